Source: an optimization exercise on an open RTL-to-GDS flow (aim: small area, a short achievable clock period and few clock cycles per item). Production flows keep margins and buffers that such runs may drop. Function was checked by simulation only, so behaviour that the tests miss may differ from the original. Runs are listed by start time; runs that overlapped did not see each other's results, and the first one shown may already differ from the original design. Not every run is shown, and edits may drop behaviour that the tests do not exercise. Power and IR drop assume default switching activity.

File: flow/run.sh
#!/bin/bash
# synth_recipe.tcl (not shown) runs the flow's synth.tcl, then flattens the netlist and writes it again
# the make line also repeats each setting of config.mk as NAME=value (left out here)
make -C /OpenROAD-flow-scripts/flow DESIGN_CONFIG=/design/flow/config.mk WORK_HOME=/design/flow/orfs CLKGATE_MAP_FILE= SYNTH_SCRIPT=/design/flow/synth_recipe.tcl finish
File: flow/config.mk
export PLATFORM = sky130hd
export DESIGN_NAME = pedal_plausibility_filter
export DESIGN_NICKNAME = pedal_plausibility_filter
export VERILOG_FILES = /design/flow/design.v
export SDC_FILE = /design/flow/constraint.sdc
export NUM_CORES = 4
export LEC_CHECK = 0
export CAP_MARGIN = 20
export CORE_MARGIN = 2
export CORE_UTILIZATION = 40
export PLACE_DENSITY = 0.6
export SLEW_MARGIN = 20
File: flow/constraint.sdc
create_clock -name core_clock -period 7.0 [get_ports {clk}]
set_input_delay 1.4000 -clock core_clock [delete_from_list [all_inputs] [get_ports {clk}]]
set_output_delay 1.4000 -clock core_clock [all_outputs]
set_load 0.01 [all_outputs]
File: flow/design.v
package ppf_pkg;
  localparam int ADC_BITS   = 12;
  localparam int PCT_W      = 15;
  localparam int CNT_W      = 8;
  localparam int ALPHA_W    = 16;
  localparam int CFG_W      = 16;
  localparam int STEP_W     = 4;
  localparam int MUL_DIGITS = ALPHA_W / 2;
  localparam logic [PCT_W-1:0]   FULL_PCT  = 15'd25600;
  localparam logic [ALPHA_W-1:0] ALPHA_ONE = 16'd32768;
  localparam logic [CNT_W-1:0]   COUNT_MAX = 8'hFF;
  localparam logic [STEP_W-1:0] DIV_LAST = STEP_W'(PCT_W - 1);
  localparam logic [STEP_W-1:0] MUL_LAST = STEP_W'(MUL_DIGITS - 1);
  typedef enum logic [2:0] {
    REG_ADC_LOW,
    REG_ADC_HIGH,
    REG_TOLERANCE,
    REG_DEBOUNCE,
    REG_FLOOR,
    REG_CEILING,
    REG_ALPHA,
    REG_RISE
  } reg_index_t;
  typedef enum logic [2:0] {
    ST_IDLE,
    ST_CHECK,
    ST_LOAD,
    ST_DIV,
    ST_EMA,
    ST_MUL,
    ST_ACC,
    ST_FIN
  } state_t;
  typedef struct packed {
    logic [ADC_BITS-1:0] sample_a;
    logic [ADC_BITS-1:0] sample_b;
  } sample_t;
  typedef struct packed {
    logic [PCT_W-1:0] demand_percent;
    logic [PCT_W-1:0] filtered_percent;
    logic [PCT_W-1:0] converted_percent;
    logic             plausible;
    logic             contradiction;
    logic             rate_clamped;
  } result_t;
endpackage
import ppf_pkg::*;
module pedal_plausibility_filter (
  input  logic                 clk,
  input  logic                 rst,
  input  logic                 sample_valid,
  output logic                 sample_ready,
  input  ppf_pkg::sample_t     sample,
  output logic                 result_valid,
  input  logic                 result_ready,
  output ppf_pkg::result_t     result,
  input  logic                 cfg_valid,
  output logic                 cfg_ready,
  input  ppf_pkg::reg_index_t  cfg_index,
  input  logic [ppf_pkg::CFG_W-1:0] cfg_data
);
  logic [ADC_BITS-1:0] cfg_low;
  logic [ADC_BITS-1:0] cfg_high;
  logic [ADC_BITS-1:0] cfg_tol;
  logic [CNT_W-1:0]    cfg_debounce;
  logic [ADC_BITS-1:0] cfg_floor;
  logic [ADC_BITS-1:0] cfg_ceil;
  logic [ALPHA_W-1:0]  cfg_alpha;
  logic [PCT_W-1:0]    cfg_rise;
  logic [PCT_W-1:0] demand_value;
  logic [PCT_W-1:0] ema_value;
  logic             ema_seeded;
  logic [CNT_W-1:0] disagree_count;
  logic [PCT_W-1:0] unfiltered_value;
  ppf_pkg::state_t state;
  ppf_pkg::state_t state_next;
  logic   out_load;
  logic [ADC_BITS-1:0] samp_a;
  logic [ADC_BITS-1:0] samp_b;
  logic [ADC_BITS-1:0] x_off;
  logic [ADC_BITS-1:0] den;
  logic [ADC_BITS-1:0] rem;
  logic [PCT_W-1:0]    quo;
  logic [STEP_W-1:0]   step;
  logic [ALPHA_W-1:0]  alpha_sh;
  logic [PCT_W:0]      m1;
  logic [PCT_W+2:0]    m3;
  logic [PCT_W:0]      acc;
  logic                run_rate;
  logic                plaus_r;
  logic                contra_r;
  logic [ADC_BITS:0]   sum_ab;
  logic [ADC_BITS-1:0] avg;
  logic [ADC_BITS-1:0] diff;
  logic                disagree;
  logic                range_fault;
  logic                at_low;
  logic                at_high;
  logic [CNT_W-1:0]    count_inc;
  logic                contra_now;
  logic [ADC_BITS+6:0] x100;
  logic [ADC_BITS:0]   trial;
  logic [ADC_BITS:0]   trial_sub;
  logic                trial_ge;
  logic [PCT_W-1:0]    pct_gap;
  logic [PCT_W:0]      m1_new;
  logic [ALPHA_W-1:0]  alpha_sat;
  logic [PCT_W+2:0]    addend;
  logic [PCT_W+2:0]    mul_sum;
  logic [PCT_W-1:0]    rise_gap;
  logic                clamp;
  logic [PCT_W-1:0]    demand_fin;
  assign cfg_ready = !rst;
  always_ff @(posedge clk) begin
    if (rst) begin
      cfg_low      <= '0;
      cfg_high     <= 12'd4095;
      cfg_tol      <= 12'd100;
      cfg_debounce <= 8'd3;
      cfg_floor    <= '0;
      cfg_ceil     <= 12'd4095;
      cfg_alpha    <= 16'd8192;
      cfg_rise     <= 15'd512;
    end else if (cfg_valid) begin
      unique case (cfg_index)
        REG_ADC_LOW:   cfg_low      <= cfg_data[ADC_BITS-1:0];
        REG_ADC_HIGH:  cfg_high     <= cfg_data[ADC_BITS-1:0];
        REG_TOLERANCE: cfg_tol      <= cfg_data[ADC_BITS-1:0];
        REG_DEBOUNCE:  cfg_debounce <= cfg_data[CNT_W-1:0];
        REG_FLOOR:     cfg_floor    <= cfg_data[ADC_BITS-1:0];
        REG_CEILING:   cfg_ceil     <= cfg_data[ADC_BITS-1:0];
        REG_ALPHA:     cfg_alpha    <= cfg_data[ALPHA_W-1:0];
        REG_RISE:      cfg_rise     <= cfg_data[PCT_W-1:0];
      endcase
    end
  end
  assign sum_ab      = {1'b0, samp_a} + {1'b0, samp_b};
  assign avg         = sum_ab[ADC_BITS:1];
  assign diff        = (samp_a >= samp_b) ? (samp_a - samp_b) : (samp_b - samp_a);
  assign disagree    = diff > cfg_tol;
  assign range_fault = (avg < cfg_floor) || (avg > cfg_ceil);
  assign at_low      = avg <= cfg_low;
  assign at_high     = avg >= cfg_high;
  assign count_inc   = (disagree_count == COUNT_MAX) ? disagree_count
                                                     : disagree_count + 1'b1;
  assign contra_now  = count_inc >= cfg_debounce;
  assign x100 = {1'b0, x_off, 6'b0} + {2'b0, x_off, 5'b0} + {5'b0, x_off, 2'b0};
  assign trial     = {rem, quo[PCT_W-1]};
  assign trial_ge  = trial >= {1'b0, den};
  assign trial_sub = trial - {1'b0, den};
  assign pct_gap   = quo - ema_value;
  assign m1_new    = {pct_gap, 1'b0};
  assign alpha_sat = (cfg_alpha > ALPHA_ONE) ? ALPHA_ONE : cfg_alpha;
  always_comb begin
    unique case (alpha_sh[1:0])
      2'd0: addend = '0;
      2'd1: addend = {2'b0, m1};
      2'd2: addend = {1'b0, m1, 1'b0};
      2'd3: addend = m3;
    endcase
  end
  assign mul_sum = {2'b0, acc} + addend;
  assign rise_gap   = ema_value - demand_value;
  assign clamp      = (ema_value > demand_value) && (rise_gap > cfg_rise);
  assign demand_fin = !run_rate ? demand_value
                    : clamp     ? demand_value + cfg_rise
                                : ema_value;
  always_comb begin
    state_next = state;
    unique case (state)
      ST_IDLE:  if (sample_valid) state_next = ST_CHECK;
      ST_CHECK: begin
        if (disagree || range_fault) state_next = ST_FIN;
        else if (at_low || at_high)  state_next = ST_EMA;
        else                         state_next = ST_LOAD;
      end
      ST_LOAD:  state_next = ST_DIV;
      ST_DIV:   if (step == DIV_LAST) state_next = ST_EMA;
      ST_EMA:   state_next = (ema_seeded && quo >= ema_value) ? ST_MUL : ST_FIN;
      ST_MUL:   if (step == MUL_LAST) state_next = ST_ACC;
      ST_ACC:   state_next = ST_FIN;
      ST_FIN:   if (out_load) state_next = ST_IDLE;
    endcase
  end
  always_comb begin
    sample_ready = 1'b0;
    out_load     = 1'b0;
    unique case (state)
      ST_IDLE: sample_ready = !rst;
      ST_FIN:  out_load     = !result_valid || result_ready;
      default: ;
    endcase
  end
  always_ff @(posedge clk) begin
    if (rst) begin
      state            <= ST_IDLE;
      result_valid     <= 1'b0;
      demand_value     <= '0;
      ema_value        <= '0;
      ema_seeded       <= 1'b0;
      disagree_count   <= '0;
      unfiltered_value <= '0;
    end else begin
      state <= state_next;
      if (out_load) begin
        result_valid <= 1'b1;
      end else if (result_ready) begin
        result_valid <= 1'b0;
      end
      unique case (state)
        ST_CHECK: begin
          if (disagree) begin
            disagree_count <= count_inc;
            if (contra_now) demand_value <= '0;
          end else begin
            disagree_count <= '0;
            if (range_fault) begin
              demand_value     <= '0;
              unfiltered_value <= '0;
              ema_value        <= '0;
              ema_seeded       <= 1'b0;
            end
          end
        end
        ST_EMA: begin
          unfiltered_value <= quo;
          ema_seeded       <= 1'b1;
          if (!(ema_seeded && quo >= ema_value)) ema_value <= quo;
        end
        ST_ACC:  ema_value <= ema_value + acc[PCT_W-1:0];
        ST_FIN:  if (out_load) demand_value <= demand_fin;
        default: ;
      endcase
    end
  end
  always_ff @(posedge clk) begin
    unique case (state)
      ST_IDLE: begin
        if (sample_valid) begin
          samp_a <= sample.sample_a;
          samp_b <= sample.sample_b;
        end
      end
      ST_CHECK: begin
        x_off    <= avg - cfg_low;
        den      <= cfg_high - cfg_low;
        quo      <= at_low ? '0 : FULL_PCT;
        run_rate <= !disagree && !range_fault;
        plaus_r  <= disagree ? !contra_now : !range_fault;
        contra_r <= disagree && contra_now;
      end
      ST_LOAD: begin
        rem  <= x100[ADC_BITS+6:7];
        quo  <= {x100[6:0], 8'b0};
        step <= '0;
      end
      ST_DIV: begin
        rem  <= trial_ge ? trial_sub[ADC_BITS-1:0] : trial[ADC_BITS-1:0];
        quo  <= {quo[PCT_W-2:0], trial_ge};
        step <= step + 1'b1;
      end
      ST_EMA: begin
        m1       <= m1_new;
        m3       <= {2'b0, m1_new} + {1'b0, m1_new, 1'b0};
        alpha_sh <= alpha_sat;
        acc      <= '0;
        step     <= '0;
      end
      ST_MUL: begin
        acc      <= mul_sum[PCT_W+2:2];
        alpha_sh <= {2'b0, alpha_sh[ALPHA_W-1:2]};
        step     <= step + 1'b1;
      end
      ST_FIN: begin
        if (out_load) begin
          result.demand_percent    <= demand_fin;
          result.filtered_percent  <= ema_value;
          result.converted_percent <= unfiltered_value;
          result.plausible         <= plaus_r;
          result.contradiction     <= contra_r;
          result.rate_clamped      <= run_rate && clamp;
        end
      end
      default: ;
    endcase
  end
endmodule
==> results of run 1 <==
==> synth_stat cells, drive strengths merged, types with 23 or more instances <==
cell / number
a211oi: 28
nand4: 29
xor2: 40
a21o: 56
nand2: 230
nor2b: 30
mux2i: 42
and3: 23
a31oi: 30
nor2: 134
o21bai: 25
nand3: 49
o211ai: 42
a22o: 42
ha: 248
xnor2: 91
dfxtp: 157
a21oi: 228
clkbuf: 69
nand2b: 23
o21ai: 61
nor3: 46
inv: 214
edfxtp: 193
==> report_power, final <==
group | internal [W] | switching, W | leakage, nW
combinational | 0.00316 | 0.00421 | 6.57
clock | 0.00132 | 0.000879 | 0.699
sequential | 0.00301 | 0.000389 | 3.06
total | 0.00750 | 0.00548 | 10.3
==> cell families after synthesis <==
group	after synthesis	share of synthesized area, %
simple gates	633	13.3
compound gates	621	18.0
flops	350	39.8
buf+inv	300	5.27
fa+ha+maj	269	15.7
xor+xnor	131	5.11
mux	62	2.87
==> critical path: stages, from the launching register on <==
cell	delay, ns
edfxtp_1	0.42
inv_1	0.08
ha_1	0.14
inv_1	0.06
fa_1	0.39
a21o_1	0.18
a21oi_2	0.20
nor2_1	0.11
o41ai_2	0.32
a21oi_1	0.11
a211oi_2	0.16
buf_4	0.25
mux2_2	0.36
ha_1	0.28
nor2b_1	0.14
o211ai_1	0.16
a211oi_1	0.11
o31ai_1	0.67
o211ai_1	0.51
nand3_1	0.64
o41ai_1	0.19
o2bb2ai_1	0.17
==> per-layer routing <==
metal / GRT usage (%) / part of all wire (%) / wire (microns) / vias up
met3: 2.56 / 4.5 / 2670 / 60
met5: 0 / 0 / 0 / -
met1: 27.7 / 47 / 27800 / 8324
met2: 33.7 / 46 / 27200 / 392
li1: - / - / - / 8662
met4: 5.50 / 2.0 / 1200 / 0
==> stage by stage <==
| step | setup WS (ns) | hold WS [ns] | total power (W) |
|---|---|---|---|
| after floorplan | 2.47 | 0.400 | 0.00903 |
| after global placement | 1.39 | 0.417 | 0.0105 |
| after detailed placement | 1.20 | 0.408 | 0.0108 |
| after CTS | 1.19 | 0.422 | 0.0130 |
| after global routing | 0.826 | 0.437 | 0.0141 |
| final | 1.21 | 0.421 | 0.0130 |
==> final cells by class <==
type	instances	area, sq um
Inverter	214	803
Clock buffer	67	1350
Multi-Input combinational cell	1716	12400
Tap cell	748	936
Clock inverter	9	56.3
Sequential cell	350	8940
Fill cell	5267	29700
Timing Repair Buffer	117	1130
==> worst max path at each step <==
stage	from	to	slack, ns	cells after the start
2_1_floorplan	result_ready	demand_value[10]$_SDFFE_PP0P_	2.47	7
3_3_place_gp	samp_a[0]$_DFFE_PP_	demand_value[14]$_SDFFE_PP0P_	1.39	22
3_5_place_dp	samp_a[0]$_DFFE_PP_	demand_value[14]$_SDFFE_PP0P_	1.20	21
4_1_cts	samp_a[0]$_DFFE_PP_	demand_value[14]$_SDFFE_PP0P_	1.19	21
5_1_grt	samp_a[0]$_DFFE_PP_	demand_value[14]$_SDFFE_PP0P_	0.83	21
6_report	samp_a[0]$_DFFE_PP_	demand_value[14]$_SDFFE_PP0P_	1.21	21
==> placed cells by master, fill, tap and decap left out, types with 11 or more instances in the layout <==
cell type        netlist  routed
or2_2                 16      16
a31oi_1               30      30
xnor2_1               91      91
nand2_1              230     230
a21oi_1              227     226
o21a_1                16      16
nand2b_1              23      23
clkdlybuf4s50_1        0      97
clkbuf_16              0      47
o21bai_1              25      25
mux2_2                20      20
buf_4                  2      19
xor2_1                40      40
nand3_1               48      48
a22o_1                42      42
and3_1                22      22
o31ai_1               12      12
a211oi_1              25      25
o21ai_0               60      60
o211ai_1              42      42
edfxtp_1             193     193
a21o_1                56      56
a22oi_1               11      11
or3_1                 16      16
nor3_1                46      43
dfxtp_1              157     157
mux2i_1               42      42
inv_1                214     214
nor2_1               134     129
o22ai_1               14      14
fa_1                  21      21
and2_1                12      12
ha_1                 248     248
nand4_1               29      29
nor2b_1               30      29
==> flip-flops by register name, summed over array words and instances, names as in the netlist, 4 cells and up <==
signal / flops
cfg_floor: 12
cfg_low: 12
cfg_rise: 15
samp_b: 12
acc: 16
result: 48
demand_value: 15
m3: 16
disagree_count: 8
unfiltered_value: 15
samp_a: 12
rem: 12
alpha_sh: 16
cfg_high: 12
m1: 15
cfg_tol: 12
den: 12
step: 4
cfg_ceil: 12
cfg_alpha: 16
x_off: 12
cfg_debounce: 8
ema_value: 15
quo: 15
==> flow_summary.json, run 1 <==
{
  "status": "timing/DRC/antenna clean",
  "final_core_util_pct": 46.3,
  "path_max_fanout": 13,
  "synth_cell_type_count": 76,
  "avgSynthCellArea_sq_um": 9.50,
  "start_util_pct": 40.6,
  "syn_to_final_growth_pct": 14.0,
  "layout_worst_path_cycle_share_pct": 82.7,
  "cts_resized": 0,
  "required_ns": 7.45,
  "syn_area_sq_um": 22500,
  "cts_tree": "built",
  "slew_violations": 0,
  "syn_nets": 2683,
  "diodes": 0,
  "io_buffers": 98,
  "end_kind": "flip-flop",
  "track_usage_pct": 20.3,
  "worstPathArrival_ns": 6.24,
  "p_leak_nw": 10.3,
  "power_density_nw_per_um2": 507,
  "cts_buffers": 41,
  "antenna_found_initial": 1,
  "min_path_type": "flip-flop to flip-flop",
  "postCtsHoldBufs": 0,
  "drc": 0,
  "rsz0062_at_grt": "no",
  "wl_per_cell_microns": 18.3,
  "worstSkewPairLatency_ns": 0.59,
  "drive_gt1_share_pct": 5.90,
  "vias": 17400,
  "ioPinCount": 99,
  "wirelength_mm": 58.9,
  "place_congestion": 0.883,
  "path_class": "flip-flop to flip-flop",
  "max_freq_mhz": 173,
  "reg2reg_to": "demand_value[14]$_SDFFE_PP0P_",
  "hold_end": "result[1]$_DFFE_PP_",
  "yosysWarnings": 1,
  "clock_sinks": 350,
  "coreArea_sq_um": 55300,
  "grt_max_degree": 81,
  "period_needed_ns": 5.79,
  "reg2reg_depth": 21,
  "grt_pass1_vias": 17200,
  "synth_edf_count": 193,
  "cts-root-buf": "clkbuf_16",
  "ys_seq_area_share_pct": 39.8,
  "fp-row-count": 86,
  "ir_worst_vdd_mv": 0.249,
  "cap_violations": 0,
  "synth-main-ff-cell": "edfxtp_1",
  "hold_start": "contra_r$_DFFE_PP_",
  "die-height_microns": 241,
  "placed_cell_area_sq_um": 24200,
  "grt_pass1_wl_mm": 93.1,
  "worst_clock_skew_ns": 0.0300,
  "setup_tns_ns": 0,
  "synth_top_area_cell": "edfxtp_1",
  "die_w_microns": 241,
  "via_per_inst": 5.41,
  "clockBufferDepth": 3,
  "dieArea_sq_um": 58100,
  "ys_seq_elements": 350,
  "ff2ff_setup_slack_ns": 1.21,
  "dpl.hpwl_mm": 44.1,
  "postSynth.asyncResetShare_pct": 0,
  "place_inst": 3144,
  "htreeDepth": 2,
  "grt_overflow": 0,
  "drtIter0Drc": 1110,
  "tightestPinTransition_ns": 1.07,
  "cts_setup_buffers": 0,
  "fin_area_sq_um": 25600,
  "netlist_instances": 2366,
  "max_slew_margin_pct": 28.5,
  "whs_path_depth": 0,
  "synth_top_area_share_pct": 25.8,
  "finalHoldViolations": 0,
  "nNetsFinal": 2757,
  "r2r_start": "samp_a[0]$_DFFE_PP_",
  "dr.pass1.iters": 5,
  "start_kind": "flip-flop",
  "path_clk_slew_ns": 0.06,
  "setup_violations": 0,
  "yosys-top-cells-area": "edfxtp_1 26%, dfxtp_1 14%, ha_1 14%",
  "finalNonFillerCells": 3221,
  "ant_nets": 0
}
Testbench counts, summed over its fixed seeds: cycles 38,010, items 1,600.
==> inputs of run 2 (changes only) <==
==> flow/design.v (replaced) <==
package ppf_pkg;
  localparam int ADC_BITS   = 12;
  localparam int PCT_W      = 15;
  localparam int CNT_W      = 8;
  localparam int ALPHA_W    = 16;
  localparam int CFG_W      = 16;
  localparam int STEP_W     = 4;
  localparam int MUL_DIGITS = ALPHA_W / 2;
  localparam logic [PCT_W-1:0]   FULL_PCT  = 15'd25600;
  localparam logic [ALPHA_W-1:0] ALPHA_ONE = 16'd32768;
  localparam logic [CNT_W-1:0]   COUNT_MAX = 8'hFF;
  localparam logic [STEP_W-1:0] DIV_LAST = STEP_W'(PCT_W - 1);
  localparam logic [STEP_W-1:0] MUL_LAST = STEP_W'(MUL_DIGITS - 1);
  typedef enum logic [2:0] {
    REG_ADC_LOW,
    REG_ADC_HIGH,
    REG_TOLERANCE,
    REG_DEBOUNCE,
    REG_FLOOR,
    REG_CEILING,
    REG_ALPHA,
    REG_RISE
  } reg_index_t;
  typedef enum logic [2:0] {
    ST_IDLE,
    ST_CHECK,
    ST_LOAD,
    ST_DIV,
    ST_EMA,
    ST_MUL,
    ST_ACC,
    ST_FIN
  } state_t;
  typedef struct packed {
    logic [ADC_BITS-1:0] sample_a;
    logic [ADC_BITS-1:0] sample_b;
  } sample_t;
  typedef struct packed {
    logic [PCT_W-1:0] demand_percent;
    logic [PCT_W-1:0] filtered_percent;
    logic [PCT_W-1:0] converted_percent;
    logic             plausible;
    logic             contradiction;
    logic             rate_clamped;
  } result_t;
endpackage
import ppf_pkg::*;
module pedal_plausibility_filter (
  input  logic                 clk,
  input  logic                 rst,
  input  logic                 sample_valid,
  output logic                 sample_ready,
  input  ppf_pkg::sample_t     sample,
  output logic                 result_valid,
  input  logic                 result_ready,
  output ppf_pkg::result_t     result,
  input  logic                 cfg_valid,
  output logic                 cfg_ready,
  input  ppf_pkg::reg_index_t  cfg_index,
  input  logic [ppf_pkg::CFG_W-1:0] cfg_data
);
  localparam int NS = 5;
  localparam logic [NS*4-1:0] STEPS = {4'd1, 4'd2, 4'd2, 4'd2, 4'd1};
  localparam int TW = 16;                   
  localparam int WW = ADC_BITS + TW;        
  localparam logic [1:0] K_PLAUS = 2'd0;    
  localparam logic [1:0] K_FAULT = 2'd1;    
  localparam logic [1:0] K_DIS   = 2'd2;    
  localparam logic [1:0] K_CONTR = 2'd3;    
  logic [ADC_BITS-1:0] cfg_low;
  logic [ADC_BITS-1:0] cfg_high;
  logic [ADC_BITS-1:0] cfg_tol;
  logic [CNT_W-1:0]    cfg_debounce;
  logic [ADC_BITS-1:0] cfg_floor;
  logic [ADC_BITS-1:0] cfg_ceil;
  logic [ALPHA_W-1:0]  cfg_alpha;
  logic [PCT_W-1:0]    cfg_rise;
  assign cfg_ready = !rst;
  always_ff @(posedge clk) begin
    if (rst) begin
      cfg_low      <= '0;
      cfg_high     <= 12'd4095;
      cfg_tol      <= 12'd100;
      cfg_debounce <= 8'd3;
      cfg_floor    <= '0;
      cfg_ceil     <= 12'd4095;
      cfg_alpha    <= 16'd8192;
      cfg_rise     <= 15'd512;
    end else if (cfg_valid) begin
      unique case (cfg_index)
        REG_ADC_LOW:   cfg_low      <= cfg_data[ADC_BITS-1:0];
        REG_ADC_HIGH:  cfg_high     <= cfg_data[ADC_BITS-1:0];
        REG_TOLERANCE: cfg_tol      <= cfg_data[ADC_BITS-1:0];
        REG_DEBOUNCE:  cfg_debounce <= cfg_data[CNT_W-1:0];
        REG_FLOOR:     cfg_floor    <= cfg_data[ADC_BITS-1:0];
        REG_CEILING:   cfg_ceil     <= cfg_data[ADC_BITS-1:0];
        REG_ALPHA:     cfg_alpha    <= cfg_data[ALPHA_W-1:0];
        REG_RISE:      cfg_rise     <= cfg_data[PCT_W-1:0];
      endcase
    end
  end
  logic [ADC_BITS-1:0] span, den;
  logic [ADC_BITS-1:0] den_r;
  logic [ADC_BITS+1:0] den3_r;
  assign span = cfg_high - cfg_low;
  assign den  = (span == '0) ? ADC_BITS'(1) : span;
  always_ff @(posedge clk) begin
    den_r  <= den;
    den3_r <= {2'b0, den} + {1'b0, den, 1'b0};
  end
  function automatic logic [WW-1:0] div_step(input logic [WW-1:0] w,
                                             input logic [ADC_BITS-1:0] d,
                                             input logic [ADC_BITS+1:0] d3);
    logic [ADC_BITS+1:0] t;
    logic [ADC_BITS+2:0] s1, s2, s3;
    t  = {w[WW-1:TW], w[TW-1:TW-2]};
    s1 = {1'b0, t} - {3'b0, d};
    s2 = {1'b0, t} - {2'b0, d, 1'b0};
    s3 = {1'b0, t} - {1'b0, d3};
    if (!s3[ADC_BITS+2])
      div_step = {s3[ADC_BITS-1:0], w[TW-3:0], 2'd3};
    else if (!s2[ADC_BITS+2])
      div_step = {s2[ADC_BITS-1:0], w[TW-3:0], 2'd2};
    else if (!s1[ADC_BITS+2])
      div_step = {s1[ADC_BITS-1:0], w[TW-3:0], 2'd1};
    else
      div_step = {t[ADC_BITS-1:0], w[TW-3:0], 2'd0};
  endfunction
  function automatic logic [WW-1:0] live_mask(input int k);
    live_mask = '1;
    for (int p = 0; p < TW; p++)
      if (p >= 2 * k && p <= 2 * k + 7) live_mask[p] = 1'b0;
  endfunction
  function automatic int steps_of(input int s);
    steps_of = int'(STEPS[s*4 +: 4]);
  endfunction
  function automatic int steps_before(input int s);
    steps_before = 0;
    for (int i = 0; i < s; i++) steps_before += steps_of(i);
  endfunction
  logic adv, take;
  assign adv          = !result_valid || result_ready;
  assign sample_ready = !rst && adv;
  assign take         = sample_valid && sample_ready;
  logic [ADC_BITS-1:0] sa, sb;
  logic [ADC_BITS:0]   sum_ab;
  logic [ADC_BITS-1:0] avg, diff, x_off, x_div;
  logic                disagree, range_fault, at_low, at_high, contra_now;
  logic [CNT_W-1:0]    disagree_count, count_inc;
  logic [1:0]          kind0;
  assign sa          = sample.sample_a;
  assign sb          = sample.sample_b;
  assign sum_ab      = {1'b0, sa} + {1'b0, sb};
  assign avg         = sum_ab[ADC_BITS:1];
  assign diff        = (sa >= sb) ? (sa - sb) : (sb - sa);
  assign disagree    = diff > cfg_tol;
  assign range_fault = (avg < cfg_floor) || (avg > cfg_ceil);
  assign at_low      = avg <= cfg_low;
  assign at_high     = avg >= cfg_high;
  assign count_inc   = (disagree_count == COUNT_MAX) ? disagree_count
                                                     : disagree_count + 1'b1;
  assign contra_now  = count_inc >= cfg_debounce;
  assign x_off       = avg - cfg_low;
  assign x_div       = at_low ? '0 : at_high ? den : x_off;
  assign kind0       = disagree    ? (contra_now ? K_CONTR : K_DIS)
                     : range_fault ? K_FAULT : K_PLAUS;
  always_ff @(posedge clk) begin
    if (rst) begin
      disagree_count <= '0;
    end else if (take) begin
      disagree_count <= disagree ? count_inc : '0;
    end
  end
  logic [ADC_BITS-1:0] x_1;
  logic [1:0]          kind_1;
  logic                v_1;
  always_ff @(posedge clk) begin
    if (rst) v_1 <= 1'b0;
    else if (adv) v_1 <= take;
  end
  always_ff @(posedge clk) begin
    if (adv) begin
      x_1    <= x_div;
      kind_1 <= kind0;
    end
  end
  logic [ADC_BITS+6:0]   x100;
  assign x100 = {1'b0, x_1, 6'b0} + {2'b0, x_1, 5'b0} + {5'b0, x_1, 2'b0};
  logic [NS-1:0][WW-1:0] w_in, w_out;
  logic [NS-1:0][1:0]    k_in;
  logic [NS-1:0]         v_in;
  assign w_in[0] = {1'b0, x100, 8'b0};
  assign k_in[0] = kind_1;
  assign v_in[0] = v_1;
  for (genvar s = 0; s < NS; s++) begin : g_div
    always_comb begin
      w_out[s] = w_in[s] & live_mask(steps_before(s));
      for (int i = 0; i < steps_of(s); i++)
        w_out[s] = div_step(w_out[s], den_r, den3_r);
    end
    if (s + 1 < NS) begin : g_reg
      always_ff @(posedge clk) begin
        if (rst) v_in[s+1] <= 1'b0;
        else if (adv) v_in[s+1] <= v_in[s];
      end
      always_ff @(posedge clk) begin
        if (adv) begin
          w_in[s+1] <= w_out[s];
          k_in[s+1] <= k_in[s];
        end
      end
    end
  end
  logic [PCT_W-1:0] pct_f;
  logic [1:0]       kind_f;
  logic             v_f;
  always_ff @(posedge clk) begin
    if (rst) v_f <= 1'b0;
    else if (adv) v_f <= v_in[NS-1];
  end
  always_ff @(posedge clk) begin
    if (adv) begin
      pct_f  <= w_out[NS-1][PCT_W-1:0];
      kind_f <= k_in[NS-1];
    end
  end
  localparam int MW = 2 * PCT_W;            
  localparam int ND = 8;                    
  logic [PCT_W-1:0] ema_value, conv_value, demand_value;
  logic             ema_seeded;
  logic [1:0]       kind_r;
  logic [PCT_W-1:0] gap;
  logic             rising, use_mul;
  logic [PCT_W:0]   a_ext;                  
  logic [ND-1:0][MW-1:0] rows;
  logic [MW-1:0]    negs, bias, msum;
  logic [PCT_W-1:0] ema_next;
  assign gap     = pct_f - ema_value;
  assign rising  = pct_f >= ema_value;
  assign use_mul = ema_seeded && rising && !cfg_alpha[ALPHA_W-1];
  assign a_ext   = {cfg_alpha[PCT_W-1:0], 1'b0};
  always_comb begin
    negs = '0;
    bias = '0;
    for (int j = 0; j < ND; j++) begin
      logic [2:0]       dg;
      logic             neg, one, two;
      logic [PCT_W:0]   mag, u;
      dg   = (j == ND - 1) ? {1'b0, a_ext[2*j+1 -: 2]} : a_ext[2*j+2 -: 3];
      neg  = dg[2] && !(dg[1] && dg[0]);
      one  = dg[1] ^ dg[0];
      two  = (dg == 3'b011) || (dg == 3'b100);
      mag  = one ? {1'b0, gap} : two ? {gap, 1'b0} : '0;
      u    = mag ^ {(PCT_W+1){neg}};
      rows[j] = MW'({!neg, u} << (2 * j));
      negs[2*j] = neg;
      bias = bias - (MW'(1) << (PCT_W + 1 + 2 * j));
    end
  end
  assign msum = rows[0] + rows[1] + rows[2] + rows[3] + rows[4] + rows[5]
              + rows[6] + rows[7] + (negs | {ema_value, {PCT_W{1'b0}}}) + bias;
  assign ema_next = use_mul ? msum[MW-1:PCT_W] : pct_f;
  always_ff @(posedge clk) begin
    if (rst) begin
      result_valid <= 1'b0;
      ema_value    <= '0;
      conv_value   <= '0;
      ema_seeded   <= 1'b0;
      kind_r       <= K_FAULT;
    end else if (adv) begin
      result_valid <= v_f;
      if (v_f) begin
        kind_r <= kind_f;
        if (kind_f == K_FAULT) begin
          ema_value  <= '0;
          conv_value <= '0;
          ema_seeded <= 1'b0;
        end else if (kind_f == K_PLAUS) begin
          ema_value  <= ema_next;
          conv_value <= pct_f;
          ema_seeded <= 1'b1;
        end
      end
    end
  end
  logic [PCT_W:0]   rise_top;
  logic             clamp;
  logic [PCT_W-1:0] demand_out;
  assign rise_top   = {1'b0, demand_value} + {1'b0, cfg_rise};
  assign clamp      = (kind_r == K_PLAUS) && ({1'b0, ema_value} > rise_top);
  assign demand_out = (kind_r == K_FAULT || kind_r == K_CONTR) ? '0
                    : (kind_r == K_DIS)                         ? demand_value
                    : clamp                                     ? rise_top[PCT_W-1:0]
                                                                : ema_value;
  always_ff @(posedge clk) begin
    if (rst) begin
      demand_value <= '0;
    end else if (result_valid && result_ready) begin
      demand_value <= demand_out;
    end
  end
  assign result.demand_percent    = demand_out;
  assign result.filtered_percent  = ema_value;
  assign result.converted_percent = conv_value;
  assign result.plausible         = (kind_r == K_PLAUS) || (kind_r == K_DIS);
  assign result.contradiction     = (kind_r == K_CONTR);
  assign result.rate_clamped      = clamp;
endmodule
--- a/flow/config.mk
+++ b/flow/config.mk
@@ -5,6 +5,7 @@
 export SDC_FILE = /design/flow/constraint.sdc
 export NUM_CORES = 4
 export LEC_CHECK = 0
+export ABC_AREA = 1
 export CAP_MARGIN = 20
 export CORE_MARGIN = 2
 export CORE_UTILIZATION = 40
==> run 2 against run 1 <==
  * Via count is 120% higher
  * Register-to-register slack worse by 0.88 ns
  * Global-route usage is 5.5 points higher
  * Clock skew is 0.020 ns higher
  * Largest cell class unchanged
  * Synthesized cell count is 140% higher
  * Maximum frequency is 13% lower
  * Wire length is 130% higher
  * Still clean
==> flow_summary.json, run 2 <==
{
  "status": "timing/DRC/antenna clean",
  "cts-root-buf": "clkbuf_16",
  "yosys-top-cells-area": "ha_1 18%, nand2_1 11%, dfxtp_1 9.5%",
  "coreArea_sq_um": 98000,
  "netlist_instances": 5611,
  "cts_buffers": 40,
  "synth_top_area_cell": "ha_1",
  "timing.final.ws_setup_ns": 0.334,
  "max_freq_mhz": 150,
  "track_usage_pct": 25.8,
  "end_kind": "flip-flop",
  "start_kind": "flip-flop",
  "yosys.area_share.simple_pct": 24.9,
  "cts_tree": "built",
  "io_buffers": 98,
  "path_clk_slew_ns": 0.08,
  "synth_top_area_share_pct": 17.9,
  "worst_clock_skew_ns": 0.0498,
  "top_register": "w_in",
  "required_ns": 7.53,
  "slowest_stage": "fa_1",
  "worstPathArrival_ns": 7.19,
  "slew_violations": 0,
  "avgSynthCellArea_sq_um": 7.02,
  "tightestPinTransition_ns": 1.12,
  "wl_per_cell_microns": 19.0,
  "wirelength_mm": 134,
  "synthXorXnorAreaFrac_pct": 7.09,
  "drive_gt1_share_pct": 5.54,
  "syn_area_sq_um": 39400,
  "grt_pass1_vias": 35600,
  "reg.largest.list": "w_in (80), cfg_alpha (16)",
  "dpl.hpwl_mm": 106,
  "ys_seq_area_share_pct": 18.6,
  "finalHoldViolations": 0,
  "ys_top_cells_by_count": "1202 x nand2_1, 803 x inv_1, 564 x ha_1",
  "path_class": "flip-flop to flip-flop",
  "postCtsHoldBufs": 0,
  "synth_fa_ha_area_share_pct": 24.2,
  "vias": 38200,
  "most-common-layout-cells": "1194 x nand2_1, 800 x inv_1, 556 x ha_1",
  "drtIter0Drc": 3392,
  "synth-main-ff-cell": "dfxtp_1",
  "via_per_inst": 5.43,
  "dr.pass1.iters": 6,
  "ant_nets": 0,
  "drc": 0,
  "syn_to_final_growth_pct": 10.9,
  "clock_sinks": 306,
  "antenna_found_initial": 0,
  "layout_commonest_cell": "nand2_1",
  "synth_compound_area_share_pct": 15.5,
  "n_fill_cell": 10100,
  "die-height_microns": 318,
  "diodes": 0,
  "max_stage_delay_ns": 0.57,
  "htreeDepth": 2,
  "place_congestion": 0.962,
  "yosys-mux-area-fraction_pct": 0.235,
  "seq_area_sq_um": 7320,
  "crit_top_cell": "inv_1",
  "max_slew_margin_pct": 25.1,
  "dieArea_sq_um": 101000,
  "ys_seq_elements": 306,
  "place_ws_ns": 0.0675,
  "layout_worst_path_cycle_share_pct": 95.2,
  "synth_most_common_cell": "nand2_1",
  "grt_max_degree": 78,
  "grt_pass1_wl_mm": 206,
  "period_needed_ns": 6.67,
  "min_path_type": "flip-flop to flip-flop",
  "path_max_fanout": 8,
  "clockBufferDepth": 3,
  "start_util_pct": 40.2,
  "yosysWarnings": 1,
  "cap_violations": 0,
  "synth_comb_area_leader": "simple AND/OR/NAND/NOR gates",
  "path_buf_inv": 6,
  "grt_overflow": 0,
  "synth_edf_count": 119,
  "critPathTopFamily": "adder cells",
  "syn_nets": 6347,
  "fp-row-count": 115,
  "largest_reg_flops": 80,
  "ioPinCount": 99,
  "worstSkewPairLatency_ns": 0.62,
  "postSynth.asyncResetShare_pct": 0,
  "die_w_microns": 318,
  "whs_ns": 0.382,
  "nNetsFinal": 6447,
  "synth_cell_type_count": 69,
  "setup_violations": 0,
  "multi_input_area_sq_um": 28500
}
run 2: kinds of logic after synthesis:
family,Yosys count
fa+ha+maj,688
xor+xnor,319
simple gates,2243
flops,306
mux,9
buf+inv,967
compound gates,1079
run 2: worst reg2reg max path: cells and delay by family, from the launching register on:
kind	cells	cell delay (ns)
simple gates	12	1.60
flops	1	0.37
fa+ha+maj	8	3.27
xor+xnor	1	0.19
buf+inv	6	0.56
compound gates	5	0.66
run 2: cell type report:
class                   instances  share of cell area (%)
clock buffers                  62                    2.84
multi-input cells            4338                    65.2
well taps                    1287                    3.69
clock inverters                11                   0.341
flip-flops and latches        306                    16.7
inverters                     827                    7.13
repair buffers                198                    4.07
run 2: timing repair:
| item | in CTS | in global routing |
|---|---|---|
| setup endpoints to repair | 0 | 15 |
| setup buffers | 0 | 1 |
| gates resized for setup | 0 | 38 |
run 2: routing by layer:
metal	track usage (%)	wire length (microns)	up-vias
met5	0	0	-
met3	3.33	8740	238
met2	42.1	59600	1262
met1	34.8	60000	17700
met4	9.25	5270	0
li1	-	-	19000
run 2: metrics by stage:
stage	std cells	cell area (sq um)	TNS, ns	util (%)
after floorplan	5611	39400	0	-
after global placement	6955	42100	0	43.0
after detailed placement	6955	42100	0	43.0
after CTS	7028	43500	0	44.4
after global routing	7029	43700	-0.0456	44.6
final	7029	43700	0	44.6
run 2: path summary, 6_finish.rpt:
| kind | start | end | slack [ns] | depth (start not counted) |
|---|---|---|---|---|
| worst max register to register | pct_f[0]$_SDFFCE_PN1N_ | ema_value[12]$_SDFFE_PP0P_ | 0.33 | 32 |
| worst min-delay path | w_in[121]$_DFFE_PN_ | pct_f[11]$_DFFE_PN_ | 0.38 | 0 |
| worst max-delay path | pct_f[0]$_SDFFCE_PN1N_ | ema_value[12]$_SDFFE_PP0P_ | 0.33 | 32 |
| worst min register to register | w_in[121]$_DFFE_PN_ | pct_f[11]$_DFFE_PN_ | 0.38 | 0 |
Testbench counts for the RTL of run 2, summed over its fixed seeds: cycles 1,656, items 1,600.
Power of run 2 is not shown: default switching activity piles up to over one toggle a cycle in this logic, so the estimate is an artifact.
==> inputs of run 3 (changes only) <==
--- a/flow/design.v
+++ b/flow/design.v
@@ -59,9 +59,9 @@
   input  ppf_pkg::reg_index_t  cfg_index,
   input  logic [ppf_pkg::CFG_W-1:0] cfg_data
 );
-  localparam int NS = 5;
-  localparam logic [NS*4-1:0] STEPS = {4'd1, 4'd2, 4'd2, 4'd2, 4'd1};
-  localparam int TW = 16;                   
+  localparam int NS = 6;
+  localparam logic [NS*4-1:0] STEPS = {4'd2, 4'd3, 4'd3, 4'd3, 4'd3, 4'd1};
+  localparam int TW = PCT_W;                
   localparam int WW = ADC_BITS + TW;        
   localparam logic [1:0] K_PLAUS = 2'd0;    
   localparam logic [1:0] K_FAULT = 2'd1;    
@@ -101,35 +101,26 @@
   end
   logic [ADC_BITS-1:0] span, den;
   logic [ADC_BITS-1:0] den_r;
-  logic [ADC_BITS+1:0] den3_r;
   assign span = cfg_high - cfg_low;
   assign den  = (span == '0) ? ADC_BITS'(1) : span;
   always_ff @(posedge clk) begin
     den_r  <= den;
-    den3_r <= {2'b0, den} + {1'b0, den, 1'b0};
   end
   function automatic logic [WW-1:0] div_step(input logic [WW-1:0] w,
-                                             input logic [ADC_BITS-1:0] d,
-                                             input logic [ADC_BITS+1:0] d3);
-    logic [ADC_BITS+1:0] t;
-    logic [ADC_BITS+2:0] s1, s2, s3;
-    t  = {w[WW-1:TW], w[TW-1:TW-2]};
-    s1 = {1'b0, t} - {3'b0, d};
-    s2 = {1'b0, t} - {2'b0, d, 1'b0};
-    s3 = {1'b0, t} - {1'b0, d3};
-    if (!s3[ADC_BITS+2])
-      div_step = {s3[ADC_BITS-1:0], w[TW-3:0], 2'd3};
-    else if (!s2[ADC_BITS+2])
-      div_step = {s2[ADC_BITS-1:0], w[TW-3:0], 2'd2};
-    else if (!s1[ADC_BITS+2])
-      div_step = {s1[ADC_BITS-1:0], w[TW-3:0], 2'd1};
+                                             input logic [ADC_BITS-1:0] d);
+    logic [ADC_BITS:0]   t;
+    logic [ADC_BITS+1:0] s1;
+    t  = {w[WW-1:TW], w[TW-1]};
+    s1 = {1'b0, t} - {2'b0, d};
+    if (!s1[ADC_BITS+1])
+      div_step = {s1[ADC_BITS-1:0], w[TW-2:0], 1'b1};
     else
-      div_step = {t[ADC_BITS-1:0], w[TW-3:0], 2'd0};
+      div_step = {t[ADC_BITS-1:0], w[TW-2:0], 1'b0};
   endfunction
   function automatic logic [WW-1:0] live_mask(input int k);
     live_mask = '1;
     for (int p = 0; p < TW; p++)
-      if (p >= 2 * k && p <= 2 * k + 7) live_mask[p] = 1'b0;
+      if (p >= k && p <= k + 7) live_mask[p] = 1'b0;
   endfunction
   function automatic int steps_of(input int s);
     steps_of = int'(STEPS[s*4 +: 4]);
@@ -189,14 +180,14 @@
   logic [NS-1:0][WW-1:0] w_in, w_out;
   logic [NS-1:0][1:0]    k_in;
   logic [NS-1:0]         v_in;
-  assign w_in[0] = {1'b0, x100, 8'b0};
+  assign w_in[0] = {x100, 8'b0};
   assign k_in[0] = kind_1;
   assign v_in[0] = v_1;
   for (genvar s = 0; s < NS; s++) begin : g_div
     always_comb begin
       w_out[s] = w_in[s] & live_mask(steps_before(s));
       for (int i = 0; i < steps_of(s); i++)
-        w_out[s] = div_step(w_out[s], den_r, den3_r);
+        w_out[s] = div_step(w_out[s], den_r);
     end
     if (s + 1 < NS) begin : g_reg
       always_ff @(posedge clk) begin
@@ -232,33 +223,35 @@
   logic [PCT_W-1:0] gap;
   logic             rising, use_mul;
   logic [PCT_W:0]   a_ext;                  
+  logic [ND-1:0]    negs;
   logic [ND-1:0][MW-1:0] rows;
-  logic [MW-1:0]    negs, bias, msum;
+  logic [MW-1:0]    msum;
   logic [PCT_W-1:0] ema_next;
   assign gap     = pct_f - ema_value;
   assign rising  = pct_f >= ema_value;
   assign use_mul = ema_seeded && rising && !cfg_alpha[ALPHA_W-1];
   assign a_ext   = {cfg_alpha[PCT_W-1:0], 1'b0};
   always_comb begin
-    negs = '0;
-    bias = '0;
     for (int j = 0; j < ND; j++) begin
-      logic [2:0]       dg;
-      logic             neg, one, two;
-      logic [PCT_W:0]   mag, u;
-      dg   = (j == ND - 1) ? {1'b0, a_ext[2*j+1 -: 2]} : a_ext[2*j+2 -: 3];
-      neg  = dg[2] && !(dg[1] && dg[0]);
-      one  = dg[1] ^ dg[0];
-      two  = (dg == 3'b011) || (dg == 3'b100);
-      mag  = one ? {1'b0, gap} : two ? {gap, 1'b0} : '0;
-      u    = mag ^ {(PCT_W+1){neg}};
-      rows[j] = MW'({!neg, u} << (2 * j));
-      negs[2*j] = neg;
-      bias = bias - (MW'(1) << (PCT_W + 1 + 2 * j));
+      logic [2:0]     dg;
+      logic           one, two;
+      logic [PCT_W:0] mag, u;
+      dg      = (j == ND - 1) ? {1'b0, a_ext[2*j+1 -: 2]} : a_ext[2*j+2 -: 3];
+      negs[j] = dg[2] && !(dg[1] && dg[0]);
+      one     = dg[1] ^ dg[0];
+      two     = (dg == 3'b011) || (dg == 3'b100);
+      mag     = one ? {1'b0, gap} : two ? {gap, 1'b0} : '0;
+      u       = mag ^ {(PCT_W+1){negs[j]}};
+      if (j == 0)
+        rows[j] = MW'({!negs[j], negs[j], negs[j], u});
+      else if (j < ND - 1)
+        rows[j] = MW'({1'b1, !negs[j], u, 1'b0, negs[j-1]} << (2 * j - 2));
+      else
+        rows[j] = MW'({u, 1'b0, negs[j-1]} << (2 * j - 2));
     end
   end
   assign msum = rows[0] + rows[1] + rows[2] + rows[3] + rows[4] + rows[5]
-              + rows[6] + rows[7] + (negs | {ema_value, {PCT_W{1'b0}}}) + bias;
+              + rows[6] + rows[7] + {ema_value, {PCT_W{1'b0}}};
   assign ema_next = use_mul ? msum[MW-1:PCT_W] : pct_f;
   always_ff @(posedge clk) begin
     if (rst) begin
==> run 3 against run 2 <==
  * Sequential share of layout area increased by 3.9 points
  * Critical endpoint is now result[40]
  * Via count decreased by 20%
  * Maximum frequency increased by 1.3%
  * Critical path depth decreased by 10
  * Design area decreased by 14%
  * Still clean on timing, DRC and antenna
  * First-iteration DRC count decreased by 31%
  * Wire length decreased by 21%
  * Core utilization increased by 0.22 points
  * Clock-buffer cell count decreased by 14
  * Die area decreased by 14%
  * Register-to-register slack improved by 0.12 ns
==> flow_summary.json, run 3 <==
{
  "use_met2_pct": 39.5,
  "path_max_fanout": 16,
  "worstPathArrival_ns": 5.18,
  "dr.pass1.iters": 6,
  "cts_buffers": 38,
  "ys_top_cells_by_count": "1040 x nand2_1, 622 x inv_1, 421 x ha_1",
  "grt_max_degree": 106,
  "dieArea_sq_um": 87000,
  "place_congestion": 0.941,
  "postSynth.asyncResetShare_pct": 0,
  "grt_pass1_wl_mm": 164,
  "multi_input_area_sq_um": 23000,
  "worstSkewPairLatency_ns": 0.57,
  "clock_sinks": 316,
  "required_ns": 5.60,
  "grt_use_met3_pct": 3.00,
  "largest_reg_flops": 100,
  "netlist_instances": 4584,
  "die-height_microns": 295,
  "ioPinCount": 99,
  "grt_overflow": 0,
  "drtIter0Drc": 2325,
  "path_clk_slew_ns": 0.05,
  "cap_violations": 0,
  "max_stage_delay_ns": 0.56,
  "nNetsFinal": 5257,
  "wirelength_mm": 105,
  "top_register": "w_in",
  "diodes": 0,
  "worst_clock_skew_ns": 0.0189,
  "postCtsHoldBufs": 0,
  "path_class": "flip-flop to output port",
  "max_freq_mhz": 152,
  "end_kind": "output port",
  "crit_chain": "ha_1 -> fa_1 -> nand3_1 -> nand2_1 -> nand2_1 -> a21oi_1 -> o21ai_0 -> nand2_1 -> ha_1 -> nand3_1 -> nor2_1 -> a21oi_1 -> nand2_1 -> nand2_1 -> nand2_1 -> nand2_1 -> nand2_1 -> nand3_4 -> nand2_1 -> nand3_1 -> nand2_1 -> clkdlybuf4s50_1",
  "cts_tree": "built",
  "yosys-top-cells-area": "ha_1 16%, edfxtp_1 13%, nand2_1 12%",
  "antenna_found_initial": 0,
  "syn_nets": 5176,
  "dpl.hpwl_mm": 83.0,
  "finalHoldViolations": 0,
  "status": "timing/DRC/antenna clean",
  "drc": 0,
  "reg2reg_depth": 32,
  "drive_gt1_share_pct": 6.26,
  "coreArea_sq_um": 83700,
  "avgSynthCellArea_sq_um": 7.39,
  "syn_to_final_growth_pct": 10.7,
  "grt.met1_usage_pct": 32.7,
  "slew_violations": 0,
  "crit_top_cell": "nand2_1",
  "synth_cell_type_count": 68,
  "start_kind": "flip-flop",
  "period_needed_ns": 6.58,
  "setup_violations": 0,
  "synth_edf_count": 141,
  "clockBufferDepth": 3,
  "die_w_microns": 295,
  "io_buffers": 98,
  "track_usage_pct": 24.0,
  "tightestPinTransition_ns": 1.04,
  "via_per_inst": 5.26,
  "whs_path_depth": 0,
  "ant_nets": 0,
  "wl_per_cell_microns": 18.0,
  "rsz0062_at_grt": "yes",
  "reg.largest.list": "w_in (100), cfg_alpha (16)",
  "min_path_type": "flip-flop to flip-flop",
  "yosysWarnings": 1,
  "synth_top_area_share_pct": 15.6,
  "layout_worst_path_cycle_share_pct": 94.0,
  "synth-main-ff-cell": "dfxtp_1",
  "seq_area_sq_um": 7740,
  "syn_area_sq_um": 33900,
  "max_slew_margin_pct": 30.7,
  "layout_commonest_cell": "nand2_1",
  "synth_most_common_cell": "nand2_1",
  "start_util_pct": 40.5,
  "whs_ns": 0.417,
  "most-common-layout-cells": "1038 x nand2_1, 620 x inv_1, 419 x ha_1",
  "vias": 30700,
  "cts-root-buf": "clkbuf_16",
  "synth_top_area_cell": "ha_1",
  "ys_seq_elements": 316,
  "grt_pass1_vias": 29000,
  "n_fill_cell": 8508,
  "fp-row-count": 106,
  "ys_seq_area_share_pct": 22.9,
  "slowest_stage": "clkdlybuf4s50_1",
  "grt-busiest-layer": "met2",
  "htreeDepth": 2
}
run 3: cell count changes after synthesis, sizes merged, moves of 41 or more:
cell | previous run | this run
nand4 | 105 | 60
xor2 | 241 | 196
nand2 | 1220 | 1073
nand3 | 393 | 261
a21oi | 488 | 395
inv | 821 | 642
nand3b | 51 | 10
ha | 564 | 421
nor2 | 363 | 264
run 3: logic make-up after synthesis:
logic type	count (synthesis)	share of synthesized area, %
mux	7	0.211
simple gates	1738	21.9
buf+inv	773	9.22
flops	316	22.9
xor+xnor	270	7.04
compound gates	936	15.9
fa+ha+maj	544	22.8
run 3: area by class of cell:
type,instances,share of cell area [%]
clock buffer,48,2.77
sequential,316,20.6
tap,1134,3.78
timing repair buffer,168,4.00
multi-input combinational,3495,61.4
inverter,646,6.51
clock inverter,22,0.871
run 3: layer usage:
metal | wire [microns] | vias to the layer above
met1 | 48800 | 14300
met5 | 0 | -
met2 | 47500 | 823
li1 | - | 15400
met4 | 3340 | 0
met3 | 5500 | 155
run 3: what timing repair did:
item	CTS	global route
endpoints found under the hold margin	0	0
gates resized for setup	0	9
endpoints found under the setup margin	0	13
setup buffers	0	0
run 3: critical path, delay by kind of cell (launching register included):
kind            cells  cell delay (ns)
compound gates      3             0.33
fa+ha+maj           3             1.04
buf+inv             1             0.56
flops               1             0.33
simple gates       15             2.37
run 3: per-stage QoR:
stage / cell area, sq um / setup TNS, ns / worst slack [ns] / utilization, % / cells
final: 37500 / 0 / 0.417 / 44.8 / 5829
after global routing: 37500 / -0.0293 / -0.0255 / 44.8 / 5829
after CTS: 37500 / 0 / 0.233 / 44.8 / 5829
after detailed placement: 36100 / 0 / 0.388 / 43.1 / 5759
after global placement: 36100 / 0 / 0.462 / 43.1 / 5759
after floorplan: 33900 / 0 / 1.06 / - / 4584
run 3: final timing paths:
kind                                end  slack, ns                       from
min                 w_in[117]$_DFFE_PN_       0.42         w_in[87]$_DFFE_PN_
min reg2reg         w_in[117]$_DFFE_PN_       0.42         w_in[87]$_DFFE_PN_
max reg2reg  ema_value[12]$_SDFFE_PP0P_       0.45  ema_value[1]$_SDFFE_PP0P_
max                          result[40]       0.42   cfg_rise[0]$_SDFFE_PP0P_
Testbench counts for the RTL of run 3, summed over its fixed seeds: cycles 1,664, items 1,600.
Power of run 3 is left out for the same reason.
==> inputs of run 4 (changes only) <==
--- a/flow/config.mk
+++ b/flow/config.mk
@@ -8,6 +8,6 @@
 export ABC_AREA = 1
 export CAP_MARGIN = 20
 export CORE_MARGIN = 2
-export CORE_UTILIZATION = 40
-export PLACE_DENSITY = 0.6
+export CORE_UTILIZATION = 65
+export PLACE_DENSITY = 0.75
 export SLEW_MARGIN = 20
==> run 4 against run 3 <==
  * Non-clock buffer count is 14 lower
  * Synthesized cell count stayed put
  * Critical path depth is 1 higher
  * Maximum frequency is 0.42% higher
  * Final cell count is 8.1% lower
  * Clock skew is 0.024 ns higher
  * Flip-flop and latch count stayed put
  * Still clean on timing, DRC and antenna
  * Synthesized area stayed put
  * Global-route usage is 10 points higher
==> flow_summary.json, run 4 <==
{
  "grt_pass1_vias": 29300,
  "tightestPinTransition_ns": 0.976,
  "via_per_inst": 5.81,
  "die-height_microns": 232,
  "cts-root-buf": "clkbuf_16",
  "place_congestion": 1.00,
  "dpl.hpwl_mm": 73.1,
  "synth_cell_type_count": 68,
  "yosys-top-cells-area": "ha_1 16%, edfxtp_1 13%, nand2_1 12%",
  "drtIter0Drc": 2724,
  "start_kind": "flip-flop",
  "drive_gt1_share_pct": 6.01,
  "max_freq_mhz": 153,
  "path_clk_slew_ns": 0.06,
  "status": "timing/DRC/antenna clean",
  "vias": 31100,
  "die_w_microns": 232,
  "synth_edf_count": 141,
  "layout_commonest_cell": "nand2_1",
  "coreArea_sq_um": 51400,
  "syn_to_final_growth_pct": 8.65,
  "grt_pass1_wl_mm": 149,
  "htreeDepth": 2,
  "ys_seq_elements": 316,
  "wl_per_cell_microns": 17.4,
  "postSynth.asyncResetShare_pct": 0,
  "nNetsFinal": 5242,
  "cap_violations": 0,
  "end_kind": "output port",
  "max_slew_margin_pct": 34.9,
  "required_ns": 5.60,
  "ys_top_cells_by_count": "1040 x nand2_1, 622 x inv_1, 421 x ha_1",
  "worstSkewPairLatency_ns": 0.59,
  "path_max_fanout": 16,
  "synth_most_common_cell": "nand2_1",
  "grt_overflow": 0,
  "dieArea_sq_um": 53900,
  "finalHoldViolations": 0,
  "ant_nets": 0,
  "yosysWarnings": 1,
  "ioPinCount": 99,
  "ys_seq_area_share_pct": 22.9,
  "worstPathArrival_ns": 5.15,
  "most-common-layout-cells": "1037 x nand2_1, 619 x inv_1, 421 x ha_1",
  "avgSynthCellArea_sq_um": 7.39,
  "slew_violations": 0,
  "antenna_found_initial": 0,
  "synth-main-ff-cell": "dfxtp_1",
  "diodes": 0,
  "period_needed_ns": 6.55,
  "io_buffers": 98,
  "synth_top_area_share_pct": 15.6,
  "largest_reg_flops": 100,
  "clock_sinks": 316,
  "cts_tree": "built",
  "start_util_pct": 65.9,
  "cts_buffers": 37,
  "drc": 0,
  "layout_worst_path_cycle_share_pct": 93.6,
  "track_usage_pct": 34.4,
  "wirelength_mm": 93.1,
  "rsz0062_at_grt": "no",
  "path_class": "flip-flop to output port",
  "dr.pass1.iters": 9,
  "setup_violations": 0,
  "fp-row-count": 83,
  "whs_ns": 0.394,
  "min_path_type": "flip-flop to flip-flop",
  "setup_tns_ns": 0,
  "synth_top_area_cell": "ha_1",
  "clockBufferDepth": 3,
  "grt_max_degree": 106,
  "syn_area_sq_um": 33900,
  "top_register": "w_in",
  "syn_nets": 5176,
  "reg.largest.list": "w_in (100), cfg_alpha (16)",
  "netlist_instances": 4584,
  "worst_clock_skew_ns": 0.0432
}
-- run 4: cell count changes in the layout (fill, tap and decap cells not counted), sizes merged --
cell and change:
buf -14, bufinv -3, clkbuf -3, clkinv +3
clkinvlp +1, inv -1
-- run 4: worst max-delay path, stage by stage (launching register included) --
cell	delay (ns)
dfxtp_1	0.33
ha_1	0.26
fa_1	0.45
nand3_1	0.10
nand2_1	0.12
nand2_1	0.11
nand2_1	0.07
xnor2_1	0.40
ha_1	0.22
nand2_1	0.05
inv_1	0.05
nand2_1	0.07
nor2_1	0.15
a21oi_1	0.09
nand2_1	0.06
nand2_1	0.05
nand2_1	0.05
nand2_1	0.04
nand2_1	0.41
nand3_4	0.33
nand2_1	0.25
nand3_1	0.17
nand2_1	0.20
clkdlybuf4s50_1	0.57
-- run 4: worst paths after layout --
path | start | end | slack [ns] | cells past startpoint
worst max-delay path | cfg_rise[0]$_SDFFE_PP0P_ | result[40] | 0.45 | 23
worst min-delay path | w_in[109]$_DFFE_PN_ | w_in[139]$_DFFE_PN_ | 0.39 | 0
worst max register to register | pct_f[0]$_DFFE_PN_ | ema_value[13]$_SDFFE_PP0P_ | 0.45 | 37
worst min register to register | w_in[109]$_DFFE_PN_ | w_in[139]$_DFFE_PN_ | 0.39 | 0
-- run 4: cell type report --
cell class | instances | area (sq um)
Multi-Input combinational cell | 3495 | 23000
Fill cell | 4365 | 14600
Sequential cell | 316 | 7740
Inverter | 646 | 2440
Timing Repair Buffer | 154 | 1400
Clock buffer | 45 | 1020
Tap cell | 680 | 851
Clock inverter | 22 | 293
-- run 4: logic make-up (layout without fill, tap and decap cells) --
logic type | count (synthesis) | after routing | synth area share (%)
AOI/OAI and AO/OA | 936 | 936 | 15.9
xor gates and xnor gates | 270 | 270 | 7.04
adders and majority gates | 544 | 544 | 22.8
buffers and inverters | 773 | 867 | 9.22
DFF | 316 | 316 | 22.9
muxes | 7 | 7 | 0.211
and+or+nand+nor | 1738 | 1738 | 21.9
-- run 4: per-stage QoR --
stage / util (%) / cell area [sq um] / cells / worst slack, ns
floorplan: - / 33900 / 4584 / 1.06
global placement: 68.9 / 35400 / 5287 / 0.431
detailed placement: 68.9 / 35400 / 5287 / 0.292
CTS: 71.4 / 36700 / 5354 / 0.207
global route: 71.6 / 36800 / 5358 / 0.0326
finish: 71.6 / 36800 / 5358 / 0.445
-- run 4: routing by layer --
metal	vias up	share of wire (%)	GRT usage (%)
met2	1100	46	56.8
met1	14400	43	45.3
li1	15400	-	-
met4	0	3.7	12.8
met3	209	7.5	5.66
met5	-	0	0
-- run 4: repair_timing --
| action | 4_1_cts | 5_1_grt |
|---|---|---|
| setup endpoints to repair | 0 | 22 |
| gates resized for setup | 0 | 14 |
| setup buffers | 0 | 4 |
| hold buffers | 0 | 0 |
Power of run 4 is left out for the same reason.
==> inputs of run 5 (changes only) <==
--- a/flow/config.mk
+++ b/flow/config.mk
@@ -8,6 +8,7 @@
 export ABC_AREA = 1
 export CAP_MARGIN = 20
 export CORE_MARGIN = 2
-export CORE_UTILIZATION = 65
-export PLACE_DENSITY = 0.75
+export CORE_UTILIZATION = 50
+export PLACE_DENSITY = 0.65
+export SETUP_SLACK_MARGIN = 0.5
 export SLEW_MARGIN = 20
==> run 5 against run 4 <==
  * Still clean on timing, DRC and antenna
  * Maximum frequency rose by 4.6%
  * Synthesized cell count did not move
  * Hold slack improved by 0.021 ns
  * Design area rose by 2.0%
  * Clock skew rose by 0.0032 ns
  * First-iteration DRC count fell by 10%
  * Global-route usage fell by 6.3 points
  * Wire length rose by 6.7%
  * Clock-buffer cell count did not move
==> flow_summary.json, run 5 <==
{
  "synthXorXnorAreaFrac_pct": 7.04,
  "status": "timing/DRC/antenna clean",
  "period_needed_ns": 6.26,
  "setup_violations": 0,
  "synth_fa_ha_area_share_pct": 22.8,
  "netlist_instances": 4584,
  "yosys.area_share.simple_pct": 21.9,
  "via_per_inst": 5.52,
  "yosys-mux-area-fraction_pct": 0.211,
  "start_util_pct": 50.4,
  "vias": 30700,
  "hold_start": "k_in[10]$_DFFE_PN_",
  "setup_tns_ns": 0,
  "grt_pass1_vias": 29100,
  "ys_top_cells_by_count": "1040 x nand2_1, 622 x inv_1, 421 x ha_1",
  "synth_most_common_cell": "nand2_1",
  "seq_area_sq_um": 7740,
  "synth_top_area_share_pct": 15.6,
  "synth_cell_type_count": 68,
  "min_path_type": "flip-flop to flip-flop",
  "grt_pass1_wl_mm": 157,
  "die_w_microns": 264,
  "dr.pass1.iters": 7,
  "clockBufferDepth": 3,
  "drive_gt1_share_pct": 7.60,
  "ys_seq_elements": 316,
  "nNetsFinal": 5258,
  "worstSkewPairLatency_ns": 0.58,
  "reg2reg_depth": 38,
  "fp-row-count": 95,
  "worst_clock_skew_ns": 0.0464,
  "path_class": "flip-flop to flip-flop",
  "wl_per_cell_microns": 17.8,
  "htreeDepth": 2,
  "synth_edf_count": 141,
  "end_kind": "flip-flop",
  "postSynth.asyncResetShare_pct": 0,
  "finalHoldViolations": 0,
  "ys_seq_area_share_pct": 22.9,
  "largest_reg_flops": 100,
  "crit_top_cell": "nand2_1",
  "ant_nets": 0,
  "yosysWarnings": 1,
  "syn_area_sq_um": 33900,
  "wirelength_mm": 99.3,
  "place_congestion": 0.962,
  "synth_compound_area_share_pct": 15.9,
  "dieArea_sq_um": 69800,
  "top_register": "w_in",
  "r2r_start": "pct_f[0]$_DFFE_PN_",
  "slowest_stage": "fa_1",
  "path_max_fanout": 6,
  "tightestPinTransition_ns": 0.998,
  "avgSynthCellArea_sq_um": 7.39,
  "grt_overflow": 0,
  "worstPathArrival_ns": 6.67,
  "required_ns": 7.40,
  "io_buffers": 98,
  "start_kind": "flip-flop",
  "diodes": 0,
  "syn_nets": 5176,
  "antenna_found_initial": 0,
  "layout_worst_path_cycle_share_pct": 89.5,
  "clock_sinks": 316,
  "track_usage_pct": 28.2,
  "die-height_microns": 264,
  "max_slew_margin_pct": 33.4,
  "rsz0062_at_grt": "yes",
  "cts_buffers": 38,
  "most-common-layout-cells": "1032 x nand2_1, 614 x inv_1, 405 x ha_1",
  "ff2ff_setup_slack_ns": 0.74,
  "path_clk_slew_ns": 0.06,
  "drtIter0Drc": 2441,
  "whs_path_depth": 0,
  "synth_top_area_cell": "ha_1",
  "reg2reg_to": "ema_value[10]$_SDFFE_PP0P_",
  "cap_violations": 0,
  "max_stage_delay_ns": 0.55,
  "coreArea_sq_um": 67200,
  "yosys-top-cells-area": "ha_1 16%, edfxtp_1 13%, nand2_1 12%",
  "ioPinCount": 99,
  "cts-root-buf": "clkbuf_16",
  "drc": 0,
  "reg.largest.list": "w_in (100), cfg_alpha (16)",
  "syn_to_final_growth_pct": 10.8,
  "dpl.hpwl_mm": 78.7,
  "synth_comb_area_leader": "adder cells",
  "n_fill_cell": 6462,
  "multi_input_area_sq_um": 23400,
  "grt_max_degree": 106,
  "hold_end": "kind_f[0]$_DFFE_PN_",
  "layout_commonest_cell": "nand2_1",
  "cts_tree": "built",
  "synth-main-ff-cell": "dfxtp_1",
  "slew_violations": 0,
  "max_freq_mhz": 160
}
run 5: cell counts after synthesis:
Identical to the previous run, type by type.
run 5: worst max-delay path by stage:
stage	startpoint	to	slack, ns	cells after the start
5_1_grt	pct_f[0]$_DFFE_PN_	ema_value[10]$_SDFFE_PP0P_	0.35	38
4_1_cts	ema_value[4]$_SDFFE_PP0P_	ema_value[10]$_SDFFE_PP0P_	0.45	34
3_3_place_gp	ema_value[2]$_SDFFE_PP0P_	ema_value[10]$_SDFFE_PP0P_	0.47	34
6_report	pct_f[0]$_DFFE_PN_	ema_value[10]$_SDFFE_PP0P_	0.74	38
3_5_place_dp	ema_value[2]$_SDFFE_PP0P_	ema_value[10]$_SDFFE_PP0P_	0.34	34
2_1_floorplan	ema_value[0]$_SDFFE_PP0P_	ema_value[6]$_SDFFE_PP0P_	1.06	32
run 5: cell families after synthesis:
| family | Yosys count |
|---|---|
| adders and majority gates | 544 |
| xor gates and xnor gates | 270 |
| AOI/OAI and AO/OA | 936 |
| DFF | 316 |
| buffers and inverters | 773 |
| and+or+nand+nor | 1738 |
| muxes | 7 |
run 5: area by class of cell:
class | instances | area share [%]
clock inverters | 25 | 0.664
multi-input cells | 3495 | 62.4
inverters | 646 | 6.51
flip-flops and latches | 316 | 20.6
repair buffers | 169 | 4.07
clock buffers | 45 | 2.80
well taps | 873 | 2.91
run 5: through the flow:
stage	util (%)	cells	setup WS (ns)	cell area (sq um)	hold WS, ns
after floorplan	-	4584	1.06	33900	0.400
after global placement	53.2	5488	0.471	35700	0.402
after detailed placement	53.2	5488	0.337	35700	0.405
after CTS	55.1	5558	0.453	37000	0.415
after global routing	55.9	5569	0.346	37500	0.420
final	55.9	5569	0.736	37500	0.416
run 5: routing by layer:
layer,vias to the layer above,GRT usage [%],share of wire (%)
met5,-,0,0
met1,14200,37.9,45
met4,0,9.44,3.4
met3,184,4.70,6.7
met2,872,45.9,45
li1,15500,-,-
run 5: worst max-delay path: cells and delay by family (launching register included):
family,cells,cell delay (ns)
compound gates,2,0.25
fa+ha+maj,7,2.91
buf+inv,9,0.53
flops,1,0.39
simple gates,20,2.02
run 5: repair_timing:
action	in CTS	in global routing
pin swaps	0	16
hold buffers	0	0
setup buffers	0	10
setup endpoints to repair	20	81
gates cloned	0	1
resized for setup	6	96
Power of run 5 is left out for the same reason.
==> inputs of run 6 (changes only) <==
--- a/flow/config.mk
+++ b/flow/config.mk
@@ -8,7 +8,7 @@
 export ABC_AREA = 1
 export CAP_MARGIN = 20
 export CORE_MARGIN = 2
-export CORE_UTILIZATION = 50
-export PLACE_DENSITY = 0.65
-export SETUP_SLACK_MARGIN = 0.5
+export CORE_UTILIZATION = 60
+export PLACE_DENSITY = 0.7
+export SETUP_SLACK_MARGIN = 1.0
 export SLEW_MARGIN = 20
==> run 6 against run 5 <==
  * Via count rose by 3.5%
  * Hold slack worse by 0.0027 ns
  * Final cell count shrank 0.22%
  * First-iteration DRC count decreased by 3.4%
  * Flip-flop and latch count unchanged
  * Critical path depth is 3 lower
  * Maximum frequency is 0.24% higher
  * Global-route usage grew 4.0 points
==> flow_summary.json, run 6 <==
{
  "netlist_instances": 4584,
  "reg2reg_depth": 35,
  "place_inst": 5362,
  "clock_sinks": 316,
  "max_freq_mhz": 160,
  "ys_top_cells_by_count": "1040 x nand2_1, 622 x inv_1, 421 x ha_1",
  "postSynth.asyncResetShare_pct": 0,
  "path_buf_inv": 8,
  "max_slew_margin_pct": 33.7,
  "ant_nets": 0,
  "period_needed_ns": 6.25,
  "drive_gt1_share_pct": 13.9,
  "slowest_stage": "fa_1",
  "htreeDepth": 2,
  "vias": 31800,
  "end_kind": "flip-flop",
  "whs_path_depth": 0,
  "layout_worst_path_cycle_share_pct": 89.3,
  "whs_ns": 0.413,
  "yosys-top-cells-area": "ha_1 16%, edfxtp_1 13%, nand2_1 12%",
  "largest_reg_flops": 100,
  "nNetsFinal": 5363,
  "worstSkewPairLatency_ns": 0.59,
  "start_kind": "flip-flop",
  "slew_violations": 0,
  "place_congestion": 0.978,
  "layout_commonest_cell": "nand2_1",
  "track_usage_pct": 32.2,
  "synth-main-ff-cell": "dfxtp_1",
  "dr.pass1.iters": 6,
  "rsz0062_at_grt": "yes",
  "syn_area_sq_um": 33900,
  "setup_violations": 0,
  "drtIter0Drc": 2359,
  "cts_tree": "built",
  "fp-row-count": 87,
  "avgSynthCellArea_sq_um": 7.39,
  "finalNonFillerCells": 5557,
  "critPathTopFamily": "adder cells",
  "start_util_pct": 60.4,
  "hold_start": "k_in[10]$_DFFE_PN_",
  "io_buffers": 98,
  "grt_max_degree": 106,
  "synth_top_area_share_pct": 15.6,
  "ys_seq_area_share_pct": 22.9,
  "syn_nets": 5176,
  "yosysWarnings": 1,
  "required_ns": 7.43,
  "min_path_type": "flip-flop to flip-flop",
  "reg2reg_to": "ema_value[2]$_SDFFE_PP0P_",
  "top_register": "w_in",
  "crit_cells": 35,
  "worstPathArrival_ns": 6.68,
  "place_ws_ns": 0.436,
  "postCtsHoldBufs": 0,
  "coreArea_sq_um": 56100,
  "status": "timing/DRC/antenna clean",
  "hold_end": "kind_f[0]$_DFFE_PN_",
  "synth_cell_type_count": 68,
  "die_w_microns": 242,
  "diodes": 0,
  "path_clk_slew_ns": 0.06,
  "finalHoldViolations": 0,
  "wl_per_cell_microns": 17.7,
  "path_max_fanout": 7,
  "cap_violations": 0,
  "wirelength_mm": 98.5,
  "tightestPinTransition_ns": 0.991,
  "path_class": "flip-flop to flip-flop",
  "ff2ff_setup_slack_ns": 0.75,
  "cts-root-buf": "clkbuf_16",
  "via_per_inst": 5.72,
  "syn_to_final_growth_pct": 16.3,
  "drc": 0,
  "synth_most_common_cell": "nand2_1",
  "cts_buffers": 39,
  "worst_clock_skew_ns": 0.0369,
  "timing.final.ws_setup_ns": 0.750,
  "antenna_found_initial": 1,
  "grt_pass1_wl_mm": 154,
  "dieArea_sq_um": 58300,
  "grt_pass1_vias": 30100,
  "r2r_start": "pct_f[0]$_DFFE_PN_",
  "synth_edf_count": 141,
  "ys_seq_elements": 316,
  "grt_overflow": 0,
  "setup_tns_ns": 0,
  "reg.largest.list": "w_in (100), cfg_alpha (16)",
  "synth_top_area_cell": "ha_1",
  "ioPinCount": 99,
  "clockBufferDepth": 3,
  "max_stage_delay_ns": 0.47,
  "die-height_microns": 242,
  "most-common-layout-cells": "976 x nand2_1, 590 x inv_1, 379 x ha_1",
  "dpl.hpwl_mm": 73.8
}
==> run 6: cell counts after synthesis <==
Identical to the previous run, type by type.
==> run 6: repair_timing <==
action                                  in CTS  in global routing
setup buffers                               22                 90
endpoints found under the setup margin      80                 85
pin swaps                                   26                108
cloned                                       4                  8
gates resized for setup                    132                307
==> run 6: worst max path at each step <==
| stage | from | slack [ns] | to |
|---|---|---|---|
| final | pct_f[0]$_DFFE_PN_ | 0.75 | ema_value[2]$_SDFFE_PP0P_ |
| after global routing | pct_f[0]$_DFFE_PN_ | 0.49 | ema_value[2]$_SDFFE_PP0P_ |
| after CTS | den_r[2]$_DFF_P_ | 0.89 | w_in[160]$_DFFE_PN_ |
| after detailed placement | pct_f[0]$_DFFE_PN_ | 0.44 | ema_value[13]$_SDFFE_PP0P_ |
| after global placement | pct_f[0]$_DFFE_PN_ | 0.58 | ema_value[13]$_SDFFE_PP0P_ |
| after floorplan | ema_value[0]$_SDFFE_PP0P_ | 1.06 | ema_value[6]$_SDFFE_PP0P_ |
==> run 6: cell type report <==
type                       count  area [sq um]
timing repair inverter         1          7.51
inverter                     646          2530
timing repair buffer         263          2290
multi-input combinational   3504         24600
fill                        4748         16700
sequential                   316          7750
tap                          756           946
clock inverter                22           256
clock buffer                  49          1040
==> run 6: kinds of logic (layout without fill, tap and decap cells) <==
logic type / Yosys count / after routing / synth area share (%)
compound gates: 936 / 936 / 15.9
xor+xnor: 270 / 271 / 7.04
mux: 7 / 7 / 0.211
flops: 316 / 316 / 22.9
simple gates: 1738 / 1746 / 21.9
buf+inv: 773 / 981 / 9.22
fa+ha+maj: 544 / 544 / 22.8
==> run 6: stage by stage <==
step                cell area, sq um  utilization, %
global route                   39400            70.3
floorplan                      33900               -
finish                         39400            70.3
CTS                            37500            66.9
global placement               35500            63.3
detailed placement             35500            63.3
==> run 6: per-layer routing <==
metal	part of all wire (%)	GRT usage (%)
met2	47	53.8
met4	4.1	12.1
met5	0	0
met3	7.3	5.21
met1	42	41.9
Power of run 6 is left out for the same reason.
==> inputs of run 7 (changes only) <==
--- a/flow/config.mk
+++ b/flow/config.mk
@@ -10,5 +10,5 @@
 export CORE_MARGIN = 2
 export CORE_UTILIZATION = 60
 export PLACE_DENSITY = 0.7
-export SETUP_SLACK_MARGIN = 1.0
+export SETUP_SLACK_MARGIN = 1.6
 export SLEW_MARGIN = 20
==> run 7 against run 6 <==
  * Critical path depth is 2 lower
  * Flip-flop and latch count unchanged
  * Clock-buffer cell count grew 1
  * Highest routed layer is now met5
==> flow_summary.json, run 7 <==
{
  "hold_end": "w_in[147]$_DFFE_PN_",
  "crit_top_cell": "nand2_1",
  "clock_sinks": 316,
  "synthXorXnorAreaFrac_pct": 7.04,
  "start_util_pct": 60.4,
  "yosys-mux-area-fraction_pct": 0.211,
  "drive_gt1_share_pct": 19.2,
  "io_buffers": 98,
  "ys_seq_area_share_pct": 22.9,
  "min_path_type": "flip-flop to flip-flop",
  "grt_max_degree": 106,
  "fp-row-count": 87,
  "startpoint": "pct_f[0]$_DFFE_PN_",
  "grt_pass1_wl_mm": 164,
  "setup_tns_ns": 0,
  "required_ns": 7.43,
  "track_usage_pct": 35.2,
  "yosys-top-cells-area": "ha_1 16%, edfxtp_1 13%, nand2_1 12%",
  "slew_violations": 0,
  "multi_input_area_sq_um": 26100,
  "synth-main-ff-cell": "dfxtp_1",
  "avgSynthCellArea_sq_um": 7.39,
  "fin_area_sq_um": 41600,
  "dpl.hpwl_mm": 78.5,
  "cts_tree": "built",
  "synth_cell_type_count": 68,
  "yosys.area_share.simple_pct": 21.9,
  "top_register": "w_in",
  "ioPinCount": 99,
  "antenna_found_initial": 1,
  "reg.largest.list": "w_in (100), cfg_alpha (16)",
  "yosysWarnings": 1,
  "path_class": "flip-flop to flip-flop",
  "ys_seq_elements": 316,
  "grt_overflow": 0,
  "clockBufferDepth": 3,
  "wl_per_cell_microns": 19.5,
  "postCtsHoldBufs": 0,
  "dr.pass1.iters": 6,
  "cap_violations": 0,
  "synth_most_common_cell": "nand2_1",
  "htreeDepth": 2,
  "most-common-layout-cells": "932 x nand2_1, 568 x inv_1, 339 x a21oi_1",
  "seq_area_sq_um": 7760,
  "worstSkewPairLatency_ns": 0.59,
  "drc": 0,
  "synth_top_area_share_pct": 15.6,
  "hold_start": "w_in[117]$_DFFE_PN_",
  "status": "timing/DRC/antenna clean",
  "via_per_inst": 5.85,
  "wirelength_mm": 110,
  "period_needed_ns": 6.30,
  "finalHoldViolations": 0,
  "synth_top_area_cell": "ha_1",
  "cts_buffers": 38,
  "syn_nets": 5176,
  "n_fill_cell": 4367,
  "max_slew_margin_pct": 32.8,
  "r2r_start": "pct_f[0]$_DFFE_PN_",
  "worstPathArrival_ns": 6.73,
  "tightestPinTransition_ns": 1.01,
  "drtIter0Drc": 2766,
  "max_freq_mhz": 159,
  "place_ws_ns": 0.424,
  "setup_violations": 0,
  "coreArea_sq_um": 56100,
  "synth_comb_area_leader": "adder cells",
  "die-height_microns": 242,
  "postSynth.asyncResetShare_pct": 0,
  "diodes": 0,
  "syn_area_sq_um": 33900,
  "reg2reg_depth": 33,
  "path_clk_slew_ns": 0.06,
  "cts-root-buf": "clkbuf_16",
  "path_max_fanout": 8,
  "layout_worst_path_cycle_share_pct": 90.0,
  "reg2reg_to": "ema_value[12]$_SDFFE_PP0P_",
  "nNetsFinal": 5414,
  "ys_top_cells_by_count": "1040 x nand2_1, 622 x inv_1, 421 x ha_1",
  "layout_commonest_cell": "nand2_1",
  "grt_pass1_vias": 30600,
  "end_kind": "flip-flop",
  "place_congestion": 0.970,
  "netlist_instances": 4584,
  "worst_clock_skew_ns": 0.0320,
  "placed_cell_area_sq_um": 35800,
  "synth_fa_ha_area_share_pct": 22.8,
  "largest_reg_flops": 100,
  "syn_to_final_growth_pct": 22.8,
  "synth_compound_area_share_pct": 15.9,
  "rsz0062_at_grt": "yes",
  "die_w_microns": 242,
  "timing.final.ws_setup_ns": 0.701,
  "vias": 32800,
  "ff2ff_setup_slack_ns": 0.70,
  "whs_path_depth": 0,
  "slowest_stage": "fa_1",
  "max_stage_delay_ns": 0.53,
  "ant_nets": 0,
  "start_kind": "flip-flop",
  "dieArea_sq_um": 58300,
  "synth_edf_count": 141
}
run 7: cell counts after synthesis:
Identical to the previous run, type by type.
run 7: worst max-delay path, delay by kind of cell (launching register included):
family / cells / cell delay, ns
adder cells (fa/ha/maj): 7 / 2.80
AND/OR/NAND/NOR: 14 / 1.27
AO/OA/AOI/OAI: 5 / 0.97
buffers and inverters: 6 / 0.53
flip-flops: 1 / 0.41
XOR/XNOR: 1 / 0.13
run 7: how the worst max path moves through the flow:
stage | to | slack (ns)
after floorplan | ema_value[10]$_SDFFE_PP0P_ | 1.42
after global placement | ema_value[9]$_SDFFE_PP0P_ | 0.42
after detailed placement | ema_value[10]$_SDFFE_PP0P_ | 0.42
after CTS | ema_value[10]$_SDFFE_PP0P_ | 0.88
after global routing | ema_value[12]$_SDFFE_PP0P_ | 0.46
final | ema_value[12]$_SDFFE_PP0P_ | 0.70
run 7: timing repair:
item,4_1_cts,5_1_grt
endpoints found under the hold margin,0,0
cloned,5,8
pin swaps,79,152
endpoints found under the setup margin,84,104
setup buffers,75,91
gates resized for setup,278,426
run 7: cell families (layout without fill, tap and decap cells):
family	count (synthesis)	in the layout
simple gates	1738	1744
compound gates	936	936
buf+inv	773	1034
fa+ha+maj	544	544
flops	316	316
xor+xnor	270	270
mux	7	7
run 7: routing by layer:
layer	up-vias	GRT usage [%]	share of wire, %
li1	15800	-	-
met1	15300	45.5	41
met2	1368	59.2	47
met3	349	4.35	7.0
met4	2	15.4	5.0
met5	-	0	0.011
run 7: per-stage QoR:
step           utilization [%]  hold WS [ns]  cells
2_1_floorplan                -         0.400   4584
3_3_place_gp              63.8         0.401   5359
3_5_place_dp              63.8         0.405   5359
4_1_cts                   69.3         0.410   5508
5_1_grt                   74.2         0.404   5607
6_report                  74.2         0.407   5607
run 7: area by class of cell:
cell class	count	share of cell area, %
clock buffers	50	2.62
repair inverters	6	0.144
repair buffers	313	6.82
flip-flops and latches	316	18.7
clock inverters	19	0.665
multi-input cells	3501	62.7
inverters	646	6.10
well taps	756	2.28
Power of run 7 is left out for the same reason.
==> inputs of run 8 (changes only) <==
--- a/flow/config.mk
+++ b/flow/config.mk
@@ -8,7 +8,7 @@
 export ABC_AREA = 1
 export CAP_MARGIN = 20
 export CORE_MARGIN = 2
-export CORE_UTILIZATION = 60
+export CORE_UTILIZATION = 55
 export PLACE_DENSITY = 0.7
-export SETUP_SLACK_MARGIN = 1.6
+export SETUP_SLACK_MARGIN = 0.65
 export SLEW_MARGIN = 20
==> run 8 against run 7 <==
  * Critical path type unchanged
  * Register-to-register slack better by 0.06 ns
  * Non-clock buffer count fell by 118
  * Core utilization is 12 points lower
  * Still clean
  * Die area up 8.9%
  * Maximum frequency grew 0.92%
  * Clock-buffer cell count rose by 2
  * Global-route usage shrank 4.6 points
==> flow_summary.json, run 8 <==
{
  "syn_to_final_growth_pct": 11.7,
  "grt_max_degree": 106,
  "min_path_type": "flip-flop to flip-flop",
  "cap_violations": 0,
  "cts-root-buf": "clkbuf_16",
  "end_kind": "flip-flop",
  "finalHoldViolations": 0,
  "path_clk_slew_ns": 0.06,
  "place_congestion": 0.975,
  "synth_top_area_cell": "ha_1",
  "diodes": 0,
  "tightestPinTransition_ns": 1.01,
  "yosysWarnings": 1,
  "grt_pass1_wl_mm": 156,
  "synth_top_area_share_pct": 15.6,
  "ys_seq_area_share_pct": 22.9,
  "cts_tree": "built",
  "via_per_inst": 5.66,
  "yosys-top-cells-area": "ha_1 16%, edfxtp_1 13%, nand2_1 12%",
  "ant_nets": 0,
  "die_w_microns": 252,
  "n_fill_cell": 5568,
  "wirelength_mm": 98.6,
  "hold_start": "w_in[85]$_DFFE_PN_",
  "synthXorXnorAreaFrac_pct": 7.04,
  "synth_compound_area_share_pct": 15.9,
  "postSynth.asyncResetShare_pct": 0,
  "max_freq_mhz": 160,
  "htreeDepth": 2,
  "largest_reg_flops": 100,
  "yosys.area_share.simple_pct": 21.9,
  "ioPinCount": 99,
  "rsz0062_at_grt": "yes",
  "ys_top_cells_by_count": "1040 x nand2_1, 622 x inv_1, 421 x ha_1",
  "dr.pass1.iters": 10,
  "drtIter0Drc": 2678,
  "syn_nets": 5176,
  "worst_clock_skew_ns": 0.0336,
  "netlist_instances": 4584,
  "synth_comb_area_leader": "adder cells",
  "setup_tns_ns": 0,
  "slowest_stage": "fa_1",
  "slew_violations": 0,
  "die-height_microns": 252,
  "grt_overflow": 0,
  "syn_area_sq_um": 33900,
  "fp-row-count": 90,
  "clock_sinks": 316,
  "synth_most_common_cell": "nand2_1",
  "reg.largest.list": "w_in (100), cfg_alpha (16)",
  "dpl.hpwl_mm": 77.0,
  "yosys-mux-area-fraction_pct": 0.211,
  "setup_violations": 0,
  "layout_commonest_cell": "nand2_1",
  "synth_fa_ha_area_share_pct": 22.8,
  "nNetsFinal": 5286,
  "ys_seq_elements": 316,
  "max_stage_delay_ns": 0.55,
  "path_class": "flip-flop to flip-flop",
  "status": "timing/DRC/antenna clean",
  "vias": 31200,
  "max_slew_margin_pct": 32.4,
  "start_kind": "flip-flop",
  "cts_buffers": 39,
  "start_util_pct": 55.9,
  "r2r_start": "ema_value[1]$_SDFFE_PP0P_",
  "synth-main-ff-cell": "dfxtp_1",
  "worstSkewPairLatency_ns": 0.58,
  "clockBufferDepth": 3,
  "drc": 0,
  "grt_pass1_vias": 29900,
  "top_register": "w_in",
  "synth_edf_count": 141,
  "period_needed_ns": 6.24,
  "drive_gt1_share_pct": 8.98,
  "wl_per_cell_microns": 17.9,
  "layout_worst_path_cycle_share_pct": 89.2,
  "avgSynthCellArea_sq_um": 7.39,
  "place_ws_ns": 0.379,
  "most-common-layout-cells": "1018 x nand2_1, 607 x inv_1, 402 x ha_1",
  "dieArea_sq_um": 63600,
  "coreArea_sq_um": 60600,
  "required_ns": 7.42,
  "io_buffers": 98,
  "antenna_found_initial": 2,
  "synth_cell_type_count": 68,
  "track_usage_pct": 30.6,
  "path_max_fanout": 4,
  "startpoint": "ema_value[1]$_SDFFE_PP0P_",
  "worstPathArrival_ns": 6.66,
  "timing.final.ws_setup_ns": 0.758
}
## run 8: changes by cell type in the layout (fill, tap and decap cells not counted), moves of 38 or more
cell / delta
a21oi_1: +38
buf_4: -80
ha_1: +80
ha_4: -74
inv_1: +39
nand2_1: +86
nand2_2: -66
## run 8: worst paths after layout
path,to,slack (ns),depth (start not counted)
worst max-delay path,ema_value[0]$_SDFFE_PP0P_,0.76,30
worst min-delay path,w_in[115]$_DFFE_PN_,0.39,0
worst max register to register,ema_value[0]$_SDFFE_PP0P_,0.76,30
worst min register to register,w_in[115]$_DFFE_PN_,0.39,0
## run 8: per-stage QoR
step | util, % | hold slack [ns] | cell area [sq um] | std cells
after floorplan | - | 0.400 | 33900 | 4584
after global placement | 58.7 | 0.401 | 35600 | 5396
after detailed placement | 58.7 | 0.405 | 35600 | 5396
after CTS | 61.0 | 0.401 | 37000 | 5467
after global routing | 62.4 | 0.420 | 37800 | 5505
final | 62.4 | 0.393 | 37800 | 5505
## run 8: layer usage
metal  part of all wire [%]  vias up  wire [microns]  GRT usage, %
met5                      0        -               0             0
met4                    3.1        0            3100          9.25
met3                    7.2      186            7060          5.15
met2                     46      991           45300          50.9
met1                     44    14500           43200          40.9
li1                       -    15500               -             -
## run 8: repair_timing
item | 4_1_cts | 5_1_grt
gates cloned | 0 | 2
hold buffers | 0 | 0
setup buffers | 1 | 36
gates resized for setup | 24 | 150
hold endpoints to repair | 0 | 0
endpoints found under the setup margin | 25 | 83
pin swaps | 0 | 60
## run 8: cells by family (layout without fill, tap and decap cells)
logic type	after synthesis	in the layout
buf+inv	773	912
simple gates	1738	1738
mux	7	7
fa+ha+maj	544	544
compound gates	936	936
flops	316	316
xor+xnor	270	270
## run 8: worst max-delay path: cells and delay by family, from the launching register on
family / cells / cell delay (ns)
simple gates: 13 / 1.44
buf+inv: 5 / 0.64
compound gates: 6 / 1.00
fa+ha+maj: 6 / 2.61
flops: 1 / 0.37
## run 8: cell type report
class	count	area (sq um)	area share [%]
multi-input cells	3495	23600	62.4
flip-flops and latches	316	7750	20.5
inverters	646	2450	6.49
repair buffers	195	1740	4.60
clock buffers	52	1060	2.81
well taps	782	978	2.59
clock inverters	18	211	0.559
repair inverters	1	5.00	0.0132
Power of run 8 is left out for the same reason.
==> inputs of run 9 (changes only) <==
--- a/flow/design.v
+++ b/flow/design.v
@@ -220,38 +220,45 @@
   logic [PCT_W-1:0] ema_value, conv_value, demand_value;
   logic             ema_seeded;
   logic [1:0]       kind_r;
-  logic [PCT_W-1:0] gap;
   logic             rising, use_mul;
-  logic [PCT_W:0]   a_ext;                  
   logic [ND-1:0]    negs;
   logic [ND-1:0][MW-1:0] rows;
   logic [MW-1:0]    msum;
   logic [PCT_W-1:0] ema_next;
-  assign gap     = pct_f - ema_value;
+  logic [PCT_W+1:0] a3_r;                   
   assign rising  = pct_f >= ema_value;
   assign use_mul = ema_seeded && rising && !cfg_alpha[ALPHA_W-1];
-  assign a_ext   = {cfg_alpha[PCT_W-1:0], 1'b0};
+  always_ff @(posedge clk) a3_r <= {2'b0, cfg_alpha[PCT_W-1:0]} + {1'b0, cfg_alpha[PCT_W-1:0], 1'b0};
   always_comb begin
     for (int j = 0; j < ND; j++) begin
-      logic [2:0]     dg;
-      logic           one, two;
-      logic [PCT_W:0] mag, u;
-      dg      = (j == ND - 1) ? {1'b0, a_ext[2*j+1 -: 2]} : a_ext[2*j+2 -: 3];
-      negs[j] = dg[2] && !(dg[1] && dg[0]);
-      one     = dg[1] ^ dg[0];
-      two     = (dg == 3'b011) || (dg == 3'b100);
-      mag     = one ? {1'b0, gap} : two ? {gap, 1'b0} : '0;
-      u       = mag ^ {(PCT_W+1){negs[j]}};
+      logic [3:0]     pe;
+      logic [2:0]     mag;                  
+      logic [PCT_W+2:0] m, u;
+      pe = (j == ND - 1) ? {1'b0, pct_f[2*j], 1'b0, ema_value[2*j]}
+                         : {pct_f[2*j+1 -: 2], ema_value[2*j+1 -: 2]};
+      unique case (pe)
+        4'b0100, 4'b1001, 4'b1110: {negs[j], mag} = {1'b0, 3'b001};
+        4'b0001, 4'b0110, 4'b1011: {negs[j], mag} = {1'b1, 3'b001};
+        4'b1000, 4'b1101:          {negs[j], mag} = {1'b0, 3'b010};
+        4'b0010, 4'b0111:          {negs[j], mag} = {1'b1, 3'b010};
+        4'b1100:                   {negs[j], mag} = {1'b0, 3'b100};
+        4'b0011:                   {negs[j], mag} = {1'b1, 3'b100};
+        default:                   {negs[j], mag} = {1'b0, 3'b000};
+      endcase
+      m = ({(PCT_W+3){mag[0]}} & {3'b0, cfg_alpha[PCT_W-1:0]})
+        | ({(PCT_W+3){mag[1]}} & {2'b0, cfg_alpha[PCT_W-1:0], 1'b0})
+        | ({(PCT_W+3){mag[2]}} & {1'b0, a3_r});
+      u = m ^ {(PCT_W+3){negs[j]}};
       if (j == 0)
-        rows[j] = MW'({!negs[j], negs[j], negs[j], u});
-      else if (j < ND - 1)
-        rows[j] = MW'({1'b1, !negs[j], u, 1'b0, negs[j-1]} << (2 * j - 2));
+        rows[j] = MW'({!negs[j], negs[j], negs[j], u[PCT_W+1:0]});
+      else if (j <= 5)
+        rows[j] = MW'({1'b1, !negs[j], u[PCT_W+1:0], 1'b0, negs[j-1]} << (2 * j - 2));
       else
-        rows[j] = MW'({u, 1'b0, negs[j-1]} << (2 * j - 2));
+        rows[j] = MW'({!negs[j], u[PCT_W+1:0], 1'b0, negs[j-1]} << (2 * j - 2));
     end
   end
   assign msum = rows[0] + rows[1] + rows[2] + rows[3] + rows[4] + rows[5]
-              + rows[6] + rows[7] + {ema_value, {PCT_W{1'b0}}};
+              + rows[6] + rows[7] + {ema_value, {(PCT_W-1){1'b0}}, negs[ND-1]};
   assign ema_next = use_mul ? msum[MW-1:PCT_W] : pct_f;
   always_ff @(posedge clk) begin
     if (rst) begin
--- a/flow/config.mk
+++ b/flow/config.mk
@@ -8,7 +8,7 @@
 export ABC_AREA = 1
 export CAP_MARGIN = 20
 export CORE_MARGIN = 2
-export CORE_UTILIZATION = 55
-export PLACE_DENSITY = 0.7
-export SETUP_SLACK_MARGIN = 0.65
+export CORE_UTILIZATION = 50
+export PLACE_DENSITY = 0.65
+export SETUP_SLACK_MARGIN = 0.5
 export SLEW_MARGIN = 20
==> run 9 against run 8 <==
  * Die area rose by 12%
  * Synthesized area up 2.0%
  * Wire length increased by 3.5%
  * Register-to-register slack better by 0.03 ns
  * Flip-flop and latch count increased by 17
  * Sequential share of layout area rose by 0.72 points
  * Critical path type unchanged
==> flow_summary.json, run 9 <==
{
  "min_path_type": "flip-flop to flip-flop",
  "most-common-layout-cells": "1068 x nand2_1, 617 x inv_1, 420 x ha_1",
  "synth_edf_count": 141,
  "die_w_microns": 267,
  "path_buf_inv": 6,
  "syn_nets": 5288,
  "setup_tns_ns": 0,
  "antenna_found_initial": 0,
  "syn_area_sq_um": 34500,
  "synth-main-ff-cell": "dfxtp_1",
  "top_register": "w_in",
  "yosys-top-cells-area": "ha_1 15%, edfxtp_1 12%, nand2_1 12%",
  "drive_gt1_share_pct": 5.52,
  "worst_clock_skew_ns": 0.0226,
  "worstPathArrival_ns": 6.67,
  "required_ns": 7.46,
  "path_class": "flip-flop to flip-flop",
  "via_per_inst": 5.55,
  "place_inst": 5600,
  "yosysWarnings": 1,
  "postSynth.asyncResetShare_pct": 0,
  "synth_cell_type_count": 65,
  "grt_max_degree": 91,
  "coreArea_sq_um": 68500,
  "synth_top_area_cell": "ha_1",
  "slowest_stage": "fa_1",
  "slew_violations": 0,
  "dieArea_sq_um": 71200,
  "largest_reg_flops": 100,
  "ioPinCount": 99,
  "nNetsFinal": 5369,
  "wirelength_mm": 102,
  "end_kind": "flip-flop",
  "layout_commonest_cell": "nand2_1",
  "ys_top_cells_by_count": "1073 x nand2_1, 621 x inv_1, 423 x ha_1",
  "diodes": 0,
  "start_util_pct": 50.4,
  "final_core_util_pct": 55.6,
  "cts-root-buf": "clkbuf_16",
  "setup_violations": 0,
  "n_fill_cell": 6584,
  "cap_violations": 0,
  "dr.pass1.iters": 6,
  "track_usage_pct": 28.6,
  "io_buffers": 98,
  "ant_nets": 0,
  "grt_pass1_vias": 30000,
  "path_max_fanout": 10,
  "layout_worst_path_cycle_share_pct": 88.7,
  "reg.largest.list": "w_in (100), a3_r (17), cfg_alpha (16)",
  "rsz0062_at_grt": "no",
  "max_freq_mhz": 161,
  "fp-row-count": 96,
  "max_slew_margin_pct": 30.3,
  "finalNonFillerCells": 5684,
  "finalHoldViolations": 0,
  "status": "timing/DRC/antenna clean",
  "ys_seq_elements": 333,
  "place_congestion": 0.995,
  "cts_buffers": 41,
  "htreeDepth": 2,
  "grt_overflow": 0,
  "grt_pass1_wl_mm": 162,
  "clockBufferDepth": 3,
  "wl_per_cell_microns": 18.0,
  "critPathTopFamily": "adder cells",
  "vias": 31500,
  "avgSynthCellArea_sq_um": 7.37,
  "period_needed_ns": 6.21,
  "ys_seq_area_share_pct": 23.4,
  "placed_cell_area_sq_um": 36500,
  "drtIter0Drc": 2468,
  "die-height_microns": 267,
  "synth_most_common_cell": "nand2_1",
  "worstSkewPairLatency_ns": 0.59,
  "synth_top_area_share_pct": 15.3,
  "dpl.hpwl_mm": 80.7,
  "r2r_start": "ema_value[5]$_SDFFE_PP0P_",
  "path_clk_slew_ns": 0.06,
  "drc": 0,
  "syn_to_final_growth_pct": 10.3,
  "netlist_instances": 4688,
  "startpoint": "ema_value[5]$_SDFFE_PP0P_",
  "cts_tree": "built",
  "hold_start": "k_in[6]$_DFFE_PN_",
  "clock_sinks": 333,
  "start_kind": "flip-flop",
  "max_stage_delay_ns": 0.56,
  "tightestPinTransition_ns": 1.04,
  "fin_area_sq_um": 38100,
  "crit_top_cell": "nand2_1"
}
## run 9: cell types whose count changed in the layout (fill, tap and decap cells not counted), moves of 21 or more
cell | previous run | this run
nor2_1 | 248 | 317
xor2_1 | 195 | 263
o22ai_1 | 83 | 25
nand2_1 | 1018 | 1068
nand3_1 | 248 | 286
a21oi_1 | 377 | 410
buf_4 | 92 | 67
o21ai_2 | 37 | 12
nand4_1 | 58 | 35
dfxtp_1 | 167 | 188
## run 9: per-stage QoR
stage	setup WS (ns)	hold WS [ns]
2_1_floorplan	1.08	0.392
3_3_place_gp	0.735	0.401
3_5_place_dp	0.512	0.405
4_1_cts	0.621	0.406
5_1_grt	0.485	0.420
6_report	0.793	0.406
## run 9: kinds of logic (layout without fill, tap and decap cells)
group	after synthesis	after routing	share of synthesized area, %
adders and majority gates	552	552	22.8
buffers and inverters	786	900	8.98
muxes	5	5	0.163
DFF	333	333	23.4
AOI/OAI and AO/OA	874	874	14.5
and+or+nand+nor	1795	1795	21.4
xor gates and xnor gates	343	343	8.70
## run 9: area by class of cell
cell class              count  area [sq um]  area share [%]
repair buffers            169          1560            4.08
clock buffers              60          1270            3.34
clock inverters            16           120           0.315
inverters                 654          2490            6.54
flip-flops and latches    333          8080            21.2
well taps                 882          1100            2.90
multi-input cells        3569         23500            61.6
repair inverters            1          6.26          0.0164
## run 9: path summary, 6_finish.rpt
kind                                                   to  cells past startpoint  slack, ns
worst max-delay path            ema_value[8]$_SDFFE_PP0P_                     26       0.79
worst min-delay path                    k_in[8]$_DFFE_PN_                      0       0.41
worst max register to register  ema_value[8]$_SDFFE_PP0P_                     26       0.79
worst min register to register          k_in[8]$_DFFE_PN_                      0       0.41
## run 9: routing by layer
metal | global-route usage, % | vias up | wire, microns
met5 | 0 | - | 0
met4 | 8.91 | 0 | 3250
met3 | 4.17 | 181 | 7070
met2 | 48.1 | 1046 | 47300
met1 | 37.9 | 14700 | 44500
li1 | - | 15600 | -
## run 9: repair_timing
item,in CTS,in global routing
setup buffers,0,7
hold buffers,0,0
gates resized for setup,1,41
hold endpoints to repair,0,0
gates cloned,0,1
pin swaps,0,1
setup endpoints to repair,1,63
## run 9: worst register-to-register path, cell delays in order (launching register included)
cell and delay (ns):
dfxtp_2 0.38, inv_1 0.24, nor2_1 0.10, inv_1 0.10
nand2_1 0.06, nand2_1 0.33, clkinvlp_4 0.36, nand2_1 0.12
nand3_1 0.10, xor2_1 0.25, fa_1 0.49, fa_1 0.52
fa_1 0.54, inv_1 0.05, fa_1 0.56, inv_1 0.06
ha_1 0.34, a21oi_1 0.22, inv_1 0.06, a31oi_1 0.23
o21ai_0 0.18, a211oi_1 0.22, nand2_1 0.15, xnor2_1 0.20
nand2_1 0.10, nand2_1 0.08, o21ai_1 0.05
Testbench counts for the RTL of run 9, summed over its fixed seeds: cycles 1,664, items 1,600.
Power of run 9 is not shown: the default activity estimate is doubtful for this run.
==> inputs of run 10 (changes only) <==
--- a/flow/config.mk
+++ b/flow/config.mk
@@ -10,5 +10,5 @@
 export CORE_MARGIN = 2
 export CORE_UTILIZATION = 50
 export PLACE_DENSITY = 0.65
-export SETUP_SLACK_MARGIN = 0.5
+export SETUP_SLACK_MARGIN = 0.9
 export SLEW_MARGIN = 20
==> run 10 against run 9 <==
  * Wire length increased by 1.4%
  * Design area grew 2.4%
  * Hold slack improved by 0.00079 ns
  * Non-clock buffer count up 49
  * Via count rose by 0.56%
  * Still clean on timing, DRC and antenna
  * Maximum frequency rose by 5.5%
  * Synthesized area stayed put
  * Clock skew rose by 0.0037 ns
==> flow_summary.json, run 10 <==
{
  "avgSynthCellArea_sq_um": 7.37,
  "postCtsHoldBufs": 0,
  "drive_gt1_share_pct": 8.11,
  "grt_pass1_vias": 30000,
  "slew_violations": 0,
  "io_buffers": 98,
  "place_congestion": 0.995,
  "start_util_pct": 50.4,
  "synth_top_area_share_pct": 15.3,
  "antenna_found_initial": 0,
  "slowest_stage": "clkdlybuf4s50_1",
  "worst_clock_skew_ns": 0.0263,
  "tightestPinTransition_ns": 1.03,
  "clockBufferDepth": 3,
  "path_clk_slew_ns": 0.06,
  "setup_tns_ns": 0,
  "syn_area_sq_um": 34500,
  "synth-main-ff-cell": "dfxtp_1",
  "cap_violations": 0,
  "most-common-layout-cells": "1059 x nand2_1, 611 x inv_1, 408 x ha_1",
  "layout_worst_path_cycle_share_pct": 84.0,
  "reg.largest.list": "w_in (100), a3_r (17), cfg_alpha (16)",
  "max_freq_mhz": 170,
  "place_ws_ns": 0.512,
  "rsz0062_at_grt": "yes",
  "cts_buffers": 41,
  "largest_reg_flops": 100,
  "top_register": "w_in",
  "syn_nets": 5288,
  "dpl.hpwl_mm": 80.7,
  "wirelength_mm": 103,
  "cts_tree": "built",
  "ys_seq_elements": 333,
  "critPathTopFamily": "simple AND/OR/NAND/NOR gates",
  "dieArea_sq_um": 71200,
  "clock_sinks": 333,
  "min_path_type": "flip-flop to flip-flop",
  "synth_edf_count": 141,
  "netlist_instances": 4688,
  "setup_violations": 0,
  "ys_top_cells_by_count": "1073 x nand2_1, 621 x inv_1, 423 x ha_1",
  "syn_to_final_growth_pct": 12.9,
  "synth_top_area_cell": "ha_1",
  "crit_chain": "ha_1 -> fa_2 -> a21oi_2 -> inv_1 -> a31oi_1 -> xor2_1 -> ha_1 -> nand4_1 -> nor2_2 -> nor3_4 -> nand3_4 -> inv_4 -> nand2_1 -> nand3_1 -> nand2_1 -> inv_1 -> clkdlybuf4s50_1",
  "period_needed_ns": 5.88,
  "timing.final.ws_setup_ns": 1.12,
  "die-height_microns": 267,
  "htreeDepth": 2,
  "start_kind": "flip-flop",
  "diodes": 0,
  "max_slew_margin_pct": 31.3,
  "nNetsFinal": 5423,
  "worstPathArrival_ns": 4.48,
  "fp-row-count": 96,
  "path_max_fanout": 10,
  "wl_per_cell_microns": 18.0,
  "grt_overflow": 0,
  "status": "timing/DRC/antenna clean",
  "required_ns": 5.60,
  "ys_seq_area_share_pct": 23.4,
  "path_class": "flip-flop to output port",
  "use_met2_pct": 48.2,
  "grt-busiest-layer": "met2",
  "path_buf_inv": 4,
  "ioPinCount": 99,
  "yosysWarnings": 1,
  "via_per_inst": 5.53,
  "finalHoldViolations": 0,
  "ant_nets": 0,
  "synth_most_common_cell": "nand2_1",
  "die_w_microns": 267,
  "max_stage_delay_ns": 0.55,
  "grt.met1_usage_pct": 38.0,
  "grt_max_degree": 91,
  "dr.pass1.iters": 6,
  "grt_pass1_wl_mm": 162,
  "cts-root-buf": "clkbuf_16",
  "vias": 31700,
  "layout_commonest_cell": "nand2_1",
  "drtIter0Drc": 2596,
  "postSynth.asyncResetShare_pct": 0,
  "track_usage_pct": 28.7,
  "yosys-top-cells-area": "ha_1 15%, edfxtp_1 12%, nand2_1 12%",
  "coreArea_sq_um": 68500,
  "synth_cell_type_count": 65,
  "drc": 0,
  "grt_use_met3_pct": 4.02,
  "worstSkewPairLatency_ns": 0.60,
  "end_kind": "output port"
}
run 10: cell counts after synthesis:
No cell type changed its count.
run 10: cell type report:
cell class | count | area, sq um
inverters | 654 | 2530
repair inverters | 3 | 20.0
multi-input cells | 3572 | 23800
clock inverters | 16 | 120
flip-flops and latches | 333 | 8100
well taps | 882 | 1100
fillers | 6492 | 29500
repair buffers | 218 | 2010
clock buffers | 60 | 1270
run 10: cell families after synthesis:
| group | Yosys count | synth area share [%] |
|---|---|---|
| AOI/OAI and AO/OA | 874 | 14.5 |
| xor gates and xnor gates | 343 | 8.70 |
| and+or+nand+nor | 1795 | 21.4 |
| adders and majority gates | 552 | 22.8 |
| buffers and inverters | 786 | 8.98 |
| DFF | 333 | 23.4 |
| muxes | 5 | 0.163 |
run 10: metrics by stage:
| stage | utilization, % | hold WS, ns | cells | area (sq um) |
|---|---|---|---|---|
| after floorplan | - | 0.392 | 4688 | 34500 |
| after global placement | 53.3 | 0.401 | 5600 | 36500 |
| after detailed placement | 53.3 | 0.405 | 5600 | 36500 |
| after CTS | 55.4 | 0.406 | 5676 | 38000 |
| after global routing | 56.9 | 0.420 | 5738 | 39000 |
| final | 56.9 | 0.407 | 5738 | 39000 |
run 10: what timing repair did:
| item | in CTS | in global routing |
|---|---|---|
| gates cloned | 0 | 6 |
| setup endpoints to repair | 55 | 88 |
| gates resized for setup | 21 | 130 |
| pin swaps | 0 | 11 |
| setup buffers | 0 | 56 |
run 10: layer usage:
metal  routed length, microns  share of wire, %
met1                    45000                43
met2                    48200                47
met3                     7070               6.8
met4                     3210               3.1
met5                        0                 0
run 10: path summary, 6_finish.rpt:
path | end | cells after the start | start | slack (ns)
hold reg to reg | k_in[8]$_DFFE_PN_ | 0 | k_in[6]$_DFFE_PN_ | 0.41
setup / recovery | result[34] | 17 | cfg_rise[0]$_SDFFE_PP0P_ | 1.12
hold / removal | k_in[8]$_DFFE_PN_ | 0 | k_in[6]$_DFFE_PN_ | 0.41
setup reg to reg | ema_value[7]$_SDFFE_PP0P_ | 25 | pct_f[9]$_DFFE_PN_ | 1.18
Power of run 10 is not shown: the default activity estimate is doubtful for this run.
==> inputs of run 11 (changes only) <==
--- a/flow/config.mk
+++ b/flow/config.mk
@@ -10,5 +10,5 @@
 export CORE_MARGIN = 2
 export CORE_UTILIZATION = 50
 export PLACE_DENSITY = 0.65
-export SETUP_SLACK_MARGIN = 0.9
+export SETUP_SLACK_MARGIN = 0.25
 export SLEW_MARGIN = 20
==> run 11 against run 10 <==
  * Flip-flop and latch count did not move
  * First-iteration DRC count fell by 9.3%
  * Clock skew fell by 0.0035 ns
  * Global-route usage barely moved
  * Via count fell by 1.1%
  * Critical path type is now flip-flop to flip-flop
  * Maximum frequency fell by 7.7%
  * Design area fell by 2.6%
  * Final cell count fell by 1.0%
==> flow_summary.json, run 11 <==
{
  "cts_buffers": 41,
  "finalHoldViolations": 0,
  "yosysWarnings": 1,
  "grt_pass1_wl_mm": 162,
  "worstSkewPairLatency_ns": 0.58,
  "drtIter0Drc": 2355,
  "grt_max_degree": 91,
  "synth_edf_count": 141,
  "syn_nets": 5288,
  "postSynth.asyncResetShare_pct": 0,
  "end_kind": "flip-flop",
  "dieArea_sq_um": 71200,
  "rsz0062_at_grt": "yes",
  "reg.largest.list": "w_in (100), a3_r (17), cfg_alpha (16)",
  "vias": 31400,
  "synth_most_common_cell": "nand2_1",
  "drive_gt1_share_pct": 5.13,
  "wirelength_mm": 102,
  "path_clk_slew_ns": 0.06,
  "path_class": "flip-flop to flip-flop",
  "diodes": 0,
  "synth_top_area_share_pct": 15.3,
  "htreeDepth": 2,
  "ys_top_cells_by_count": "1073 x nand2_1, 621 x inv_1, 423 x ha_1",
  "required_ns": 7.46,
  "max_freq_mhz": 157,
  "synth_top_area_cell": "ha_1",
  "cts-root-buf": "clkbuf_16",
  "worst_clock_skew_ns": 0.0228,
  "ant_nets": 0,
  "ys_seq_area_share_pct": 23.4,
  "dpl.hpwl_mm": 80.7,
  "period_needed_ns": 6.37,
  "min_path_type": "flip-flop to flip-flop",
  "cts_tree": "built",
  "tightestPinTransition_ns": 1.04,
  "track_usage_pct": 28.6,
  "grt_pass1_vias": 30000,
  "max_slew_margin_pct": 30.4,
  "slew_violations": 0,
  "setup_tns_ns": 0,
  "clockBufferDepth": 3,
  "postCtsHoldBufs": 0,
  "synth_cell_type_count": 65,
  "setup_violations": 0,
  "ys_seq_elements": 333,
  "largest_reg_flops": 100,
  "final_core_util_pct": 55.5,
  "layout_worst_path_cycle_share_pct": 91.0,
  "use_met2_pct": 48.1,
  "avgSynthCellArea_sq_um": 7.37,
  "grt_overflow": 0,
  "nNetsFinal": 5364,
  "via_per_inst": 5.52,
  "grt-busiest-layer": "met2",
  "drc": 0,
  "coreArea_sq_um": 68500,
  "grt.met1_usage_pct": 37.9,
  "syn_area_sq_um": 34500,
  "die_w_microns": 267,
  "start_util_pct": 50.4,
  "antenna_found_initial": 0,
  "ioPinCount": 99,
  "syn_to_final_growth_pct": 9.94,
  "wl_per_cell_microns": 17.9,
  "netlist_instances": 4688,
  "dr.pass1.iters": 6,
  "clock_sinks": 333,
  "synth-main-ff-cell": "dfxtp_1",
  "path_max_fanout": 10,
  "worstPathArrival_ns": 6.83,
  "status": "timing/DRC/antenna clean",
  "whs_path_depth": 0,
  "place_congestion": 0.995,
  "cap_violations": 0,
  "n_fill_cell": 6593,
  "start_kind": "flip-flop",
  "grt_use_met3_pct": 4.17,
  "die-height_microns": 267,
  "yosys-top-cells-area": "ha_1 15%, edfxtp_1 12%, nand2_1 12%",
  "reg2reg_depth": 26,
  "top_register": "w_in",
  "io_buffers": 98,
  "fp-row-count": 96,
  "most-common-layout-cells": "1070 x nand2_1, 618 x inv_1, 422 x ha_1",
  "layout_commonest_cell": "nand2_1"
}
## run 11: cells by family after synthesis
group,count (synthesis),synth area share [%]
adder cells (fa/ha/maj),552,22.8
flip-flops,333,23.4
buffers and inverters,786,8.98
multiplexers,5,0.163
AND/OR/NAND/NOR,1795,21.4
XOR/XNOR,343,8.70
AO/OA/AOI/OAI,874,14.5
## run 11: path summary, 6_finish.rpt
kind / startpoint / end / slack (ns)
hold reg to reg: k_in[6]$_DFFE_PN_ / k_in[8]$_DFFE_PN_ / 0.41
setup / recovery: ema_value[6]$_SDFFE_PP0P_ / ema_value[8]$_SDFFE_PP0P_ / 0.63
setup reg to reg: ema_value[6]$_SDFFE_PP0P_ / ema_value[8]$_SDFFE_PP0P_ / 0.63
hold / removal: k_in[6]$_DFFE_PN_ / k_in[8]$_DFFE_PN_ / 0.41
## run 11: stage by stage
| step | instance area (sq um) | instances | hold WS [ns] | setup slack, ns |
|---|---|---|---|---|
| after floorplan | 34500 | 4688 | 0.392 | 1.08 |
| after global placement | 36500 | 5600 | 0.401 | 0.735 |
| after detailed placement | 36500 | 5600 | 0.405 | 0.512 |
| after CTS | 37900 | 5676 | 0.406 | 0.495 |
| after global routing | 38000 | 5679 | 0.420 | 0.227 |
| final | 38000 | 5679 | 0.407 | 0.629 |
## run 11: routing by layer
metal / vias to the layer above / part of all wire, %
met5: - / 0
met4: 0 / 3.0
met3: 170 / 6.8
met2: 1000 / 46
met1: 14600 / 44
li1: 15600 / -
## run 11: what timing repair did
action	4_1_cts	5_1_grt
setup buffers	0	3
endpoints found under the setup margin	0	52
resized for setup	0	18
## run 11: critical path: stages (launching register included)
cell,delay (ns)
dfxtp_1,0.52
inv_1,0.27
nor2_1,0.22
nor2_1,0.08
nand2_1,0.24
clkinv_1,0.36
nand2_1,0.14
nand3_1,0.10
xor2_1,0.18
fa_1,0.59
inv_1,0.07
fa_1,0.46
fa_1,0.54
inv_1,0.05
fa_1,0.56
inv_1,0.06
ha_1,0.34
a21oi_1,0.22
inv_1,0.06
a31oi_1,0.22
o21ai_0,0.17
a211oi_1,0.22
nand2_1,0.15
xnor2_1,0.19
nand2_1,0.09
nand2_1,0.08
o21ai_1,0.05
## run 11: area by class of cell
type,count,area [sq um],area share [%]
Clock buffer,60,1270,3.35
Clock inverter,16,120,0.316
Inverter,654,2470,6.50
Multi-Input combinational cell,3569,23400,61.6
Sequential cell,333,8080,21.3
Tap cell,882,1100,2.91
Timing Repair Buffer,165,1520,4.01
Power of run 11 is not shown: the default activity estimate is doubtful for this run.
==> inputs of run 12 (changes only) <==
==> flow/design.v: back to that of run 3 <==
--- a/flow/config.mk
+++ b/flow/config.mk
@@ -9,6 +9,7 @@
 export CAP_MARGIN = 20
 export CORE_MARGIN = 2
 export CORE_UTILIZATION = 50
+export CTS_BUF_LIST = sky130_fd_sc_hd__clkbuf_8
 export PLACE_DENSITY = 0.65
-export SETUP_SLACK_MARGIN = 0.25
+export SETUP_SLACK_MARGIN = 0.5
 export SLEW_MARGIN = 20
==> run 12 against run 11 <==
  * Design area down 1.7%
  * Clock-buffer cell count up 6
  * Final cell count down 1.5%
  * Sequential share of layout area down 0.53 points
==> flow_summary.json, run 12 <==
{
  "period_needed_ns": 6.24,
  "wl_per_cell_microns": 17.8,
  "die_w_microns": 264,
  "worst_clock_skew_ns": 0.0278,
  "cap_violations": 0,
  "r2r_start": "ema_value[4]$_SDFFE_PP0P_",
  "status": "timing/DRC/antenna clean",
  "synth_edf_count": 141,
  "die-height_microns": 264,
  "slowest_stage": "fa_1",
  "worstPathArrival_ns": 6.74,
  "synth_cell_type_count": 68,
  "startpoint": "ema_value[4]$_SDFFE_PP0P_",
  "netlist_instances": 4584,
  "nNetsFinal": 5271,
  "synth-main-ff-cell": "dfxtp_1",
  "synth_top_area_cell": "ha_1",
  "worstSkewPairLatency_ns": 0.65,
  "cts-root-buf": "clkbuf_8",
  "layout_worst_path_cycle_share_pct": 89.2,
  "htreeDepth": 2,
  "avgSynthCellArea_sq_um": 7.39,
  "yosysWarnings": 1,
  "dr.pass1.iters": 6,
  "end_kind": "flip-flop",
  "syn_area_sq_um": 33900,
  "cts_buffers": 54,
  "place_congestion": 0.962,
  "synth_most_common_cell": "nand2_1",
  "setup_tns_ns": 0,
  "tightestPinTransition_ns": 1.02,
  "grt_overflow": 0,
  "crit_path_end": "ema_value[10]$_SDFFE_PP0P_",
  "start_kind": "flip-flop",
  "reg2reg_depth": 35,
  "drc": 0,
  "grt_pass1_wl_mm": 157,
  "drtIter0Drc": 2290,
  "io_buffers": 98,
  "max_stage_delay_ns": 0.55,
  "rsz0062_at_grt": "yes",
  "path_clk_slew_ns": 0.07,
  "clock_sinks": 316,
  "path_class": "flip-flop to flip-flop",
  "cts_tree": "built",
  "start_util_pct": 50.4,
  "dpl.hpwl_mm": 78.7,
  "slew_violations": 0,
  "coreArea_sq_um": 67200,
  "largest_reg_flops": 100,
  "yosys-top-cells-area": "ha_1 16%, edfxtp_1 13%, nand2_1 12%",
  "postSynth.asyncResetShare_pct": 0,
  "ys_seq_area_share_pct": 22.9,
  "top_register": "w_in",
  "reg.largest.list": "w_in (100), cfg_alpha (16)",
  "track_usage_pct": 28.2,
  "ys_top_cells_by_count": "1040 x nand2_1, 622 x inv_1, 421 x ha_1",
  "vias": 30900,
  "grt_max_degree": 106,
  "required_ns": 7.50,
  "clockBufferDepth": 3,
  "path_max_fanout": 5,
  "syn_to_final_growth_pct": 10.2,
  "dieArea_sq_um": 69800,
  "wirelength_mm": 99.4,
  "ioPinCount": 99,
  "synth_top_area_share_pct": 15.6,
  "ff2ff_setup_slack_ns": 0.76,
  "ys_seq_elements": 316,
  "most-common-layout-cells": "1034 x nand2_1, 632 x inv_1, 405 x ha_1",
  "drive_gt1_share_pct": 7.73,
  "via_per_inst": 5.53,
  "finalHoldViolations": 0,
  "layout_commonest_cell": "nand2_1",
  "hold_start": "w_in[136]$_DFFE_PN_",
  "setup_violations": 0,
  "syn_nets": 5176,
  "reg2reg_to": "ema_value[10]$_SDFFE_PP0P_",
  "max_freq_mhz": 160,
  "max_slew_margin_pct": 31.9,
  "antenna_found_initial": 2,
  "fp-row-count": 95,
  "min_path_type": "flip-flop to flip-flop",
  "grt_pass1_vias": 29200,
  "ant_nets": 0
}
-- run 12: cell types whose count changed after synthesis, moves of 20 or more --
cell,before,now
xor2_1,263,195
nor2_1,317,257
o22ai_1,25,84
nand3_1,287,249
nand2_1,1073,1040
nand4_1,35,58
or2_2,9,30
a21oi_1,411,391
-- run 12: final cells by class --
type,instances,area [sq um]
Antenna cell,1,2.50
Clock buffer,66,908
Clock inverter,33,201
Fill cell,6544,29800
Inverter,646,2440
Multi-Input combinational cell,3495,23400
Sequential cell,316,7740
Tap cell,873,1090
Timing Repair Buffer,166,1510
-- run 12: logic make-up (layout without fill, tap and decap cells) --
logic type / count (synthesis) / count (layout) / share of synthesized area [%]
other: 0 / 1 / 0
and+or+nand+nor: 1738 / 1738 / 21.9
muxes: 7 / 7 / 0.211
DFF: 316 / 316 / 22.9
xor gates and xnor gates: 270 / 270 / 7.04
buffers and inverters: 773 / 911 / 9.22
AOI/OAI and AO/OA: 936 / 936 / 15.9
adders and majority gates: 544 / 544 / 22.8
-- run 12: routing by layer --
layer / GRT usage [%] / part of all wire [%]
met2: 45.6 / 45
met4: 10.0 / 3.4
met1: 37.7 / 45
met5: 0 / 0.013
met3: 4.96 / 6.7
-- run 12: timing repair --
| action | CTS | global route |
|---|---|---|
| setup buffers | 0 | 7 |
| gates resized for setup | 7 | 93 |
| endpoints found under the hold margin | 0 | 0 |
| hold buffers | 0 | 0 |
| gates cloned | 0 | 1 |
| pin swaps | 0 | 10 |
| setup endpoints to repair | 20 | 81 |
-- run 12: stage by stage --
step / utilization (%) / cell area [sq um] / setup slack [ns] / hold slack (ns) / cells
CTS: 54.8 / 36800 / 0.466 / 0.411 / 5587
global placement: 53.2 / 35700 / 0.471 / 0.402 / 5488
global route: 55.6 / 37300 / 0.383 / 0.413 / 5596
finish: 55.6 / 37300 / 0.758 / 0.410 / 5596
floorplan: - / 33900 / 1.06 / 0.400 / 4584
detailed placement: 53.2 / 35700 / 0.337 / 0.405 / 5488
-- run 12: how the worst min path moves through the flow --
stage | slack (ns) | end | cells past startpoint
2_1_floorplan | 0.40 | k_in[10]$_DFFE_PN_ | 0
3_3_place_gp | 0.40 | kind_f[1]$_DFFE_PN_ | 0
3_5_place_dp | 0.40 | k_in[9]$_DFFE_PN_ | 0
4_1_cts | 0.41 | k_in[9]$_DFFE_PN_ | 0
5_1_grt | 0.41 | k_in[9]$_DFFE_PN_ | 0
6_report | 0.41 | pct_f[3]$_DFFE_PN_ | 0
-- run 12: worst max-delay path, delay by kind of cell, from the launching register on --
family | cells | cell delay, ns
buffers and inverters | 9 | 0.83
adder cells (fa/ha/maj) | 6 | 2.68
flip-flops | 1 | 0.40
AND/OR/NAND/NOR | 16 | 1.67
AO/OA/AOI/OAI | 4 | 0.51
Testbench counts for the RTL of run 12, summed over its fixed seeds: cycles 1,664, items 1,600.
Power of run 12 is not shown: default switching activity piles up to over one toggle a cycle in this logic, so the estimate is an artifact.
==> inputs of run 13 (changes only) <==
==> flow/design.v: back to that of run 9 <==
--- a/flow/config.mk
+++ b/flow/config.mk
@@ -9,7 +9,6 @@
 export CAP_MARGIN = 20
 export CORE_MARGIN = 2
 export CORE_UTILIZATION = 50
-export CTS_BUF_LIST = sky130_fd_sc_hd__clkbuf_8
 export PLACE_DENSITY = 0.65
-export SETUP_SLACK_MARGIN = 0.5
+export SETUP_SLACK_MARGIN = 1.3
 export SLEW_MARGIN = 20
==> run 13 against run 12 <==
  * Still clean
  * Setup slack gained 0.46 ns
  * Global-route usage grew 1.1 points
  * Clock-buffer cell count shrank 13
  * Maximum frequency grew 8.0%
  * Register-to-register slack gained 0.46 ns
  * Wire length grew 8.0%
  * Largest cell class unchanged
==> flow_summary.json, run 13 <==
{
  "die_w_microns": 267,
  "dieArea_sq_um": 71200,
  "synthXorXnorAreaFrac_pct": 8.70,
  "start_util_pct": 50.4,
  "place_congestion": 0.977,
  "start_kind": "flip-flop",
  "syn_to_final_growth_pct": 19.9,
  "synth_fa_ha_area_share_pct": 22.8,
  "path_class": "flip-flop to flip-flop",
  "required_ns": 7.32,
  "postSynth.asyncResetShare_pct": 0,
  "worstPathArrival_ns": 6.10,
  "worst_clock_skew_ns": 0.0192,
  "dr.pass1.iters": 5,
  "vias": 32400,
  "yosys.area_share.simple_pct": 21.4,
  "clock_sinks": 333,
  "avgSynthCellArea_sq_um": 7.37,
  "track_usage_pct": 29.2,
  "die-height_microns": 267,
  "postCtsHoldBufs": 0,
  "nNetsFinal": 5536,
  "cts_tree": "built",
  "critPathTopFamily": "compound AO/OA/AOI/OAI gates",
  "cts-root-buf": "clkbuf_16",
  "coreArea_sq_um": 68500,
  "tightestPinTransition_ns": 1.03,
  "ioPinCount": 99,
  "cap_violations": 0,
  "slowest_stage": "mux2_4",
  "slew_violations": 0,
  "path_buf_inv": 7,
  "setup_violations": 0,
  "synth_cell_type_count": 65,
  "netlist_instances": 4688,
  "htreeDepth": 2,
  "syn_nets": 5288,
  "synth_top_area_share_pct": 15.3,
  "fp-row-count": 96,
  "rsz0062_at_grt": "yes",
  "syn_area_sq_um": 34500,
  "ys_seq_elements": 333,
  "largest_reg_flops": 100,
  "layout_commonest_cell": "nand2_1",
  "ant_nets": 0,
  "path_max_fanout": 7,
  "drtIter0Drc": 2703,
  "grt_overflow": 0,
  "grt_pass1_vias": 30400,
  "worstSkewPairLatency_ns": 0.59,
  "synth_most_common_cell": "nand2_1",
  "dpl.hpwl_mm": 81.0,
  "synth_edf_count": 141,
  "top_register": "w_in",
  "status": "timing/DRC/antenna clean",
  "max_freq_mhz": 173,
  "end_kind": "flip-flop",
  "yosys-mux-area-fraction_pct": 0.163,
  "antenna_found_initial": 2,
  "reg.largest.list": "w_in (100), a3_r (17), cfg_alpha (16)",
  "grt_pass1_wl_mm": 164,
  "period_needed_ns": 5.78,
  "yosys-top-cells-area": "ha_1 15%, edfxtp_1 12%, nand2_1 12%",
  "path_clk_slew_ns": 0.06,
  "ys_top_cells_by_count": "1073 x nand2_1, 621 x inv_1, 423 x ha_1",
  "ys_seq_area_share_pct": 23.4,
  "diodes": 0,
  "io_buffers": 98,
  "finalHoldViolations": 0,
  "cts_buffers": 40,
  "drc": 0,
  "most-common-layout-cells": "994 x nand2_1, 599 x inv_1, 371 x ha_1",
  "wirelength_mm": 107,
  "synth-main-ff-cell": "dfxtp_1",
  "synth_compound_area_share_pct": 14.5,
  "wl_per_cell_microns": 18.4,
  "layout_worst_path_cycle_share_pct": 82.6,
  "synth_comb_area_leader": "adder cells",
  "synth_top_area_cell": "ha_1",
  "grt_max_degree": 109,
  "via_per_inst": 5.54,
  "min_path_type": "flip-flop to flip-flop",
  "setup_tns_ns": 0,
  "max_stage_delay_ns": 0.35,
  "clockBufferDepth": 3,
  "yosysWarnings": 1,
  "drive_gt1_share_pct": 14.9,
  "max_slew_margin_pct": 31.6
}
-- run 13: cell count changes in the layout (fill, tap and decap cells not counted), sizes merged, moves of 18 or more --
cell	before	now
buf	68	230
o221ai	5	24
nand2	1073	1099
nand3	261	291
o22ai	87	25
a21oi	395	413
o21ai	283	256
nand4	60	35
xor2	196	263
or2	32	9
nor2	264	324
-- run 13: worst register-to-register path, delay by kind of cell, from the launching register on --
kind                     cells  cell delay [ns]
AO/OA/AOI/OAI               13             2.10
multiplexers                 1             0.35
adder cells (fa/ha/maj)      3             0.62
AND/OR/NAND/NOR             10             1.21
buffers and inverters        7             0.89
flip-flops                   1             0.34
-- run 13: routing by layer --
layer  part of all wire (%)  track usage [%]  vias to the layer above
li1                       -                -                    16000
met1                     43             38.3                    15100
met2                     46             48.6                     1050
met3                    7.2             5.22                      218
met4                    3.7             9.60                        2
met5                 0.0084                0                        -
-- run 13: repair_timing --
| action | CTS | global route |
|---|---|---|
| setup buffers | 44 | 118 |
| gates cloned | 5 | 6 |
| pin swaps | 15 | 96 |
| resized for setup | 125 | 380 |
| hold endpoints to repair | 0 | 0 |
| endpoints found under the setup margin | 83 | 83 |
-- run 13: cell type report --
| class | count | area (sq um) |
|---|---|---|
| Clock buffer | 53 | 1100 |
| Clock inverter | 20 | 308 |
| Fill cell | 6214 | 27100 |
| Inverter | 654 | 2560 |
| Multi-Input combinational cell | 3575 | 25200 |
| Sequential cell | 333 | 8120 |
| Tap cell | 882 | 1100 |
| Timing Repair Buffer | 328 | 2990 |
| Timing Repair inverter | 4 | 32.5 |
-- run 13: cells by family (layout without fill, tap and decap cells) --
group	Yosys count	count (layout)
AOI/OAI and AO/OA	874	874
adders and majority gates	552	552
xor gates and xnor gates	343	343
buffers and inverters	786	1059
and+or+nand+nor	1795	1801
DFF	333	333
muxes	5	5
-- run 13: per-stage QoR --
| stage | util, % | setup slack (ns) | cells | hold WS (ns) | cell area, sq um |
|---|---|---|---|---|---|
| 6_report | 60.5 | 1.22 | 5849 | 0.408 | 41400 |
| 5_1_grt | 60.5 | 0.960 | 5849 | 0.421 | 41400 |
| 4_1_cts | 56.8 | 1.23 | 5725 | 0.408 | 38900 |
| 3_5_place_dp | 53.5 | 0.553 | 5603 | 0.405 | 36600 |
| 3_3_place_gp | 53.5 | 0.537 | 5603 | 0.400 | 36600 |
| 2_1_floorplan | - | 1.28 | 4688 | 0.392 | 34700 |
-- run 13: final timing paths --
kind | startpoint | end | slack, ns | cells after the start
max | den_r[7]$_DFF_P_ | w_in[76]$_DFFE_PN_ | 1.22 | 34
min reg2reg | w_in[54]$_DFFE_PN_ | w_in[84]$_DFFE_PN_ | 0.41 | 0
max reg2reg | den_r[7]$_DFF_P_ | w_in[76]$_DFFE_PN_ | 1.22 | 34
min | w_in[54]$_DFFE_PN_ | w_in[84]$_DFFE_PN_ | 0.41 | 0
Testbench counts for the RTL of run 13, summed over its fixed seeds: cycles 1,664, items 1,600.
Power of run 13 is not shown: the default activity estimate is doubtful for this run.
==> inputs of run 14 (changes only) <==
==> flow/flow/run.sh (new file) <==
#!/bin/bash
# The standard layout (standard synthesis, floorplan, power grid, tap
# cells, placement, CTS, routing), with each port buffered by buf_2 instead
# of the delay cell that buffer_ports picks by default.
set -euo pipefail
bash standard.sh "BUFFER_PORTS_ARGS=-buffer_cell sky130_fd_sc_hd__buf_2" finish > layout.log 2>&1
==> flow/standard.sh (new file) <==
#!/bin/bash
# synth_recipe.tcl (not shown) runs the flow's synth.tcl, then flattens the netlist and writes it again
# the make line also repeats each setting of config.mk as NAME=value (left out here)
make -C /OpenROAD-flow-scripts/flow DESIGN_CONFIG=/design/flow/config.mk WORK_HOME=/design/flow/orfs CLKGATE_MAP_FILE= SYNTH_SCRIPT=/design/flow/synth_recipe.tcl "${@:-finish}"
--- a/flow/config.mk
+++ b/flow/config.mk
@@ -9,6 +9,7 @@
 export CAP_MARGIN = 20
 export CORE_MARGIN = 2
 export CORE_UTILIZATION = 50
+export CTS_BUF_LIST = sky130_fd_sc_hd__clkbuf_8
 export PLACE_DENSITY = 0.65
-export SETUP_SLACK_MARGIN = 1.3
+export SETUP_SLACK_MARGIN = 0.9
 export SLEW_MARGIN = 20
removed: flow/run.sh
==> run 14 against run 13 <==
  * Still clean on timing, DRC and antenna
  * Setup slack got worse by 0.11 ns
  * Maximum frequency fell by 1.9%
  * Critical path depth fell by 11
  * Flip-flop and latch count did not move
  * Wire length fell by 5.0%
  * Synthesized cell count did not move
  * First-iteration DRC count fell by 8.6%
  * Final cell count fell by 1.1%
  * Clock-buffer cell count rose by 13
  * Synthesized area did not move
  * Clock skew rose by 0.044 ns
  * Global-route usage fell by 0.97 points
  * Critical path type unchanged
==> flow_summary.json, run 14 <==
{
  "period_needed_ns": 5.89,
  "tightestPinTransition_ns": 0.922,
  "nNetsFinal": 5449,
  "io_buffers": 98,
  "antenna_found_initial": 1,
  "ys_seq_area_share_pct": 23.4,
  "slew_violations": 0,
  "postSynth.asyncResetShare_pct": 0,
  "ant_nets": 0,
  "htreeDepth": 2,
  "start_util_pct": 50.4,
  "drtIter0Drc": 2471,
  "path_clk_slew_ns": 0.06,
  "dpl.hpwl_mm": 79.8,
  "cts-root-buf": "clkbuf_8",
  "cap_violations": 0,
  "finalHoldViolations": 0,
  "avgSynthCellArea_sq_um": 7.37,
  "syn_nets": 5288,
  "fp-row-count": 96,
  "synth_top_area_cell": "ha_1",
  "dieArea_sq_um": 71200,
  "ys_top_cells_by_count": "1073 x nand2_1, 621 x inv_1, 423 x ha_1",
  "setup_tns_ns": 0,
  "reg.largest.list": "w_in (100), a3_r (17), cfg_alpha (16)",
  "path_max_fanout": 9,
  "largest_reg_flops": 100,
  "start_kind": "flip-flop",
  "worstSkewPairLatency_ns": 0.70,
  "rsz0062_at_grt": "no",
  "multi_input_area_sq_um": 23900,
  "synth-main-ff-cell": "dfxtp_1",
  "clockBufferDepth": 3,
  "grt_pass1_vias": 29700,
  "drive_gt1_share_pct": 10.7,
  "clock_sinks": 333,
  "min_path_type": "flip-flop to flip-flop",
  "end_kind": "flip-flop",
  "synth_edf_count": 141,
  "yosysWarnings": 1,
  "syn_area_sq_um": 34500,
  "worstPathArrival_ns": 6.46,
  "n_fill_cell": 6717,
  "yosys-top-cells-area": "ha_1 15%, edfxtp_1 12%, nand2_1 12%",
  "grt_pass1_wl_mm": 160,
  "place_congestion": 0.974,
  "required_ns": 7.57,
  "postCtsHoldBufs": 0,
  "track_usage_pct": 28.3,
  "vias": 31500,
  "grt_max_degree": 77,
  "cts_tree": "built",
  "grt_overflow": 0,
  "layout_worst_path_cycle_share_pct": 84.2,
  "wirelength_mm": 102,
  "ioPinCount": 99,
  "coreArea_sq_um": 68500,
  "layout_commonest_cell": "nand2_1",
  "status": "timing/DRC/antenna clean",
  "top_register": "w_in",
  "wl_per_cell_microns": 17.6,
  "synth_cell_type_count": 65,
  "path_class": "flip-flop to flip-flop",
  "worst_clock_skew_ns": 0.0629,
  "netlist_instances": 4688,
  "ys_seq_elements": 333,
  "most-common-layout-cells": "1059 x nand2_1, 623 x inv_1, 406 x ha_1",
  "seq_area_sq_um": 8090,
  "synth_top_area_share_pct": 15.3,
  "die-height_microns": 267,
  "die_w_microns": 267,
  "max_slew_margin_pct": 38.3,
  "synth_most_common_cell": "nand2_1",
  "via_per_inst": 5.45,
  "max_freq_mhz": 170,
  "drc": 0,
  "syn_to_final_growth_pct": 11.3,
  "dr.pass1.iters": 6,
  "setup_violations": 0,
  "cts_buffers": 61
}
[run 14: changes by cell type in the layout (fill, tap and decap cells not counted), sizes merged, moves of 3 or more]
cell | previous run | this run
inv | 648 | 658
buf | 230 | 226
dlymetal6s2s | 9 | 0
nand2 | 1099 | 1096
clkbuf | 55 | 67
clkdlybuf4s50 | 85 | 0
clkinv | 14 | 29
[run 14: kinds of logic after synthesis]
logic type      share of synthesized area, %
fa+ha+maj                               22.8
compound gates                          14.5
simple gates                            21.4
flops                                   23.4
xor+xnor                                8.70
mux                                    0.163
buf+inv                                 8.98
[run 14: stage by stage]
stage	cell area (sq um)	worst slack, ns	hold WS, ns	instances	utilization (%)
floorplan	34500	1.08	0.392	4688	-
CTS	37400	0.911	0.403	5723	54.6
global placement	36000	0.610	0.401	5608	52.6
global route	38500	0.775	0.404	5783	56.2
finish	38500	1.11	0.410	5783	56.2
detailed placement	36000	0.590	0.405	5608	52.6
[run 14: path summary, 6_finish.rpt]
kind	startpoint	end	slack, ns	cells past startpoint
worst min register to register	w_in[145]$_DFFE_PN_	pct_f[12]$_DFFE_PN_	0.41	0
worst max-delay path	ema_value[1]$_SDFFE_PP0P_	ema_value[9]$_SDFFE_PP0P_	1.11	23
worst min-delay path	w_in[145]$_DFFE_PN_	pct_f[12]$_DFFE_PN_	0.41	0
worst max register to register	ema_value[1]$_SDFFE_PP0P_	ema_value[9]$_SDFFE_PP0P_	1.11	23
[run 14: area by class of cell]
type	count	share of cell area, %
Antenna cell	1	0.00651
Clock buffer	66	2.36
Clock inverter	48	0.875
Inverter	654	6.55
Multi-Input combinational cell	3571	62.1
Sequential cell	333	21.0
Tap cell	882	2.87
Timing Repair Buffer	227	4.14
Timing Repair inverter	1	0.0163
[run 14: repair_timing]
action	CTS	global route
endpoints found under the setup margin	43	71
setup buffers	1	55
gates cloned	0	4
gates resized for setup	19	141
pin swaps	0	23
[run 14: critical path: stages, from the launching register on]
cell	delay (ns)
dfxtp_2	0.53
inv_2	0.12
nand2_2	0.13
nand2_1	0.10
nand2_1	0.23
clkinvlp_4	0.27
nand2_1	0.11
nand3_1	0.10
xor2_1	0.17
fa_1	0.54
fa_1	0.55
inv_1	0.06
fa_1	0.53
inv_1	0.06
fa_1	0.47
ha_1	0.37
a21oi_1	0.26
inv_1	0.07
nor2_1	0.19
o21ai_0	0.12
a221oi_1	0.31
a21oi_1	0.14
o21ai_2	0.22
o21ai_1	0.10
[run 14: layer usage]
metal | vias up | GRT usage (%) | part of all wire [%] | wire, microns
met2 | 871 | 47.8 | 47 | 47600
met3 | 157 | 4.50 | 6.4 | 6520
met1 | 14700 | 37.3 | 44 | 45000
li1 | 15800 | - | - | -
met5 | - | 0 | 0 | 0
met4 | 0 | 7.91 | 2.7 | 2770
Power of run 14 is not shown: the default activity estimate is doubtful for this run.
==> inputs of run 15 (changes only) <==
--- a/flow/design.v
+++ b/flow/design.v
@@ -286,7 +286,9 @@
   logic [PCT_W:0]   rise_top;
   logic             clamp;
   logic [PCT_W-1:0] demand_out;
-  assign rise_top   = {1'b0, demand_value} + {1'b0, cfg_rise};
+  logic [PCT_W-1:0] rise_base;
+  assign rise_base = (result_valid && result_ready) ? demand_out : demand_value;
+  always_ff @(posedge clk) rise_top <= {1'b0, rise_base} + {1'b0, cfg_rise};
   assign clamp      = (kind_r == K_PLAUS) && ({1'b0, ema_value} > rise_top);
   assign demand_out = (kind_r == K_FAULT || kind_r == K_CONTR) ? '0
                     : (kind_r == K_DIS)                         ? demand_value
==> flow/run.sh (new file) <==
#!/bin/bash
# synth_recipe.tcl (not shown) runs the flow's synth.tcl, then flattens the netlist and writes it again
# the make line also repeats each setting of config.mk as NAME=value (left out here)
make -C /OpenROAD-flow-scripts/flow DESIGN_CONFIG=/design/flow/config.mk WORK_HOME=/design/flow/orfs CLKGATE_MAP_FILE= SYNTH_SCRIPT=/design/flow/synth_recipe.tcl finish
--- a/flow/config.mk
+++ b/flow/config.mk
@@ -11,5 +11,5 @@
 export CORE_UTILIZATION = 50
 export CTS_BUF_LIST = sky130_fd_sc_hd__clkbuf_8
 export PLACE_DENSITY = 0.65
-export SETUP_SLACK_MARGIN = 0.9
+export SETUP_SLACK_MARGIN = 1.0
 export SLEW_MARGIN = 20
removed: flow/flow/run.sh
removed: flow/standard.sh
==> run 15 against run 14 <==
  * Still clean
  * Clock skew decreased by 0.0053 ns
  * Register-to-register slack improved by 0.13 ns
  * Maximum frequency increased by 2.2%
  * First-iteration DRC count increased by 5.0%
  * Design area increased by 1.1%
==> flow_summary.json, run 15 <==
{
  "status": "timing/DRC/antenna clean",
  "top_register": "w_in",
  "drtIter0Drc": 2594,
  "wl_per_cell_microns": 17.6,
  "synth_top_area_cell": "ha_1",
  "syn_nets": 5165,
  "synth_fa_ha_area_share_pct": 22.9,
  "start_util_pct": 50.3,
  "synth_top_area_share_pct": 15.4,
  "htreeDepth": 3,
  "cts-root-buf": "clkbuf_8",
  "slowest_stage": "fa_1",
  "synth_most_common_cell": "nand2_1",
  "most-common-layout-cells": "986 x nand2_1, 626 x inv_1, 402 x ha_1",
  "vias": 31200,
  "avgSynthCellArea_sq_um": 7.54,
  "ff2ff_setup_slack_ns": 1.23,
  "grt_pass1_wl_mm": 156,
  "crit_cells": 27,
  "synth_compound_area_share_pct": 16.5,
  "die-height_microns": 266,
  "tightestPinTransition_ns": 1.02,
  "synthXorXnorAreaFrac_pct": 8.25,
  "critPathTopFamily": "adder cells",
  "startpoint": "ema_value[4]$_SDFFE_PP0P_",
  "max_slew_margin_pct": 31.5,
  "worstPathArrival_ns": 6.30,
  "yosysWarnings": 1,
  "postSynth.asyncResetShare_pct": 0,
  "max_freq_mhz": 173,
  "ant_nets": 0,
  "coreArea_sq_um": 68300,
  "via_per_inst": 5.54,
  "cts_tree": "built",
  "multi_input_area_sq_um": 23700,
  "max_stage_delay_ns": 0.55,
  "cts_buffers": 66,
  "reg2reg_to": "ema_value[8]$_SDFFE_PP0P_",
  "setup_tns_ns": 0,
  "yosys-top-cells-area": "ha_1 15%, edfxtp_1 12%, dfxtp_1 12%",
  "r2r_start": "ema_value[4]$_SDFFE_PP0P_",
  "cap_violations": 0,
  "end_kind": "flip-flop",
  "largest_reg_flops": 100,
  "n_fill_cell": 6397,
  "ys_seq_area_share_pct": 24.4,
  "ioPinCount": 99,
  "reg.largest.list": "w_in (100), a3_r (17)",
  "yosys-mux-area-fraction_pct": 0.116,
  "die_w_microns": 266,
  "seq_area_sq_um": 8420,
  "hold_start": "w_in[86]$_DFFE_PN_",
  "ys_seq_elements": 349,
  "track_usage_pct": 27.6,
  "worst_clock_skew_ns": 0.0576,
  "antenna_found_initial": 1,
  "grt_pass1_vias": 29300,
  "required_ns": 7.53,
  "postCtsHoldBufs": 0,
  "wirelength_mm": 99.2,
  "hold_end": "w_in[116]$_DFFE_PN_",
  "path_class": "flip-flop to flip-flop",
  "path_buf_inv": 8,
  "path_max_fanout": 8,
  "synth-main-ff-cell": "dfxtp_1",
  "slew_violations": 0,
  "dieArea_sq_um": 70900,
  "clock_sinks": 349,
  "drive_gt1_share_pct": 9.13,
  "syn_to_final_growth_pct": 13.0,
  "nNetsFinal": 5302,
  "io_buffers": 98,
  "crit_top_cell": "nand2_1",
  "whs_path_depth": 0,
  "synth_cell_type_count": 55,
  "ys_top_cells_by_count": "997 x nand2_1, 621 x inv_1, 423 x ha_1",
  "yosys.area_share.simple_pct": 19.1,
  "grt_max_degree": 83,
  "path_clk_slew_ns": 0.07,
  "min_path_type": "flip-flop to flip-flop",
  "start_kind": "flip-flop",
  "synth_edf_count": 141,
  "finalHoldViolations": 0,
  "synth_comb_area_leader": "adder cells",
  "place_congestion": 0.952,
  "layout_commonest_cell": "nand2_1",
  "setup_violations": 0,
  "reg2reg_depth": 27,
  "dr.pass1.iters": 6,
  "drc": 0,
  "layout_worst_path_cycle_share_pct": 82.4,
  "clockBufferDepth": 3,
  "fp-row-count": 96,
  "syn_area_sq_um": 34400,
  "netlist_instances": 4565,
  "grt_overflow": 0,
  "dpl.hpwl_mm": 76.5,
  "rsz0062_at_grt": "yes",
  "worstSkewPairLatency_ns": 0.68,
  "period_needed_ns": 5.77
}
run 15: logic make-up after synthesis:
logic type	count (synthesis)
AO/OA/AOI/OAI	971
XOR/XNOR	324
adder cells (fa/ha/maj)	552
buffers and inverters	775
flip-flops	349
multiplexers	4
AND/OR/NAND/NOR	1590
run 15: metrics by stage:
stage | utilization [%] | cell area (sq um) | worst slack, ns | cells | hold WS (ns)
CTS | 55.4 | 37800 | 1.01 | 5600 | 0.401
detailed placement | 53.2 | 36400 | 0.494 | 5475 | 0.405
global placement | 53.2 | 36400 | 0.561 | 5475 | 0.401
floorplan | - | 34400 | 1.33 | 4565 | 0.400
global route | 56.9 | 38900 | 0.909 | 5637 | 0.408
finish | 56.9 | 38900 | 1.23 | 5637 | 0.399
run 15: worst max-delay path by stage:
stage                                 to  slack [ns]
2_1_floorplan         w_in[71]$_DFFE_PN_        1.33
3_3_place_gp          w_in[69]$_DFFE_PN_        0.56
3_5_place_dp          w_in[98]$_DFFE_PN_        0.49
4_1_cts              w_in[151]$_DFFE_PN_        1.01
5_1_grt              w_in[127]$_DFFE_PN_        0.91
6_report       ema_value[8]$_SDFFE_PP0P_        1.23
run 15: timing repair:
action | in CTS | in global routing
gates cloned | 3 | 8
gates resized for setup | 39 | 185
setup buffers | 2 | 27
pin swaps | 3 | 22
endpoints found under the setup margin | 58 | 67
run 15: layout make-up:
type                       instances  share of cell area (%)
antenna                            1                 0.00644
clock buffer                      74                    2.62
clock inverter                    46                   0.753
inverter                         645                    6.36
multi-input combinational       3445                    61.1
sequential                       349                    21.6
tap                              882                    2.84
timing repair buffer             192                    4.66
timing repair inverter             3                  0.0547
run 15: per-layer routing:
layer,vias up,wire (microns),GRT usage [%]
li1,15500,-,-
met1,14600,44700,37.9
met2,986,45700,45.3
met3,164,6420,4.09
met4,0,2480,7.44
met5,-,0,0
Testbench counts for the RTL of run 15, summed over its fixed seeds: cycles 1,664, items 1,600.
Power of run 15 is not shown: the default activity estimate is doubtful for this run.
==> inputs of run 16 (changes only) <==
==> flow/flow/run.sh (new file) <==
#!/bin/bash
# The standard layout (standard synthesis, floorplan, power grid, tap
# cells, placement, CTS, routing), with each port buffered by buf_2 instead
# of the delay cell that buffer_ports picks by default.
set -euo pipefail
bash standard.sh "BUFFER_PORTS_ARGS=-buffer_cell sky130_fd_sc_hd__buf_2" finish > layout.log 2>&1
==> flow/standard.sh (new file) <==
#!/bin/bash
# synth_recipe.tcl (not shown) runs the flow's synth.tcl, then flattens the netlist and writes it again
# the make line also repeats each setting of config.mk as NAME=value (left out here)
make -C /OpenROAD-flow-scripts/flow DESIGN_CONFIG=/design/flow/config.mk WORK_HOME=/design/flow/orfs CLKGATE_MAP_FILE= SYNTH_SCRIPT=/design/flow/synth_recipe.tcl "${@:-finish}"
removed: flow/run.sh
==> run 16 against run 15 <==
  * Largest cell class unchanged
  * Final cell count is 0.14% lower
  * Design area is 1.4% lower
  * Synthesized area stayed put
  * Register-to-register slack worse by 0.15 ns
  * Clock skew is 0.0011 ns lower
  * Hold slack worse by 0.017 ns
  * Setup slack worse by 0.15 ns
  * Via count is 0.30% higher
  * First-iteration DRC count is 2.5% lower
  * Still clean
==> flow_summary.json, run 16 <==
{
  "ant_nets": 0,
  "io_buffers": 98,
  "dpl.hpwl_mm": 78.3,
  "clock_sinks": 349,
  "ys_seq_area_share_pct": 24.4,
  "layout_commonest_cell": "nand2_1",
  "period_needed_ns": 5.91,
  "cts_buffers": 67,
  "setup_violations": 0,
  "cts-root-buf": "clkbuf_8",
  "grt_overflow": 0,
  "htreeDepth": 3,
  "n_fill_cell": 6542,
  "min_path_type": "flip-flop to flip-flop",
  "finalNonFillerCells": 5629,
  "reg.largest.list": "w_in (100), a3_r (17)",
  "nNetsFinal": 5294,
  "postCtsHoldBufs": 0,
  "worstSkewPairLatency_ns": 0.65,
  "tightestPinTransition_ns": 1.11,
  "finalHoldViolations": 0,
  "fp-row-count": 96,
  "postSynth.asyncResetShare_pct": 0,
  "drc": 0,
  "synth_most_common_cell": "nand2_1",
  "worst_clock_skew_ns": 0.0565,
  "ff2ff_setup_slack_ns": 1.09,
  "coreArea_sq_um": 68300,
  "grt_max_degree": 77,
  "reg2reg_depth": 26,
  "final_core_util_pct": 56.1,
  "layout_worst_path_cycle_share_pct": 84.5,
  "slew_violations": 0,
  "worstPathArrival_ns": 6.42,
  "syn_area_sq_um": 34400,
  "path_max_fanout": 8,
  "ys_seq_elements": 349,
  "ioPinCount": 99,
  "cap_violations": 0,
  "most-common-layout-cells": "987 x nand2_1, 623 x inv_1, 399 x a21oi_1",
  "max_freq_mhz": 169,
  "antenna_found_initial": 1,
  "yosys-top-cells-area": "ha_1 15%, edfxtp_1 12%, dfxtp_1 12%",
  "syn_nets": 5165,
  "path_clk_slew_ns": 0.07,
  "setup_tns_ns": 0,
  "status": "timing/DRC/antenna clean",
  "whs_ns": 0.382,
  "synth_cell_type_count": 55,
  "grt_pass1_vias": 29700,
  "clockBufferDepth": 3,
  "via_per_inst": 5.56,
  "dieArea_sq_um": 70900,
  "synth_top_area_share_pct": 15.4,
  "wirelength_mm": 101,
  "required_ns": 7.51,
  "die_w_microns": 266,
  "ys_top_cells_by_count": "997 x nand2_1, 621 x inv_1, 423 x ha_1",
  "drive_gt1_share_pct": 10.8,
  "path_class": "flip-flop to flip-flop",
  "whs_path_depth": 0,
  "syn_to_final_growth_pct": 11.4,
  "die-height_microns": 266,
  "avgSynthCellArea_sq_um": 7.54,
  "place_inst": 5471,
  "drtIter0Drc": 2528,
  "wl_per_cell_microns": 18.0,
  "track_usage_pct": 28.1,
  "place_congestion": 0.986,
  "netlist_instances": 4565,
  "end_kind": "flip-flop",
  "synth-main-ff-cell": "dfxtp_1",
  "dr.pass1.iters": 6,
  "rsz0062_at_grt": "yes",
  "vias": 31300,
  "yosysWarnings": 1,
  "max_slew_margin_pct": 25.8,
  "cts_tree": "built",
  "synth_top_area_cell": "ha_1",
  "synth_edf_count": 141,
  "start_util_pct": 50.3,
  "grt_pass1_wl_mm": 159,
  "largest_reg_flops": 100,
  "top_register": "w_in",
  "start_kind": "flip-flop"
}
==> run 16: cell counts after synthesis <==
Identical to the previous run, type by type.
==> run 16: path summary, 6_finish.rpt <==
kind | startpoint | to
worst max-delay path | pct_f[4]$_DFFE_PN_ | ema_value[8]$_SDFFE_PP0P_
worst min-delay path | w_in[136]$_DFFE_PN_ | pct_f[3]$_DFFE_PN_
worst max register to register | pct_f[4]$_DFFE_PN_ | ema_value[8]$_SDFFE_PP0P_
worst min register to register | w_in[136]$_DFFE_PN_ | pct_f[3]$_DFFE_PN_
==> run 16: cell type report <==
class | count | area, sq um | area share [%]
timing repair buffer | 182 | 1210 | 3.17
inverter | 645 | 2480 | 6.47
clock inverter | 47 | 287 | 0.747
sequential | 349 | 8420 | 22.0
timing repair inverter | 2 | 12.5 | 0.0326
clock buffer | 74 | 1020 | 2.66
tap | 882 | 1100 | 2.88
multi-input combinational | 3447 | 23800 | 62.1
antenna | 1 | 2.50 | 0.00653
==> run 16: cell families after synthesis <==
logic type / after synthesis / synth area share, %
AO/OA/AOI/OAI: 971 / 16.5
adder cells (fa/ha/maj): 552 / 22.9
XOR/XNOR: 324 / 8.25
AND/OR/NAND/NOR: 1590 / 19.1
flip-flops: 349 / 24.4
multiplexers: 4 / 0.116
buffers and inverters: 775 / 8.72
==> run 16: what timing repair did <==
action / in CTS / in global routing
endpoints found under the setup margin: 57 / 65
pin swaps: 2 / 23
cloned: 1 / 7
gates resized for setup: 32 / 194
setup buffers: 1 / 27
==> run 16: metal layers <==
metal	track usage, %	vias to the layer above	wire [microns]
li1	-	15500	-
met1	37.5	14600	44600
met2	46.2	1058	46300
met3	5.20	216	7330
met4	8.59	0	3130
met5	0	-	0
==> run 16: stage by stage <==
step | area (sq um) | worst slack [ns]
6_report | 38300 | 1.09
5_1_grt | 38300 | 0.915
4_1_cts | 37300 | 1.00
3_5_place_dp | 35800 | 0.529
3_3_place_gp | 35800 | 0.657
2_1_floorplan | 34400 | 1.33
==> run 16: critical path, stage by stage (launching register included) <==
cell and delay [ns]:
edfxtp_1 0.47, inv_1 0.15, nor2_1 0.17, inv_1 0.07
o22ai_1 0.17, buf_4 0.21, clkinvlp_4 0.24, o221ai_2 0.21
xor2_1 0.22, fa_1 0.47, fa_1 0.52, fa_1 0.54
inv_1 0.05, fa_1 0.53, inv_1 0.05, ha_2 0.32
a21oi_1 0.15, inv_1 0.14, a31oi_4 0.20, o21a_1 0.17
nand2_1 0.12, nand2_1 0.09, nand2_1 0.08, nand2_1 0.07
nand2_1 0.08, o21ai_4 0.22, nand2_1 0.07
Power of run 16 is not shown: the default activity estimate is doubtful for this run.
==> inputs of run 17 (changes only) <==
==> flow/run.sh (new file) <==
#!/bin/bash
# synth_recipe.tcl (not shown) runs the flow's synth.tcl, then flattens the netlist and writes it again
# the make line also repeats each setting of config.mk as NAME=value (left out here)
make -C /OpenROAD-flow-scripts/flow DESIGN_CONFIG=/design/flow/config.mk WORK_HOME=/design/flow/orfs CLKGATE_MAP_FILE= SYNTH_SCRIPT=/design/flow/synth_recipe.tcl finish
--- a/flow/config.mk
+++ b/flow/config.mk
@@ -11,5 +11,5 @@
 export CORE_UTILIZATION = 50
 export CTS_BUF_LIST = sky130_fd_sc_hd__clkbuf_8
 export PLACE_DENSITY = 0.65
-export SETUP_SLACK_MARGIN = 1.0
+export SETUP_SLACK_MARGIN = 1.2
 export SLEW_MARGIN = 20
removed: flow/flow/run.sh
removed: flow/standard.sh
==> run 17 against run 16 <==
  * Final cell count grew 1.1%
  * Clock skew grew 0.0053 ns
  * Hold slack better by 0.018 ns
  * Via count up 0.48%
  * Maximum frequency rose by 5.0%
  * Design area is 4.3% higher
  * Highest routed layer unchanged
  * Still clean
==> flow_summary.json, run 17 <==
{
  "netlist_instances": 4565,
  "vias": 31500,
  "worstPathArrival_ns": 6.16,
  "htreeDepth": 3,
  "start_util_pct": 50.3,
  "path_buf_inv": 8,
  "cts_buffers": 66,
  "seq_area_sq_um": 8430,
  "path_class": "flip-flop to flip-flop",
  "status": "timing/DRC/antenna clean",
  "final_core_util_pct": 58.5,
  "reg.largest.list": "w_in (100), a3_r (17)",
  "dr.pass1.iters": 8,
  "die-height_microns": 266,
  "period_needed_ns": 5.63,
  "drive_gt1_share_pct": 12.1,
  "critPathTopFamily": "adder cells",
  "multi_input_area_sq_um": 24300,
  "synth_edf_count": 141,
  "required_ns": 7.53,
  "wl_per_cell_microns": 17.7,
  "wirelength_mm": 101,
  "layout_commonest_cell": "nand2_1",
  "dieArea_sq_um": 70900,
  "n_fill_cell": 6275,
  "ioPinCount": 99,
  "clock_sinks": 349,
  "fin_area_sq_um": 40000,
  "finalHoldViolations": 0,
  "ant_nets": 0,
  "yosys-top-cells-area": "ha_1 15%, edfxtp_1 12%, dfxtp_1 12%",
  "syn_area_sq_um": 34400,
  "ys_top_cells_by_count": "997 x nand2_1, 621 x inv_1, 423 x ha_1",
  "syn_to_final_growth_pct": 16.2,
  "synth_top_area_share_pct": 15.4,
  "track_usage_pct": 27.8,
  "synth-main-ff-cell": "dfxtp_1",
  "whs_ns": 0.400,
  "tightestPinTransition_ns": 1.03,
  "min_path_type": "flip-flop to flip-flop",
  "via_per_inst": 5.53,
  "setup_tns_ns": 0,
  "avgSynthCellArea_sq_um": 7.54,
  "max_slew_margin_pct": 31.2,
  "max_stage_delay_ns": 0.55,
  "cts-root-buf": "clkbuf_8",
  "grt_pass1_vias": 29500,
  "postSynth.asyncResetShare_pct": 0,
  "grt_max_degree": 83,
  "ys_seq_area_share_pct": 24.4,
  "synth_most_common_cell": "nand2_1",
  "end_kind": "flip-flop",
  "postCtsHoldBufs": 0,
  "dpl.hpwl_mm": 76.5,
  "io_buffers": 98,
  "most-common-layout-cells": "967 x nand2_1, 615 x inv_1, 387 x a21oi_1",
  "rsz0062_at_grt": "yes",
  "drtIter0Drc": 2594,
  "slew_violations": 0,
  "antenna_found_initial": 1,
  "die_w_microns": 266,
  "setup_violations": 0,
  "grt_overflow": 0,
  "ys_seq_elements": 349,
  "fp-row-count": 96,
  "max_freq_mhz": 178,
  "drc": 0,
  "worstSkewPairLatency_ns": 0.68,
  "cts_tree": "built",
  "path_max_fanout": 7,
  "grt_pass1_wl_mm": 157,
  "worst_clock_skew_ns": 0.0618,
  "crit_top_cell": "nand2_1",
  "synth_cell_type_count": 55,
  "placed_cell_area_sq_um": 36400,
  "slowest_stage": "fa_1",
  "start_kind": "flip-flop",
  "path_clk_slew_ns": 0.07,
  "coreArea_sq_um": 68300,
  "cap_violations": 0,
  "layout_worst_path_cycle_share_pct": 80.4,
  "largest_reg_flops": 100,
  "clockBufferDepth": 3,
  "top_register": "w_in",
  "nNetsFinal": 5355,
  "yosysWarnings": 1,
  "syn_nets": 5165,
  "place_congestion": 0.952,
  "synth_top_area_cell": "ha_1"
}
## run 17: what timing repair did
action                                  in CTS  in global routing
gates resized for setup                     94                273
pin swaps                                    4                 46
endpoints found under the setup margin      65                 76
cloned                                       4                  8
setup buffers                                7                 74
endpoints found under the hold margin        0                  0
## run 17: cell type report
| class | count | share of cell area, % |
|---|---|---|
| sequential | 349 | 21.1 |
| clock buffer | 74 | 2.55 |
| antenna | 1 | 0.00626 |
| tap | 882 | 2.76 |
| timing repair inverter | 4 | 0.0688 |
| multi-input combinational | 3445 | 60.9 |
| inverter | 645 | 6.23 |
| clock inverter | 46 | 0.732 |
| timing repair buffer | 244 | 5.70 |
## run 17: worst reg2reg max path: cells and delay by family (launching register included)
family / cells / cell delay (ns)
xor+xnor: 1 / 0.22
compound gates: 6 / 0.91
buf+inv: 8 / 0.99
simple gates: 8 / 0.66
flops: 1 / 0.42
fa+ha+maj: 5 / 2.32
## run 17: path summary, 6_finish.rpt
path	from	endpoint	slack, ns	cells past startpoint
max	pct_f[4]$_DFFE_PN_	ema_value[14]$_SDFFE_PP0P_	1.37	28
min	w_in[38]$_DFFE_PN_	w_in[68]$_DFFE_PN_	0.40	0
max reg2reg	pct_f[4]$_DFFE_PN_	ema_value[14]$_SDFFE_PP0P_	1.37	28
min reg2reg	w_in[38]$_DFFE_PN_	w_in[68]$_DFFE_PN_	0.40	0
## run 17: per-layer routing
layer	part of all wire [%]	wire, microns	GRT usage, %
met5	0	0	0
met4	2.6	2570	7.35
met3	6.5	6510	4.07
met2	46	46600	45.7
met1	45	45000	38.0
## run 17: kinds of logic (layout without fill, tap and decap cells)
logic type | Yosys count | count (layout) | share of synthesized area (%)
AND/OR/NAND/NOR | 1590 | 1594 | 19.1
AO/OA/AOI/OAI | 971 | 971 | 16.5
buffers and inverters | 775 | 1013 | 8.72
adder cells (fa/ha/maj) | 552 | 552 | 22.9
flip-flops | 349 | 349 | 24.4
XOR/XNOR | 324 | 324 | 8.25
multiplexers | 4 | 4 | 0.116
other | 0 | 1 | 0
## run 17: per-stage QoR
stage | worst slack [ns] | cells
final | 1.37 | 5690
after detailed placement | 0.494 | 5475
after floorplan | 1.33 | 4565
after global placement | 0.561 | 5475
after CTS | 1.20 | 5606
after global routing | 1.13 | 5690
Power of run 17 is not shown: the default activity estimate is doubtful for this run.
==> inputs of run 18 (changes only) <==
==> flow/flow/run.sh (new file) <==
#!/bin/bash
# The standard layout (standard synthesis, floorplan, power grid, tap
# cells, placement, CTS, routing), with each port buffered by buf_2 instead
# of the delay cell that buffer_ports picks by default.
set -euo pipefail
bash standard.sh "BUFFER_PORTS_ARGS=-buffer_cell sky130_fd_sc_hd__buf_2" finish > layout.log 2>&1
==> flow/standard.sh (new file) <==
#!/bin/bash
# synth_recipe.tcl (not shown) runs the flow's synth.tcl, then flattens the netlist and writes it again
# the make line also repeats each setting of config.mk as NAME=value (left out here)
make -C /OpenROAD-flow-scripts/flow DESIGN_CONFIG=/design/flow/config.mk WORK_HOME=/design/flow/orfs CLKGATE_MAP_FILE= SYNTH_SCRIPT=/design/flow/synth_recipe.tcl "${@:-finish}"
--- a/flow/config.mk
+++ b/flow/config.mk
@@ -11,5 +11,5 @@
 export CORE_UTILIZATION = 50
 export CTS_BUF_LIST = sky130_fd_sc_hd__clkbuf_8
 export PLACE_DENSITY = 0.65
-export SETUP_SLACK_MARGIN = 1.2
+export SETUP_SLACK_MARGIN = 1.15
 export SLEW_MARGIN = 20
removed: flow/run.sh
==> run 18 against run 17 <==
  * First-iteration DRC count down 4.0%
  * Synthesized area unchanged
  * Critical path depth is 3 lower
  * Hold slack got worse by 0.023 ns
  * Highest routed layer unchanged
  * Design area is 2.1% lower
  * Sequential share of layout area rose by 0.44 points
  * Final cell count fell by 0.44%
  * Non-clock buffer count is 31 lower
  * Clock-buffer cell count unchanged
  * Die area stayed put
==> flow_summary.json, run 18 <==
{
  "path_max_fanout": 7,
  "avgSynthCellArea_sq_um": 7.54,
  "via_per_inst": 5.56,
  "whs_path_depth": 0,
  "drtIter0Drc": 2491,
  "synth-main-ff-cell": "dfxtp_1",
  "drive_gt1_share_pct": 13.2,
  "yosys.area_share.simple_pct": 19.1,
  "worstSkewPairLatency_ns": 0.66,
  "tightestPinTransition_ns": 1.13,
  "layout_commonest_cell": "nand2_1",
  "syn_nets": 5165,
  "slowest_stage": "fa_1",
  "min_path_type": "flip-flop to flip-flop",
  "required_ns": 7.51,
  "crit_top_cell": "nand2_1",
  "synthXorXnorAreaFrac_pct": 8.25,
  "synth_comb_area_leader": "adder cells",
  "ff2ff_setup_slack_ns": 1.24,
  "finalHoldViolations": 0,
  "rsz0062_at_grt": "yes",
  "max_slew_margin_pct": 24.8,
  "dpl.hpwl_mm": 78.3,
  "max_stage_delay_ns": 0.54,
  "dieArea_sq_um": 70900,
  "worst_clock_skew_ns": 0.0595,
  "hold_start": "w_in[136]$_DFFE_PN_",
  "max_freq_mhz": 174,
  "layout_worst_path_cycle_share_pct": 82.2,
  "cap_violations": 0,
  "grt_pass1_wl_mm": 160,
  "ant_nets": 0,
  "reg2reg_to": "ema_value[8]$_SDFFE_PP0P_",
  "reg.largest.list": "w_in (100), a3_r (17)",
  "wl_per_cell_microns": 18.1,
  "dr.pass1.iters": 6,
  "wirelength_mm": 103,
  "r2r_start": "pct_f[5]$_DFFE_PN_",
  "reg2reg_depth": 25,
  "postSynth.asyncResetShare_pct": 0,
  "ys_top_cells_by_count": "997 x nand2_1, 621 x inv_1, 423 x ha_1",
  "drc": 0,
  "status": "timing/DRC/antenna clean",
  "start_util_pct": 50.3,
  "die-height_microns": 266,
  "start_kind": "flip-flop",
  "die_w_microns": 266,
  "clockBufferDepth": 3,
  "vias": 31500,
  "ys_seq_elements": 349,
  "synth_top_area_share_pct": 15.4,
  "yosys-top-cells-area": "ha_1 15%, edfxtp_1 12%, dfxtp_1 12%",
  "path_class": "flip-flop to flip-flop",
  "htreeDepth": 3,
  "period_needed_ns": 5.76,
  "synth_cell_type_count": 55,
  "end_kind": "flip-flop",
  "grt_overflow": 0,
  "top_register": "w_in",
  "largest_reg_flops": 100,
  "hold_end": "pct_f[3]$_DFFE_PN_",
  "yosys-mux-area-fraction_pct": 0.116,
  "synth_fa_ha_area_share_pct": 22.9,
  "netlist_instances": 4565,
  "slew_violations": 0,
  "grt_pass1_vias": 29800,
  "worstPathArrival_ns": 6.27,
  "fp-row-count": 96,
  "path_clk_slew_ns": 0.07,
  "setup_tns_ns": 0,
  "track_usage_pct": 28.2,
  "setup_violations": 0,
  "yosysWarnings": 1,
  "synth_top_area_cell": "ha_1",
  "syn_to_final_growth_pct": 13.8,
  "ys_seq_area_share_pct": 24.4,
  "cts-root-buf": "clkbuf_8",
  "synth_edf_count": 141,
  "place_congestion": 0.986,
  "synth_most_common_cell": "nand2_1",
  "grt_max_degree": 77,
  "most-common-layout-cells": "967 x nand2_1, 610 x inv_1, 394 x a21oi_1",
  "nNetsFinal": 5330,
  "cts_buffers": 67,
  "synth_compound_area_share_pct": 16.5,
  "cts_tree": "built",
  "syn_area_sq_um": 34400,
  "ioPinCount": 99,
  "clock_sinks": 349,
  "antenna_found_initial": 1,
  "coreArea_sq_um": 68300,
  "io_buffers": 98
}
-- run 18: cell counts after synthesis --
Identical to the previous run, type by type.
-- run 18: worst max path at each step --
stage	slack [ns]	from	depth (start not counted)	to
2_1_floorplan	1.33	den_r[1]$_DFF_P_	35	w_in[71]$_DFFE_PN_
3_3_place_gp	0.66	den_r[2]$_DFF_P_	38	w_in[131]$_DFFE_PN_
3_5_place_dp	0.53	den_r[1]$_DFF_P_	32	w_in[71]$_DFFE_PN_
4_1_cts	1.15	ema_value[7]$_SDFFE_PP0P_	28	ema_value[8]$_SDFFE_PP0P_
5_1_grt	1.09	den_r[4]$_DFF_P_	40	w_in[124]$_DFFE_PN_
6_report	1.24	pct_f[5]$_DFFE_PN_	25	ema_value[8]$_SDFFE_PP0P_
-- run 18: critical path, delay by kind of cell (launching register included) --
family          cells  cell delay [ns]
flops               1             0.48
simple gates        7             0.58
compound gates      6             1.21
xor+xnor            1             0.23
fa+ha+maj           5             2.32
buf+inv             6             0.82
-- run 18: logic make-up (layout without fill, tap and decap cells) --
logic type,Yosys count,in the layout
AOI/OAI and AO/OA,971,974
xor gates and xnor gates,324,324
adders and majority gates,552,552
buffers and inverters,775,983
DFF,349,349
muxes,4,4
other,0,1
and+or+nand+nor,1590,1596
-- run 18: cell type report --
cell class,instances,area (sq um)
clock buffers,74,1020
flip-flops and latches,349,8420
repair inverters,4,32.5
well taps,882,1100
multi-input cells,3450,24300
clock inverters,47,287
fillers,6430,29200
repair buffers,213,1500
diodes,1,2.50
inverters,645,2500
-- run 18: what timing repair did --
item,CTS,global route
setup buffers,2,56
hold buffers,0,0
gates resized for setup,63,285
cloned,3,11
endpoints found under the setup margin,64,65
pin swaps,2,60
hold endpoints to repair,0,0
-- run 18: per-layer routing --
layer	vias to the layer above	routed length, microns	GRT usage (%)
met4	0	3440	8.79
met3	225	7790	5.18
met2	1062	47100	46.4
met5	-	0	0
met1	14600	44400	37.6
li1	15600	-	-
-- run 18: stage by stage --
stage	instances	utilization (%)	setup WS (ns)	instance area (sq um)	hold WS, ns
6_report	5665	57.3	1.24	39100	0.376
5_1_grt	5665	57.3	1.09	39100	0.390
4_1_cts	5597	54.7	1.15	37400	0.364
3_5_place_dp	5471	52.5	0.529	35800	0.405
3_3_place_gp	5471	52.5	0.657	35800	0.401
2_1_floorplan	4565	-	1.33	34400	0.400
Power of run 18 is not shown: the default activity estimate is doubtful for this run.
==> inputs of run 19 (changes only) <==
==> flow/run.sh (new file) <==
#!/bin/bash
# synth_recipe.tcl (not shown) runs the flow's synth.tcl, then flattens the netlist and writes it again
# the make line also repeats each setting of config.mk as NAME=value (left out here)
make -C /OpenROAD-flow-scripts/flow DESIGN_CONFIG=/design/flow/config.mk WORK_HOME=/design/flow/orfs CLKGATE_MAP_FILE= SYNTH_SCRIPT=/design/flow/synth_recipe.tcl finish
--- a/flow/config.mk
+++ b/flow/config.mk
@@ -8,8 +8,8 @@
 export ABC_AREA = 1
 export CAP_MARGIN = 20
 export CORE_MARGIN = 2
-export CORE_UTILIZATION = 50
+export CORE_UTILIZATION = 60
 export CTS_BUF_LIST = sky130_fd_sc_hd__clkbuf_8
-export PLACE_DENSITY = 0.65
-export SETUP_SLACK_MARGIN = 1.15
+export PLACE_DENSITY = 0.7
+export SETUP_SLACK_MARGIN = 1.1
 export SLEW_MARGIN = 20
removed: flow/flow/run.sh
removed: flow/standard.sh
==> run 19 against run 18 <==
  * Maximum frequency is 0.41% higher
  * Design area is 1.1% higher
  * Highest routed layer is now met5
  * Hold slack better by 0.018 ns
  * Clock skew is 0.027 ns lower
  * Register-to-register slack better by 0.02 ns
  * Die area is 16% lower
  * Global-route usage is 5.8 points higher
  * Synthesized area stayed put
==> flow_summary.json, run 19 <==
{
  "synth_top_area_share_pct": 15.4,
  "clockBufferDepth": 3,
  "vias": 32000,
  "min_path_type": "flip-flop to flip-flop",
  "rsz0062_at_grt": "yes",
  "wl_per_cell_microns": 18.8,
  "nNetsFinal": 5343,
  "worstSkewPairLatency_ns": 0.72,
  "via_per_inst": 5.77,
  "grt_pass1_vias": 29800,
  "drc": 0,
  "yosys-top-cells-area": "ha_1 15%, edfxtp_1 12%, dfxtp_1 12%",
  "whs_ns": 0.394,
  "most-common-layout-cells": "964 x nand2_1, 612 x inv_1, 395 x a21oi_1",
  "hold_end": "pct_f[11]$_DFFE_PN_",
  "ys_seq_area_share_pct": 24.4,
  "coreArea_sq_um": 56500,
  "syn_nets": 5165,
  "grt_pass1_wl_mm": 161,
  "dr.pass1.iters": 6,
  "die-height_microns": 243,
  "cts_tree": "built",
  "largest_reg_flops": 100,
  "postCtsHoldBufs": 0,
  "setup_violations": 0,
  "drtIter0Drc": 2787,
  "grt_overflow": 0,
  "wirelength_mm": 104,
  "ff2ff_setup_slack_ns": 1.27,
  "path_max_fanout": 7,
  "whs_path_depth": 0,
  "place_inst": 5350,
  "worst_clock_skew_ns": 0.0328,
  "slew_violations": 0,
  "ioPinCount": 99,
  "htreeDepth": 2,
  "tightestPinTransition_ns": 1.08,
  "track_usage_pct": 34.1,
  "dieArea_sq_um": 59300,
  "die_w_microns": 243,
  "grt_max_degree": 87,
  "avgSynthCellArea_sq_um": 7.54,
  "path_clk_slew_ns": 0.07,
  "start_kind": "flip-flop",
  "required_ns": 7.60,
  "cts_buffers": 61,
  "ys_top_cells_by_count": "997 x nand2_1, 621 x inv_1, 423 x ha_1",
  "dpl.hpwl_mm": 78.5,
  "syn_area_sq_um": 34400,
  "max_freq_mhz": 174,
  "postSynth.asyncResetShare_pct": 0,
  "seq_area_sq_um": 8420,
  "clock_sinks": 349,
  "end_kind": "flip-flop",
  "hold_start": "w_in[144]$_DFFE_PN_",
  "status": "timing/DRC/antenna clean",
  "netlist_instances": 4565,
  "synth_cell_type_count": 55,
  "setup_tns_ns": 0,
  "cts-root-buf": "clkbuf_8",
  "period_needed_ns": 5.73,
  "cap_violations": 0,
  "reg2reg_to": "ema_value[9]$_SDFFE_PP0P_",
  "top_register": "w_in",
  "layout_commonest_cell": "nand2_1",
  "reg2reg_depth": 23,
  "n_fill_cell": 4753,
  "worstPathArrival_ns": 6.33,
  "finalNonFillerCells": 5553,
  "antenna_found_initial": 2,
  "finalHoldViolations": 0,
  "ys_seq_elements": 349,
  "multi_input_area_sq_um": 24100,
  "syn_to_final_growth_pct": 15.0,
  "start_util_pct": 60.9,
  "synth_top_area_cell": "ha_1",
  "timing.final.ws_setup_ns": 1.27,
  "ant_nets": 0,
  "place_congestion": 1.01,
  "synth_edf_count": 141,
  "path_class": "flip-flop to flip-flop",
  "r2r_start": "ema_value[2]$_SDFFE_PP0P_",
  "drive_gt1_share_pct": 11.5,
  "layout_worst_path_cycle_share_pct": 81.9,
  "place_ws_ns": 0.474,
  "synth_most_common_cell": "nand2_1",
  "io_buffers": 98,
  "yosysWarnings": 1,
  "synth-main-ff-cell": "dfxtp_1",
  "max_slew_margin_pct": 27.6,
  "reg.largest.list": "w_in (100), a3_r (17)",
  "fp-row-count": 87
}
[run 19: cell counts after synthesis]
Identical to the previous run, type by type.
[run 19: kinds of logic after synthesis]
| kind of cell | count (synthesis) | share of synthesized area [%] |
|---|---|---|
| simple gates | 1590 | 19.1 |
| compound gates | 971 | 16.5 |
| buf+inv | 775 | 8.72 |
| flops | 349 | 24.4 |
| xor+xnor | 324 | 8.25 |
| fa+ha+maj | 552 | 22.9 |
| mux | 4 | 0.116 |
[run 19: stage by stage]
step / util, % / instance area [sq um]
floorplan: - / 34400
CTS: 67.2 / 38000
global placement: 64.1 / 36200
global route: 70.1 / 39600
detailed placement: 64.1 / 36200
finish: 70.1 / 39600
[run 19: worst max-delay path, cell delays in order, from the launching register on]
cell,delay (ns)
dfxtp_1,0.32
buf_4,0.20
nor2_2,0.18
nand2_1,0.11
o21ai_4,0.14
clkinvlp_4,0.22
buf_4,0.20
o221ai_1,0.24
xor2_1,0.21
fa_1,0.47
fa_1,0.52
fa_1,0.55
inv_1,0.05
fa_1,0.52
inv_1,0.04
ha_2,0.33
a21oi_1,0.26
o21ai_1,0.15
inv_1,0.12
o21ai_0,0.13
a221oi_2,0.28
a21oi_1,0.10
o21ai_0,0.16
nand2_1,0.06
[run 19: layout make-up]
class                      instances  area share [%]
multi-input combinational       3445            60.8
tap                              756            2.39
timing repair buffer             236            5.37
inverter                         645            6.33
timing repair inverter             5          0.0917
clock inverter                    41            1.11
antenna                            1         0.00632
sequential                       349            21.3
clock buffer                      75            2.61
[run 19: timing repair]
| action | CTS | global route |
|---|---|---|
| gates resized for setup | 62 | 252 |
| pin swaps | 7 | 44 |
| endpoints found under the setup margin | 62 | 67 |
| cloned | 4 | 7 |
| setup buffers | 12 | 63 |
[run 19: layer usage]
metal | share of wire (%) | track usage, % | up-vias
li1 | - | - | 15600
met1 | 44 | 47.0 | 14900
met2 | 45 | 54.9 | 1270
met3 | 8.3 | 5.40 | 254
met4 | 3.3 | 10.3 | 2
met5 | 0.015 | 0 | -
[run 19: worst max path at each step]
| stage | start | endpoint |
|---|---|---|
| global route | den_r[7]$_DFF_P_ | w_in[106]$_DFFE_PN_ |
| floorplan | den_r[1]$_DFF_P_ | w_in[71]$_DFFE_PN_ |
| global placement | den_r[5]$_DFF_P_ | w_in[78]$_DFFE_PN_ |
| detailed placement | den_r[4]$_DFF_P_ | w_in[102]$_DFFE_PN_ |
| CTS | den_r[5]$_DFF_P_ | w_in[74]$_DFFE_PN_ |
| finish | ema_value[2]$_SDFFE_PP0P_ | ema_value[9]$_SDFFE_PP0P_ |
Power of run 19 is not shown: the default activity estimate is doubtful for this run.

==> afterwards: timing with drivers on the ports <==
Ports are ideal in the flow. The routed layouts listed here were re-timed in OpenROAD.
Step 1 assumes that a clkbuf_16 drives the clock port and a buf_2 every other input.
Step 2, shift: input delay + t, output delay - t, t = (earliest + latest rising clock arrival at the registers) / 2. This alone moves slack from input paths to output paths.
a / b / c = no drivers / after step 1 / after step 2; a / b = the first two.
run | shift t [ns] | setup WS [ns] | slew at the worst register clock pin (ns)
run 1 | 0.627 | 1.214 / 1.214 / 1.214 | 0.06 / 0.06
run 2 | 0.653 | 0.334 / 0.334 / 0.334 | 0.08 / 0.08
run 3 | 0.619 | 0.417 / 0.358 / 0.445 | 0.07 / 0.07
run 4 | 0.629 | 0.445 / 0.379 / 0.449 | 0.07 / 0.07
run 5 | 0.627 | 0.736 / 0.736 / 0.736 | 0.07 / 0.07
run 6 | 0.635 | 0.750 / 0.750 / 0.750 | 0.07 / 0.07
run 7 | 0.645 | 0.701 / 0.701 / 0.701 | 0.07 / 0.07
run 8 | 0.620 | 0.758 / 0.758 / 0.758 | 0.07 / 0.07
run 9 | 0.636 | 0.793 / 0.793 / 0.625 | 0.07 / 0.07
run 10 | 0.637 | 1.117 / 1.058 / 0.773 | 0.08 / 0.08
run 11 | 0.635 | 0.629 / 0.629 / 0.629 | 0.07 / 0.07
run 12 | 0.698 | 0.758 / 0.758 / 0.758 | 0.08 / 0.08
run 13 | 0.644 | 1.220 / 1.168 / 1.113 | 0.07 / 0.07
run 14 | 0.732 | 1.106 / 1.106 / 1.106 | 0.08 / 0.08
run 15 | 0.713 | 1.233 / 1.233 / 0.855 | 0.07 / 0.07
run 16 | 0.679 | 1.086 / 1.086 / 1.086 | 0.07 / 0.07
run 17 | 0.711 | 1.370 / 1.370 / 1.015 | 0.07 / 0.07
run 18 | 0.687 | 1.244 / 1.244 / 1.122 | 0.07 / 0.07
run 19 | 0.771 | 1.268 / 1.268 / 0.856 | 0.07 / 0.07
After both steps setup and hold are still met in every run listed. The setup slack of run 19, which loses most, moves by 0.000 ns with the drivers and by -0.412 ns with both steps.
